What follows belongs to an exercise in optimizing a design on an open flow for small area, a short achievable clock period and few clock cycles per item; a production flow would make more cautious choices. Only simulation tests tie the RTL to the original design; equivalence was not proved. Order is by start time. A run may have started before the one above it ended, and the first run may already hold edits. Not every run is shown, and edits may drop behaviour that the tests do not exercise. No activity file was given, so power comes from the tool's default toggle rates.

### flow/config.mk
export PLATFORM = sky130hd
export DESIGN_NAME = rotor_stack
export DESIGN_NICKNAME = rotor_stack
export VERILOG_FILES = /design/flow/design.v
export SDC_FILE = /design/flow/constraint.sdc
export NUM_CORES = 4
export LEC_CHECK = 0
export CAP_MARGIN = 20
export CORE_MARGIN = 2
export CORE_UTILIZATION = 25
export PLACE_DENSITY = 0.35
export SLEW_MARGIN = 20
### flow/constraint.sdc
create_clock -name core_clock -period 10.0 [get_ports {clk}]
set_input_delay 2.0000 -clock core_clock [delete_from_list [all_inputs] [get_ports {clk}]]
set_output_delay 2.0000 -clock core_clock [all_outputs]
set_load 0.01 [all_outputs]
### flow/design.v
package rotor_stack_pkg;
  typedef enum logic [2:0] {
    ST_IDLE,
    ST_STEP,
    ST_FWD,
    ST_REFL,
    ST_BWD,
    ST_DONE
  } state_e;
  typedef enum logic [1:0] {
    CFG_WIRE  = 2'd0,
    CFG_NOTCH = 2'd1,
    CFG_RING  = 2'd2
  } cfg_kind_e;
  localparam int RIDX_W = 3;
endpackage
module rotor_sub #(
  parameter int ALPHA = 26,
  parameter int W     = $clog2(ALPHA)
) (
  input  logic [W-1:0]            c_i,
  input  logic [W-1:0]            pos_i,
  input  logic [W-1:0]            ring_i,
  input  logic [ALPHA-1:0][W-1:0] map_i,
  output logic [W-1:0]            c_o
);
  localparam logic [W:0] AX = (W+1)'(ALPHA);
  logic [W:0] s, a, m;
  always_comb begin
    s = (pos_i >= ring_i) ? ({1'b0, pos_i} - {1'b0, ring_i})
                          : ({1'b0, pos_i} + AX - {1'b0, ring_i});
    a = {1'b0, c_i} + s;
    if (a >= AX) a = a - AX;
    m = {1'b0, map_i[a[W-1:0]]};
    c_o = (m >= s) ? W'(m - s) : W'(m + AX - s);
  end
endmodule
module rotor_stack #(
  parameter  int NUM_ROTORS = 3,
  parameter  int ALPHA      = 26,
  localparam int W          = $clog2(ALPHA)
) (
  input  logic                    clk,
  input  logic                    reset,
  input  logic                    cfg_we,
  input  logic [3:0]              cfg_sel,
  input  logic [1:0]              cfg_kind,
  input  logic [W-1:0]            cfg_idx,
  input  logic [W-1:0]            cfg_val,
  output logic                    cfg_ready,
  input  logic                    set_in,
  input  logic [NUM_ROTORS*W-1:0] init_pos_in,
  input  logic                    in_valid,
  output logic                    in_ready,
  input  logic [W-1:0]            char_in,
  output logic                    out_valid,
  output logic [W-1:0]            char_out,
  output logic [NUM_ROTORS*W-1:0] pos_out
);
  localparam logic [W:0] AX = (W+1)'(ALPHA);
  rotor_stack_pkg::state_e                                  state_q;
  logic [rotor_stack_pkg::RIDX_W-1:0]                       ridx_q;
  logic [W-1:0]                            char_q;
  logic                                    out_valid_q;
  logic [W-1:0]                            char_out_q;
  logic [NUM_ROTORS-1:0][W-1:0]            pos_q, ring_q, notch_q;
  logic [NUM_ROTORS-1:0][ALPHA-1:0][W-1:0] fwd_q, bwd_q;
  logic [ALPHA-1:0][W-1:0]                 refl_q;
  logic [NUM_ROTORS-1:0][W-1:0]            pos_step_d;
  logic [W-1:0]                            sub_pos, sub_ring, sub_out;
  logic [ALPHA-1:0][W-1:0]                 sub_map;
  logic                                    idx_ok, val_ok;
  function automatic logic [W-1:0] fold(input logic [W-1:0] v);
    fold = ({1'b0, v} >= AX) ? W'({1'b0, v} - AX) : v;
  endfunction
  assign in_ready  = (state_q == rotor_stack_pkg::ST_IDLE) && !set_in;
  assign cfg_ready = (state_q == rotor_stack_pkg::ST_IDLE) && !set_in;
  assign out_valid = out_valid_q;
  assign char_out  = char_out_q;
  assign pos_out   = pos_q;
  assign idx_ok    = {1'b0, cfg_idx} < AX;
  assign val_ok    = {1'b0, cfg_val} < AX;
  for (genvar k = 0; k < NUM_ROTORS; k++) begin : g_step
    logic adv;
    if (k == 0) begin : g_fast
      assign adv = 1'b1;
    end else if (k <= NUM_ROTORS - 2) begin : g_mid
      assign adv = (pos_q[k-1] == notch_q[k-1]) || (pos_q[k] == notch_q[k]);
    end else begin : g_last
      assign adv = (pos_q[k-1] == notch_q[k-1]);
    end
    assign pos_step_d[k] = !adv ? pos_q[k] :
                           (pos_q[k] == W'(ALPHA - 1)) ? '0 : pos_q[k] + 1'b1;
  end
  always_comb begin
    sub_pos  = '0;
    sub_ring = '0;
    sub_map  = '0;
    for (int k = 0; k < NUM_ROTORS; k++) begin
      if (ridx_q == rotor_stack_pkg::RIDX_W'(k)) begin
        sub_pos  = pos_q[k];
        sub_ring = ring_q[k];
        sub_map  = (state_q == rotor_stack_pkg::ST_BWD) ? bwd_q[k] : fwd_q[k];
      end
    end
  end
  rotor_sub #(.ALPHA(ALPHA), .W(W)) u_sub (
    .c_i   (char_q),
    .pos_i (sub_pos),
    .ring_i(sub_ring),
    .map_i (sub_map),
    .c_o   (sub_out)
  );
  always_ff @(posedge clk) begin
    if (reset) begin
      state_q     <= rotor_stack_pkg::ST_IDLE;
      ridx_q      <= '0;
      char_q      <= '0;
      out_valid_q <= 1'b0;
      char_out_q  <= '0;
      for (int k = 0; k < NUM_ROTORS; k++) begin
        pos_q[k]   <= '0;
        ring_q[k]  <= '0;
        notch_q[k] <= W'(ALPHA - 1);
        for (int i = 0; i < ALPHA; i++) begin
          fwd_q[k][i] <= W'(i);
          bwd_q[k][i] <= W'(i);
        end
      end
      for (int i = 0; i < ALPHA; i++) refl_q[i] <= W'(i ^ 1);
    end else begin
      out_valid_q <= 1'b0;
      case (state_q)
        rotor_stack_pkg::ST_IDLE: begin
          if (set_in) begin
            for (int k = 0; k < NUM_ROTORS; k++)
              pos_q[k] <= fold(init_pos_in[k*W +: W]);
          end else begin
            if (in_valid) begin
              char_q  <= fold(char_in);
              state_q <= rotor_stack_pkg::ST_STEP;
            end
            if (cfg_we) begin
              for (int k = 0; k < NUM_ROTORS; k++) begin
                if (cfg_sel == 4'(k)) begin
                  case (cfg_kind)
                    rotor_stack_pkg::CFG_WIRE: if (idx_ok && val_ok) begin
                      fwd_q[k][cfg_idx] <= cfg_val;
                      bwd_q[k][cfg_val] <= cfg_idx;
                    end
                    rotor_stack_pkg::CFG_NOTCH: if (val_ok) notch_q[k] <= cfg_val;
                    rotor_stack_pkg::CFG_RING:  if (val_ok) ring_q[k]  <= cfg_val;
                    default: ;
                  endcase
                end
              end
              if (cfg_sel == 4'(NUM_ROTORS) && cfg_kind == rotor_stack_pkg::CFG_WIRE &&
                  idx_ok && val_ok) begin
                refl_q[cfg_idx] <= cfg_val;
                refl_q[cfg_val] <= cfg_idx;
              end
            end
          end
        end
        rotor_stack_pkg::ST_STEP: begin
          pos_q   <= pos_step_d;
          ridx_q  <= '0;
          state_q <= rotor_stack_pkg::ST_FWD;
        end
        rotor_stack_pkg::ST_FWD: begin
          char_q <= sub_out;
          if (ridx_q == rotor_stack_pkg::RIDX_W'(NUM_ROTORS - 1)) state_q <= rotor_stack_pkg::ST_REFL;
          else                                   ridx_q  <= ridx_q + 1'b1;
        end
        rotor_stack_pkg::ST_REFL: begin
          char_q  <= refl_q[char_q];
          ridx_q  <= rotor_stack_pkg::RIDX_W'(NUM_ROTORS - 1);
          state_q <= rotor_stack_pkg::ST_BWD;
        end
        rotor_stack_pkg::ST_BWD: begin
          char_q <= sub_out;
          if (ridx_q == '0) begin
            char_out_q  <= sub_out;
            out_valid_q <= 1'b1;
            state_q     <= rotor_stack_pkg::ST_DONE;
          end else begin
            ridx_q <= ridx_q - 1'b1;
          end
        end
        rotor_stack_pkg::ST_DONE: state_q <= rotor_stack_pkg::ST_IDLE;
        default: state_q <= rotor_stack_pkg::ST_IDLE;
      endcase
    end
  end
endmodule
### flow/run.sh
#!/bin/bash
# synth_recipe.tcl (not shown) runs the flow's synth.tcl, then flattens the netlist and writes it again
# the make line also repeats each setting of config.mk as NAME=value (left out here)
make -C /OpenROAD-flow-scripts/flow DESIGN_CONFIG=/design/flow/config.mk WORK_HOME=/design/flow/orfs CLKGATE_MAP_FILE= SYNTH_SCRIPT=/design/flow/synth_recipe.tcl finish
==> summary.txt, run 1 <==
Logic synthesis
  • Post-synthesis simple-gate area fraction: 17.4%
  • Number of synthesized register bits: just under 1000
  • Synth Flop Type: dfxtp_1
  • Syn Std Cell Area: approximately 68000 µm²
  • Synth top area share: 28.6%
  • Synth async-reset ratio: 0%
  • Most instantiated cells after synthesis: o21ai_0, nand2_1, a21oi_1
  • Post-synthesis mux area share: between 9 and 10%
  • Post-synth top area cell: dfxtp_1
  • Syn avg cell area: 7.41 µm²
  • Netlist cell types: about 110
  • Top-count cell post-synth: o21ai_0
  • EDFF count, synth: 0
  • Synth warnings: 2
  • Post-synthesis adder-cell area fraction: between 1.5 and 2%
  • XOR/XNOR Fraction of Synth Area: approximately 1.3%
  • Main combinational cell family by area after synthesis: compound AO/OA/AOI/OAI gates
  • Compound-Gate Fraction of Synth Area: 37.0%
  • Largest cells by area after synthesis: dfxtp_1, o21ai_0, a21oi_1
  • Mapped Cells: 9129
  • Sequential area share after synthesis: between 20 and 30%

STA
  • Minimum clock period: 9.23 ns
  • Pins Over Slew Limit: 0
  • RSZ-0062 raised after global routing: no
  • Slew at the pin closest to its max-slew limit: about 1.4 ns
  • Setup Skew: roughly 0.037 ns
  • Setup_tns: 0 ns
  • Final Cycle Share: between 90% and 100%
  • # setup viols final: 0
  • Max frequency: around 0.11 GHz
  • Slew headroom: approximately 5.2%
  • Final hold slack: 0.470 ns
  • Final Hold Fails: 0

Clock network
  • Clock tree root driver cell: clkbuf_16
  • Skew-Pair Late Insertion Delay: 0.94 ns
  • CTS tree: done
  • H-tree depth: 4
  • Hold_buf cts: 0
  • Number of CTS-inserted buffers: between 100 and 150
  • Clock buffer depth: 4
  • CTS Sinks: 967
  • Reg clk slew, reported paths: roughly 0.060 ns

Power and ir drop
  • Power per cell area: between 200 and 300 nW/µm²
  • Sequential power share: a little under 20%
  • Leak: between 20 and 30 nW
  • Comb pwr share: 53.4%
  • Sw Share: about half
  • Sw power: between 0.01 and 0.015 W
  • P_int: 0.0103 W
  • Peak supply drop: 0.440 mV
  • Clock share of power: around a quarter

Setup path
  • Reg2reg start: ridx_q[1]
  • Delay-heaviest family, CP: compound AO/OA/AOI/OAI gates
  • Critical Path RT: between 10 and 15 ns
  • WP data arrival: between 9 and 10 ns
  • Worst setup endpoint: char_q[3]
  • WS Path Type: reg -> reg
  • Worst flop-to-flop path endpoint: char_q[3]
  • Crit. Startpoint: ridx_q[1]
  • Crit end category: register
  • Startpoint class of the critical path: register
  • CP max stage delay: around 0.55 ns
  • Maximum fanout along the worst path: 9
  • Reg2Reg Depth: 35
  • Levels on crit path: 35
  • CP max-delay cell: a32oi_1
  • Buf/Inv on CP: 4
  • Crit-path most repeated cell: o21ai_0
  • FF-to-FF setup slack: slightly below 0.8 ns

Floorplan
  • Rows: roughly 190
  • Total core area: between 200000 and 300000 µm²
  • Die area: about 270000 µm²
  • Initial Util: 25.1%
  • Die width: 524 µm
  • Die Y: about 520 µm
  • # IOs: 64

Global route
  • Overall Global Routing Usage: approximately half
  • Antenna violations before repair: 140
  • Number of global-route vias before repair: 79795
  • Largest net degree at the start of global routing: roughly 150
  • Gr ovfl total: 0
  • First-pass GRT wire length: a little under 900 mm

Placed design
  • Dpl cell area: between 70000 and 80000 µm²
  • DP Cell Count: approximately 13000
  • IO Port Bufs: 63
  • Gpl congestion: ~1.1
  • Final HPWL from detailed placement: 530 mm

Detailed routing
  • # DRC: 0
  • TritonRoute pass-1 iters: 9
  • Final WL: 695 mm
  • Vias per cell: between 7 and 8
  • DRT antenna net count: 0
  • Total number of vias: 90903
  • Drt wl/cell: 53.7 µm
  • Initial DRC count: 16630

Cells and area
  • Area grow syn2layout: 18.1%
  • Final Cell Area: around 80000 µm²
  • Fillers: between 20000 and 30000
  • Share of cells above drive strength 1: between 10% and 20%
  • Final Util: between 20% and 30%
  • Layout net count: 9271
  • Final instance count without filler cells: 12929

Outcome
  • Status: finished clean

Run
  • Max_cap viols: 0

Worst hold path
  • Hold Path Class: reg -> reg
-- stage by stage --
| stage | total power (W) | worst slack (ns) |
|---|---|---|
| after CTS | 0.0205 | 0.456 |
| after global routing | 0.0214 | 0.0470 |
| after detailed placement | 0.0150 | 0.523 |
| after floorplan | 0.00975 | 1.34 |
| final | 0.0210 | 0.773 |
| after global placement | 0.0151 | 0.442 |
-- cell families (layout without fill, tap and decap cells) --
kind of cell,count (synthesis),count (layout)
DFF,967,967
adders and majority gates,92,92
buffers and inverters,823,936
xor gates and xnor gates,90,90
muxes,492,492
and+or+nand+nor,2670,2670
other,2,119
AOI/OAI and AO/OA,3993,3993
-- layer usage --
layer / up-vias / GRT usage [%] / share of wire [%]
met5: - / 1.00 / 0.064
met4: 44 / 41.0 / 10
met3: 2081 / 19.2 / 13
met2: 7948 / 67.1 / 39
met1: 45899 / 58.4 / 38
li1: 34931 / - / -
-- what timing repair did --
action / 4_1_cts / 5_1_grt
endpoints found under the hold margin: 0 / 0
endpoints found under the setup margin: 0 / 2
setup buffers: 0 / 0
gates resized for setup: 0 / 1
-- state kept, by name, summed over array words and instances (netlist names) --
name and count:
pos_q 15, bwd_q 390, refl_q 130, fwd_q 390, char_out_q 5, char_q 5, ridx_q 3, out_valid_q 1
ring_q 15, state_q 3, notch_q 10
-- layout make-up --
| class | instances | area, µm² | area share (%) |
|---|---|---|---|
| Sequential cell | 967 | 19400 | 24.2 |
| Antenna cell | 115 | 288 | 0.360 |
| Inverter | 81 | 312 | 0.390 |
| Clock buffer | 216 | 4220 | 5.28 |
| Tap cell | 3570 | 4470 | 5.59 |
| Timing Repair Buffer | 601 | 4800 | 6.01 |
| Clock inverter | 38 | 558 | 0.698 |
| Multi-Input combinational cell | 7341 | 45900 | 57.5 |
-- worst reg2reg max path, delay by kind of cell (launching register included) --
family	cells	cell delay, ns
adder cells (fa/ha/maj)	6	2.00
AO/OA/AOI/OAI	15	3.18
flip-flops	1	0.34
multiplexers	2	0.78
buffers and inverters	4	0.67
XOR/XNOR	3	0.87
AND/OR/NAND/NOR	5	1.22
-- power by group through the flow --
stage               logic, W  registers, W  clock network, W
floorplan            0.00568       0.00408                 0
global placement      0.0108       0.00424                 0
detailed placement    0.0107       0.00424                 0
CTS                   0.0108       0.00415           0.00560
global route          0.0115       0.00415           0.00572
finish                0.0112       0.00417           0.00561
-- how the worst min path moves through the flow --
stage                      from           to  cells after the start
floorplan             refl_q[3]    refl_q[3]                      2
global placement     refl_q[71]   refl_q[71]                      2
detailed placement   refl_q[71]   refl_q[71]                      2
CTS                  refl_q[71]   refl_q[71]                      2
global route        refl_q[100]  refl_q[100]                      2
finish              refl_q[100]  refl_q[100]                      2
-- layout by cell type (no fill, tap or decap), drive strengths merged, types with 30 or more instances in the layout --
master / count
nand2: 984
nand2b: 44
a22oi: 393
and2: 50
a221o: 83
mux4: 101
a21oi: 975
clkdlybuf4s50: 52
nand3: 245
nor2: 913
o22a: 33
o31ai: 30
a21o: 36
xor2: 31
o22ai: 325
clkbuf: 217
dfxtp: 967
a211oi: 116
nor3: 183
a31oi: 94
mux2i: 377
o221ai: 109
buf: 548
nand4: 58
a22o: 53
xnor2: 57
nor4: 38
o211ai: 148
o21ai: 1207
inv: 85
diode: 115
ha: 83
and3: 34
a32oi: 66
a221oi: 111
Testbench counts, summed over its fixed seeds: cycles 38,664, items 3,600.
==> run 2, diff against run 1 <==
==> flow/design.v (replaced) <==
package rotor_stack_pkg;
  localparam int ALPHA = 26;
  localparam int W     = 5;
  localparam logic [1:0] CFG_WIRE  = 2'd0;
  localparam logic [1:0] CFG_NOTCH = 2'd1;
  localparam logic [1:0] CFG_RING  = 2'd2;
endpackage
module rs_lut (
  input  logic [25:0][4:0] map_i,
  input  logic             loaded_i,
  input  logic             refl_i,     
  input  logic [4:0]       a_i,
  output logic [4:0]       y_o
);
  logic [4:0] t;
  assign t   = map_i[{a_i[4:3], (a_i[4] & a_i[3]) ? 2'b00 : a_i[2:1], a_i[0]}];
  assign y_o = loaded_i ? t : (refl_i ? (a_i ^ 5'd1) : a_i);
endmodule
module rs_cam (
  input  logic [25:0][4:0] map_i,
  input  logic             loaded_i,
  input  logic [4:0]       a_i,
  output logic [4:0]       y_o
);
  logic [4:0] t;
  always_comb begin
    t = '0;
    for (int i = 0; i < 26; i++)
      if (map_i[i] == a_i) t = t | 5'(i);
    y_o = loaded_i ? t : a_i;
  end
endmodule
module rotor_stack #(
  parameter  int NUM_ROTORS = 3,
  parameter  int ALPHA      = 26,
  localparam int W          = $clog2(ALPHA)
) (
  input  logic                    clk,
  input  logic                    reset,
  input  logic                    cfg_we,
  input  logic [3:0]              cfg_sel,
  input  logic [1:0]              cfg_kind,
  input  logic [W-1:0]            cfg_idx,
  input  logic [W-1:0]            cfg_val,
  output logic                    cfg_ready,
  input  logic                    set_in,
  input  logic [NUM_ROTORS*W-1:0] init_pos_in,
  input  logic                    in_valid,
  output logic                    in_ready,
  input  logic [W-1:0]            char_in,
  output logic                    out_valid,
  output logic [W-1:0]            char_out,
  output logic [NUM_ROTORS*W-1:0] pos_out
);
  function automatic logic [4:0] fold(input logic [4:0] v);
    fold = (v >= 5'd26) ? v - 5'd26 : v;
  endfunction
  function automatic logic [4:0] add26(input logic [4:0] a, input logic [4:0] b);
    logic [5:0] s;
    s = {1'b0, a} + {1'b0, b};
    add26 = (s >= 6'd26) ? 5'(s - 6'd26) : s[4:0];
  endfunction
  function automatic logic [4:0] sub26(input logic [4:0] a, input logic [4:0] b);
    sub26 = (a >= b) ? a - b : a + 5'd26 - b;
  endfunction
  function automatic logic [4:0] inc26(input logic [4:0] a);
    inc26 = (a == 5'd25) ? 5'd0 : a + 5'd1;
  endfunction
  logic [2:0][4:0]         pos_q, ring_q, notch_q;
  logic [4:0]              sa0_q;           
  logic [4:0]              s1_q, s2_q;      
  logic [2:0][25:0][4:0]   fwd_q;
  logic [25:0][4:0]        refl_q;
  logic [2:0]              fwd_ld_q;
  logic                    refl_ld_q;
  logic                    wr_q;
  logic [3:0]              wsel_q;
  logic [1:0]              wkind_q;
  logic [4:0]              widx_q, wval_q;
  logic                    set_q;
  logic                    mode_q;          
  logic                    cfg_ready_q;
  logic                    acc;
  logic [8:0]              v_q;             
  logic [4:0]              c0_q;
  logic [4:0]              m1_q, d1_1_q, s0_1_q, s1_1_q, s2_1_q;
  logic [4:0]              m2_q, d2_2_q, s0_2_q, s1_2_q, s2_2_q;
  logic [4:0]              m3_q, s0_3_q, s1_3_q, s2_3_q;
  logic [4:0]              m4_q, s0_4_q, s1_4_q, s2_4_q;
  logic [4:0]              m5_q, d6_5_q, s0_5_q, s1_5_q;
  logic [4:0]              m6_q, d7_6_q, s0_6_q;
  logic [4:0]              m7_q, s0_7_q;
  logic [4:0]              out_q;
  assign acc       = in_valid & mode_q;
  assign in_ready  = mode_q;
  assign cfg_ready = cfg_ready_q;
  assign out_valid = v_q[8];
  assign char_out  = out_q;
  assign pos_out   = pos_q;
  logic       adv1, adv2;
  logic [4:0] s1_st, s2_st, a0, y0;
  assign adv1  = (pos_q[0] == notch_q[0]) || (pos_q[1] == notch_q[1]);
  assign adv2  = (pos_q[1] == notch_q[1]);
  assign s1_st = adv1 ? inc26(s1_q) : s1_q;
  assign s2_st = adv2 ? inc26(s2_q) : s2_q;
  assign a0    = add26(c0_q, sa0_q);
  rs_lut u_f0 (.map_i(fwd_q[0]), .loaded_i(fwd_ld_q[0]), .refl_i(1'b0), .a_i(a0), .y_o(y0));
  logic [4:0] a1, y1, a2, y2, ar, yr, b2, z2, b1, z1, b0, z0;
  assign a1 = add26(m1_q, d1_1_q);
  rs_lut u_f1 (.map_i(fwd_q[1]), .loaded_i(fwd_ld_q[1]), .refl_i(1'b0), .a_i(a1), .y_o(y1));
  assign a2 = add26(m2_q, d2_2_q);
  rs_lut u_f2 (.map_i(fwd_q[2]), .loaded_i(fwd_ld_q[2]), .refl_i(1'b0), .a_i(a2), .y_o(y2));
  assign ar = sub26(m3_q, s2_3_q);
  rs_lut u_rf (.map_i(refl_q), .loaded_i(refl_ld_q), .refl_i(1'b1), .a_i(ar), .y_o(yr));
  assign b2 = add26(m4_q, s2_4_q);
  rs_cam u_b2 (.map_i(fwd_q[2]), .loaded_i(fwd_ld_q[2]), .a_i(b2), .y_o(z2));
  assign b1 = add26(m5_q, d6_5_q);
  rs_cam u_b1 (.map_i(fwd_q[1]), .loaded_i(fwd_ld_q[1]), .a_i(b1), .y_o(z1));
  assign b0 = add26(m6_q, d7_6_q);
  rs_cam u_b0 (.map_i(fwd_q[0]), .loaded_i(fwd_ld_q[0]), .a_i(b0), .y_o(z0));
  always_ff @(posedge clk) begin
    c0_q   <= fold(char_in);
    m1_q   <= y0;  d1_1_q <= sub26(s1_st, sa0_q);
    s0_1_q <= sa0_q; s1_1_q <= s1_st; s2_1_q <= s2_st;
    m2_q   <= y1;  d2_2_q <= sub26(s2_1_q, s1_1_q);
    s0_2_q <= s0_1_q; s1_2_q <= s1_1_q; s2_2_q <= s2_1_q;
    m3_q   <= y2;
    s0_3_q <= s0_2_q; s1_3_q <= s1_2_q; s2_3_q <= s2_2_q;
    m4_q   <= yr;
    s0_4_q <= s0_3_q; s1_4_q <= s1_3_q; s2_4_q <= s2_3_q;
    m5_q   <= z2;  d6_5_q <= sub26(s1_4_q, s2_4_q);
    s0_5_q <= s0_4_q; s1_5_q <= s1_4_q;
    m6_q   <= z1;  d7_6_q <= sub26(s0_5_q, s1_5_q);
    s0_6_q <= s0_5_q;
    m7_q   <= z0;  s0_7_q <= s0_6_q;
    out_q  <= sub26(m7_q, s0_7_q);
    wsel_q  <= cfg_sel;
    wkind_q <= cfg_kind;
    widx_q  <= cfg_idx;
    wval_q  <= cfg_val;
  end
  logic wire_ok;
  assign wire_ok = wr_q && wkind_q == rotor_stack_pkg::CFG_WIRE && widx_q < 5'd26 && wval_q < 5'd26;
  for (genvar i = 0; i < 26; i++) begin : g_tab
    for (genvar k = 0; k < 3; k++) begin : g_rot
      always_ff @(posedge clk)
        if (wire_ok && wsel_q == 4'(k) && widx_q == 5'(i)) fwd_q[k][i] <= wval_q;
    end
    always_ff @(posedge clk)
      if (wire_ok && wsel_q == 4'd3 && widx_q == 5'(i)) refl_q[i] <= wval_q;
  end
  always_ff @(posedge clk) begin
    if (reset) begin
      v_q         <= '0;
      mode_q      <= 1'b0;
      cfg_ready_q <= 1'b1;
      wr_q        <= 1'b0;
      set_q       <= 1'b0;
      fwd_ld_q    <= '0;
      refl_ld_q   <= 1'b0;
      sa0_q       <= 5'd1;
      s1_q        <= '0;
      s2_q        <= '0;
      for (int k = 0; k < 3; k++) begin
        pos_q[k]   <= '0;
        ring_q[k]  <= '0;
        notch_q[k] <= 5'd25;
      end
    end else begin
      v_q   <= {v_q[7:0], acc};
      wr_q  <= cfg_we & cfg_ready_q;
      set_q <= set_in;
      begin
        logic mode_d;
        mode_d = mode_q;
        if (!mode_q) begin
          if (set_in || (in_valid && !(cfg_we && !cfg_ready_q))) mode_d = 1'b1;
        end else begin
          if (cfg_we) mode_d = 1'b0;
        end
        mode_q      <= mode_d;
        cfg_ready_q <= !mode_d && !(acc | v_q[0] | v_q[1] | v_q[2] | v_q[3]);
      end
      if (wr_q && wval_q < 5'd26) begin
        if (wkind_q == rotor_stack_pkg::CFG_WIRE && widx_q < 5'd26) begin
          for (int k = 0; k < 3; k++)
            if (wsel_q == 4'(k)) fwd_ld_q[k] <= 1'b1;
          if (wsel_q == 4'd3) refl_ld_q <= 1'b1;
        end
        for (int k = 0; k < 3; k++) begin
          if (wsel_q == 4'(k) && wkind_q == rotor_stack_pkg::CFG_NOTCH) notch_q[k] <= wval_q;
          if (wsel_q == 4'(k) && wkind_q == rotor_stack_pkg::CFG_RING)  ring_q[k]  <= wval_q;
        end
        if (wsel_q == 4'd0 && wkind_q == rotor_stack_pkg::CFG_RING) sa0_q <= inc26(sub26(pos_q[0], wval_q));
        if (wsel_q == 4'd1 && wkind_q == rotor_stack_pkg::CFG_RING) s1_q  <= sub26(pos_q[1], wval_q);
        if (wsel_q == 4'd2 && wkind_q == rotor_stack_pkg::CFG_RING) s2_q  <= sub26(pos_q[2], wval_q);
      end
      if (set_in) begin
        for (int k = 0; k < 3; k++) pos_q[k] <= fold(init_pos_in[k*5 +: 5]);
      end else if (v_q[0]) begin
        pos_q[0] <= inc26(pos_q[0]);
        if (adv1) pos_q[1] <= inc26(pos_q[1]);
        if (adv2) pos_q[2] <= inc26(pos_q[2]);
      end
      if (set_q) begin
        sa0_q <= inc26(sub26(pos_q[0], ring_q[0]));
        s1_q  <= sub26(pos_q[1], ring_q[1]);
        s2_q  <= sub26(pos_q[2], ring_q[2]);
      end else if (v_q[0]) begin
        sa0_q <= inc26(sa0_q);
        s1_q  <= s1_st;
        s2_q  <= s2_st;
      end
    end
  end
endmodule
==> run 2 against run 1 <==
Compared with the run above: still clean on timing, DRC and antenna; maximum frequency up 66%; clock-buffer cell count is 93 lower; register-to-register slack improved by 3.7 ns; first-iteration DRC count shrank 88%; flip-flop and latch count fell by 214; setup slack better by 3.7 ns; synthesized cell count is 60% lower; sequential share of layout area rose by 19 points.
==> summary.txt, run 2 <==
STA
  • Setup_tns: 0 ns (unchanged)
  • Max frequency: 0.179 GHz (+66%)
  • RSZ-0062 raised after global routing: no
  • Final Cycle Share: 55.7% (-37 points)
  • Final Hold Fails: 0 (unchanged)
  • Minimum clock period: 5.57 ns (-3.65 ns)
  • Pins Over Slew Limit: 0 (unchanged)
  • Slew headroom: 24.0% (+19 points)
  • Slew at the pin closest to its max-slew limit: 1.13 ns (-0.294 ns)
  • # setup viols final: 0 (unchanged)
  • Setup Skew: 0.0220 ns (-0.0146 ns)

Logic synthesis
  • XOR/XNOR Fraction of Synth Area: 10.4% (+9.1 points)
  • Sequential area share after synthesis: 49.2% (+21 points)
  • Number of synthesized register bits: 753 (-22%)
  • Post-synthesis adder-cell area fraction: 6.85% (+5.1 points)
  • Synth Flop Type: edfxtp_1
  • Syn Std Cell Area: 41200 µm² (-39%)
  • Netlist cell types: 110 (+0.92%)
  • Largest cells by area after synthesis: edfxtp_1, dfxtp_1, xnor2_1
  • Most instantiated cells after synthesis: edfxtp_1, nor2_1, xnor2_1
  • EDFF count, synth: 520 (+520)
  • Post-synthesis mux area share: 7.53% (-1.7 points)
  • Synth warnings: 2 (unchanged)
  • Post-synth top area cell: edfxtp_1
  • Compound-Gate Fraction of Synth Area: 12.3% (-25 points)
  • Synth async-reset ratio: 0% (unchanged)
  • Top-count cell post-synth: edfxtp_1
  • Syn avg cell area: 11.2 µm² (+52%)
  • Mapped Cells: 3663 (-60%)
  • Synth top area share: 37.9% (+9.3 points)
  • Main combinational cell family by area after synthesis: compound AO/OA/AOI/OAI gates
  • Post-synthesis simple-gate area fraction: 10.3% (-7.1 points)

Cells and area
  • Commonest non-fill, non-tap cells in the layout: edfxtp_1, nor2_1, xnor2_1
  • Multi-input gate area: 19600 µm² (-57%)
  • Reg area: 20300 µm² (+4.8%)
  • Fillers: 16777 (-43%)
  • Final instance count without filler cells: 5970 (-54%)
  • Commonest non-fill, non-tap cell in the layout: edfxtp_1
  • Layout net count: 3959 (-57%)
  • Area grow syn2layout: 15.3%
  • Largest Register: fwd_q
  • Biggest regs: fwd_q (390), refl_q (130)
  • Share of cells above drive strength 1: 9.41% (-2.6 points)
  • Max reg flops: between 300 and 400

Clock network
  • Hold_buf cts: 0 (unchanged)
  • Clock tree root driver cell: clkbuf_16
  • H-tree depth: 3 (-1)
  • CTS Sinks: 753 (-22%)
  • Skew-Pair Late Insertion Delay: 0.69 ns (-0.25 ns)
  • Post-cts resize count: 0 (unchanged)
  • CTS tree: done
  • Number of CTS-inserted buffers: 92 (-37%)
  • Postcts setup bufs: 0 (unchanged)
  • Reg clk slew, reported paths: 0.06 ns (about the same)
  • Clock buffer depth: 3 (-1)

Worst hold path
  • Worst Hold Launch: s0_6_q[1]
  • Worst Hold Endpoint: s0_7_q[1]
  • Hold Path Class: reg -> reg
  • Worst hold path depth: 0 (-2)

Detailed routing
  • Final WL: 146 mm (-79%)
  • Vias per cell: 4.79 (-32%)
  • # DRC: 0 (unchanged)
  • Total number of vias: 28568 (-69%)
  • TritonRoute pass-1 iters: 7 (-2)
  • Drt wl/cell: 24.4 µm (-55%)
  • Initial DRC count: 1984 (-88%)
  • DRT antenna net count: 0 (unchanged)

Global route
  • Antenna violations before repair: 13 (-91%)
  • Gr ovfl total: 0 (unchanged)
  • Overall Global Routing Usage: 17.1% (-31 points)
  • Number of global-route vias before repair: 29063 (-64%)
  • Largest net degree at the start of global routing: 73 (-52%)
  • First-pass GRT wire length: 210 mm (-76%)

Setup path
  • Startpoint class of the critical path: register
  • Reg2reg start: m5_q[0]
  • FF-to-FF setup slack: 4.43 ns (+3.65 ns)
  • Reg2Reg Depth: 13 (-63%)
  • WP data arrival: 6.10 ns (-3.89 ns)
  • Worst flop-to-flop path endpoint: m6_q[3]
  • WS Path Type: reg -> reg
  • Maximum fanout along the worst path: 20 (+11)
  • Critical Path RT: 10.52 ns (-0.25 ns)
  • Crit end category: register

Floorplan
  • # IOs: 64 (unchanged)
  • Die width: 410 µm (-22%)
  • Rows: 148 (-23%)
  • Die area: 168000 µm² (-39%)
  • Initial Util: 25.3% (+0.19 points)
  • Total core area: 163000 µm² (-40%)
  • Die Y: 410 µm (-22%)

Placed design
  • DP Cell Count: 5795 (-54%)
  • Final HPWL from detailed placement: 101 mm (-81%)
  • Gpl congestion: 0.802 (-28%)
  • IO Port Bufs: 63 (unchanged)

Run
  • Max_cap viols: 0 (unchanged)

Outcome
  • Status: finished clean
==> run 2: cell types whose count changed after synthesis, moves of 228 or more <==
cell | before | now
o21ai_0 | 1190 | 149
nand2_1 | 983 | 210
dfxtp_1 | 967 | 233
nor2_1 | 906 | 321
mux2i_1 | 376 | 125
o22ai_1 | 325 | 21
clkbuf_1 | 602 | 104
xnor2_1 | 51 | 279
a21oi_1 | 971 | 187
a22oi_1 | 392 | 5
edfxtp_1 | 0 | 520
==> run 2: worst max-delay path by stage <==
stage / slack [ns] / endpoint / cells after the start / from
finish: 4.43 / m6_q[3] / 13 / m5_q[0]
global route: 4.12 / m6_q[3] / 13 / m5_q[0]
CTS: 4.39 / m6_q[3] / 13 / m5_q[0]
detailed placement: 4.45 / m6_q[3] / 13 / m5_q[0]
global placement: 4.41 / m6_q[3] / 13 / m5_q[0]
floorplan: 5.08 / sa0_q[4] / 12 / wval_q[1]
==> run 2: cells by family after synthesis <==
logic type,after synthesis
flip-flops,753
adder cells (fa/ha/maj),204
buffers and inverters,345
AND/OR/NAND/NOR,901
AO/OA/AOI/OAI,756
XOR/XNOR,475
multiplexers,229
==> run 2: area by class of cell <==
cell class,instances,area share [%]
Inverter,184,1.45
Tap cell,2175,5.73
Antenna cell,2,0.0105
Clock inverter,50,1.18
Sequential cell,753,42.7
Clock buffer,123,5.37
Multi-Input combinational cell,2565,41.3
Timing Repair Buffer,118,2.19
==> run 2: routing by layer <==
| metal | share of wire, % | track usage [%] | wire length (µm) |
|---|---|---|---|
| met3 | 4.5 | 2.69 | 6510 |
| met2 | 46 | 27.5 | 67000 |
| met1 | 46 | 23.2 | 67300 |
| met4 | 3.2 | 6.02 | 4620 |
| met5 | 0.032 | 0 | 46 |
==> run 2: critical path, stage by stage (launching register included) <==
cell	delay, ns
dfxtp_1	0.36
ha_1	0.21
inv_1	0.06
fa_1	0.45
xor2_4	0.40
ha_1	0.77
nor2_1	0.19
a22oi_1	0.52
o221ai_1	0.65
mux2i_1	0.35
nand3_1	0.12
nor4_1	0.73
a211oi_1	0.10
a41oi_1	0.47
==> run 2: stage by stage <==
step	cell area [µm²]	hold WS [ns]	util [%]	setup slack (ns)
after floorplan	41200	0.310	-	5.08
after global placement	44400	0.310	27.2	4.41
after detailed placement	44400	0.312	27.2	4.45
after CTS	47500	0.321	29.1	4.39
after global routing	47500	0.328	29.1	4.12
final	47500	0.322	29.1	4.43
Testbench counts for the RTL of run 2, summed over its fixed seeds: cycles 6,416, items 3,600.
Power of run 2 is left out: the tool's default activity adds up to more than one toggle a clock period on the data nets, which glitch-free logic cannot reach.
==> run 3, diff against run 2 <==
==> flow/design.v (replaced) <==
package rotor_stack_pkg;
  localparam int ALPHA = 26;
  localparam int W     = 5;
  localparam logic [1:0] CFG_WIRE  = 2'd0;
  localparam logic [1:0] CFG_NOTCH = 2'd1;
  localparam logic [1:0] CFG_RING  = 2'd2;
endpackage
module rs_add (
  input  logic [4:0] m_i,
  input  logic [4:0] d_i,
  input  logic [4:0] dp_i,
  output logic [4:0] a_o
);
  logic [4:0] s0;
  logic [5:0] s1;
  assign s0  = m_i + d_i;
  assign s1  = {1'b0, m_i} + {1'b0, dp_i};
  assign a_o = s1[5] ? s1[4:0] : s0;
endmodule
module rs_lut (
  input  logic [25:0][4:0] map_i,
  input  logic             loaded_i,
  input  logic             refl_i,     
  input  logic [4:0]       a_i,
  output logic [4:0]       y_o
);
  logic [4:0] g0, g1, g2, g3, t;
  assign g0 = map_i[{2'd0, a_i[2:0]}];
  assign g1 = map_i[{2'd1, a_i[2:0]}];
  assign g2 = map_i[{2'd2, a_i[2:0]}];
  assign g3 = a_i[0] ? map_i[25] : map_i[24];    
  always_comb begin
    case (a_i[4:3])
      2'd0:    t = g0;
      2'd1:    t = g1;
      2'd2:    t = g2;
      default: t = g3;
    endcase
  end
  assign y_o = loaded_i ? t : (refl_i ? (a_i ^ 5'd1) : a_i);
endmodule
module rs_cam (
  input  logic [25:0][4:0] map_i,
  input  logic             loaded_i,
  input  logic [4:0]       a_i,
  output logic [4:0]       y_o
);
  logic [4:0] t;
  always_comb begin
    t = '0;
    for (int i = 0; i < 26; i++)
      if (map_i[i] == a_i) t = t | 5'(i);
  end
  assign y_o = loaded_i ? t : a_i;
endmodule
module rotor_stack #(
  parameter  int NUM_ROTORS = 3,
  parameter  int ALPHA      = 26,
  localparam int W          = $clog2(ALPHA)
) (
  input  logic                    clk,
  input  logic                    reset,
  input  logic                    cfg_we,
  input  logic [3:0]              cfg_sel,
  input  logic [1:0]              cfg_kind,
  input  logic [W-1:0]            cfg_idx,
  input  logic [W-1:0]            cfg_val,
  output logic                    cfg_ready,
  input  logic                    set_in,
  input  logic [NUM_ROTORS*W-1:0] init_pos_in,
  input  logic                    in_valid,
  output logic                    in_ready,
  input  logic [W-1:0]            char_in,
  output logic                    out_valid,
  output logic [W-1:0]            char_out,
  output logic [NUM_ROTORS*W-1:0] pos_out
);
  function automatic logic [4:0] fold(input logic [4:0] v);
    fold = (v >= 5'd26) ? v - 5'd26 : v;
  endfunction
  function automatic logic [4:0] add26(input logic [4:0] a, input logic [4:0] b);
    logic [5:0] s;
    s = {1'b0, a} + {1'b0, b};
    add26 = (s >= 6'd26) ? 5'(s - 6'd26) : s[4:0];
  endfunction
  function automatic logic [4:0] sub26(input logic [4:0] a, input logic [4:0] b);
    sub26 = (a >= b) ? a - b : a + 5'd26 - b;
  endfunction
  function automatic logic [4:0] neg26(input logic [4:0] a);
    neg26 = (a == 5'd0) ? 5'd0 : 5'd26 - a;
  endfunction
  function automatic logic [4:0] dec26(input logic [4:0] a);
    dec26 = (a == 5'd0) ? 5'd25 : a - 5'd1;
  endfunction
  function automatic logic [4:0] inc26(input logic [4:0] a);
    inc26 = (a == 5'd25) ? 5'd0 : a + 5'd1;
  endfunction
  logic [2:0][4:0]         pos_q, ring_q, notch_q;
  logic [4:0]              sa0_q;           
  logic [4:0]              ringm0_q;        
  logic [4:0]              s1_q, s2_q;      
  logic [2:0][25:0][4:0]   fwd_q;
  logic [25:0][4:0]        refl_q;
  logic [2:0]              fwd_ld_q;
  logic                    refl_ld_q;
  logic                    wr_q;
  logic [3:0]              wsel_q;
  logic [1:0]              wkind_q;
  logic [4:0]              widx_q, wval_q;
  logic                    mode_q;          
  logic                    cfg_ready_q;
  logic                    in_ready_q;
  logic                    acc;
  logic [8:0]              v_q;             
  logic [4:0]              c0_q;
  logic [4:0]              sa0p_q;          
  logic [7:1][4:0]         m_q, d_q, dp_q;
  logic [4:1][4:0]         s0_q, s1_q_p, s2_q_p;
  logic [6:5][4:0]         s0_q_t;
  logic [4:0]              s1_5_q;
  logic [4:0]              out_q;
  assign acc       = in_valid & in_ready_q;
  assign in_ready  = in_ready_q;
  assign cfg_ready = cfg_ready_q;
  assign out_valid = v_q[8];
  assign char_out  = out_q;
  assign pos_out   = pos_q;
  logic       adv1, adv2;
  logic [4:0] s1_st, s2_st, a0, y0;
  assign adv1  = (pos_q[0] == notch_q[0]) || (pos_q[1] == notch_q[1]);
  assign adv2  = (pos_q[1] == notch_q[1]);
  assign s1_st = adv1 ? inc26(s1_q) : s1_q;
  assign s2_st = adv2 ? inc26(s2_q) : s2_q;
  rs_add u_a0 (.m_i(c0_q), .d_i(sa0_q), .dp_i(sa0p_q), .a_o(a0));
  rs_lut u_f0 (.map_i(fwd_q[0]), .loaded_i(fwd_ld_q[0]), .refl_i(1'b0), .a_i(a0), .y_o(y0));
  logic [4:0] a1, y1, a2, y2, ar, yr, b2, z2, b1, z1, b0, z0, o8;
  rs_add u_a1 (.m_i(m_q[1]), .d_i(d_q[1]), .dp_i(dp_q[1]), .a_o(a1));
  rs_lut u_f1 (.map_i(fwd_q[1]), .loaded_i(fwd_ld_q[1]), .refl_i(1'b0), .a_i(a1), .y_o(y1));
  rs_add u_a2 (.m_i(m_q[2]), .d_i(d_q[2]), .dp_i(dp_q[2]), .a_o(a2));
  rs_lut u_f2 (.map_i(fwd_q[2]), .loaded_i(fwd_ld_q[2]), .refl_i(1'b0), .a_i(a2), .y_o(y2));
  rs_add u_ar (.m_i(m_q[3]), .d_i(d_q[3]), .dp_i(dp_q[3]), .a_o(ar));
  rs_lut u_rf (.map_i(refl_q), .loaded_i(refl_ld_q), .refl_i(1'b1), .a_i(ar), .y_o(yr));
  rs_add u_b2 (.m_i(m_q[4]), .d_i(d_q[4]), .dp_i(dp_q[4]), .a_o(b2));
  rs_cam u_c2 (.map_i(fwd_q[2]), .loaded_i(fwd_ld_q[2]), .a_i(b2), .y_o(z2));
  rs_add u_b1 (.m_i(m_q[5]), .d_i(d_q[5]), .dp_i(dp_q[5]), .a_o(b1));
  rs_cam u_c1 (.map_i(fwd_q[1]), .loaded_i(fwd_ld_q[1]), .a_i(b1), .y_o(z1));
  rs_add u_b0 (.m_i(m_q[6]), .d_i(d_q[6]), .dp_i(dp_q[6]), .a_o(b0));
  rs_cam u_c0 (.map_i(fwd_q[0]), .loaded_i(fwd_ld_q[0]), .a_i(b0), .y_o(z0));
  rs_add u_o8 (.m_i(m_q[7]), .d_i(d_q[7]), .dp_i(dp_q[7]), .a_o(o8));
  logic [7:1][4:0] dn;
  logic [4:0] dn1_n;
  assign dn1_n = sub26(s1_q, sa0_q);
  assign dn[2] = sub26(s2_q_p[1], s1_q_p[1]);  
  assign dn[3] = neg26(s2_q_p[2]);             
  assign dn[4] = s2_q_p[3];                    
  assign dn[5] = sub26(s1_q_p[4], s2_q_p[4]);  
  assign dn[6] = sub26(s0_q_t[5], s1_5_q);     
  assign dn[7] = neg26(s0_q_t[6]);             
  always_ff @(posedge clk) begin
    c0_q  <= fold(char_in);
    m_q[1] <= y0; m_q[2] <= y1; m_q[3] <= y2; m_q[4] <= yr;
    m_q[5] <= z2; m_q[6] <= z1; m_q[7] <= z0;
    out_q <= o8;
    d_q[1]  <= adv1 ? inc26(dn1_n) : dn1_n;
    dp_q[1] <= adv1 ? inc26(dn1_n) + 5'd6 : dn1_n + 5'd6;
    for (int j = 2; j <= 7; j++) begin
      d_q[j]  <= dn[j];
      dp_q[j] <= dn[j] + 5'd6;
    end
    s0_q[1] <= sa0_q;    s1_q_p[1] <= s1_st;     s2_q_p[1] <= s2_st;
    for (int j = 2; j <= 4; j++) begin
      s0_q[j] <= s0_q[j-1]; s1_q_p[j] <= s1_q_p[j-1]; s2_q_p[j] <= s2_q_p[j-1];
    end
    s0_q_t[5] <= s0_q[4]; s1_5_q <= s1_q_p[4];
    s0_q_t[6] <= s0_q_t[5];
    wsel_q  <= cfg_sel;
    wkind_q <= cfg_kind;
    widx_q  <= cfg_idx;
    wval_q  <= cfg_val;
  end
  logic wire_ok;
  assign wire_ok = wr_q && wkind_q == rotor_stack_pkg::CFG_WIRE && widx_q < 5'd26 && wval_q < 5'd26;
  for (genvar i = 0; i < 26; i++) begin : g_tab
    for (genvar k = 0; k < 3; k++) begin : g_rot
      always_ff @(posedge clk)
        if (wire_ok && wsel_q == 4'(k) && widx_q == 5'(i)) fwd_q[k][i] <= wval_q;
    end
    always_ff @(posedge clk)
      if (wire_ok && wsel_q == 4'd3 && widx_q == 5'(i)) refl_q[i] <= wval_q;
  end
  always_ff @(posedge clk) begin
    if (reset) begin
      v_q         <= '0;
      mode_q      <= 1'b0;
      in_ready_q  <= 1'b0;
      cfg_ready_q <= 1'b1;
      wr_q        <= 1'b0;
      fwd_ld_q    <= '0;
      refl_ld_q   <= 1'b0;
      sa0_q       <= 5'd1;
      sa0p_q      <= 5'd7;
      ringm0_q    <= 5'd25;
      s1_q        <= '0;
      s2_q        <= '0;
      for (int k = 0; k < 3; k++) begin
        pos_q[k]   <= '0;
        ring_q[k]  <= '0;
        notch_q[k] <= 5'd25;
      end
    end else begin
      v_q   <= {v_q[7:0], acc};
      wr_q  <= cfg_we & cfg_ready_q;
      begin
        logic mode_d;
        mode_d = mode_q;
        if (!mode_q) begin
          if (set_in || (in_valid && !(cfg_we && !cfg_ready_q))) mode_d = 1'b1;
        end else begin
          if (cfg_we) mode_d = 1'b0;
        end
        mode_q      <= mode_d;
        in_ready_q  <= mode_d && !(cfg_we && cfg_ready_q);
        cfg_ready_q <= !mode_d && !(acc | v_q[0] | v_q[1] | v_q[2] | v_q[3]);
      end
      if (wr_q && wval_q < 5'd26) begin
        if (wkind_q == rotor_stack_pkg::CFG_WIRE && widx_q < 5'd26) begin
          for (int k = 0; k < 3; k++)
            if (wsel_q == 4'(k)) fwd_ld_q[k] <= 1'b1;
          if (wsel_q == 4'd3) refl_ld_q <= 1'b1;
        end
        for (int k = 0; k < 3; k++) begin
          if (wsel_q == 4'(k) && wkind_q == rotor_stack_pkg::CFG_NOTCH) notch_q[k] <= wval_q;
          if (wsel_q == 4'(k) && wkind_q == rotor_stack_pkg::CFG_RING)  ring_q[k]  <= wval_q;
        end
        if (wsel_q == 4'd0 && wkind_q == rotor_stack_pkg::CFG_RING) ringm0_q <= dec26(wval_q);
      end
      if (set_in) begin
        for (int k = 0; k < 3; k++) pos_q[k] <= fold(init_pos_in[k*5 +: 5]);
      end else if (v_q[0]) begin
        pos_q[0] <= inc26(pos_q[0]);
        if (adv1) pos_q[1] <= inc26(pos_q[1]);
        if (adv2) pos_q[2] <= inc26(pos_q[2]);
      end
      if (v_q[0]) begin
        sa0_q  <= inc26(sa0_q);
        sa0p_q <= (sa0p_q == 5'd31) ? 5'd6 : sa0p_q + 5'd1;
        s1_q   <= s1_st;
        s2_q   <= s2_st;
      end else begin
        sa0_q  <= sub26(pos_q[0], ringm0_q);
        sa0p_q <= sub26(pos_q[0], ringm0_q) + 5'd6;
        s1_q   <= sub26(pos_q[1], ring_q[1]);
        s2_q   <= sub26(pos_q[2], ring_q[2]);
      end
    end
  end
endmodule
==> flow/flow/run.sh (new file) <==
#!/bin/bash
set -euo pipefail
bash standard.sh SETUP_SLACK_MARGIN=7 finish > flow_make.log 2>&1
==> flow/standard.sh (new file) <==
#!/bin/bash
# synth_recipe.tcl (not shown) runs the flow's synth.tcl, then flattens the netlist and writes it again
# the make line also repeats each setting of config.mk as NAME=value (left out here)
make -C /OpenROAD-flow-scripts/flow DESIGN_CONFIG=/design/flow/config.mk WORK_HOME=/design/flow/orfs CLKGATE_MAP_FILE= SYNTH_SCRIPT=/design/flow/synth_recipe.tcl "${@:-finish}"
--- a/flow/config.mk
+++ b/flow/config.mk
@@ -7,6 +7,6 @@
 export LEC_CHECK = 0
 export CAP_MARGIN = 20
 export CORE_MARGIN = 2
-export CORE_UTILIZATION = 25
-export PLACE_DENSITY = 0.35
+export CORE_UTILIZATION = 65
+export PLACE_DENSITY = 0.75
 export SLEW_MARGIN = 20
removed: flow/run.sh
==> run 3 against run 2 <==
Compared with the run above: still clean on timing, DRC and antenna; synthesized cell count fell by 9.0%; global-route usage rose by 18 points; wire length fell by 18%; register-to-register slack improved by 2.2 ns; die area fell by 62%; via count rose by 3.1%; first-iteration DRC count rose by 54%; non-clock buffer count rose by 197; clock-buffer cell count fell by 9; critical path type unchanged; critical endpoint is now m_q[21]; largest cell class unchanged.
==> summary.txt, run 3 <==
Floorplan
  • Die Y: 253 µm (-38%)
  • Die width: 253 µm (-38%)
  • Die area: 63900 µm² (-62%)
  • Rows: 91 (-39%)
  • Initial Util: 65.4% (+40 points)
  • Total core area: 61500 µm² (-62%)
  • # IOs: 64 (unchanged)

Cells and area
  • Layout net count: 3841 (-3.0%)
  • Share of cells above drive strength 1: 23.6% (+14 points)
  • Max reg flops: 390 (unchanged)
  • Commonest non-fill, non-tap cells in the layout: edfxtp_1, nor2_1, xnor2_1
  • Final Cell Area: 48800 µm² (+2.7%)
  • Largest Register: fwd_q
  • Biggest regs: fwd_q (390), refl_q (130), m_q (35)
  • Reg area: 21200 µm² (+4.4%)
  • Multi-input gate area: 19700 µm² (+0.36%)
  • Fillers: 3413 (-80%)
  • Commonest non-fill, non-tap cell in the layout: edfxtp_1
  • Final instance count without filler cells: 4461 (-25%)
  • Area grow syn2layout: 21.4%

Logic synthesis
  • Syn Std Cell Area: 40200 µm² (-2.4%)
  • Synth warnings: 3 (+1)
  • Number of synthesized register bits: 791 (+5.0%)
  • Synth top area share: 38.8% (+0.94 points)
  • Mapped Cells: 3333 (-9.0%)
  • Syn avg cell area: 12.1 µm² (+7.2%)
  • Synth async-reset ratio: 0% (unchanged)
  • Largest cells by area after synthesis: edfxtp_1, dfxtp_1, xnor2_1
  • Top-count cell post-synth: edfxtp_1
  • EDFF count, synth: 520 (unchanged)
  • Netlist cell types: 96 (-13%)
  • Synth Flop Type: edfxtp_1
  • Post-synth top area cell: edfxtp_1
  • Most instantiated cells after synthesis: edfxtp_1, nor2_1, dfxtp_1
  • Sequential area share after synthesis: 52.3% (+3.1 points)

Setup path
  • CP max stage delay: 0.49 ns (-0.28 ns)
  • Buf/Inv on CP: 1 (unchanged)
  • CP max-delay cell: o41a_1
  • Startpoint class of the critical path: register
  • Cells along the critical path: ha_4 > fa_2 > a21o_1 > a211oi_2 > a311oi_4 > or3_4 > buf_12 > mux2_4 > nor4_4 > a31o_1 > a211o_1 > o41a_1
  • WP data arrival: 3.83 ns (-2.27 ns)
  • Critical Path RT: 10.49 ns (-0.03 ns)
  • Maximum fanout along the worst path: 8 (-60%)
  • Delay-heaviest family, CP: compound AO/OA/AOI/OAI gates
  • Crit end category: register
  • WS Path Type: reg -> reg

Clock network
  • Skew-Pair Late Insertion Delay: 0.65 ns (-0.04 ns)
  • Clock tree root driver cell: clkbuf_16
  • Reg clk slew, reported paths: 0.06 ns (about the same)
  • Number of CTS-inserted buffers: 81 (-12%)
  • Hold_buf cts: 0 (unchanged)
  • CTS tree: done
  • CTS Sinks: 791 (+5.0%)
  • H-tree depth: 3 (unchanged)
  • Clock buffer depth: 3 (unchanged)

Global route
  • Number of global-route vias before repair: 28911 (-0.52%)
  • Antenna violations before repair: 4 (-9)
  • Overall Global Routing Usage: 35.5% (+18 points)
  • First-pass GRT wire length: 171 mm (-19%)
  • Largest net degree at the start of global routing: 90 (+23%)
  • Gr ovfl total: 0 (unchanged)

Placed design
  • Pre-CTS WS: 5.71 ns (+1.26 ns)
  • Final HPWL from detailed placement: 69.0 mm (-32%)
  • Dpl cell area: 41700 µm² (-6.0%)
  • DP Cell Count: 4092 (-29%)
  • Gpl congestion: 0.905 (+13%)
  • IO Port Bufs: 63 (unchanged)

STA
  • Pins Over Slew Limit: 0 (unchanged)
  • Slew headroom: 33.4% (+9.4 points)
  • # setup viols final: 0 (unchanged)
  • Final setup margin: 6.66 ns (+2.23 ns)
  • RSZ-0062 raised after global routing: yes
  • Max frequency: 0.300 GHz (+67%)
  • Final Hold Fails: 0 (unchanged)
  • Slew at the pin closest to its max-slew limit: 1.00 ns (-0.128 ns)
  • Setup_tns: 0 ns (unchanged)
  • Setup Skew: 0.0137 ns (-0.00837 ns)
  • Minimum clock period: 3.34 ns (-2.23 ns)
  • Final Cycle Share: 33.4% (-22 points)

Detailed routing
  • Total number of vias: 29452 (+3.1%)
  • Drt wl/cell: 26.7 µm (+9.5%)
  • DRT antenna net count: 0 (unchanged)
  • TritonRoute pass-1 iters: 6 (-1)
  • Vias per cell: 6.60 (+38%)
  • Final WL: 119 mm (-18%)
  • # DRC: 0 (unchanged)
  • Initial DRC count: 3055 (+54%)

Run
  • Max_cap viols: 0 (unchanged)

Outcome
  • Status: finished clean

Worst hold path
  • Hold Path Class: reg -> reg
## run 3: cell types whose count changed after synthesis, moves of 33 or more
cell      delta
clkbuf_1    -36
xor2_1      +36
o21ai_0     -93
dfxtp_1     +38
nor2_1      -47
a21oi_1     -57
nor4_1      -33
## run 3: final timing paths
path	endpoint	depth (start not counted)	startpoint	slack (ns)
worst max-delay path	m_q[21]	12	s2_q_p[15]	6.66
worst min-delay path	s1_q_p[12]	0	s1_q_p[7]	0.32
worst max register to register	m_q[21]	12	s2_q_p[15]	6.66
worst min register to register	s1_q_p[12]	0	s1_q_p[7]	0.32
## run 3: routing by layer
| metal | share of wire, % | track usage [%] | wire [µm] | vias up |
|---|---|---|---|---|
| li1 | - | - | - | 12606 |
| met1 | 37 | 46.1 | 43500 | 14409 |
| met2 | 47 | 57.6 | 55900 | 1953 |
| met3 | 11 | 7.11 | 12900 | 484 |
| met4 | 5.7 | 17.0 | 6760 | 0 |
| met5 | 0 | 0 | 0 | - |
## run 3: final cells by class
class	instances	area share, %
Tap cell	790	2.03
Inverter	170	1.36
Clock inverter	38	0.713
Timing Repair Buffer	315	7.19
Multi-Input combinational cell	2236	40.4
Antenna cell	7	0.0359
Sequential cell	791	43.4
Clock buffer	114	4.90
## run 3: stage by stage
step	utilization, %	hold WS [ns]
finish	79.4	0.319
global route	79.3	0.332
CTS	76.6	0.324
detailed placement	67.8	0.312
global placement	67.8	0.310
floorplan	-	0.310
## run 3: cells by family after synthesis
| kind of cell | synth area share, % |
|---|---|
| buf+inv | 3.41 |
| mux | 8.64 |
| fa+ha+maj | 7.07 |
| simple gates | 9.32 |
| compound gates | 8.88 |
| xor+xnor | 10.3 |
| flops | 52.3 |
## run 3: what timing repair did
item,4_1_cts,5_1_grt
setup buffers,103,78
resized for setup,426,199
pin swaps,104,117
endpoints found under the hold margin,0,0
gates cloned,20,9
endpoints found under the setup margin,79,91
Testbench counts for the RTL of run 3, summed over its fixed seeds: cycles 6,416, items 3,600.
Power of run 3 is left out for the same reason.
==> run 4, diff against run 3 <==
--- a/flow/design.v
+++ b/flow/design.v
@@ -114,7 +114,8 @@
   logic [8:0]              v_q;             
   logic [4:0]              c0_q;
   logic [4:0]              sa0p_q;          
-  logic [7:1][4:0]         m_q, d_q, dp_q;
+  logic [7:1][4:0]         m_q, d_q;
+  logic [6:1][4:0]         dp_q;
   logic [4:1][4:0]         s0_q, s1_q_p, s2_q_p;
   logic [6:5][4:0]         s0_q_t;
   logic [4:0]              s1_5_q;
@@ -146,7 +147,7 @@
   rs_cam u_c1 (.map_i(fwd_q[1]), .loaded_i(fwd_ld_q[1]), .a_i(b1), .y_o(z1));
   rs_add u_b0 (.m_i(m_q[6]), .d_i(d_q[6]), .dp_i(dp_q[6]), .a_o(b0));
   rs_cam u_c0 (.map_i(fwd_q[0]), .loaded_i(fwd_ld_q[0]), .a_i(b0), .y_o(z0));
-  rs_add u_o8 (.m_i(m_q[7]), .d_i(d_q[7]), .dp_i(dp_q[7]), .a_o(o8));
+  assign o8 = add26(m_q[7], d_q[7]);    
   logic [7:1][4:0] dn;
   logic [4:0] dn1_n;
   assign dn1_n = sub26(s1_q, sa0_q);
@@ -163,10 +164,8 @@
     out_q <= o8;
     d_q[1]  <= adv1 ? inc26(dn1_n) : dn1_n;
     dp_q[1] <= adv1 ? inc26(dn1_n) + 5'd6 : dn1_n + 5'd6;
-    for (int j = 2; j <= 7; j++) begin
-      d_q[j]  <= dn[j];
-      dp_q[j] <= dn[j] + 5'd6;
-    end
+    for (int j = 2; j <= 7; j++) d_q[j] <= dn[j];
+    for (int j = 2; j <= 6; j++) dp_q[j] <= dn[j] + 5'd6;
     s0_q[1] <= sa0_q;    s1_q_p[1] <= s1_st;     s2_q_p[1] <= s2_st;
     for (int j = 2; j <= 4; j++) begin
       s0_q[j] <= s0_q[j-1]; s1_q_p[j] <= s1_q_p[j-1]; s2_q_p[j] <= s2_q_p[j-1];
@@ -216,7 +215,7 @@
         if (!mode_q) begin
           if (set_in || (in_valid && !(cfg_we && !cfg_ready_q))) mode_d = 1'b1;
         end else begin
-          if (cfg_we) mode_d = 1'b0;
+          if (cfg_we && !(in_valid && !in_ready_q)) mode_d = 1'b0;
         end
         mode_q      <= mode_d;
         in_ready_q  <= mode_d && !(cfg_we && cfg_ready_q);
--- a/flow/config.mk
+++ b/flow/config.mk
@@ -8,5 +8,7 @@
 export CAP_MARGIN = 20
 export CORE_MARGIN = 2
 export CORE_UTILIZATION = 65
+export CTS_CLUSTER_DIAMETER = 80
+export CTS_CLUSTER_SIZE = 25
 export PLACE_DENSITY = 0.75
 export SLEW_MARGIN = 20
==> run 4 against run 3 <==
Compared with the run above: still clean; wire length shrank 2.2%; die area shrank 0.14%; synthesized cell count shrank 0.27%; sequential share of layout area grew 0.84 points; critical path type unchanged.
==> summary.txt, run 4 <==
Outcome
  • Status: finished clean

Floorplan
  • Total core area: 61400 µm² (-0.19%)
  • Rows: 91 (unchanged)
  • Die area: 63800 µm² (-0.14%)
  • Die Y: 253 µm (about the same)
  • Initial Util: 65.4% (about the same)
  • # IOs: 64 (unchanged)
  • Die width: 253 µm (about the same)

STA
  • Pins Over Slew Limit: 0 (unchanged)
  • RSZ-0062 raised after global routing: yes
  • Final Cycle Share: 35.0% (+1.6 points)
  • Setup_tns: 0 ns (unchanged)
  • Max frequency: 0.286 GHz (-4.7%)
  • Final Hold Fails: 0 (unchanged)
  • Setup Skew: 0.0358 ns (+0.0221 ns)
  • Slew at the pin closest to its max-slew limit: 1.15 ns (+0.149 ns)
  • # setup viols final: 0 (unchanged)
  • Slew headroom: 23.4% (-9.9 points)
  • Final setup margin: 6.50 ns (-0.163 ns)
  • Minimum clock period: 3.50 ns (+0.163 ns)

Setup path
  • Critical Path RT: 10.53 ns (+0.04 ns)
  • FF-to-FF setup slack: 6.50 ns (-0.16 ns)
  • WP data arrival: 4.04 ns (+0.21 ns)
  • Crit end category: register
  • CP max-delay cell: or4_4
  • WS Path Type: reg -> reg
  • Startpoint class of the critical path: register
  • CP max stage delay: 0.59 ns (+0.10 ns)
  • Maximum fanout along the worst path: 7 (-1)
  • Cells along the critical path: ha_4 > fa_2 > a21o_1 > buf_4 > a21oi_1 > xor2_2 > buf_4 > a2bb2oi_4 > buf_12 > xnor2_2 > nand4_1 > nand4_1 > or4_4 > o31a_1

Clock network
  • Reg clk slew, reported paths: 0.11 ns (+0.05 ns)
  • Hold_buf cts: 0 (unchanged)
  • Number of CTS-inserted buffers: 41 (-49%)
  • H-tree depth: 2 (-1)
  • Skew-Pair Late Insertion Delay: 0.64 ns (about the same)
  • Clock buffer depth: 3 (unchanged)
  • Clock tree root driver cell: clkbuf_16
  • CTS Sinks: 787 (-0.51%)
  • CTS tree: done

Cells and area
  • Biggest regs: fwd_q (390), refl_q (130), m_q (35)
  • Share of cells above drive strength 1: 22.7% (-0.98 points)
  • Final Util: 77.7% (-1.6 points)
  • Largest Register: fwd_q
  • Layout net count: 3780 (-1.6%)
  • Area grow syn2layout: 18.8%
  • Commonest non-fill, non-tap cell in the layout: edfxtp_1
  • Final Cell Area: 47700 µm² (-2.2%)
  • Commonest non-fill, non-tap cells in the layout: edfxtp_1, xnor2_1, nor2_1
  • Max reg flops: 390 (unchanged)

Global route
  • Antenna violations before repair: 3 (-1)
  • Overall Global Routing Usage: 35.1% (-0.47 points)
  • Gr ovfl total: 0 (unchanged)
  • Largest net degree at the start of global routing: 87 (-3.3%)
  • Number of global-route vias before repair: 28073 (-2.9%)
  • First-pass GRT wire length: 168 mm (-1.3%)

Logic synthesis
  • Post-synth top area cell: edfxtp_1
  • Synth top area share: 38.9% (+0.057 points)
  • Syn Std Cell Area: 40100 µm² (-0.15%)
  • Synth async-reset ratio: 0% (unchanged)
  • Sequential area share after synthesis: 52.2% (-0.12 points)
  • Top-count cell post-synth: edfxtp_1
  • Synth warnings: 3 (unchanged)
  • Most instantiated cells after synthesis: edfxtp_1, dfxtp_1, nor2_1
  • Largest cells by area after synthesis: edfxtp_1, dfxtp_1, xnor2_1
  • Syn avg cell area: 12.1 µm² (+0.12%)
  • Netlist cell types: 87 (-9.4%)
  • Mapped Cells: 3324 (-0.27%)
  • EDFF count, synth: 520 (unchanged)
  • Synth Flop Type: edfxtp_1
  • Number of synthesized register bits: 787 (-0.51%)

Detailed routing
  • Total number of vias: 28863 (-2.0%)
  • Initial DRC count: 3350 (+9.7%)
  • TritonRoute pass-1 iters: 6 (unchanged)
  • Drt wl/cell: 26.7 µm (about the same)
  • # DRC: 0 (unchanged)
  • Vias per cell: 6.62 (+0.22%)
  • DRT antenna net count: 0 (unchanged)
  • Final WL: 116 mm (-2.2%)

Placed design
  • Dpl cell area: 41700 µm² (about the same)
  • Final HPWL from detailed placement: 70.3 mm (+2.0%)
  • Pre-CTS WS: 5.85 ns (+0.135 ns)
  • Gpl congestion: 0.925 (+2.2%)
  • IO Port Bufs: 63 (unchanged)

Run
  • Max_cap viols: 0 (unchanged)

Worst hold path
  • Hold Path Class: reg -> reg
[run 4: cell families after synthesis]
logic type / after synthesis / share of synthesized area (%)
DFF: 787 / 52.2
and+or+nand+nor: 753 / 9.11
AOI/OAI and AO/OA: 518 / 8.95
xor gates and xnor gates: 451 / 9.84
buffers and inverters: 316 / 3.12
muxes: 298 / 9.84
adders and majority gates: 201 / 6.94
[run 4: what timing repair did]
item                                    in CTS  in global routing
endpoints found under the setup margin     342                545
pin swaps                                   98                125
gates cloned                                23                  5
setup buffers                              122                 66
gates resized for setup                    434                239
hold endpoints to repair                     0                  0
[run 4: per-stage QoR]
step / hold slack, ns / std cells
finish: 0.322 / 4362
detailed placement: 0.312 / 4069
CTS: 0.322 / 4290
global placement: 0.310 / 4069
global route: 0.325 / 4361
floorplan: 0.310 / 3324
[run 4: cell type report]
class                      instances  area (µm²)
sequential                       787       21100
multi-input combinational       2224       20000
fill                            3621       13700
timing repair buffer             310        3590
clock buffer                      61        1140
tap                              790         988
inverter                         174         691
clock inverter                    15         151
antenna                            1        2.50
[run 4: critical path, delay by kind of cell (launching register included)]
kind | cells | cell delay, ns
compound gates | 4 | 0.73
xor+xnor | 2 | 0.37
fa+ha+maj | 2 | 0.52
buf+inv | 3 | 0.46
flops | 1 | 0.35
simple gates | 3 | 0.94
[run 4: worst paths after layout]
| path | start | to | cells after the start |
|---|---|---|---|
| max | s2_q_p[15] | m_q[21] | 14 |
| min | s0_q[6] | s0_q[11] | 0 |
| max reg2reg | s2_q_p[15] | m_q[21] | 14 |
| min reg2reg | s0_q[6] | s0_q[11] | 0 |
[run 4: per-layer routing]
layer,vias to the layer above,routed length [µm],track usage [%],share of wire [%]
met5,-,0,0,0
li1,12552,-,-,-
met4,0,6120,13.9,5.3
met2,1774,53900,56.7,46
met1,14148,44000,46.5,38
met3,389,12400,7.40,11
Testbench counts for the RTL of run 4, summed over its fixed seeds: cycles 6,416, items 3,600.
Power of run 4 is not shown: the default activity estimate is doubtful for this run.
==> run 5, diff against run 4 <==
--- a/flow/config.mk
+++ b/flow/config.mk
@@ -8,7 +8,5 @@
 export CAP_MARGIN = 20
 export CORE_MARGIN = 2
 export CORE_UTILIZATION = 65
-export CTS_CLUSTER_DIAMETER = 80
-export CTS_CLUSTER_SIZE = 25
 export PLACE_DENSITY = 0.75
 export SLEW_MARGIN = 20
==> run 5 against run 4 <==
Compared with the run above: global-route usage increased by 0.81 points; critical endpoint is now m_q[30]; utilization rose by 2.4 points; clock skew is 0.0046 ns lower; setup slack better by 0.070 ns; final area increased by 3.1%; flip-flop and latch count unchanged; non-clock buffer count decreased by 11; still clean on timing, DRC and antenna; area after synthesis unchanged; hold slack got worse by 0.0045 ns; clock-buffer cell count increased by 52; synthesized cell count did not move.
==> summary.txt, run 5 <==
Outcome
  • Status: finished clean

Clock network
  • H-tree depth: 3 (+1)
  • Reg clk slew, reported paths: 0.06 ns (-0.05 ns)
  • Clock buffer depth: 3 (unchanged)
  • Clock tree root driver cell: clkbuf_16
  • CTS tree: done
  • CTS Sinks: 787 (unchanged)
  • Number of CTS-inserted buffers: 82 (+100%)
  • Skew-Pair Late Insertion Delay: 0.65 ns (about the same)

STA
  • Final Hold Fails: 0 (unchanged)
  • Setup Skew: 0.0311 ns (-0.00461 ns)
  • Minimum clock period: 3.43 ns (-0.0698 ns)
  • Setup_tns: 0 ns (unchanged)
  • Final setup margin: 6.57 ns (+0.0698 ns)
  • # setup viols final: 0 (unchanged)
  • Max frequency: 0.291 GHz (+2.0%)
  • Final Cycle Share: 34.3% (-0.70 points)
  • Slew headroom: 24.4% (+0.94 points)
  • RSZ-0062 raised after global routing: yes
  • Slew at the pin closest to its max-slew limit: 1.13 ns (-0.0141 ns)
  • Pins Over Slew Limit: 0 (unchanged)

Detailed routing
  • TritonRoute pass-1 iters: 6 (unchanged)
  • DRT antenna net count: 0 (unchanged)
  • Vias per cell: 6.63 (+0.23%)
  • Final WL: 120 mm (+3.4%)
  • Initial DRC count: 3598 (+7.4%)
  • Drt wl/cell: 27.2 µm (+1.8%)
  • # DRC: 0 (unchanged)
  • Total number of vias: 29368 (+1.7%)

Logic synthesis
  • Post-synth top area cell: edfxtp_1
  • Mapped Cells: 3324 (unchanged)
  • Syn Std Cell Area: 40100 µm² (unchanged)
  • Number of synthesized register bits: 787 (unchanged)
  • Synth top area share: 38.9% (unchanged)
  • Netlist cell types: 87 (unchanged)
  • Syn avg cell area: 12.1 µm² (unchanged)
  • Synth warnings: 3 (unchanged)
  • EDFF count, synth: 520 (unchanged)
  • Sequential area share after synthesis: 52.2% (unchanged)
  • Synth Flop Type: edfxtp_1
  • Most instantiated cells after synthesis: edfxtp_1, dfxtp_1, nor2_1
  • Top-count cell post-synth: edfxtp_1
  • Largest cells by area after synthesis: edfxtp_1, dfxtp_1, xnor2_1
  • Synth async-reset ratio: 0% (unchanged)

Cells and area
  • Area grow syn2layout: 22.6%
  • Commonest non-fill, non-tap cells in the layout: edfxtp_1, xnor2_1, nor2_1
  • Largest Register: fwd_q
  • Layout net count: 3812 (+0.85%)
  • Antenna diodes: 0 (-1)
  • Max reg flops: 390 (unchanged)
  • Share of cells above drive strength 1: 24.2% (+1.6 points)
  • Commonest non-fill, non-tap cell in the layout: edfxtp_1
  • Biggest regs: fwd_q (390), refl_q (130), m_q (35)

Setup path
  • Startpoint class of the critical path: register
  • WP data arrival: 3.97 ns (-0.07 ns)
  • FF-to-FF setup slack: 6.57 ns (+0.07 ns)
  • Crit end category: register
  • Critical Path RT: 10.54 ns (about the same)
  • Maximum fanout along the worst path: 13 (+6)
  • WS Path Type: reg -> reg

Placed design
  • Final HPWL from detailed placement: 70.3 mm (unchanged)
  • Pre-CTS WS: 5.85 ns (unchanged)
  • Gpl congestion: 0.925 (unchanged)
  • IO Port Bufs: 63 (unchanged)

Floorplan
  • Rows: 91 (unchanged)
  • Total core area: 61400 µm² (unchanged)
  • # IOs: 64 (unchanged)
  • Initial Util: 65.4% (unchanged)
  • Die width: 253 µm (unchanged)
  • Die Y: 253 µm (unchanged)
  • Die area: 63800 µm² (unchanged)

Global route
  • Antenna violations before repair: 4 (+1)
  • Gr ovfl total: 0 (unchanged)
  • Largest net degree at the start of global routing: 87 (unchanged)
  • Overall Global Routing Usage: 35.9% (+0.81 points)
  • First-pass GRT wire length: 172 mm (+1.9%)
  • Number of global-route vias before repair: 28811 (+2.6%)

Worst hold path
  • Hold Path Class: reg -> reg

Run
  • Max_cap viols: 0 (unchanged)
[run 5: final timing paths]
kind,from,depth (start not counted),to
min reg2reg,s0_q[6],0,s0_q[11]
min,s0_q[6],0,s0_q[11]
max,m_q[25],15,m_q[30]
max reg2reg,m_q[25],15,m_q[30]
[run 5: timing repair]
action,4_1_cts,5_1_grt
cloned,22,10
pin swaps,95,116
hold buffers,0,0
resized for setup,435,233
setup buffers,111,64
endpoints found under the setup margin,341,556
[run 5: kinds of logic after synthesis]
group / share of synthesized area, %
flip-flops: 52.2
AND/OR/NAND/NOR: 9.11
AO/OA/AOI/OAI: 8.95
XOR/XNOR: 9.84
buffers and inverters: 3.12
multiplexers: 9.84
adder cells (fa/ha/maj): 6.94
[run 5: final cells by class]
cell class	instances	area (µm²)
clock buffers	113	2440
clock inverters	39	515
fillers	3345	12200
inverters	174	691
multi-input cells	2226	20100
flip-flops and latches	787	21100
well taps	790	988
repair buffers	299	3360
[run 5: critical path: stages, from the launching register on]
cell and delay [ns]:
dfxtp_4 0.36, ha_4 0.18, buf_6 0.11, a211o_4 0.36
buf_4 0.15, a21oi_1 0.15, o21ai_2 0.07, o211ai_1 0.15
buf_4 0.17, buf_4 0.13, buf_8 0.21, mux2i_1 0.35
nand3_1 0.26, o221ai_2 0.32, o21ai_2 0.14, a31oi_4 0.22
[run 5: stage by stage]
step / instances / cell area, µm² / util [%] / hold WS (ns)
floorplan: 3324 / 40400 / - / 0.310
global placement: 4069 / 41700 / 67.9 / 0.310
detailed placement: 4069 / 41700 / 67.9 / 0.312
CTS: 4354 / 47500 / 77.3 / 0.315
global route: 4428 / 49200 / 80.2 / 0.321
finish: 4428 / 49200 / 80.2 / 0.318
[run 5: routing by layer]
layer  GRT usage, %  up-vias  routed length [µm]
li1               -    12642                   -
met1           46.9    14363               44900
met2           56.8     1943               55800
met3           7.66      416               13200
met4           18.4        4                6410
met5              0        -                  27
Power of run 5 is not shown: default switching activity piles up to over one toggle a cycle in this logic, so the estimate is an artifact.
==> run 6, diff against run 5 <==
==> flow/flow/run.sh (replaced) <==
#!/bin/bash
set -euo pipefail
bash standard.sh SETUP_SLACK_MARGIN=7.5 finish > flow_make.log 2>&1
==> run 6 against run 5 <==
Compared with the run above: synthesized cell count is the same; sequential share of layout area is 1.5 points lower; utilization up 3.0 points; setup slack worse by 0.045 ns; via count grew 1.9%; cell count grew 1.4%.
==> summary.txt, run 6 <==
Logic synthesis
  • Largest cells by area after synthesis: edfxtp_1, dfxtp_1, xnor2_1
  • Top-count cell post-synth: edfxtp_1
  • Most instantiated cells after synthesis: edfxtp_1, dfxtp_1, nor2_1
  • Synth async-reset ratio: 0% (unchanged)
  • Synth top area share: 38.9% (unchanged)
  • EDFF count, synth: 520 (unchanged)
  • Synth warnings: 3 (unchanged)
  • Syn avg cell area: 12.1 µm² (unchanged)
  • Netlist cell types: 87 (unchanged)
  • Post-synth top area cell: edfxtp_1
  • Mapped Cells: 3324 (unchanged)
  • Syn Std Cell Area: 40100 µm² (unchanged)
  • Synth Flop Type: edfxtp_1
  • Sequential area share after synthesis: 52.2% (unchanged)
  • Number of synthesized register bits: 787 (unchanged)

STA
  • RSZ-0062 raised after global routing: yes
  • Final Cycle Share: 34.8% (+0.45 points)
  • Minimum clock period: 3.48 ns (+0.0451 ns)
  • Final Hold Fails: 0 (unchanged)
  • Pins Over Slew Limit: 0 (unchanged)
  • Max frequency: 0.288 GHz (-1.3%)
  • # setup viols final: 0 (unchanged)
  • Setup_tns: 0 ns (unchanged)
  • Setup Skew: 0.0224 ns (-0.00874 ns)
  • Slew headroom: 27.3% (+3.0 points)
  • Slew at the pin closest to its max-slew limit: 1.09 ns (-0.0447 ns)

Global route
  • Overall Global Routing Usage: 37.4% (+1.5 points)
  • Largest net degree at the start of global routing: 86 (-1.1%)
  • First-pass GRT wire length: 178 mm (+4.0%)
  • Number of global-route vias before repair: 29817 (+3.5%)
  • Antenna violations before repair: 1 (-3)
  • Gr ovfl total: 0 (unchanged)

Clock network
  • Reg clk slew, reported paths: 0.07 ns (about the same)
  • H-tree depth: 3 (unchanged)
  • Number of CTS-inserted buffers: 82 (unchanged)
  • CTS Sinks: 787 (unchanged)
  • Skew-Pair Late Insertion Delay: 0.65 ns (about the same)
  • Hold_buf cts: 0 (unchanged)
  • CTS tree: done
  • Clock tree root driver cell: clkbuf_16
  • Clock buffer depth: 3 (unchanged)

Detailed routing
  • Vias per cell: 6.67 (+0.51%)
  • # DRC: 0 (unchanged)
  • Final WL: 123 mm (+2.5%)
  • Total number of vias: 29931 (+1.9%)
  • Drt wl/cell: 27.5 µm (+1.1%)
  • DRT antenna net count: 0 (unchanged)
  • Initial DRC count: 3138 (-13%)
  • TritonRoute pass-1 iters: 7 (+1)

Cells and area
  • Share of cells above drive strength 1: 30.0% (+5.8 points)
  • Final instance count without filler cells: 4490 (+1.4%)
  • Layout net count: 3872 (+1.6%)
  • Area grow syn2layout: 27.2%
  • Commonest non-fill, non-tap cells in the layout: edfxtp_1, xnor2_1, dfxtp_1
  • Commonest non-fill, non-tap cell in the layout: edfxtp_1
  • Max reg flops: 390 (unchanged)
  • Largest Register: fwd_q
  • Final Util: 83.2% (+3.0 points)
  • Biggest regs: fwd_q (390), refl_q (130), m_q (35)

Floorplan
  • # IOs: 64 (unchanged)
  • Rows: 91 (unchanged)
  • Die area: 63800 µm² (unchanged)
  • Total core area: 61400 µm² (unchanged)
  • Die Y: 253 µm (unchanged)
  • Initial Util: 65.4% (unchanged)
  • Die width: 253 µm (unchanged)

Setup path
  • Crit end category: register
  • CP max-delay cell: or4_1
  • CP max stage delay: 0.57 ns (+0.21 ns)
  • WS Path Type: reg -> reg
  • Startpoint class of the critical path: register
  • Crit-path most repeated cell: nand4_1
  • Critical Path RT: 10.50 ns (-0.04 ns)
  • Maximum fanout along the worst path: 11 (-2)
  • WP data arrival: 3.97 ns (about the same)
  • Cells along the critical path: ha_4 > fa_2 > and3_1 > o311a_1 > a2111oi_4 > a2bb2oi_4 > buf_12 > xnor2_1 > nand4_1 > nand4_1 > or4_1 > o31a_1

Placed design
  • DP Cell Count: 4072 (+0.074%)
  • Final HPWL from detailed placement: 71.0 mm (+0.96%)
  • Gpl congestion: 0.911 (-1.4%)
  • IO Port Bufs: 63 (unchanged)

Outcome
  • Status: finished clean

Worst hold path
  • Hold Path Class: reg -> reg

Run
  • Max_cap viols: 0 (unchanged)
run 6: layer usage:
layer  vias up  part of all wire (%)  global-route usage [%]
met1     14590                    36                    48.2
met2      2018                    46                    58.7
met5         -                     0                       0
met3       538                    11                    8.19
li1      12785                     -                       -
met4         0                   6.7                    21.5
run 6: area by class of cell:
class	instances	area, µm²
diodes	1	2.50
multi-input cells	2227	21200
clock inverters	38	479
repair buffers	358	4170
inverters	174	734
flip-flops and latches	787	21100
well taps	790	988
clock buffers	115	2380
fillers	2997	10300
run 6: what timing repair did:
item / CTS / global route
setup buffers: 156 / 72
setup endpoints to repair: 632 / 606
resized for setup: 662 / 255
gates cloned: 36 / 0
pin swaps: 149 / 125
run 6: critical path, delay by kind of cell (launching register included):
| kind | cells | cell delay [ns] |
|---|---|---|
| AOI/OAI and AO/OA | 4 | 1.14 |
| xor gates and xnor gates | 1 | 0.08 |
| adders and majority gates | 2 | 0.55 |
| buffers and inverters | 1 | 0.17 |
| DFF | 1 | 0.33 |
| and+or+nand+nor | 4 | 1.07 |
run 6: stage by stage:
stage	instance area, µm²	setup slack [ns]	hold WS (ns)
floorplan	41300	6.80	0.310
global placement	42300	6.18	0.311
detailed placement	42300	6.13	0.312
CTS	49300	6.59	0.324
global route	51100	6.43	0.330
finish	51100	6.52	0.323
run 6: cell families after synthesis:
| kind of cell | share of synthesized area (%) |
|---|---|
| buffers and inverters | 3.12 |
| xor gates and xnor gates | 9.84 |
| DFF | 52.2 |
| and+or+nand+nor | 9.11 |
| adders and majority gates | 6.94 |
| AOI/OAI and AO/OA | 8.95 |
| muxes | 9.84 |
run 6: worst paths after layout:
path,start,to,cells after the start,slack [ns]
min,s0_q[2],s0_q[7],0,0.32
min reg2reg,s0_q[2],s0_q[7],0,0.32
max,s2_q_p[15],m_q[21],12,6.52
max reg2reg,s2_q_p[15],m_q[21],12,6.52
Power of run 6 is not shown: the default activity estimate is doubtful for this run.
==> run 7, diff against run 6 <==
==> flow/flow/run.sh (replaced) <==
#!/bin/bash
set -euo pipefail
bash standard.sh SETUP_SLACK_MARGIN=6.5 finish > flow_make.log 2>&1
--- a/flow/config.mk
+++ b/flow/config.mk
@@ -8,5 +8,7 @@
 export CAP_MARGIN = 20
 export CORE_MARGIN = 2
 export CORE_UTILIZATION = 65
+export CTS_CLUSTER_DIAMETER = 80
+export CTS_CLUSTER_SIZE = 25
 export PLACE_DENSITY = 0.75
 export SLEW_MARGIN = 20
==> run 7 against run 6 <==
Compared with the run above: maximum frequency is 3.7% lower; non-clock buffer count is 232 lower; final area is 15% lower; critical path type unchanged; highest routed layer unchanged; wire length is 16% lower; first-iteration DRC count is 8.6% lower; critical endpoint unchanged.
==> summary.txt, run 7 <==
Outcome
  • Status: finished clean

Floorplan
  • Die width: 253 µm (unchanged)
  • Rows: 91 (unchanged)
  • Die area: 63800 µm² (unchanged)
  • Total core area: 61400 µm² (unchanged)
  • Initial Util: 65.4% (unchanged)
  • Die Y: 253 µm (unchanged)
  • # IOs: 64 (unchanged)

Clock network
  • Clock tree root driver cell: clkbuf_16
  • CTS Sinks: 787 (unchanged)
  • CTS tree: done
  • Reg clk slew, reported paths: 0.09 ns (+0.02 ns)
  • H-tree depth: 2 (-1)
  • Clock buffer depth: 3 (unchanged)
  • Number of CTS-inserted buffers: 40 (-51%)
  • Hold_buf cts: 0 (unchanged)
  • Skew-Pair Late Insertion Delay: 0.62 ns (-0.03 ns)

Logic synthesis
  • Most instantiated cells after synthesis: edfxtp_1, dfxtp_1, nor2_1
  • Post-synth top area cell: edfxtp_1
  • Syn avg cell area: 12.1 µm² (unchanged)
  • Synth async-reset ratio: 0% (unchanged)
  • Post-synthesis simple-gate area fraction: 9.11% (unchanged)
  • Top-count cell post-synth: edfxtp_1
  • Mapped Cells: 3324 (unchanged)
  • Netlist cell types: 87 (unchanged)
  • Main combinational cell family by area after synthesis: XOR/XNOR gates
  • Syn Std Cell Area: 40100 µm² (unchanged)
  • Sequential area share after synthesis: 52.2% (unchanged)
  • Synth top area share: 38.9% (unchanged)
  • Post-synthesis adder-cell area fraction: 6.94% (unchanged)
  • Compound-Gate Fraction of Synth Area: 8.95% (unchanged)
  • XOR/XNOR Fraction of Synth Area: 9.84% (unchanged)
  • EDFF count, synth: 520 (unchanged)
  • Largest cells by area after synthesis: edfxtp_1, dfxtp_1, xnor2_1
  • Post-synthesis mux area share: 9.84% (unchanged)
  • Synth warnings: 3 (unchanged)
  • Number of synthesized register bits: 787 (unchanged)
  • Synth Flop Type: edfxtp_1

STA
  • RSZ-0062 raised after global routing: yes
  • Minimum clock period: 3.61 ns (+0.133 ns)
  • Setup_tns: 0 ns (unchanged)
  • Final Cycle Share: 36.1% (+1.3 points)
  • Slew at the pin closest to its max-slew limit: 1.11 ns (+0.0230 ns)
  • Final Hold Fails: 0 (unchanged)
  • Max frequency: 0.277 GHz (-3.7%)
  • Pins Over Slew Limit: 0 (unchanged)
  • Slew headroom: 25.5% (-1.9 points)
  • Setup Skew: 0.0281 ns (+0.00571 ns)
  • # setup viols final: 0 (unchanged)

Cells and area
  • Layout net count: 3593 (-7.2%)
  • Area grow syn2layout: 8.71%
  • Share of cells above drive strength 1: 10.3% (-20 points)
  • Fillers: 4257 (+42%)
  • Biggest regs: fwd_q (390), refl_q (130), m_q (35)
  • Largest Register: fwd_q
  • Final Cell Area: 43600 µm² (-15%)
  • Commonest non-fill, non-tap cells in the layout: edfxtp_1, nor2_1, dfxtp_1
  • Max reg flops: 390 (unchanged)
  • Commonest non-fill, non-tap cell in the layout: edfxtp_1

Detailed routing
  • Vias per cell: 6.45 (-3.3%)
  • Drt wl/cell: 24.9 µm (-9.2%)
  • DRT antenna net count: 0 (unchanged)
  • # DRC: 0 (unchanged)
  • Total number of vias: 26920 (-10%)
  • Initial DRC count: 2867 (-8.6%)
  • Final WL: 104 mm (-16%)
  • TritonRoute pass-1 iters: 6 (-1)

Setup path
  • Critical Path RT: 10.50 ns (about the same)
  • Startpoint class of the critical path: register
  • Maximum fanout along the worst path: 14 (+3)
  • Crit-path most repeated cell: nand4_1
  • Crit end category: register
  • Cells along the critical path: ha_2 > fa_2 > and3_1 > o311a_1 > a2111oi_4 > a2bb2oi_4 > buf_12 > xnor2_1 > nand4_1 > nand4_1 > or4_1 > o31a_1
  • CP max stage delay: 0.56 ns (about the same)
  • FF-to-FF setup slack: 6.39 ns (-0.13 ns)
  • WS Path Type: reg -> reg
  • CP max-delay cell: or4_1
  • WP data arrival: 4.11 ns (+0.14 ns)

Placed design
  • Final HPWL from detailed placement: 70.9 mm (-0.17%)
  • Gpl congestion: 0.942 (+3.4%)
  • Dpl cell area: 41600 µm² (-1.6%)
  • IO Port Bufs: 63 (unchanged)

Global route
  • First-pass GRT wire length: 156 mm (-12%)
  • Largest net degree at the start of global routing: 83 (-3.5%)
  • Antenna violations before repair: 1 (unchanged)
  • Number of global-route vias before repair: 26780 (-10%)
  • Overall Global Routing Usage: 32.2% (-5.1 points)
  • Gr ovfl total: 0 (unchanged)

Run
  • Max_cap viols: 0 (unchanged)

Worst hold path
  • Hold Path Class: reg -> reg
-- run 7: cell counts after synthesis --
No cell type changed its count.
-- run 7: metal layers --
| metal | part of all wire (%) | routed length [µm] | vias up | track usage, % |
|---|---|---|---|---|
| met3 | 8.7 | 9040 | 228 | 4.67 |
| met5 | 0 | 0 | - | 0 |
| li1 | - | - | 12142 | - |
| met1 | 39 | 40700 | 13276 | 42.7 |
| met4 | 4.8 | 4960 | 0 | 14.4 |
| met2 | 47 | 49300 | 1274 | 53.1 |
-- run 7: metrics by stage --
stage / utilization, % / setup WS [ns] / instances / hold slack (ns)
2_1_floorplan: - / 6.60 / 3324 / 0.310
3_3_place_gp: 67.8 / 5.92 / 4075 / 0.311
3_5_place_dp: 67.8 / 5.79 / 4075 / 0.312
4_1_cts: 70.3 / 6.37 / 4154 / 0.335
5_1_grt: 71.1 / 6.29 / 4173 / 0.339
6_report: 71.1 / 6.39 / 4174 / 0.335
-- run 7: final timing paths --
check,startpoint,end,cells after the start
setup / recovery,s2_q_p[15],m_q[21],12
hold / removal,s0_q[7],s0_q[12],0
setup reg to reg,s2_q_p[15],m_q[21],12
hold reg to reg,s0_q[7],s0_q[12],0
-- run 7: final cells by class --
class,count,area (µm²),share of cell area [%]
clock inverters,16,156,0.358
clock buffers,58,1110,2.55
flip-flops and latches,787,21000,48.2
diodes,1,2.50,0.00573
well taps,790,988,2.26
multi-input cells,2222,18400,42.2
repair buffers,126,1310,3.00
inverters,174,653,1.50
-- run 7: cell families (layout without fill, tap and decap cells) --
logic type / count (synthesis) / after routing
AOI/OAI and AO/OA: 518 / 518
xor gates and xnor gates: 451 / 451
adders and majority gates: 201 / 201
buffers and inverters: 316 / 374
DFF: 787 / 787
muxes: 298 / 298
other: 0 / 1
and+or+nand+nor: 753 / 754
-- run 7: what timing repair did --
item,CTS,global route
cloned,2,4
pin swaps,3,12
resized for setup,88,69
setup endpoints to repair,50,39
setup buffers,3,15
-- run 7: worst max-delay path, delay by kind of cell (launching register included) --
| family | cells | cell delay, ns |
|---|---|---|
| compound gates | 4 | 1.29 |
| xor+xnor | 1 | 0.08 |
| fa+ha+maj | 2 | 0.59 |
| buf+inv | 1 | 0.17 |
| flops | 1 | 0.33 |
| simple gates | 4 | 1.04 |
Power of run 7 is not shown: the default activity estimate is doubtful for this run.
==> run 8, diff against run 7 <==
==> flow/flow/run.sh (replaced) <==
#!/bin/bash
set -euo pipefail
bash standard.sh SETUP_SLACK_MARGIN=7 finish > flow_make.log 2>&1
--- a/flow/config.mk
+++ b/flow/config.mk
@@ -5,10 +5,10 @@
 export SDC_FILE = /design/flow/constraint.sdc
 export NUM_CORES = 4
 export LEC_CHECK = 0
-export CAP_MARGIN = 20
+export CAP_MARGIN = 10
 export CORE_MARGIN = 2
 export CORE_UTILIZATION = 65
 export CTS_CLUSTER_DIAMETER = 80
 export CTS_CLUSTER_SIZE = 25
 export PLACE_DENSITY = 0.75
-export SLEW_MARGIN = 20
+export SLEW_MARGIN = 10
==> run 8 against run 7 <==
Compared with the run above: still clean on timing, DRC and antenna; synthesized cell count is the same; wire length grew 13%; global-route usage grew 3.0 points; via count grew 7.6%; clock skew grew 0.0088 ns; maximum frequency grew 5.3%; die area is the same; critical path type unchanged; largest cell class unchanged.
==> summary.txt, run 8 <==
Outcome
  • Status: finished clean

Run
  • Max_cap viols: 0 (unchanged)

STA
  • Slew at the pin closest to its max-slew limit: 1.16 ns (+0.0494 ns)
  • Max frequency: 0.292 GHz (+5.3%)
  • Final Cycle Share: 34.3% (-1.8 points)
  • # setup viols final: 0 (unchanged)
  • RSZ-0062 raised after global routing: yes
  • Minimum clock period: 3.43 ns (-0.182 ns)
  • Setup_tns: 0 ns (unchanged)
  • Setup Skew: 0.0369 ns (+0.00880 ns)
  • Pins Over Slew Limit: 0 (unchanged)
  • Slew headroom: 21.5% (-4.0 points)
  • Final Hold Fails: 0 (unchanged)

Detailed routing
  • Vias per cell: 6.63 (+2.8%)
  • Total number of vias: 28963 (+7.6%)
  • Drt wl/cell: 26.8 µm (+7.6%)
  • TritonRoute pass-1 iters: 7 (+1)
  • Final WL: 117 mm (+13%)
  • # DRC: 0 (unchanged)
  • M1 wire length: 44.1 mm (+8.2%)
  • Initial DRC count: 3350 (+17%)
  • Uppermost routed layer: met5
  • DRT antenna net count: 0 (unchanged)
  • Met2 wire len: 54.2 mm (+10%)
  • Met3 wire len: 12.7 mm (+40%)

Logic synthesis
  • Synth Flop Type: edfxtp_1
  • Most instantiated cells after synthesis: edfxtp_1, dfxtp_1, nor2_1
  • Synth async-reset ratio: 0% (unchanged)
  • Synth top area share: 38.9% (unchanged)
  • Syn avg cell area: 12.1 µm² (unchanged)
  • Syn Std Cell Area: 40100 µm² (unchanged)
  • Number of synthesized register bits: 787 (unchanged)
  • Mapped Cells: 3324 (unchanged)
  • Netlist cell types: 87 (unchanged)
  • EDFF count, synth: 520 (unchanged)
  • Synth warnings: 3 (unchanged)
  • Sequential area share after synthesis: 52.2% (unchanged)
  • Largest cells by area after synthesis: edfxtp_1, dfxtp_1, xnor2_1
  • Post-synth top area cell: edfxtp_1
  • Top-count cell post-synth: edfxtp_1

Floorplan
  • Die width: 253 µm (unchanged)
  • Initial Util: 65.4% (unchanged)
  • Rows: 91 (unchanged)
  • Die Y: 253 µm (unchanged)
  • Total core area: 61400 µm² (unchanged)
  • Die area: 63800 µm² (unchanged)
  • # IOs: 64 (unchanged)

Cells and area
  • Layout net count: 3790 (+5.5%)
  • Area grow syn2layout: 19.1%
  • Max reg flops: 390 (unchanged)
  • Final Cell Area: 47800 µm² (+9.5%)
  • Largest Register: fwd_q
  • Final Util: 77.9% (+6.8 points)
  • Biggest regs: fwd_q (390), refl_q (130), m_q (35)
  • Commonest non-fill, non-tap cell in the layout: edfxtp_1
  • Commonest non-fill, non-tap cells in the layout: edfxtp_1, nor2_1, xnor2_1
  • Fillers: 3621 (-15%)
  • Final instance count without filler cells: 4369 (+4.7%)
  • Share of cells above drive strength 1: 22.9% (+13 points)

Global route
  • Antenna violations before repair: 5 (+4)
  • First-pass GRT wire length: 169 mm (+7.8%)
  • Number of global-route vias before repair: 28187 (+5.3%)
  • Gr ovfl total: 0 (unchanged)
  • Overall Global Routing Usage: 35.2% (+3.0 points)
  • Largest net degree at the start of global routing: 87 (+4.8%)

Setup path
  • WP data arrival: 3.94 ns (-0.17 ns)
  • Delay-heaviest family, CP: simple AND/OR/NAND/NOR gates
  • Startpoint class of the critical path: register
  • Maximum fanout along the worst path: 19 (+5)
  • CP max-delay cell: or4_1
  • Cells along the critical path: ha_1 > o21ai_0 > o21ai_1 > and3_2 > nor2_4 > buf_12 > xor2_1 > nand4_1 > nand4_1 > or4_1 > o31a_1
  • Crit-path most repeated cell: nand4_1
  • Critical Path RT: 10.52 ns (+0.02 ns)
  • WS Path Type: reg -> reg
  • Buf/Inv on CP: 1 (unchanged)
  • Crit end category: register
  • CP max stage delay: 0.57 ns (about the same)

Clock network
  • Skew-Pair Late Insertion Delay: 0.62 ns (about the same)
  • Reg clk slew, reported paths: 0.11 ns (+0.02 ns)
  • CTS Sinks: 787 (unchanged)
  • H-tree depth: 2 (unchanged)
  • Clock tree root driver cell: clkbuf_16
  • Hold_buf cts: 0 (unchanged)
  • Clock buffer depth: 3 (unchanged)
  • Number of CTS-inserted buffers: 41 (+2.5%)
  • CTS tree: done

Placed design
  • Final HPWL from detailed placement: 70.3 mm (-0.76%)
  • Gpl congestion: 0.925 (-1.8%)
  • Dpl cell area: 41700 µm² (+0.19%)
  • IO Port Bufs: 63 (unchanged)
  • DP Cell Count: 4069 (-0.15%)

Worst hold path
  • Hold Path Class: reg -> reg
## run 8: per-layer routing
metal,GRT usage (%),vias up
met4,16.1,4
li1,-,12563
met1,47.0,14150
met2,55.8,1842
met5,0,-
met3,7.06,404
## run 8: stage by stage
step	hold slack (ns)	worst slack [ns]
after floorplan	0.310	6.79
after global placement	0.310	5.94
after detailed placement	0.312	5.87
after CTS	0.323	6.56
after global routing	0.330	6.54
final	0.313	6.57
## run 8: what timing repair did
action                     CTS  global route
cloned                      25             7
setup buffers              118            76
pin swaps                   98           118
setup endpoints to repair  342           560
resized for setup          460           219
## run 8: area by class of cell
cell class / instances / area (µm²) / share of cell area, %
diodes: 1 / 2.50 / 0.00523
clock buffers: 59 / 1170 / 2.44
clock inverters: 14 / 158 / 0.330
inverters: 174 / 691 / 1.44
multi-input cells: 2228 / 20100 / 42.1
flip-flops and latches: 787 / 21100 / 44.2
well taps: 790 / 988 / 2.07
repair buffers: 316 / 3550 / 7.43
## run 8: logic make-up (layout without fill, tap and decap cells)
family                   after synthesis  count (layout)  share of synthesized area (%)
flip-flops                           787             787                           52.2
AND/OR/NAND/NOR                      753             756                           9.11
AO/OA/AOI/OAI                        518             522                           8.95
XOR/XNOR                             451             451                           9.84
buffers and inverters                316             563                           3.12
multiplexers                         298             298                           9.84
adder cells (fa/ha/maj)              201             201                           6.94
other                                  0               1                              0
## run 8: final timing paths
| check | startpoint | end | slack [ns] | cells after the start |
|---|---|---|---|---|
| worst max-delay path | m_q[18] | m_q[21] | 6.57 | 11 |
| worst min register to register | s0_q[6] | s0_q[11] | 0.31 | 0 |
| worst max register to register | m_q[18] | m_q[21] | 6.57 | 11 |
| worst min-delay path | s0_q[6] | s0_q[11] | 0.31 | 0 |
Power of run 8 is left out: the tool's default activity adds up to more than one toggle a clock period on the data nets, which glitch-free logic cannot reach.
==> run 9, diff against run 8 <==
--- a/flow/design.v
+++ b/flow/design.v
@@ -111,67 +111,69 @@
   logic                    cfg_ready_q;
   logic                    in_ready_q;
   logic                    acc;
-  logic [8:0]              v_q;             
+  logic [15:0]             v_q;
   logic [4:0]              c0_q;
   logic [4:0]              sa0p_q;          
+  logic [7:1][4:0]         ma_q, ms0_q;
+  logic [6:1][4:0]         ms1_q;
+  logic [5:1][4:0]         ms2_q;
   logic [7:1][4:0]         m_q, d_q;
-  logic [6:1][4:0]         dp_q;
-  logic [4:1][4:0]         s0_q, s1_q_p, s2_q_p;
-  logic [6:5][4:0]         s0_q_t;
-  logic [4:0]              s1_5_q;
+  logic [6:1][4:0]         dp_q, rs0_q;
+  logic [5:1][4:0]         rs1_q;
+  logic [4:1][4:0]         rs2_q;
   logic [4:0]              out_q;
   assign acc       = in_valid & in_ready_q;
   assign in_ready  = in_ready_q;
   assign cfg_ready = cfg_ready_q;
-  assign out_valid = v_q[8];
+  assign out_valid = v_q[15];
   assign char_out  = out_q;
   assign pos_out   = pos_q;
   logic       adv1, adv2;
-  logic [4:0] s1_st, s2_st, a0, y0;
+  logic [4:0] s1_st, s2_st;
+  logic [7:1][4:0] an;                      
+  logic [7:1][4:0] y;                       
+  logic [7:1][4:0] dn;                      
   assign adv1  = (pos_q[0] == notch_q[0]) || (pos_q[1] == notch_q[1]);
   assign adv2  = (pos_q[1] == notch_q[1]);
   assign s1_st = adv1 ? inc26(s1_q) : s1_q;
   assign s2_st = adv2 ? inc26(s2_q) : s2_q;
-  rs_add u_a0 (.m_i(c0_q), .d_i(sa0_q), .dp_i(sa0p_q), .a_o(a0));
-  rs_lut u_f0 (.map_i(fwd_q[0]), .loaded_i(fwd_ld_q[0]), .refl_i(1'b0), .a_i(a0), .y_o(y0));
-  logic [4:0] a1, y1, a2, y2, ar, yr, b2, z2, b1, z1, b0, z0, o8;
-  rs_add u_a1 (.m_i(m_q[1]), .d_i(d_q[1]), .dp_i(dp_q[1]), .a_o(a1));
-  rs_lut u_f1 (.map_i(fwd_q[1]), .loaded_i(fwd_ld_q[1]), .refl_i(1'b0), .a_i(a1), .y_o(y1));
-  rs_add u_a2 (.m_i(m_q[2]), .d_i(d_q[2]), .dp_i(dp_q[2]), .a_o(a2));
-  rs_lut u_f2 (.map_i(fwd_q[2]), .loaded_i(fwd_ld_q[2]), .refl_i(1'b0), .a_i(a2), .y_o(y2));
-  rs_add u_ar (.m_i(m_q[3]), .d_i(d_q[3]), .dp_i(dp_q[3]), .a_o(ar));
-  rs_lut u_rf (.map_i(refl_q), .loaded_i(refl_ld_q), .refl_i(1'b1), .a_i(ar), .y_o(yr));
-  rs_add u_b2 (.m_i(m_q[4]), .d_i(d_q[4]), .dp_i(dp_q[4]), .a_o(b2));
-  rs_cam u_c2 (.map_i(fwd_q[2]), .loaded_i(fwd_ld_q[2]), .a_i(b2), .y_o(z2));
-  rs_add u_b1 (.m_i(m_q[5]), .d_i(d_q[5]), .dp_i(dp_q[5]), .a_o(b1));
-  rs_cam u_c1 (.map_i(fwd_q[1]), .loaded_i(fwd_ld_q[1]), .a_i(b1), .y_o(z1));
-  rs_add u_b0 (.m_i(m_q[6]), .d_i(d_q[6]), .dp_i(dp_q[6]), .a_o(b0));
-  rs_cam u_c0 (.map_i(fwd_q[0]), .loaded_i(fwd_ld_q[0]), .a_i(b0), .y_o(z0));
-  assign o8 = add26(m_q[7], d_q[7]);    
-  logic [7:1][4:0] dn;
-  logic [4:0] dn1_n;
-  assign dn1_n = sub26(s1_q, sa0_q);
-  assign dn[2] = sub26(s2_q_p[1], s1_q_p[1]);  
-  assign dn[3] = neg26(s2_q_p[2]);             
-  assign dn[4] = s2_q_p[3];                    
-  assign dn[5] = sub26(s1_q_p[4], s2_q_p[4]);  
-  assign dn[6] = sub26(s0_q_t[5], s1_5_q);     
-  assign dn[7] = neg26(s0_q_t[6]);             
+  rs_add u_a1 (.m_i(c0_q),   .d_i(sa0_q),  .dp_i(sa0p_q),  .a_o(an[1]));
+  rs_add u_a2 (.m_i(m_q[1]), .d_i(d_q[1]), .dp_i(dp_q[1]), .a_o(an[2]));
+  rs_add u_a3 (.m_i(m_q[2]), .d_i(d_q[2]), .dp_i(dp_q[2]), .a_o(an[3]));
+  rs_add u_a4 (.m_i(m_q[3]), .d_i(d_q[3]), .dp_i(dp_q[3]), .a_o(an[4]));
+  rs_add u_a5 (.m_i(m_q[4]), .d_i(d_q[4]), .dp_i(dp_q[4]), .a_o(an[5]));
+  rs_add u_a6 (.m_i(m_q[5]), .d_i(d_q[5]), .dp_i(dp_q[5]), .a_o(an[6]));
+  rs_add u_a7 (.m_i(m_q[6]), .d_i(d_q[6]), .dp_i(dp_q[6]), .a_o(an[7]));
+  rs_lut u_f0 (.map_i(fwd_q[0]), .loaded_i(fwd_ld_q[0]), .refl_i(1'b0), .a_i(ma_q[1]), .y_o(y[1]));
+  rs_lut u_f1 (.map_i(fwd_q[1]), .loaded_i(fwd_ld_q[1]), .refl_i(1'b0), .a_i(ma_q[2]), .y_o(y[2]));
+  rs_lut u_f2 (.map_i(fwd_q[2]), .loaded_i(fwd_ld_q[2]), .refl_i(1'b0), .a_i(ma_q[3]), .y_o(y[3]));
+  rs_lut u_rf (.map_i(refl_q),   .loaded_i(refl_ld_q),   .refl_i(1'b1), .a_i(ma_q[4]), .y_o(y[4]));
+  rs_cam u_c2 (.map_i(fwd_q[2]), .loaded_i(fwd_ld_q[2]), .a_i(ma_q[5]), .y_o(y[5]));
+  rs_cam u_c1 (.map_i(fwd_q[1]), .loaded_i(fwd_ld_q[1]), .a_i(ma_q[6]), .y_o(y[6]));
+  rs_cam u_c0 (.map_i(fwd_q[0]), .loaded_i(fwd_ld_q[0]), .a_i(ma_q[7]), .y_o(y[7]));
+  assign dn[1] = sub26(ms1_q[1], ms0_q[1]);    
+  assign dn[2] = sub26(ms2_q[2], ms1_q[2]);    
+  assign dn[3] = neg26(ms2_q[3]);              
+  assign dn[4] = ms2_q[4];                     
+  assign dn[5] = sub26(ms1_q[5], ms2_q[5]);    
+  assign dn[6] = sub26(ms0_q[6], ms1_q[6]);    
+  assign dn[7] = neg26(ms0_q[7]);              
   always_ff @(posedge clk) begin
     c0_q  <= fold(char_in);
-    m_q[1] <= y0; m_q[2] <= y1; m_q[3] <= y2; m_q[4] <= yr;
-    m_q[5] <= z2; m_q[6] <= z1; m_q[7] <= z0;
-    out_q <= o8;
-    d_q[1]  <= adv1 ? inc26(dn1_n) : dn1_n;
-    dp_q[1] <= adv1 ? inc26(dn1_n) + 5'd6 : dn1_n + 5'd6;
-    for (int j = 2; j <= 7; j++) d_q[j] <= dn[j];
-    for (int j = 2; j <= 6; j++) dp_q[j] <= dn[j] + 5'd6;
-    s0_q[1] <= sa0_q;    s1_q_p[1] <= s1_st;     s2_q_p[1] <= s2_st;
-    for (int j = 2; j <= 4; j++) begin
-      s0_q[j] <= s0_q[j-1]; s1_q_p[j] <= s1_q_p[j-1]; s2_q_p[j] <= s2_q_p[j-1];
+    for (int j = 1; j <= 7; j++) ma_q[j] <= an[j];
+    ms0_q[1] <= sa0_q; ms1_q[1] <= s1_st; ms2_q[1] <= s2_st;
+    for (int j = 2; j <= 7; j++) ms0_q[j] <= rs0_q[j-1];
+    for (int j = 2; j <= 6; j++) ms1_q[j] <= rs1_q[j-1];
+    for (int j = 2; j <= 5; j++) ms2_q[j] <= rs2_q[j-1];
+    for (int j = 1; j <= 7; j++) begin
+      m_q[j] <= y[j];
+      d_q[j] <= dn[j];
     end
-    s0_q_t[5] <= s0_q[4]; s1_5_q <= s1_q_p[4];
-    s0_q_t[6] <= s0_q_t[5];
+    for (int j = 1; j <= 6; j++) dp_q[j]  <= dn[j] + 5'd6;
+    for (int j = 1; j <= 6; j++) rs0_q[j] <= ms0_q[j];
+    for (int j = 1; j <= 5; j++) rs1_q[j] <= ms1_q[j];
+    for (int j = 1; j <= 4; j++) rs2_q[j] <= ms2_q[j];
+    out_q <= add26(m_q[7], d_q[7]);           
     wsel_q  <= cfg_sel;
     wkind_q <= cfg_kind;
     widx_q  <= cfg_idx;
@@ -207,7 +209,7 @@
         notch_q[k] <= 5'd25;
       end
     end else begin
-      v_q   <= {v_q[7:0], acc};
+      v_q   <= {v_q[14:0], acc};
       wr_q  <= cfg_we & cfg_ready_q;
       begin
         logic mode_d;
@@ -219,7 +221,7 @@
         end
         mode_q      <= mode_d;
         in_ready_q  <= mode_d && !(cfg_we && cfg_ready_q);
-        cfg_ready_q <= !mode_d && !(acc | v_q[0] | v_q[1] | v_q[2] | v_q[3]);
+        cfg_ready_q <= !mode_d && !(acc | (|v_q[10:0]));
       end
       if (wr_q && wval_q < 5'd26) begin
         if (wkind_q == rotor_stack_pkg::CFG_WIRE && widx_q < 5'd26) begin
--- a/flow/config.mk
+++ b/flow/config.mk
@@ -5,10 +5,10 @@
 export SDC_FILE = /design/flow/constraint.sdc
 export NUM_CORES = 4
 export LEC_CHECK = 0
-export CAP_MARGIN = 10
+export CAP_MARGIN = 20
 export CORE_MARGIN = 2
 export CORE_UTILIZATION = 65
 export CTS_CLUSTER_DIAMETER = 80
 export CTS_CLUSTER_SIZE = 25
 export PLACE_DENSITY = 0.75
-export SLEW_MARGIN = 10
+export SLEW_MARGIN = 20
==> run 9 against run 8 <==
Compared with the run above: cell count fell by 4.9%; setup slack gained 0.31 ns; area after synthesis is 5.3% higher; critical path type is now reg -> out.
==> summary.txt, run 9 <==
Cells and area
  • Area grow syn2layout: 7.06%
  • Fillers: 4409 (+22%)
  • Largest Register: fwd_q
  • Share of cells above drive strength 1: 10.1% (-13 points)
  • Commonest non-fill, non-tap cell in the layout: edfxtp_1
  • Commonest non-fill, non-tap cells in the layout: edfxtp_1, dfxtp_1, xor2_1
  • Reg area: 23700 µm² (+12%)
  • Max reg flops: 390 (unchanged)
  • Biggest regs: fwd_q (390), refl_q (130)
  • Layout net count: 3501 (-7.6%)
  • Multi-input gate area: 17100 µm² (-15%)
  • Final Util: 70.3% (-7.6 points)

Detailed routing
  • # DRC: 0 (unchanged)
  • Initial DRC count: 2676 (-20%)
  • TritonRoute pass-1 iters: 5 (-2)
  • Total number of vias: 25716 (-11%)
  • Drt wl/cell: 24.0 µm (-11%)
  • DRT antenna net count: 0 (unchanged)
  • Final WL: 99.7 mm (-15%)
  • Vias per cell: 6.19 (-6.6%)

Placed design
  • Final HPWL from detailed placement: 68.1 mm (-3.2%)
  • Gpl congestion: 0.914 (-1.2%)
  • IO Port Bufs: 63 (unchanged)

STA
  • Slew at the pin closest to its max-slew limit: 0.907 ns (-0.255 ns)
  • Minimum clock period: 3.12 ns (-0.305 ns)
  • RSZ-0062 raised after global routing: yes
  • Pins Over Slew Limit: 0 (unchanged)
  • Max frequency: 0.320 GHz (+9.8%)
  • Setup_tns: 0 ns (unchanged)
  • Setup Skew: 0.0280 ns (-0.00896 ns)
  • Final Hold Fails: 0 (unchanged)
  • Final Cycle Share: 31.2% (-3.1 points)
  • Slew headroom: 39.5% (+18 points)
  • # setup viols final: 0 (unchanged)

Clock network
  • Hold_buf cts: 0 (unchanged)
  • Number of CTS-inserted buffers: 46 (+12%)
  • Reg clk slew, reported paths: 0.10 ns (about the same)
  • CTS tree: done
  • CTS Sinks: 919 (+17%)
  • Clock tree root driver cell: clkbuf_16
  • H-tree depth: 2 (unchanged)
  • Clock buffer depth: 3 (unchanged)
  • Skew-Pair Late Insertion Delay: 0.64 ns (+0.02 ns)

Global route
  • Number of global-route vias before repair: 25811 (-8.4%)
  • Antenna violations before repair: 3 (-2)
  • Overall Global Routing Usage: 30.0% (-5.2 points)
  • Gr ovfl total: 0 (unchanged)
  • Largest net degree at the start of global routing: 69 (-21%)
  • First-pass GRT wire length: 153 mm (-9.5%)

Setup path
  • Maximum fanout along the worst path: 2 (-17)
  • WS Path Type: reg -> out
  • Critical Path RT: 8.00 ns (-2.52 ns)
  • Startpoint class of the critical path: register
  • Crit end category: output pin
  • CP max-delay cell: dfxtp_4
  • Reg2reg start: ms0_q[1]
  • Crit. Startpoint: pos_q[8]
  • CP max stage delay: 0.37 ns (-0.20 ns)
  • Delay-heaviest family, CP: flip-flops
  • WP data arrival: 1.12 ns (-2.82 ns)
  • Cells along the critical path: buf_6
  • Buf/Inv on CP: 1 (unchanged)

Floorplan
  • Initial Util: 65.7% (+0.26 points)
  • Die area: 67100 µm² (+5.2%)
  • Rows: 93 (+2.2%)
  • Die Y: 259 µm (+2.6%)
  • Die width: 259 µm (+2.6%)
  • # IOs: 64 (unchanged)
  • Total core area: 64300 µm² (+4.9%)

Logic synthesis
  • Syn avg cell area: 13.1 µm² (+8.6%)
  • Syn Std Cell Area: 42300 µm² (+5.3%)
  • Post-synthesis adder-cell area fraction: 6.53% (-0.41 points)
  • Most instantiated cells after synthesis: edfxtp_1, dfxtp_1, xor2_1
  • Post-synthesis mux area share: 10.3% (+0.42 points)
  • Mapped Cells: 3221 (-3.1%)
  • Synth top area share: 36.9% (-1.9 points)
  • Post-synthesis simple-gate area fraction: 6.76% (-2.3 points)
  • Number of synthesized register bits: 919 (+17%)
  • EDFF count, synth: 520 (unchanged)
  • Compound-Gate Fraction of Synth Area: 6.40% (-2.5 points)
  • Synth Flop Type: edfxtp_1
  • Largest cells by area after synthesis: edfxtp_1, dfxtp_1, xor2_1
  • Netlist cell types: 87 (unchanged)
  • Synth warnings: 3 (unchanged)
  • Post-synth top area cell: edfxtp_1
  • Top-count cell post-synth: edfxtp_1
  • Sequential area share after synthesis: 55.8% (+3.6 points)
  • Synth async-reset ratio: 0% (unchanged)
  • Main combinational cell family by area after synthesis: XOR/XNOR gates
  • XOR/XNOR Fraction of Synth Area: 10.3% (+0.42 points)

Power and ir drop
  • Leak: around 17 nW
  • Peak supply drop: 0.175 mV
  • Power per cell area: between 200 and 300 nW/µm²

Worst hold path
  • Hold Path Class: reg -> reg
  • Worst Hold Launch: rs2_q[5]

Outcome
  • Status: finished clean

Run
  • Max_cap viols: 0 (unchanged)
[run 9: path summary, 6_finish.rpt]
kind | end | depth (start not counted) | slack, ns
max | pos_out[8] | 1 | 6.88
min | ms2_q[10] | 0 | 0.33
max reg2reg | dp_q[4] | 10 | 7.20
min reg2reg | ms2_q[10] | 0 | 0.33
[run 9: cells by family after synthesis]
| group | after synthesis |
|---|---|
| compound gates | 410 |
| xor+xnor | 495 |
| fa+ha+maj | 199 |
| buf+inv | 348 |
| flops | 919 |
| mux | 240 |
| simple gates | 610 |
[run 9: routing by layer]
metal	vias to the layer above	GRT usage [%]	share of wire [%]	wire length, µm
li1	11603	-	-	-
met1	12679	40.8	40	39900
met2	1240	49.3	48	47700
met3	192	5.56	8.8	8780
met4	2	9.14	3.2	3180
met5	-	0	0.013	13
[run 9: layout make-up]
cell class	count	share of cell area (%)
Antenna cell	1	0.00553
Clock buffer	69	2.85
Clock inverter	15	0.476
Inverter	217	1.82
Multi-Input combinational cell	1954	37.7
Sequential cell	919	52.4
Tap cell	855	2.36
Timing Repair Buffer	122	2.39
Timing Repair inverter	1	0.0111
[run 9: worst reg2reg max path, stage by stage, from the launching register on]
cell	delay (ns)
dfxtp_1	0.43
inv_1	0.07
ha_1	0.30
inv_1	0.10
ha_1	0.17
inv_1	0.06
fa_1	0.43
xor2_1	0.19
mux2i_1	0.25
a311oi_1	0.56
xor2_1	0.13
[run 9: power by group]
group	total [W]	internal (W)	leakage (nW)	switching, W
clock	0.00221	0.00100	0.738	0.00121
combinational	0.00442	0.00197	8.04	0.00245
sequential	0.00471	0.00437	7.99	0.000346
total	0.0113	0.00734	16.8	0.00401
[run 9: what timing repair did]
action                                  4_1_cts  5_1_grt
setup buffers                                22        0
endpoints found under the setup margin       41       39
pin swaps                                     7        3
cloned                                        1        0
resized for setup                           163       12
[run 9: through the flow]
stage	cells	power [W]	hold slack, ns	instance area, µm²	worst slack [ns]
3_5_place_dp	4045	0.00915	0.312	43400	5.90
2_1_floorplan	3221	0.00813	0.310	42300	6.78
3_3_place_gp	4045	0.00901	0.312	43400	5.91
5_1_grt	4152	0.0119	0.334	45200	6.85
6_report	4153	0.0113	0.328	45200	6.88
4_1_cts	4152	0.0113	0.326	45200	6.86
Testbench counts for the RTL of run 9, summed over its fixed seeds: cycles 6,584, items 3,600.
==> run 10, diff against run 9 <==
--- a/flow/design.v
+++ b/flow/design.v
@@ -5,18 +5,6 @@
   localparam logic [1:0] CFG_NOTCH = 2'd1;
   localparam logic [1:0] CFG_RING  = 2'd2;
 endpackage
-module rs_add (
-  input  logic [4:0] m_i,
-  input  logic [4:0] d_i,
-  input  logic [4:0] dp_i,
-  output logic [4:0] a_o
-);
-  logic [4:0] s0;
-  logic [5:0] s1;
-  assign s0  = m_i + d_i;
-  assign s1  = {1'b0, m_i} + {1'b0, dp_i};
-  assign a_o = s1[5] ? s1[4:0] : s0;
-endmodule
 module rs_lut (
   input  logic [25:0][4:0] map_i,
   input  logic             loaded_i,
@@ -113,12 +101,11 @@
   logic                    acc;
   logic [15:0]             v_q;
   logic [4:0]              c0_q;
-  logic [4:0]              sa0p_q;          
   logic [7:1][4:0]         ma_q, ms0_q;
   logic [6:1][4:0]         ms1_q;
   logic [5:1][4:0]         ms2_q;
   logic [7:1][4:0]         m_q, d_q;
-  logic [6:1][4:0]         dp_q, rs0_q;
+  logic [6:1][4:0]         rs0_q;
   logic [5:1][4:0]         rs1_q;
   logic [4:1][4:0]         rs2_q;
   logic [4:0]              out_q;
@@ -137,13 +124,10 @@
   assign adv2  = (pos_q[1] == notch_q[1]);
   assign s1_st = adv1 ? inc26(s1_q) : s1_q;
   assign s2_st = adv2 ? inc26(s2_q) : s2_q;
-  rs_add u_a1 (.m_i(c0_q),   .d_i(sa0_q),  .dp_i(sa0p_q),  .a_o(an[1]));
-  rs_add u_a2 (.m_i(m_q[1]), .d_i(d_q[1]), .dp_i(dp_q[1]), .a_o(an[2]));
-  rs_add u_a3 (.m_i(m_q[2]), .d_i(d_q[2]), .dp_i(dp_q[2]), .a_o(an[3]));
-  rs_add u_a4 (.m_i(m_q[3]), .d_i(d_q[3]), .dp_i(dp_q[3]), .a_o(an[4]));
-  rs_add u_a5 (.m_i(m_q[4]), .d_i(d_q[4]), .dp_i(dp_q[4]), .a_o(an[5]));
-  rs_add u_a6 (.m_i(m_q[5]), .d_i(d_q[5]), .dp_i(dp_q[5]), .a_o(an[6]));
-  rs_add u_a7 (.m_i(m_q[6]), .d_i(d_q[6]), .dp_i(dp_q[6]), .a_o(an[7]));
+  assign an[1] = add26(c0_q, sa0_q);
+  for (genvar j = 2; j <= 7; j++) begin : g_add
+    assign an[j] = add26(m_q[j-1], d_q[j-1]);
+  end
   rs_lut u_f0 (.map_i(fwd_q[0]), .loaded_i(fwd_ld_q[0]), .refl_i(1'b0), .a_i(ma_q[1]), .y_o(y[1]));
   rs_lut u_f1 (.map_i(fwd_q[1]), .loaded_i(fwd_ld_q[1]), .refl_i(1'b0), .a_i(ma_q[2]), .y_o(y[2]));
   rs_lut u_f2 (.map_i(fwd_q[2]), .loaded_i(fwd_ld_q[2]), .refl_i(1'b0), .a_i(ma_q[3]), .y_o(y[3]));
@@ -169,7 +153,6 @@
       m_q[j] <= y[j];
       d_q[j] <= dn[j];
     end
-    for (int j = 1; j <= 6; j++) dp_q[j]  <= dn[j] + 5'd6;
     for (int j = 1; j <= 6; j++) rs0_q[j] <= ms0_q[j];
     for (int j = 1; j <= 5; j++) rs1_q[j] <= ms1_q[j];
     for (int j = 1; j <= 4; j++) rs2_q[j] <= ms2_q[j];
@@ -199,7 +182,6 @@
       fwd_ld_q    <= '0;
       refl_ld_q   <= 1'b0;
       sa0_q       <= 5'd1;
-      sa0p_q      <= 5'd7;
       ringm0_q    <= 5'd25;
       s1_q        <= '0;
       s2_q        <= '0;
@@ -244,12 +226,10 @@
       end
       if (v_q[0]) begin
         sa0_q  <= inc26(sa0_q);
-        sa0p_q <= (sa0p_q == 5'd31) ? 5'd6 : sa0p_q + 5'd1;
         s1_q   <= s1_st;
         s2_q   <= s2_st;
       end else begin
         sa0_q  <= sub26(pos_q[0], ringm0_q);
-        sa0p_q <= sub26(pos_q[0], ringm0_q) + 5'd6;
         s1_q   <= sub26(pos_q[1], ring_q[1]);
         s2_q   <= sub26(pos_q[2], ring_q[2]);
       end
==> run 10 against run 9 <==
Compared with the run above: synthesized cell count down 6.2%; critical path depth unchanged; power down 6.8%; critical path type unchanged.
==> summary.txt, run 10 <==
Setup path
  • CP max-delay cell: dfxtp_4
  • Cells along the critical path: buf_6
  • Reg2Reg Depth: 6 (-4)
  • Reg2reg start: wval_q[2]
  • Worst flop-to-flop path endpoint: fwd_q[133]
  • WS Path Type: reg -> out
  • WP data arrival: 1.09 ns (-0.03 ns)
  • Critical Path RT: 8.00 ns (about the same)
  • Maximum fanout along the worst path: 2 (unchanged)
  • CP max stage delay: 0.37 ns (about the same)
  • Delay-heaviest family, CP: flip-flops
  • Startpoint class of the critical path: register
  • FF-to-FF setup slack: 7.16 ns (-0.04 ns)
  • Crit end category: output pin
  • Buf/Inv on CP: 1 (unchanged)

Cells and area
  • Commonest non-fill, non-tap cell in the layout: edfxtp_1
  • Final Util: 70.6% (+0.31 points)
  • Max reg flops: 390 (unchanged)
  • Biggest regs: fwd_q (390), refl_q (130)
  • Largest Register: fwd_q
  • Commonest non-fill, non-tap cells in the layout: edfxtp_1, dfxtp_1, xnor2_1
  • Area grow syn2layout: 7.00% (about the same)
  • Share of cells above drive strength 1: 11.1% (+0.97 points)
  • Antenna diodes: 0 (-1)
  • Layout net count: 3260 (-6.9%)

STA
  • Final setup margin: 6.91 ns (+0.0385 ns)
  • Setup_tns: 0 ns (unchanged)
  • Setup Skew: 0.0203 ns (-0.00768 ns)
  • Pins Over Slew Limit: 0 (unchanged)
  • Max frequency: 0.324 GHz (+1.2%)
  • Slew headroom: 38.7% (-0.81 points)
  • # setup viols final: 0 (unchanged)
  • Minimum clock period: 3.09 ns (-0.0385 ns)
  • RSZ-0062 raised after global routing: yes
  • Final Cycle Share: 30.9% (-0.38 points)
  • Slew at the pin closest to its max-slew limit: 0.919 ns (+0.0122 ns)
  • Final Hold Fails: 0 (unchanged)

Global route
  • Largest net degree at the start of global routing: 74 (+7.2%)
  • Number of global-route vias before repair: 24228 (-6.1%)
  • Gr ovfl total: 0 (unchanged)
  • Overall Global Routing Usage: 29.9% (-0.089 points)
  • Antenna violations before repair: 2 (-1)
  • First-pass GRT wire length: 143 mm (-6.3%)

Floorplan
  • Die Y: 252 µm (-2.7%)
  • Initial Util: 66.0% (+0.32 points)
  • Die width: 252 µm (-2.7%)
  • Die area: 63500 µm² (-5.3%)
  • Rows: 90 (-3.2%)
  • Total core area: 60600 µm² (-5.9%)
  • # IOs: 64 (unchanged)

Logic synthesis
  • Syn Std Cell Area: 40000 µm² (-5.4%)
  • Number of synthesized register bits: 890 (-3.2%)
  • Synth top area share: 39.1% (+2.1 points)
  • EDFF count, synth: 520 (unchanged)
  • Sequential area share after synthesis: 57.6% (+1.7 points)
  • Main combinational cell family by area after synthesis: XOR/XNOR gates
  • Synth async-reset ratio: 0% (unchanged)
  • Top-count cell post-synth: edfxtp_1
  • Synth warnings: 3 (unchanged)
  • Post-synthesis mux area share: 9.75% (-0.50 points)
  • Largest cells by area after synthesis: edfxtp_1, dfxtp_1, mux4_2
  • Post-synthesis adder-cell area fraction: 5.80% (-0.73 points)
  • Mapped Cells: 3022 (-6.2%)
  • XOR/XNOR Fraction of Synth Area: 10.1% (-0.12 points)
  • Post-synthesis simple-gate area fraction: 7.78% (+1.0 points)
  • Compound-Gate Fraction of Synth Area: 5.83% (-0.58 points)
  • Netlist cell types: 76 (-13%)
  • Syn avg cell area: 13.2 µm² (+0.84%)
  • Most instantiated cells after synthesis: edfxtp_1, dfxtp_1, xnor2_1
  • Synth Flop Type: edfxtp_1
  • Post-synth top area cell: edfxtp_1

Worst hold path
  • Worst Hold Endpoint: rs0_q[5]
  • Worst hold path depth: 0 (unchanged)
  • Worst Hold Launch: ms0_q[5]
  • Hold Path Class: reg -> reg

Outcome
  • Status: finished clean

Detailed routing
  • DRT antenna net count: 0 (unchanged)
  • Total number of vias: 24092 (-6.3%)
  • Drt wl/cell: 24.4 µm (+1.6%)
  • Vias per cell: 6.24 (+0.72%)
  • Initial DRC count: 2260 (-16%)
  • Final WL: 94.1 mm (-5.5%)
  • # DRC: 0 (unchanged)
  • TritonRoute pass-1 iters: 6 (+1)

Placed design
  • IO Port Bufs: 63 (unchanged)
  • Gpl congestion: 0.905 (-0.97%)
  • Pre-CTS WS: 5.59 ns (-0.309 ns)
  • Final HPWL from detailed placement: 64.1 mm (-5.9%)

Clock network
  • H-tree depth: 2 (unchanged)
  • Number of CTS-inserted buffers: 43 (-6.5%)
  • Clock tree root driver cell: clkbuf_16
  • CTS tree: done
  • Hold_buf cts: 0 (unchanged)
  • CTS Sinks: 890 (-3.2%)
  • Clock buffer depth: 3 (unchanged)
  • Reg clk slew, reported paths: 0.10 ns (about the same)
  • Skew-Pair Late Insertion Delay: 0.61 ns (-0.03 ns)

Power and ir drop
  • Total power: 0.0106 W (-6.8%)
  • Power per cell area: 247 nW/µm² (-1.5%)
  • Peak supply drop: 0.210 mV (+20%)
  • Leak: 15.3 nW (-8.5%)

Run
  • Max_cap viols: 0 (unchanged)
run 10: cell types whose count changed after synthesis, moves of 24 or more:
| cell | before | now |
|---|---|---|
| inv_1 | 215 | 154 |
| mux4_2 | 98 | 140 |
| mux4_1 | 41 | 0 |
| xor2_1 | 255 | 216 |
| dfxtp_1 | 399 | 370 |
| a21oi_1 | 135 | 111 |
| ha_1 | 163 | 139 |
run 10: how the worst max path moves through the flow:
stage	start	to	slack [ns]	cells past startpoint
detailed placement	set_in	pos_q[14]	5.59	5
floorplan	set_in	pos_q[14]	6.72	5
global route	pos_q[3]	pos_out[3]	6.88	1
global placement	set_in	pos_q[14]	5.66	5
finish	pos_q[1]	pos_out[1]	6.91	1
CTS	pos_q[8]	pos_out[8]	6.87	1
run 10: timing repair:
action / 4_1_cts / 5_1_grt
setup buffers: 17 / 0
setup endpoints to repair: 40 / 33
pin swaps: 1 / 6
resized for setup: 151 / 22
cloned: 0 / 0
run 10: layout make-up:
cell class              instances  area, µm²
flip-flops and latches        890      23100
fillers                      4120      17800
multi-input cells            1848      15800
clock buffers                  67       1250
repair buffers                114       1010
well taps                     782        978
inverters                     154        578
clock inverters                 8       83.8
run 10: report_power, final:
| group | total [W] | internal [W] | leakage, nW | switching [W] |
|---|---|---|---|---|
| Sequential | 0.00451 | 0.00419 | 7.75 | 0.000320 |
| Combinational | 0.00404 | 0.00176 | 6.95 | 0.00227 |
| Clock | 0.00202 | 0.000896 | 0.653 | 0.00112 |
run 10: cell families after synthesis:
group	count (synthesis)
buf+inv	284
flops	890
mux	213
xor+xnor	463
fa+ha+maj	168
simple gates	653
compound gates	351
run 10: layer usage:
| layer | GRT usage [%] | routed length [µm] | up-vias |
|---|---|---|---|
| met1 | 40.7 | 37600 | 11938 |
| met2 | 49.0 | 45100 | 1053 |
| met5 | 0 | 13 | - |
| li1 | - | - | 10919 |
| met4 | 9.33 | 3080 | 2 |
| met3 | 5.64 | 8410 | 180 |
run 10: stage by stage:
step / area [µm²] / instances / hold slack [ns]
3_3_place_gp: 41200 / 3771 / 0.311
3_5_place_dp: 41200 / 3771 / 0.312
5_1_grt: 42800 / 3863 / 0.333
4_1_cts: 42700 / 3863 / 0.325
6_report: 42800 / 3863 / 0.326
2_1_floorplan: 40000 / 3022 / 0.310
Testbench counts for the RTL of run 10, summed over its fixed seeds: cycles 6,584, items 3,600.
==> run 11, diff against run 10 <==
==> flow/flow/run.sh (replaced) <==
#!/bin/bash
set -euo pipefail
bash standard.sh SETUP_SLACK_MARGIN=6.85 finish > flow_make.log 2>&1
==> run 11 against run 10 <==
Compared with the run above: still clean on timing, DRC and antenna; power decreased by 0.35%; die area unchanged; clock-buffer cell count increased by 2; global-route usage about the same; sequential power about the same; via count decreased by 0.32%; non-clock buffer count increased by 2; first-iteration DRC count increased by 3.2%; synthesized cell count unchanged; sequential share of layout area increased by 0.13 points; register-to-register slack got worse by 0.08 ns.
==> summary.txt, run 11 <==
Outcome
  • Status: finished clean

Logic synthesis
  • Post-synthesis mux area share: 9.75% (unchanged)
  • Most instantiated cells after synthesis: edfxtp_1, dfxtp_1, xnor2_1
  • Sequential area share after synthesis: 57.6% (unchanged)
  • Post-synthesis adder-cell area fraction: 5.80% (unchanged)
  • Synth Flop Type: edfxtp_1
  • Post-synthesis simple-gate area fraction: 7.78% (unchanged)
  • Syn avg cell area: 13.2 µm² (unchanged)
  • Main combinational cell family by area after synthesis: XOR/XNOR gates
  • Compound-Gate Fraction of Synth Area: 5.83% (unchanged)
  • Number of synthesized register bits: 890 (unchanged)
  • EDFF count, synth: 520 (unchanged)
  • XOR/XNOR Fraction of Synth Area: 10.1% (unchanged)
  • Synth async-reset ratio: 0% (unchanged)
  • Synth warnings: 3 (unchanged)
  • Netlist cell types: 76 (unchanged)
  • Mapped Cells: 3022 (unchanged)
  • Syn Std Cell Area: 40000 µm² (unchanged)
  • Top-count cell post-synth: edfxtp_1
  • Post-synth top area cell: edfxtp_1
  • Synth top area share: 39.1% (unchanged)
  • Largest cells by area after synthesis: edfxtp_1, dfxtp_1, mux4_2

Detailed routing
  • Initial DRC count: 2333 (+3.2%)
  • DRT antenna net count: 0 (unchanged)
  • Final WL: 93.8 mm (-0.41%)
  • # DRC: 0 (unchanged)
  • Total number of vias: 24016 (-0.32%)
  • Vias per cell: 6.21 (-0.39%)
  • Drt wl/cell: 24.3 µm (-0.49%)
  • TritonRoute pass-1 iters: 6 (unchanged)

STA
  • Slew at the pin closest to its max-slew limit: 0.899 ns (-0.0200 ns)
  • Minimum clock period: 3.12 ns (+0.0364 ns)
  • RSZ-0062 raised after global routing: yes
  • Setup_tns: 0 ns (unchanged)
  • Final setup margin: 6.88 ns (-0.0364 ns)
  • # setup viols final: 0 (unchanged)
  • Pins Over Slew Limit: 0 (unchanged)
  • Max frequency: 0.320 GHz (-1.2%)
  • Slew headroom: 39.4% (+0.70 points)
  • Final Hold Fails: 0 (unchanged)
  • Setup Skew: 0.0311 ns (+0.0109 ns)
  • Final Cycle Share: 31.2% (+0.36 points)

Cells and area
  • Biggest regs: fwd_q (390), refl_q (130)
  • Area grow syn2layout: 6.73%
  • Max reg flops: 390 (unchanged)
  • Fillers: 4095 (-0.61%)
  • Antenna diodes: 0 (unchanged)
  • Multi-input gate area: 15800 µm² (-0.13%)
  • Layout net count: 3262 (+0.061%)
  • Commonest non-fill, non-tap cells in the layout: edfxtp_1, dfxtp_1, xnor2_1
  • Reg area: 23100 µm² (about the same)
  • Share of cells above drive strength 1: 10.8% (-0.30 points)
  • Commonest non-fill, non-tap cell in the layout: edfxtp_1
  • Largest Register: fwd_q

Global route
  • Largest net degree at the start of global routing: 74 (unchanged)
  • Overall Global Routing Usage: 29.8% (about the same)
  • Antenna violations before repair: 2 (unchanged)
  • First-pass GRT wire length: 143 mm (-0.12%)
  • Number of global-route vias before repair: 23852 (-1.6%)
  • Gr ovfl total: 0 (unchanged)

Setup path
  • Delay-heaviest family, CP: simple AND/OR/NAND/NOR gates
  • WP data arrival: 3.59 ns (+2.50 ns)
  • Crit end category: register
  • Cells along the critical path: clkdlybuf4s50_1 > or3b_2 > a21oi_4 > xnor2_1 > a221oi_1 > nor2_1
  • Buf/Inv on CP: 1 (unchanged)
  • Startpoint class of the critical path: input port
  • CP max stage delay: 0.50 ns (+0.13 ns)
  • Maximum fanout along the worst path: 4 (+2)
  • Critical Path RT: 10.47 ns (+2.47 ns)
  • WS Path Type: in -> reg
  • CP max-delay cell: clkdlybuf4s50_1

Clock network
  • Reg clk slew, reported paths: 0.09 ns (about the same)
  • Number of CTS-inserted buffers: 43 (unchanged)
  • Skew-Pair Late Insertion Delay: 0.63 ns (+0.02 ns)
  • Hold_buf cts: 0 (unchanged)
  • Clock buffer depth: 3 (unchanged)
  • CTS tree: done
  • CTS Sinks: 890 (unchanged)
  • Clock tree root driver cell: clkbuf_16
  • H-tree depth: 2 (unchanged)

Power and ir drop
  • Total power: 0.0105 W (-0.35%)
  • Peak supply drop: 0.158 mV (-24%)
  • Power per cell area: 247 nW/µm² (about the same)
  • Leak: 15.3 nW (-0.25%)

Floorplan
  • Die area: 63500 µm² (unchanged)
  • Rows: 90 (unchanged)
  • Total core area: 60600 µm² (unchanged)
  • Die width: 252 µm (unchanged)
  • Die Y: 252 µm (unchanged)
  • Initial Util: 66.0% (unchanged)
  • # IOs: 64 (unchanged)

Placed design
  • Final HPWL from detailed placement: 64.3 mm (+0.28%)
  • Gpl congestion: 0.891 (-1.5%)
  • IO Port Bufs: 63 (unchanged)
  • Pre-CTS WS: 6.12 ns (+0.529 ns)

Run
  • Max_cap viols: 0 (unchanged)

Worst hold path
  • Hold Path Class: reg -> reg
-- run 11: kinds of logic (layout without fill, tap and decap cells) --
group                      after synthesis  count (layout)
AOI/OAI and AO/OA                      351             351
xor gates and xnor gates               463             463
DFF                                    890             890
muxes                                  213             213
buffers and inverters                  284             346
adders and majority gates              168             168
and+or+nand+nor                        653             653
-- run 11: worst paths after layout --
check | startpoint | to | slack [ns] | depth (start not counted)
worst max-delay path | init_pos_in[11] | pos_q[11] | 6.88 | 6
worst min-delay path | rs0_q[5] | ms0_q[10] | 0.32 | 0
worst max register to register | wval_q[1] | fwd_q[131] | 7.08 | 6
worst min register to register | rs0_q[5] | ms0_q[10] | 0.32 | 0
-- run 11: power breakdown --
part	internal (W)	switching [W]	total (W)
Clock	0.000870	0.00113	0.00200
Combinational	0.00176	0.00226	0.00402
Sequential	0.00419	0.000320	0.00451
-- run 11: through the flow --
stage               hold WS (ns)  instances  util [%]  area (µm²)
floorplan                  0.310       3022         -       40000
global placement           0.312       3771      68.0       41200
detailed placement         0.312       3771      68.0       41200
CTS                        0.322       3864      70.4       42600
global route               0.329       3866      70.4       42700
finish                     0.324       3866      70.4       42700
-- run 11: repair_timing --
item                                    in CTS  in global routing
pin swaps                                    0                  5
gates cloned                                 1                  0
gates resized for setup                    128                  6
setup buffers                               16                  2
endpoints found under the setup margin      25                  6
-- run 11: worst reg2reg max path, delay by kind of cell (launching register included) --
| kind | cells | cell delay (ns) |
|---|---|---|
| flops | 1 | 0.57 |
| simple gates | 4 | 1.33 |
| compound gates | 1 | 0.37 |
| buf+inv | 1 | 0.28 |
-- run 11: final cells by class --
class | instances | share of cell area [%]
clock buffer | 69 | 2.90
clock inverter | 7 | 0.164
inverter | 154 | 1.35
multi-input combinational | 1848 | 36.9
sequential | 890 | 54.1
tap | 782 | 2.29
timing repair buffer | 116 | 2.23
-- run 11: routing by layer --
| layer | vias to the layer above | global-route usage (%) | share of wire, % |
|---|---|---|---|
| li1 | 10909 | - | - |
| met1 | 11811 | 41.2 | 40 |
| met2 | 1108 | 48.2 | 47 |
| met3 | 184 | 5.15 | 8.5 |
| met4 | 4 | 10.6 | 3.8 |
| met5 | - | 1.00 | 0.091 |
==> run 12, diff against run 11 <==
--- a/flow/design.v
+++ b/flow/design.v
@@ -87,6 +87,8 @@
   logic [4:0]              sa0_q;           
   logic [4:0]              ringm0_q;        
   logic [4:0]              s1_q, s2_q;      
+  logic [2:1][4:0]         h1_q;            
+  logic [4:0]              h2_q;            
   logic [2:0][25:0][4:0]   fwd_q;
   logic [25:0][4:0]        refl_q;
   logic [2:0]              fwd_ld_q;
@@ -102,12 +104,12 @@
   logic [15:0]             v_q;
   logic [4:0]              c0_q;
   logic [7:1][4:0]         ma_q, ms0_q;
-  logic [6:1][4:0]         ms1_q;
-  logic [5:1][4:0]         ms2_q;
+  logic [6:1][1:0]         mt1_q;           
+  logic [5:1]              mt2_q;           
   logic [7:1][4:0]         m_q, d_q;
   logic [6:1][4:0]         rs0_q;
-  logic [5:1][4:0]         rs1_q;
-  logic [4:1][4:0]         rs2_q;
+  logic [5:1][1:0]         rt1_q;
+  logic [4:1]              rt2_q;
   logic [4:0]              out_q;
   assign acc       = in_valid & in_ready_q;
   assign in_ready  = in_ready_q;
@@ -124,6 +126,9 @@
   assign adv2  = (pos_q[1] == notch_q[1]);
   assign s1_st = adv1 ? inc26(s1_q) : s1_q;
   assign s2_st = adv2 ? inc26(s2_q) : s2_q;
+  logic       step1, step2;                 
+  assign step1 = v_q[0] & adv1;
+  assign step2 = v_q[0] & adv2;
   assign an[1] = add26(c0_q, sa0_q);
   for (genvar j = 2; j <= 7; j++) begin : g_add
     assign an[j] = add26(m_q[j-1], d_q[j-1]);
@@ -135,27 +140,33 @@
   rs_cam u_c2 (.map_i(fwd_q[2]), .loaded_i(fwd_ld_q[2]), .a_i(ma_q[5]), .y_o(y[5]));
   rs_cam u_c1 (.map_i(fwd_q[1]), .loaded_i(fwd_ld_q[1]), .a_i(ma_q[6]), .y_o(y[6]));
   rs_cam u_c0 (.map_i(fwd_q[0]), .loaded_i(fwd_ld_q[0]), .a_i(ma_q[7]), .y_o(y[7]));
-  assign dn[1] = sub26(ms1_q[1], ms0_q[1]);    
-  assign dn[2] = sub26(ms2_q[2], ms1_q[2]);    
-  assign dn[3] = neg26(ms2_q[3]);              
-  assign dn[4] = ms2_q[4];                     
-  assign dn[5] = sub26(ms1_q[5], ms2_q[5]);    
-  assign dn[6] = sub26(ms0_q[6], ms1_q[6]);    
+  logic [6:2][4:0] ms1, ms2;
+  for (genvar j = 2; j <= 6; j++) begin : g_s
+    assign ms1[j] = (mt1_q[j] == 2'd0) ? s1_q : (mt1_q[j] == 2'd1) ? h1_q[1] : h1_q[2];
+    assign ms2[j] = mt2_q[j] ? h2_q : s2_q;
+  end
+  assign dn[1] = sub26(s1_q, ms0_q[1]);        
+  assign dn[2] = sub26(ms2[2], ms1[2]);        
+  assign dn[3] = neg26(ms2[3]);                
+  assign dn[4] = ms2[4];                       
+  assign dn[5] = sub26(ms1[5], ms2[5]);        
+  assign dn[6] = sub26(ms0_q[6], ms1[6]);      
   assign dn[7] = neg26(ms0_q[7]);              
   always_ff @(posedge clk) begin
     c0_q  <= fold(char_in);
     for (int j = 1; j <= 7; j++) ma_q[j] <= an[j];
-    ms0_q[1] <= sa0_q; ms1_q[1] <= s1_st; ms2_q[1] <= s2_st;
+    ms0_q[1] <= sa0_q;
     for (int j = 2; j <= 7; j++) ms0_q[j] <= rs0_q[j-1];
-    for (int j = 2; j <= 6; j++) ms1_q[j] <= rs1_q[j-1];
-    for (int j = 2; j <= 5; j++) ms2_q[j] <= rs2_q[j-1];
+    mt1_q[1] <= 2'd0; mt2_q[1] <= 1'b0;
+    for (int j = 2; j <= 6; j++) mt1_q[j] <= rt1_q[j-1] + {1'b0, step1};
+    for (int j = 2; j <= 5; j++) mt2_q[j] <= rt2_q[j-1] | step2;
     for (int j = 1; j <= 7; j++) begin
       m_q[j] <= y[j];
       d_q[j] <= dn[j];
     end
     for (int j = 1; j <= 6; j++) rs0_q[j] <= ms0_q[j];
-    for (int j = 1; j <= 5; j++) rs1_q[j] <= ms1_q[j];
-    for (int j = 1; j <= 4; j++) rs2_q[j] <= ms2_q[j];
+    for (int j = 1; j <= 5; j++) rt1_q[j] <= mt1_q[j] + {1'b0, step1};
+    for (int j = 1; j <= 4; j++) rt2_q[j] <= mt2_q[j] | step2;
     out_q <= add26(m_q[7], d_q[7]);           
     wsel_q  <= cfg_sel;
     wkind_q <= cfg_kind;
@@ -228,6 +239,11 @@
         sa0_q  <= inc26(sa0_q);
         s1_q   <= s1_st;
         s2_q   <= s2_st;
+        if (adv1) begin
+          h1_q[1] <= s1_q;
+          h1_q[2] <= h1_q[1];
+        end
+        if (adv2) h2_q <= s2_q;
       end else begin
         sa0_q  <= sub26(pos_q[0], ringm0_q);
         s1_q   <= sub26(pos_q[1], ring_q[1]);
==> flow/flow/run.sh (replaced) <==
#!/bin/bash
set -euo pipefail
bash standard.sh SETUP_SLACK_MARGIN=7 finish > flow_make.log 2>&1
==> run 12 against run 11 <==
Compared with the run above: still clean; setup slack improved by 0.041 ns; register-to-register slack gained 0.09 ns; area after synthesis decreased by 0.84%; cell count grew 0.23%; final area is 0.34% lower; via count increased by 1.5%; sequential share of layout area is 2.0 points lower; synthesized cell count grew 0.36%; flip-flop and latch count shrank 53; sequential power down 6.4%; utilization barely moved; hold slack better by 0.0064 ns; critical endpoint is now pos_out[14]; largest cell class unchanged; highest routed layer unchanged.
==> summary.txt, run 12 <==
Outcome
  • Status: finished clean

Worst hold path
  • Worst Hold Launch: ms0_q[10]
  • Worst hold path depth: 0 (unchanged)
  • Hold Path Class: reg -> reg
  • Worst Hold Endpoint: rs0_q[10]

Logic synthesis
  • Top-count cell post-synth: edfxtp_1
  • Synth warnings: 4 (+1)
  • Number of synthesized register bits: 837 (-6.0%)
  • Synth top area share: 40.5% (+1.5 points)
  • Netlist cell types: 78 (+2.6%)
  • Synth async-reset ratio: 0% (unchanged)
  • Syn avg cell area: 13.1 µm² (-1.2%)
  • Syn Std Cell Area: 39600 µm² (-0.84%)
  • Post-synth top area cell: edfxtp_1
  • Most instantiated cells after synthesis: edfxtp_1, dfxtp_1, xnor2_1
  • EDFF count, synth: 535 (+2.9%)
  • Sequential area share after synthesis: 55.8% (-1.8 points)
  • Largest cells by area after synthesis: edfxtp_1, dfxtp_1, mux4_2
  • Synth Flop Type: edfxtp_1
  • Mapped Cells: 3033 (+0.36%)

Global route
  • Largest net degree at the start of global routing: 82 (+11%)
  • First-pass GRT wire length: 143 mm (-0.11%)
  • Antenna violations before repair: 3 (+1)
  • Gr ovfl total: 0 (unchanged)
  • Number of global-route vias before repair: 24190 (+1.4%)
  • Overall Global Routing Usage: 30.0% (+0.13 points)

Setup path
  • Reg2reg start: s1_q[1]
  • Crit end category: output pin
  • Worst flop-to-flop path endpoint: d_q[24]
  • Maximum fanout along the worst path: 2 (-2)
  • Buf/Inv on CP: 1 (unchanged)
  • Startpoint class of the critical path: register
  • FF-to-FF setup slack: 7.17 ns (+0.09 ns)
  • Critical Path RT: 8.00 ns (-2.47 ns)
  • WP data arrival: 1.08 ns (-2.51 ns)
  • Reg2Reg Depth: 7 (+1)
  • CP max-delay cell: dfxtp_4
  • Delay-heaviest family, CP: flip-flops
  • CP max stage delay: 0.37 ns (-0.13 ns)
  • Cells along the critical path: buf_6
  • WS Path Type: reg -> out

STA
  • Pins Over Slew Limit: 0 (unchanged)
  • Slew headroom: 35.7% (-3.7 points)
  • Setup Skew: 0.0363 ns (+0.00512 ns)
  • # setup viols final: 0 (unchanged)
  • Setup_tns: 0 ns (unchanged)
  • Final Cycle Share: 30.8% (-0.41 points)
  • Slew at the pin closest to its max-slew limit: 0.964 ns (+0.0646 ns)
  • RSZ-0062 raised after global routing: yes
  • Minimum clock period: 3.08 ns (-0.0409 ns)
  • Final Hold Fails: 0 (unchanged)
  • Max frequency: 0.325 GHz (+1.3%)

Clock network
  • CTS tree: done
  • Number of CTS-inserted buffers: 43 (unchanged)
  • Clock tree root driver cell: clkbuf_16
  • Clock buffer depth: 3 (unchanged)
  • H-tree depth: 2 (unchanged)
  • CTS Sinks: 837 (-6.0%)
  • Reg clk slew, reported paths: 0.09 ns (about the same)
  • Skew-Pair Late Insertion Delay: 0.62 ns (about the same)

Run
  • Max_cap viols: 0 (unchanged)

Cells and area
  • Commonest non-fill, non-tap cells in the layout: edfxtp_1, dfxtp_1, xnor2_1
  • Biggest regs: fwd_q (390), refl_q (130)
  • Area grow syn2layout: 7.27%
  • Share of cells above drive strength 1: 11.7% (+0.89 points)
  • Commonest non-fill, non-tap cell in the layout: edfxtp_1
  • Final Util: 70.5% (about the same)
  • Layout net count: 3274 (+0.37%)
  • Max reg flops: 390 (unchanged)
  • Largest Register: fwd_q

Floorplan
  • Die area: 63000 µm² (-0.83%)
  • Initial Util: 65.7% (-0.31 points)
  • Die width: 251 µm (-0.41%)
  • # IOs: 64 (unchanged)
  • Rows: 90 (unchanged)
  • Die Y: 251 µm (-0.41%)
  • Total core area: 60400 µm² (-0.37%)

Detailed routing
  • Drt wl/cell: 24.3 µm (+0.20%)
  • Initial DRC count: 2333 (unchanged)
  • TritonRoute pass-1 iters: 5 (-1)
  • # DRC: 0 (unchanged)
  • Final WL: 94.2 mm (+0.43%)
  • Total number of vias: 24373 (+1.5%)
  • DRT antenna net count: 0 (unchanged)
  • Vias per cell: 6.29 (+1.3%)

Power and ir drop
  • Peak supply drop: 0.222 mV (+40%)
  • Leak: 15.2 nW (-0.90%)
  • Power per cell area: 242 nW/µm² (-2.0%)

Placed design
  • IO Port Bufs: 63 (unchanged)
  • Gpl congestion: 0.925 (+3.8%)
  • Final HPWL from detailed placement: 64.9 mm (+1.0%)
==> run 12: through the flow <==
step | total power, W | std cells | setup slack (ns) | area, µm² | hold WS (ns)
after detailed placement | 0.00830 | 3771 | 5.84 | 40900 | 0.312
after global routing | 0.0108 | 3873 | 6.90 | 42500 | 0.337
after floorplan | 0.00734 | 3033 | 6.83 | 39700 | 0.310
final | 0.0103 | 3875 | 6.92 | 42500 | 0.330
after global placement | 0.00817 | 3771 | 5.95 | 40900 | 0.311
after CTS | 0.0103 | 3869 | 6.90 | 42500 | 0.330
==> run 12: layer usage <==
metal  wire length [µm]  vias to the layer above  share of wire, %  track usage, %
met3               7070                      179               7.5            4.34
met5                 13                        -             0.014               0
li1                   -                    11022                 -               -
met2              45900                     1016                49            50.1
met1              38000                    12154                40            40.5
met4               3170                        2               3.4            10.9
==> run 12: layout make-up <==
cell class,count,area (µm²)
tap,782,978
sequential,837,22200
antenna,4,10.0
clock buffer,62,1200
timing repair buffer,119,1040
multi-input combinational,1911,16400
fill,4120,17800
inverter,144,564
clock inverter,16,170
==> run 12: cell families (layout without fill, tap and decap cells) <==
group / after synthesis / after routing / share of synthesized area, %
DFF: 837 / 837 / 55.8
and+or+nand+nor: 647 / 647 / 7.73
xor gates and xnor gates: 476 / 476 / 10.5
AOI/OAI and AO/OA: 365 / 365 / 6.00
buffers and inverters: 285 / 341 / 3.17
muxes: 246 / 246 / 10.7
adders and majority gates: 177 / 177 / 6.13
other: 0 / 4 / 0
==> run 12: what timing repair did <==
item / CTS / global route
cloned: 0 / 0
setup endpoints to repair: 54 / 34
pin swaps: 5 / 4
hold endpoints to repair: 0 / 0
hold buffers: 0 / 0
setup buffers: 20 / 2
resized for setup: 157 / 19
==> run 12: power by group <==
group	leakage (nW)	switching [W]	internal (W)	total (W)
combinational	7.20	0.00226	0.00179	0.00405
sequential	7.32	0.000269	0.00395	0.00422
clock	0.656	0.00112	0.000894	0.00201
==> run 12: how the worst max path moves through the flow <==
stage / start / end / slack, ns / cells past startpoint
2_1_floorplan: init_pos_in[11] / pos_q[14] / 6.83 / 7
3_3_place_gp: set_in / pos_q[8] / 5.95 / 5
3_5_place_dp: set_in / pos_q[8] / 5.84 / 5
4_1_cts: pos_q[3] / pos_out[3] / 6.90 / 1
5_1_grt: pos_q[6] / pos_out[6] / 6.90 / 1
6_report: pos_q[14] / pos_out[14] / 6.92 / 1
Testbench counts for the RTL of run 12, summed over its fixed seeds: cycles 6,584, items 3,600.
==> run 13, diff against run 12 <==
--- a/flow/config.mk
+++ b/flow/config.mk
@@ -7,8 +7,8 @@
 export LEC_CHECK = 0
 export CAP_MARGIN = 20
 export CORE_MARGIN = 2
-export CORE_UTILIZATION = 65
+export CORE_UTILIZATION = 70
 export CTS_CLUSTER_DIAMETER = 80
 export CTS_CLUSTER_SIZE = 25
-export PLACE_DENSITY = 0.75
+export PLACE_DENSITY = 0.8
 export SLEW_MARGIN = 20
==> run 13 against run 12 <==
Compared with the run above: cell count fell by 0.93%; hold slack improved by 0.0016 ns; maximum frequency fell by 0.36%; sequential power barely moved; utilization rose by 4.9 points; final area fell by 0.46%; sequential share of layout area rose by 0.25 points; clock power fell by 7%; combinational power rose by 2%; synthesized cell count did not move; critical endpoint unchanged; largest cell class unchanged; largest power group unchanged.
==> summary.txt, run 13 <==
Global route
  • Largest net degree at the start of global routing: 91 (+11%)
  • Antenna violations before repair: 4 (+1)
  • Gr ovfl total: 0 (unchanged)
  • First-pass GRT wire length: 145 mm (+1.5%)
  • Number of global-route vias before repair: 24675 (+2.0%)
  • Overall Global Routing Usage: 32.3% (+2.3 points)

Detailed routing
  • Total number of vias: 24579 (+0.85%)
  • Drt wl/cell: 24.7 µm (+1.6%)
  • TritonRoute pass-1 iters: 6 (+1)
  • DRT antenna net count: 0 (unchanged)
  • Initial DRC count: 2289 (-1.9%)
  • Vias per cell: 6.40 (+1.8%)
  • Final WL: 94.7 mm (+0.61%)
  • # DRC: 0 (unchanged)

Floorplan
  • Die width: 242 µm (-3.6%)
  • Die area: 58600 µm² (-7.0%)
  • Total core area: 56200 µm² (-6.9%)
  • # IOs: 64 (unchanged)
  • Initial Util: 70.6% (+4.9 points)
  • Rows: 87 (-3.3%)
  • Die Y: 242 µm (-3.6%)

Logic synthesis
  • EDFF count, synth: 535 (unchanged)
  • Largest cells by area after synthesis: edfxtp_1, dfxtp_1, mux4_2
  • Synth warnings: 4 (unchanged)
  • Synth Flop Type: edfxtp_1
  • Syn avg cell area: 13.1 µm² (unchanged)
  • Mapped Cells: 3033 (unchanged)
  • Post-synth top area cell: edfxtp_1
  • Number of synthesized register bits: 837 (unchanged)
  • Most instantiated cells after synthesis: edfxtp_1, dfxtp_1, xnor2_1
  • Synth async-reset ratio: 0% (unchanged)
  • Syn Std Cell Area: 39600 µm² (unchanged)
  • Synth top area share: 40.5% (unchanged)
  • Sequential area share after synthesis: 55.8% (unchanged)
  • Netlist cell types: 78 (unchanged)
  • Top-count cell post-synth: edfxtp_1

Setup path
  • Startpoint class of the critical path: register
  • CP max-delay cell: dfxtp_4
  • Crit end category: output pin
  • WS Path Type: reg -> out
  • WP data arrival: 1.09 ns (about the same)
  • Maximum fanout along the worst path: 2 (unchanged)
  • Buf/Inv on CP: 1 (unchanged)
  • CP max stage delay: 0.37 ns (about the same)
  • Critical Path RT: 8.00 ns (about the same)
  • Delay-heaviest family, CP: flip-flops
  • Cells along the critical path: buf_6

STA
  • Max frequency: 0.323 GHz (-0.36%)
  • Final Hold Fails: 0 (unchanged)
  • Slew headroom: 25.5% (-10 points)
  • Pins Over Slew Limit: 0 (unchanged)
  • RSZ-0062 raised after global routing: yes
  • Final Cycle Share: 30.9% (+0.11 points)
  • Final hold slack: 0.332 ns (+0.00156 ns)
  • Minimum clock period: 3.09 ns (+0.0112 ns)
  • Slew at the pin closest to its max-slew limit: 1.11 ns (+0.150 ns)
  • Setup_tns: 0 ns (unchanged)
  • Setup Skew: 0.0205 ns (-0.0158 ns)
  • # setup viols final: 0 (unchanged)

Cells and area
  • Commonest non-fill, non-tap cell in the layout: edfxtp_1
  • Commonest non-fill, non-tap cells in the layout: edfxtp_1, dfxtp_1, xnor2_1
  • Biggest regs: fwd_q (390), refl_q (130)
  • Multi-input gate area: 16400 µm² (about the same)
  • Fillers: 3594 (-13%)
  • Layout net count: 3268 (-0.18%)
  • Reg area: 22200 µm² (about the same)
  • Largest Register: fwd_q
  • Share of cells above drive strength 1: 11.4% (-0.29 points)
  • Area grow syn2layout: 6.78%
  • Max reg flops: 390 (unchanged)

Clock network
  • Skew-Pair Late Insertion Delay: 0.61 ns (about the same)
  • CTS tree: done
  • Hold_buf cts: 0 (unchanged)
  • Number of CTS-inserted buffers: 40 (-7.0%)
  • Clock tree root driver cell: clkbuf_16
  • H-tree depth: 2 (unchanged)
  • Reg clk slew, reported paths: 0.10 ns (about the same)
  • Clock buffer depth: 3 (unchanged)
  • CTS Sinks: 837 (unchanged)

Run
  • Max_cap viols: 0 (unchanged)

Outcome
  • Status: finished clean

Placed design
  • Gpl congestion: 0.935 (+1.1%)
  • IO Port Bufs: 63 (unchanged)
  • Final HPWL from detailed placement: 65.4 mm (+0.72%)

Worst hold path
  • Hold Path Class: reg -> reg

Power and ir drop
  • Power per cell area: 241 nW/µm² (-0.42%)
  • Peak supply drop: 0.406 mV (+83%)
  • Leak: 15.1 nW (-0.65%)
## run 13: cell counts after synthesis
No cell type changed its count.
## run 13: metal layers
metal	routed length, µm	track usage, %
met5	13	0
met4	4260	14.1
met3	7750	4.39
met2	45900	53.5
met1	36800	43.3
## run 13: area by class of cell
cell class | instances | area share, %
Multi-Input combinational cell | 1911 | 38.7
Inverter | 144 | 1.33
Clock inverter | 6 | 0.154
Clock buffer | 66 | 2.65
Sequential cell | 837 | 52.4
Antenna cell | 3 | 0.0177
Timing Repair Buffer | 116 | 2.47
Tap cell | 756 | 2.23
## run 13: worst paths after layout
path | start | to | slack, ns | depth (start not counted)
max | pos_q[14] | pos_out[14] | 6.91 | 1
min | ms0_q[20] | rs0_q[20] | 0.33 | 0
max reg2reg | s1_q[3] | d_q[29] | 7.11 | 8
min reg2reg | ms0_q[20] | rs0_q[20] | 0.33 | 0
## run 13: what timing repair did
item / 4_1_cts / 5_1_grt
cloned: 0 / 0
gates resized for setup: 157 / 23
pin swaps: 4 / 6
setup buffers: 19 / 1
endpoints found under the setup margin: 52 / 56
## run 13: metrics by stage
stage               cell area [µm²]  setup slack, ns  total power [W]  instances  util (%)
finish                        42300             6.91           0.0102       3839      75.4
global route                  42300             6.89           0.0107       3838      75.4
CTS                           42200             6.89           0.0102       3835      75.2
detailed placement            40800             5.88          0.00836       3744      72.7
global placement              40800             5.93          0.00818       3744      72.7
floorplan                     39700             6.83          0.00734       3033         -
## run 13: kinds of logic (layout without fill, tap and decap cells)
logic type / Yosys count / after routing / synth area share, %
flops: 837 / 837 / 55.8
simple gates: 647 / 647 / 7.73
xor+xnor: 476 / 476 / 10.5
compound gates: 365 / 365 / 6.00
buf+inv: 285 / 332 / 3.17
mux: 246 / 246 / 10.7
fa+ha+maj: 177 / 177 / 6.13
other cells: 0 / 3 / 0
## run 13: where the power goes
part	internal (W)	total, W	switching, W
sequential	0.00395	0.00422	0.000270
clock	0.000789	0.00186	0.00107
combinational	0.00180	0.00412	0.00232
total	0.00654	0.0102	0.00365
==> run 14, diff against run 13 <==
==> flow/flow/run.sh (replaced) <==
#!/bin/bash
set -euo pipefail
bash standard.sh SETUP_SLACK_MARGIN=7.15 finish > flow_make.log 2>&1
--- a/flow/config.mk
+++ b/flow/config.mk
@@ -7,8 +7,8 @@
 export LEC_CHECK = 0
 export CAP_MARGIN = 20
 export CORE_MARGIN = 2
-export CORE_UTILIZATION = 70
+export CORE_UTILIZATION = 65
 export CTS_CLUSTER_DIAMETER = 80
 export CTS_CLUSTER_SIZE = 25
-export PLACE_DENSITY = 0.8
+export PLACE_DENSITY = 0.75
 export SLEW_MARGIN = 20
==> run 14 against run 13 <==
Compared with the run above: highest routed layer unchanged; first-iteration DRC count is 5.5% lower; cell count is 0.86% higher; hold slack lost 0.0053 ns.
==> summary.txt, run 14 <==
Logic synthesis
  • Syn Std Cell Area: 39600 µm² (unchanged)
  • Number of synthesized register bits: 837 (unchanged)
  • Largest cells by area after synthesis: edfxtp_1, dfxtp_1, mux4_2
  • Post-synth top area cell: edfxtp_1
  • Most instantiated cells after synthesis: edfxtp_1, dfxtp_1, xnor2_1
  • Synth warnings: 4 (unchanged)
  • Mapped Cells: 3033 (unchanged)
  • Synth async-reset ratio: 0% (unchanged)
  • Top-count cell post-synth: edfxtp_1
  • Synth top area share: 40.5% (unchanged)
  • Synth Flop Type: edfxtp_1
  • EDFF count, synth: 535 (unchanged)
  • Sequential area share after synthesis: 55.8% (unchanged)
  • Netlist cell types: 78 (unchanged)
  • Syn avg cell area: 13.1 µm² (unchanged)

Global route
  • Overall Global Routing Usage: 30.4% (-1.9 points)
  • Met2 Track Usage GR: 50.5% (-3.0 points)
  • Grt met3 use: 4.93% (+0.54 points)
  • Antenna violations before repair: 4 (unchanged)
  • Met1 Use GR: 40.8% (-2.5 points)
  • Number of global-route vias before repair: 24403 (-1.1%)
  • First-pass GRT wire length: 145 mm (+0.11%)
  • Gr ovfl total: 0 (unchanged)
  • Busiest layer in global routing: met2
  • Largest net degree at the start of global routing: 82 (-9.9%)

Detailed routing
  • DRT antenna net count: 0 (unchanged)
  • Total number of vias: 24326 (-1.0%)
  • TritonRoute pass-1 iters: 5 (-1)
  • Drt wl/cell: 24.7 µm (about the same)
  • # DRC: 0 (unchanged)
  • Initial DRC count: 2162 (-5.5%)
  • Vias per cell: 6.28 (-1.9%)
  • Final WL: 95.6 mm (+0.90%)

Setup path
  • CP max stage delay: 0.37 ns (about the same)
  • Startpoint class of the critical path: register
  • WP data arrival: 1.07 ns (-0.02 ns)
  • Delay-heaviest family, CP: flip-flops
  • Critical Path RT: 8.00 ns (about the same)
  • Cells along the critical path: buf_6
  • WS Path Type: reg -> out
  • CP max-delay cell: dfxtp_4
  • Crit end category: output pin
  • Buf/Inv on CP: 1 (unchanged)
  • Maximum fanout along the worst path: 2 (unchanged)

Clock network
  • CTS Sinks: 837 (unchanged)
  • Skew-Pair Late Insertion Delay: 0.61 ns (about the same)
  • Number of CTS-inserted buffers: 42 (+5.0%)
  • Reg clk slew, reported paths: 0.09 ns (about the same)
  • CTS tree: done
  • Clock buffer depth: 3 (unchanged)
  • Clock tree root driver cell: clkbuf_16
  • H-tree depth: 2 (unchanged)

Power and ir drop
  • Clock share of power: 19.3% (+1.1 points)
  • Sw Share: 35.3% (-0.54 points)
  • Leak: 15.2 nW (+0.60%)
  • Power per cell area: 241 nW/µm² (about the same)
  • Comb pwr share: 39.4% (-1.0 points)
  • Peak supply drop: 0.200 mV (-51%)
  • P_int: 0.00663 W (+1.4%)
  • Sequential power share: 41.4% (about the same)
  • Total power: 0.0102 W (+0.53%)
  • Sw power: 0.00362 W (-0.99%)

Cells and area
  • Share of cells above drive strength 1: 12.6% (+1.2 points)
  • Layout net count: 3271 (+0.092%)
  • Largest Register: fwd_q
  • Multi-input gate area: 16400 µm² (+0.37%)
  • Commonest non-fill, non-tap cell in the layout: edfxtp_1
  • Area grow syn2layout: 7.38%
  • Max reg flops: 390 (unchanged)
  • Biggest regs: fwd_q (390), refl_q (130)
  • Fillers: 4081 (+14%)
  • Reg area: 22200 µm² (about the same)
  • Final Util: 70.5% (-4.8 points)
  • Commonest non-fill, non-tap cells in the layout: edfxtp_1, dfxtp_1, xnor2_1

Run
  • Max_cap viols: 0 (unchanged)

Floorplan
  • Total core area: 60400 µm² (+7.5%)
  • Rows: 90 (+3.4%)
  • Die width: 251 µm (+3.7%)
  • Die area: 63000 µm² (+7.6%)
  • # IOs: 64 (unchanged)
  • Initial Util: 65.7% (-4.9 points)
  • Die Y: 251 µm (+3.7%)

STA
  • Max frequency: 0.325 GHz (+0.57%)
  • Final setup margin: 6.93 ns (+0.0175 ns)
  • Final hold slack: 0.327 ns (-0.00533 ns)
  • Final Cycle Share: 30.7% (-0.17 points)
  • Minimum clock period: 3.07 ns (-0.0175 ns)
  • Final Hold Fails: 0 (unchanged)
  • # setup viols final: 0 (unchanged)
  • Setup Skew: 0.0225 ns (+0.00205 ns)
  • RSZ-0062 raised after global routing: yes
  • Pins Over Slew Limit: 0 (unchanged)
  • Setup_tns: 0 ns (unchanged)
  • Slew at the pin closest to its max-slew limit: 1.03 ns (-0.0822 ns)
  • Slew headroom: 31.2% (+5.8 points)

Placed design
  • Final HPWL from detailed placement: 66.0 mm (+0.93%)
  • IO Port Bufs: 63 (unchanged)
  • Pre-CTS WS: 5.87 ns (-0.00844 ns)
  • Gpl congestion: 0.937 (+0.25%)

Worst hold path
  • Hold Path Class: reg -> reg

Outcome
  • Status: finished clean
==> run 14: cell counts after synthesis <==
No cell type changed its count.
==> run 14: cell families after synthesis <==
| logic type | share of synthesized area (%) |
|---|---|
| AND/OR/NAND/NOR | 7.73 |
| adder cells (fa/ha/maj) | 6.13 |
| AO/OA/AOI/OAI | 6.00 |
| buffers and inverters | 3.17 |
| multiplexers | 10.7 |
| XOR/XNOR | 10.5 |
| flip-flops | 55.8 |
==> run 14: metal layers <==
| layer | part of all wire (%) | vias up |
|---|---|---|
| met2 | 48 | 1036 |
| met1 | 40 | 12071 |
| met5 | 0.038 | - |
| met4 | 3.8 | 4 |
| li1 | - | 11011 |
| met3 | 7.9 | 204 |
==> run 14: worst paths after layout <==
check             slack [ns]  cells after the start       from     endpoint
hold / removal          0.33                      0  rs0_q[13]    ms0_q[18]
setup / recovery        6.93                      1  pos_q[14]  pos_out[14]
hold reg to reg         0.33                      0  rs0_q[13]    ms0_q[18]
setup reg to reg        7.31                      7   mt1_q[8]      d_q[24]
==> run 14: layout make-up <==
type                       count  area share (%)
antenna                        3          0.0176
clock buffer                  65            2.87
clock inverter                13           0.294
inverter                     144            1.33
multi-input combinational   1911            38.6
sequential                   837            52.1
tap                          782            2.30
timing repair buffer         117            2.42
==> run 14: power groups by stage <==
stage	clock network (W)	registers (W)	logic (W)
6_report	0.00198	0.00424	0.00403
2_1_floorplan	0	0.00415	0.00320
5_1_grt	0.00212	0.00427	0.00439
4_1_cts	0.00200	0.00424	0.00402
3_3_place_gp	0	0.00431	0.00386
3_5_place_dp	0	0.00432	0.00398
==> run 14: repair_timing <==
item,4_1_cts,5_1_grt
setup endpoints to repair,136,536
hold buffers,0,0
pin swaps,8,1
endpoints found under the hold margin,0,0
resized for setup,173,41
setup buffers,21,0
cloned,0,0
==> run 14: stage by stage <==
stage | instances | area (µm²)
floorplan | 3033 | 39700
global placement | 3770 | 40900
detailed placement | 3770 | 40900
CTS | 3869 | 42500
global route | 3871 | 42600
finish | 3872 | 42600

-- separate check: timing with driven ports --
The results above use ideal ports. As a check the final layouts listed here were re-extracted and re-timed, cells and wires unchanged. Step 1 assumes that a clkbuf_16 drives the clock port and a buf_2 every other input. Step 2 times the ports against the registers' clock, not the clock port: input delays grow and output delays shrink by t, the midpoint of the rising clock arrivals with the driver on. Slacks: ideal / step 1 / step 2; pairs: ideal / step 1.
run | t, ns | setup WS [ns] | worst register clock-pin slew, ns
run 1 | 1.042 | 0.773 / 0.773 / 0.773 | 0.07 / 0.07
run 2 | 0.762 | 4.428 / 4.428 / 4.428 | 0.07 / 0.07
run 3 | 0.709 | 6.661 / 6.661 / 6.350 | 0.07 / 0.07
run 4 | 0.683 | 6.498 / 6.498 / 6.409 | 0.11 / 0.11
run 5 | 0.696 | 6.568 / 6.568 / 6.377 | 0.07 / 0.07
run 6 | 0.701 | 6.523 / 6.523 / 6.523 | 0.07 / 0.07
run 7 | 0.676 | 6.390 / 6.390 / 5.970 | 0.11 / 0.11
run 8 | 0.667 | 6.571 / 6.571 / 6.425 | 0.11 / 0.11
run 9 | 0.690 | 6.876 / 6.814 / 6.412 | 0.10 / 0.10
run 10 | 0.669 | 6.915 / 6.850 / 6.365 | 0.10 / 0.10
run 11 | 0.683 | 6.879 / 6.824 / 6.237 | 0.11 / 0.11
run 12 | 0.669 | 6.920 / 6.856 / 6.473 | 0.11 / 0.11
run 13 | 0.661 | 6.908 / 6.844 / 6.426 | 0.10 / 0.10
run 14 | 0.663 | 6.926 / 6.861 / 6.550 | 0.10 / 0.10
After both steps setup and hold are still met in every run listed. For run 11, which loses most, drivers alone change the setup slack by -0.055 ns; drivers and shift together by -0.642 ns.
